From an optimization exercise on the open Yosys and OpenROAD flow, aimed at small area; shortcuts taken in it are not production practice. Where RTL was checked, it was by simulation tests only, not by an equivalence proof against the original. The runs stand in the order in which they began. Some may have run side by side, so a run need not build on the results above it, and the first need not be the original design. The series may have gaps, and a smaller design here may also do less where the tests do not look. Only the layout flow was run in runs 7 to 13 and 25; the RTL was not checked for function there. No activity file was given, so power comes from the tool's default toggle rates.

### flow/design.v
package rv_pkg;
    localparam int XLEN = 32;                      
    typedef enum logic [6:0] {
        OPC_OP     = 7'b0110011,
        OPC_OP_IMM = 7'b0010011,
        OPC_LUI    = 7'b0110111,
        OPC_AUIPC  = 7'b0010111,
        OPC_JAL    = 7'b1101111,
        OPC_JALR   = 7'b1100111,
        OPC_BRANCH = 7'b1100011
    } opcode_e;
    typedef enum logic [3:0] {
        ALU_ADD, ALU_SUB, ALU_SLL, ALU_SLT, ALU_SLTU, ALU_XOR,
        ALU_SRL, ALU_SRA, ALU_OR, ALU_AND, ALU_PASS_B
    } alu_op_e;
    typedef enum logic [3:0] {
        BR_NONE, BR_BEQ, BR_BNE, BR_BLT, BR_BGE, BR_BLTU, BR_BGEU, BR_JAL, BR_JALR
    } br_op_e;
    typedef enum logic [1:0] {
        WB_NONE, WB_ALU, WB_LINK
    } wb_sel_e;
    localparam logic [6:0] FUNCT7_NORM = 7'b0000000;   
    localparam logic [6:0] FUNCT7_ALT  = 7'b0100000;   
    localparam logic [2:0] F3_ADD_SUB = 3'b000;
    localparam logic [2:0] F3_SLL     = 3'b001;
    localparam logic [2:0] F3_SLT     = 3'b010;
    localparam logic [2:0] F3_SLTU    = 3'b011;
    localparam logic [2:0] F3_XOR     = 3'b100;
    localparam logic [2:0] F3_SRL_SRA = 3'b101;
    localparam logic [2:0] F3_OR      = 3'b110;
    localparam logic [2:0] F3_AND     = 3'b111;
    localparam logic [2:0] F3_BEQ  = 3'b000;           
    localparam logic [2:0] F3_BNE  = 3'b001;
    localparam logic [2:0] F3_BLT  = 3'b100;
    localparam logic [2:0] F3_BGE  = 3'b101;
    localparam logic [2:0] F3_BLTU = 3'b110;
    localparam logic [2:0] F3_BGEU = 3'b111;
endpackage
`timescale 1ns/1ps
module ex_stage
#(
    parameter int XLEN = 32
) (
    input  logic            clk,
    input  logic            rst,
    input  logic            in_valid,
    input  logic [6:0]      opcode,
    input  logic [2:0]      funct3,
    input  logic [6:0]      funct7,
    input  logic [XLEN-1:0] rs1_data,
    input  logic [XLEN-1:0] rs2_data,
    input  logic [XLEN-1:0] imm,
    input  logic [XLEN-1:0] pc,
    output logic            out_valid,
    output logic [XLEN-1:0] out_result,
    output logic            out_illegal,
    output logic            redirect_valid,
    output logic [XLEN-1:0] redirect_pc
);
    logic is_op, is_opi, is_lui, is_auipc, is_jal, is_jalr, is_br;
    logic arith, link, f7n, f7a, bad;
    assign is_op    = (opcode == 7'b0110011);
    assign is_opi   = (opcode == 7'b0010011);
    assign is_lui   = (opcode == 7'b0110111);
    assign is_auipc = (opcode == 7'b0010111);
    assign is_jal   = (opcode == 7'b1101111);
    assign is_jalr  = (opcode == 7'b1100111);
    assign is_br    = (opcode == 7'b1100011);
    assign arith    = is_op | is_opi;
    assign link     = is_jal | is_jalr;
    assign f7n      = (funct7 == 7'b0000000);
    assign f7a      = (funct7 == 7'b0100000);
    assign bad = ~(arith | is_lui | is_auipc | link | is_br)
               | (is_op  & (funct3 == 3'b000 || funct3 == 3'b101) & ~(f7n | f7a))
               | (is_opi & (funct3 == 3'b101) & ~(f7n | f7a))
               | (arith  & (funct3 == 3'b001) & ~f7n)
               | (is_br  & (funct3[2:1] == 2'b01));
    logic [31:0] a, b, bx;
    logic        sub;
    logic [31:0] sum;
    logic [32:0] sum_c;
    assign a   = (is_auipc | link) ? pc : (is_lui ? 32'd0 : rs1_data);
    assign b   = link ? 32'd4 : ((is_op | is_br) ? rs2_data : imm);
    assign sub = is_br | (arith & (funct3[2:1] == 2'b01)) | (is_op & (funct3 == 3'b000) & f7a);
    assign bx  = b ^ {32{sub}};
    assign sum_c = {a, 1'b1} + {bx, sub};
    assign sum   = sum_c[32:1];
    logic uns, lt, eq;
    logic [31:0] lx, lo, la;
    assign uns = is_br ? funct3[1] : funct3[0];
    assign lt  = (a[31] == b[31]) ? sum[31] : (uns ? b[31] : a[31]);
    assign lx  = a ^ b;
    assign lo  = a | b;
    assign la  = a & b;
    assign eq  = ~|lx;
    logic [31:0] a_rev, sx, sr, sr_rev;
    logic        fill;
    always_comb begin
        for (int i = 0; i < 32; i++) begin
            a_rev[i] = a[31-i];
        end
    end
    assign sx   = funct3[2] ? a : a_rev;
    assign fill = funct3[2] & funct7[5] & a[31];
    assign sr   = 32'($signed({fill, sx}) >>> b[4:0]);
    always_comb begin
        for (int i = 0; i < 32; i++) begin
            sr_rev[i] = sr[31-i];
        end
    end
    logic [31:0] res;
    always_comb begin
        res = '0;
        if (!bad) begin
            if (arith) begin
                case (funct3)
                    3'b000:         res = sum;
                    3'b001:         res = sr_rev;
                    3'b010, 3'b011: res = {31'd0, lt};
                    3'b100:         res = lx;
                    3'b101:         res = sr;
                    3'b110:         res = lo;
                    default:        res = la;
                endcase
            end else if (!is_br) begin
                res = sum;
            end
        end
    end
    logic [31:0] tgt;
    logic        taken;
    assign tgt   = ((is_jalr ? rs1_data : pc) + imm) & {31'h7fffffff, ~is_jalr};
    assign taken = link | (is_br & (funct3[2:1] != 2'b01) & ((funct3[2] ? lt : eq) ^ funct3[0]));
    logic        v1, ill1, tk1;
    logic [31:0] r1, t1;
    always_ff @(posedge clk) begin
        v1   <= in_valid & ~rst;
        ill1 <= bad;
        tk1  <= taken;
        r1   <= res;
        t1   <= tgt;
    end
    logic accept;
    assign accept = v1 & ~redirect_valid & ~rst;
    always_ff @(posedge clk) begin
        out_valid      <= accept;
        out_illegal    <= accept & ill1;
        redirect_valid <= accept & tk1;
        out_result     <= r1;
        redirect_pc    <= t1;
    end
endmodule
### flow/run.sh
#!/bin/bash
# synth_recipe.tcl (not shown) runs the flow's synth.tcl, then flattens the netlist and writes it again
# the make line also repeats each setting of config.mk as NAME=value (left out here)
make -C /OpenROAD-flow-scripts/flow DESIGN_CONFIG=/design/flow/config.mk WORK_HOME=/design/flow/orfs CLKGATE_MAP_FILE= SYNTH_SCRIPT=/design/flow/synth_recipe.tcl finish
### flow/config.mk
export PLATFORM = sky130hd
export DESIGN_NAME = ex_stage
export DESIGN_NICKNAME = ex_stage
export VERILOG_FILES = /design/flow/design.v
export SDC_FILE = /design/flow/constraint.sdc
export NUM_CORES = 4
export LEC_CHECK = 0
export CAP_MARGIN = 20
export CORE_MARGIN = 2
export CORE_UTILIZATION = 40
export SLEW_MARGIN = 20
### flow/constraint.sdc
create_clock -name core_clock -period 7.0 [get_ports {clk}]
set_input_delay 1.4000 -clock core_clock [delete_from_list [all_inputs] [get_ports {clk}]]
set_output_delay 1.4000 -clock core_clock [all_outputs]
set_load 0.01 [all_outputs]
==> impl_metrics.py, run 1 <==
metrics = {
    "drt": {
        "vias": 12700,
        "drt_iter0_drc": 1371,
        "antenna_left": 0,
        "wl_per_cell_um": 26.1,
        "viasPerCell": 6.07,
        "drt-total-wl_um": 54600,
        "drcViolationCount": 0,
        "drt-pass1-iter-count": 5,
    },
    "critical_path": {
        "cp_common_cell": "buf_4",
        "cp-start-kind": "input port",
        "cp-startpoint": "opcode[5]",
        "slowest_delay_ps": 680,
        "ff2ff_setup_slack_ps": 6210,
        "endpoint_kind": "flip-flop",
        "worstPathMaxFanout": 21,
        "cp_num_cells": 17,
        "critPathBufInv": 5,
        "worst-setup-path-type": "input port to flip-flop",
        "cp.arrival_ps": 6310,
        "r2r_start": "redirect_valid",
        "path_cells": "clkdlybuf4s50_1 -> nand3b_4 -> nor2_2 -> or2_1 -> buf_4 -> buf_4 -> a22oi_1 -> buf_4 -> mux4_2 -> mux2i_1 -> buf_4 -> nand3_1 -> nand3_1 -> o21ai_0 -> o21ai_0 -> a22oi_1 -> o21ai_0",
        "cp_slowest_cell": "clkdlybuf4s50_1",
        "ff2ff_path_depth": 2,
        "path_delay_family": "buffers and inverters",
        "cp_data_required_time_ps": 7350,
    },
    "finish": {
        "nFillCells": 2961,
        "area_growth_syn_to_layout_pct": 26.6,
        "antennaDiodeCount": 0,
        "fin_nets": 1957,
        "drive_gt1_share_pct": 10.7,
    },
    "timing": {
        "fin_skew_ps": 11.2,
        "worst_pin_slew_ps": 1060,
        "fmax_mhz": 168,
        "slew_violations": 0,
        "finalHoldViolations": 0,
        "period_share_pct": 85.0,
        "fin_crit_ps": 5950,
        "rsz0062_at_grt": "no",
        "maxSlewHeadroom_pct": 29.0,
        "setup_viol": 0,
        "tns_ps": 0,
        "timing.hold.ws_ps": 324,
    },
    "yosys": {
        "synthTopCellsByArea": "dfxtp_1, ha_1, mux2i_1, mux4_2, a21oi_1",
        "syn-cell-area_um2": 12700,
        "yosysWarnings": 1,
        "syn_inst": 1481,
        "synth_top_area_share_pct": 21.2,
        "synthFlopType": "dfxtp_1",
        "synth_seq_area_share_pct": 21.2,
        "syn_avg_cell_area_um2": 8.54,
        "synth_top_cell_by_area": "dfxtp_1",
        "synth_edf_count": 0,
        "synth_fp_nets": 1756,
        "async_reset_ff_share_pct": 0,
        "synth-seq-cells": 134,
        "synth.distinct_cells": 84,
    },
    "clock_network": {
        "hold_buffers": 0,
        "clkSlewWorstSetupHoldPaths_ps": 60,
        "postCtsSetupBuffers": 0,
        "clockRootBuffer": "clkbuf_16",
        "tritoncts": "built",
        "cts_repair_resize_count": 0,
        "clock_path_buffers": 2,
        "cts.htree.levels": 4,
        "cts.sinks": 134,
        "cts_made_buffers": 17,
        "clock_latency_ps": 450,
    },
    "global_routing": {
        "track_usage_pct": 32.9,
        "grt_max_degree": 44,
        "grt_pass1_vias": 12500,
        "antenna_found_initial": 1,
        "overflow": 0,
        "grt_pass1_wl_um": 80500,
    },
    "worst_hold_path": {
        "worstHoldPathCells": 0,
        "holdCritStartpoint": "r1[2]",
        "hold_class": "flip-flop to flip-flop",
    },
    "pwr": {
        "p_sw_share_pct": 34.4,
        "intPower_w": 0.00208,
        "power_frac_comb_pct": 38.3,
        "seq_power_share_pct": 28.1,
        "power_density_nw_per_um2": 197,
        "leakage_nw": 7.14,
        "power.share.clock_pct": 33.6,
        "p_sw_w": 0.00109,
        "finalPower_w": 0.00316,
        "peakVddDrop_mv": 0.302,
    },
    "placement": {
        "hpwlAfterDp_um": 43800,
        "port-buffer-count": 214,
        "gp_congestion": 1.02,
    },
    "die": {
        "initial_core_util_pct": 40.4,
        "dieWidth_um": 182,
        "ios": 215,
        "fp.dieH_um": 182,
        "core_um2": 31300,
        "rows": 65,
        "dieArea_um2": 33100,
    },
    "status": {
        "status": "timing/DRC/antenna clean",
    },
    "flow_run": {
        "maxCapViolations": 0,
    },
}
==> metal layers <==
metal  global-route usage (%)  part of all wire (%)  vias up
met5                        0                     0        -
met4                     18.0                   5.8        0
met3                     6.08                   8.4      129
met2                     50.6                    43      723
met1                     43.7                    43     6048
li1                         -                     -     5835
==> sequential cells by signal (all words and copies together) (netlist names) <==
name and cells:
out_result 32, r1 32, redirect_pc 32, t1 32, ill1 1, out_illegal 1
out_valid 1, redirect_valid 1, tk1 1, v1 1
==> stage by stage <==
stage	setup slack [ps]	instance area, um^2	instances	util, %
6_report	1050	16000	2097	51.1
5_1_grt	772	16000	2097	51.1
4_1_cts	1150	16000	2097	51.1
3_5_place_dp	709	15300	2065	48.9
3_3_place_gp	710	15300	2065	48.9
2_1_floorplan	1160	12700	1481	-
==> final cells by class <==
cell class | instances | area, um^2 | share of cell area [%]
multi-input cells | 1181 | 9300 | 58.1
flip-flops and latches | 134 | 2680 | 16.8
repair buffers | 260 | 2510 | 15.7
well taps | 402 | 503 | 3.14
clock buffers | 21 | 470 | 2.94
inverters | 88 | 330 | 2.06
clock inverters | 11 | 219 | 1.37
==> cell usage after synthesis (7+ instances only) <==
master    number
dfxtp_1      134
nor3_1        20
mux2i_1      120
nand3_1       27
a22o_1        29
o31ai_1        7
xor2_1        43
a31oi_1       15
nand2b_1      15
buf_2         15
a211oi_1       9
clkbuf_1      43
nand2_1       99
mux2_2        35
nor2_1       121
nor4_1        11
a22oi_1        9
a21o_1        39
xnor2_1       52
buf_1         12
and3_1         7
o21bai_1      12
mux4_2        35
ha_1         126
o21ai_0       87
inv_1         84
o21a_1        11
a21oi_1      105
o221ai_1       8
o22ai_1       16
o211ai_1      16
nand4_1       14
==> power groups by stage <==
stage	combinational (W)	sequential, W	clock [W]
2_1_floorplan	0.000656	0.000921	0
3_3_place_gp	0.00118	0.000904	0
3_5_place_dp	0.00117	0.000903	0
4_1_cts	0.00118	0.000890	0.00109
5_1_grt	0.00128	0.000899	0.00112
6_report	0.00121	0.000889	0.00106
==> worst reg2reg max path, stage by stage (launching register included) <==
cell,delay (ps)
dfxtp_1,310
nor3b_1,260
and2_1,160
==> placed cells by master (no fill, tap or decap), types with 11 or more instances in the layout <==
cell	instances
a21o_1	39
a21oi_1	103
a22o_1	29
a31oi_1	15
buf_4	44
clkbuf_16	17
clkdlybuf4s50_1	213
dfxtp_1	134
ha_1	126
inv_1	84
mux2_2	35
mux2i_1	120
mux4_2	35
nand2_1	99
nand2b_1	15
nand3_1	27
nand4_1	14
nor2_1	120
nor3_1	18
nor4_1	11
o211ai_1	16
o21a_1	11
o21ai_0	87
o21bai_1	12
o22ai_1	16
xnor2_1	52
xor2_1	43
==> cells by family (layout without fill, tap and decap cells) <==
kind of cell,after synthesis,in the layout,synth area share [%]
buffers and inverters,166,380,5.60
muxes,195,195,19.6
and+or+nand+nor,346,346,12.6
adders and majority gates,127,127,12.6
DFF,134,134,21.2
AOI/OAI and AO/OA,418,418,21.8
xor gates and xnor gates,95,95,6.58
==> path summary, 6_finish.rpt <==
kind | to
worst min-delay path | out_result[2]
worst min register to register | out_result[2]
worst max-delay path | r1[29]
worst max register to register | redirect_valid
==> inputs of run 2 (changes only) <==
--- a/flow/design.v
+++ b/flow/design.v
@@ -75,78 +75,103 @@
                | (is_opi & (funct3 == 3'b101) & ~(f7n | f7a))
                | (arith  & (funct3 == 3'b001) & ~f7n)
                | (is_br  & (funct3[2:1] == 2'b01));
-    logic [31:0] a, b, bx;
-    logic        sub;
-    logic [31:0] sum;
-    logic [32:0] sum_c;
-    assign a   = (is_auipc | link) ? pc : (is_lui ? 32'd0 : rs1_data);
-    assign b   = link ? 32'd4 : ((is_op | is_br) ? rs2_data : imm);
-    assign sub = is_br | (arith & (funct3[2:1] == 2'b01)) | (is_op & (funct3 == 3'b000) & f7a);
-    assign bx  = b ^ {32{sub}};
-    assign sum_c = {a, 1'b1} + {bx, sub};
-    assign sum   = sum_c[32:1];
-    logic uns, lt, eq;
-    logic [31:0] lx, lo, la;
-    assign uns = is_br ? funct3[1] : funct3[0];
-    assign lt  = (a[31] == b[31]) ? sum[31] : (uns ? b[31] : a[31]);
-    assign lx  = a ^ b;
-    assign lo  = a | b;
-    assign la  = a & b;
-    assign eq  = ~|lx;
-    logic [31:0] a_rev, sx, sr, sr_rev;
-    logic        fill;
+    logic sel_pc, sel_rev, sel_rs1, sel_four, sel_rs2, sub;
+    assign sel_pc   = opcode[2] & (opcode[6] | ~opcode[5]);
+    assign sel_rev  = ~opcode[2] & ~opcode[6] & (funct3 == 3'b001);
+    assign sel_rs1  = ~opcode[2] & ~sel_rev;
+    assign sel_four = opcode[2] & opcode[6];
+    assign sel_rs2  = ~opcode[2] & opcode[5];
+    assign sub = ~opcode[2] & (opcode[6] | (~funct3[2] & (funct3[1] | (~funct3[0] & opcode[5] & funct7[5]))));
+    logic [31:0] rs1_rev, a, b, bx;
     always_comb begin
         for (int i = 0; i < 32; i++) begin
-            a_rev[i] = a[31-i];
+            rs1_rev[i] = rs1_data[31-i];
         end
     end
-    assign sx   = funct3[2] ? a : a_rev;
+    assign a  = (pc & {32{sel_pc}}) | (rs1_rev & {32{sel_rev}}) | (rs1_data & {32{sel_rs1}});
+    assign b  = sel_four ? 32'd4 : (sel_rs2 ? rs2_data : imm);
+    assign bx = b ^ {32{sub}};
+    logic [31:0] p, g, sum;
+    assign p = a ^ bx;
+    assign g = a & bx;
+    pg_add u_add (.p(p), .g(g), .ci(sub), .s(sum));
+    logic uns, lt, eq;
+    assign uns = opcode[6] ? funct3[1] : funct3[0];
+    assign lt  = (a[31] == b[31]) ? sum[31] : (uns ? b[31] : a[31]);
+    assign eq  = &p;
+    logic [31:0] sr, sr_rev;
+    logic        fill;
     assign fill = funct3[2] & funct7[5] & a[31];
-    assign sr   = 32'($signed({fill, sx}) >>> b[4:0]);
+    assign sr   = 32'($signed({fill, a}) >>> b[4:0]);
     always_comb begin
         for (int i = 0; i < 32; i++) begin
             sr_rev[i] = sr[31-i];
         end
     end
+    logic s_sum, s_sll, s_srl, s_lt, s_x, s_a, alu;
+    assign alu   = ~bad & ~opcode[2] & ~opcode[6];
+    assign s_sum = ~bad & (opcode[2] | (~opcode[6] & (funct3 == 3'b000)));
+    assign s_sll = alu & (funct3 == 3'b001);
+    assign s_lt  = alu & (funct3[2:1] == 2'b01);
+    assign s_srl = alu & (funct3 == 3'b101);
+    assign s_x   = alu & funct3[2] & ~funct3[0];                       
+    assign s_a   = alu & funct3[2] & funct3[1];                        
     logic [31:0] res;
-    always_comb begin
-        res = '0;
-        if (!bad) begin
-            if (arith) begin
-                case (funct3)
-                    3'b000:         res = sum;
-                    3'b001:         res = sr_rev;
-                    3'b010, 3'b011: res = {31'd0, lt};
-                    3'b100:         res = lx;
-                    3'b101:         res = sr;
-                    3'b110:         res = lo;
-                    default:        res = la;
-                endcase
-            end else if (!is_br) begin
-                res = sum;
-            end
-        end
-    end
-    logic [31:0] tgt;
+    assign res = (sum & {32{s_sum}}) | (sr_rev & {32{s_sll}}) | (sr & {32{s_srl}})
+               | (p & {32{s_x}}) | (g & {32{s_a}}) | {31'd0, lt & s_lt};
+    logic [31:0] tb, tsum, tgt;
     logic        taken;
-    assign tgt   = ((is_jalr ? rs1_data : pc) + imm) & {31'h7fffffff, ~is_jalr};
+    assign tb    = is_jalr ? rs1_data : pc;
+    pg_add u_tgt (.p(tb ^ imm), .g(tb & imm), .ci(1'b0), .s(tsum));
+    assign tgt   = tsum & {31'h7fffffff, ~is_jalr};
     assign taken = link | (is_br & (funct3[2:1] != 2'b01) & ((funct3[2] ? lt : eq) ^ funct3[0]));
-    logic        v1, ill1, tk1;
+    logic        v1, ill1, tk1, redir;
     logic [31:0] r1, t1;
+    assign redir = v1 & tk1;
     always_ff @(posedge clk) begin
-        v1   <= in_valid & ~rst;
+        v1   <= in_valid & ~rst & ~redir;
         ill1 <= bad;
         tk1  <= taken;
         r1   <= res;
-        t1   <= tgt;
+        if (!redir) begin
+            t1 <= tgt;
+        end
     end
+    assign redirect_pc = t1;
     logic accept;
-    assign accept = v1 & ~redirect_valid & ~rst;
+    assign accept = v1 & ~rst;
     always_ff @(posedge clk) begin
         out_valid      <= accept;
         out_illegal    <= accept & ill1;
         redirect_valid <= accept & tk1;
         out_result     <= r1;
-        redirect_pc    <= t1;
     end
 endmodule
+module pg_add #(
+    parameter int N = 32
+) (
+    input  logic [N-1:0] p,
+    input  logic [N-1:0] g,
+    input  logic         ci,
+    output logic [N-1:0] s
+);
+    logic [N-1:0] gg, pp;
+    always_comb begin
+        gg = g;
+        pp = p;
+        gg[0] = g[0] | (p[0] & ci);
+        for (int l = 0; (1 << l) < N; l++) begin
+            for (int i = (2 << l) - 1; i < N; i += (2 << l)) begin
+                gg[i] = gg[i] | (pp[i] & gg[i - (1 << l)]);
+                pp[i] = pp[i] & pp[i - (1 << l)];
+            end
+        end
+        for (int l = 4; l >= 0; l--) begin
+            for (int i = 3 * (1 << l) - 1; i < N; i += (2 << l)) begin
+                gg[i] = gg[i] | (pp[i] & gg[i - (1 << l)]);
+                pp[i] = pp[i] & pp[i - (1 << l)];
+            end
+        end
+        s = p ^ {gg[N-2:0], ci};
+    end
+endmodule
==> flow/flow/run.sh (new file) <==
#!/bin/bash
# Standard ORFS layout; ports get the smallest buffer instead of clkdlybuf4s50_1.
set -euo pipefail
bash standard.sh BUFFER_PORTS_ARGS="-buffer_cell sky130_fd_sc_hd__buf_1" finish > standard.log 2>&1
==> flow/standard.sh (new file) <==
#!/bin/bash
# synth_recipe.tcl (not shown) runs the flow's synth.tcl, then flattens the netlist and writes it again
# the make line also repeats each setting of config.mk as NAME=value (left out here)
make -C /OpenROAD-flow-scripts/flow DESIGN_CONFIG=/design/flow/config.mk WORK_HOME=/design/flow/orfs CLKGATE_MAP_FILE= SYNTH_SCRIPT=/design/flow/synth_recipe.tcl "${@:-finish}"
removed: flow/run.sh
==> impl_metrics.py, run 2 <==
metrics = {
    "flow_run": {
        "maxCapViolations": 0,
    },
    "timing": {
        "fin_skew_ps": 14.4,
        "timing.hold.ws_ps": 322,
        "period_share_pct": 91.4,
        "finalHoldViolations": 0,
        "slew_violations": 0,
        "setup_viol": 0,
        "rsz0062_at_grt": "no",
        "worst_pin_slew_ps": 1010,
        "tns_ps": 0,
        "maxSlewHeadroom_pct": 32.2,
        "fmax_mhz": 156,
        "fin_crit_ps": 6400,
    },
    "placement": {
        "gp_congestion": 1.02,
        "hpwlAfterDp_um": 34100,
        "port-buffer-count": 214,
    },
    "die": {
        "dieWidth_um": 163,
        "ios": 215,
        "dieArea_um2": 26500,
        "fp.dieH_um": 163,
        "core_um2": 25000,
        "initial_core_util_pct": 40.4,
        "rows": 58,
    },
    "pwr": {
        "power_density_nw_per_um2": 191,
        "peakVddDrop_mv": 0.107,
        "leakage_nw": 5.04,
    },
    "critical_path": {
        "cp_data_required_time_ps": 7130,
        "cp-startpoint": "opcode[2]",
        "endpoint_kind": "flip-flop",
        "rr_endpoint": "t1[14]",
        "ff2ff_path_depth": 2,
        "cp-start-kind": "input port",
        "cp.arrival_ps": 6530,
        "worst-setup-path-type": "input port to flip-flop",
        "r2r_start": "v1",
        "ff2ff_setup_slack_ps": 5860,
        "worstPathMaxFanout": 22,
        "critPathCapture": "t1[31]",
    },
    "finish": {
        "final_cell_mix": "buf_1, nand2_1, inv_1, dfxtp_1, nor2_1",
        "antennaDiodeCount": 0,
        "drive_gt1_share_pct": 7.94,
        "final_common_cell": "buf_1",
        "reg_top3": "out_result x32, r1 x32, t1 x32",
        "fin_nets": 1609,
        "area_growth_syn_to_layout_pct": 15.7,
    },
    "yosys": {
        "synth_edf_count": 32,
        "yosysWarnings": 2,
        "synthTopCellsByArea": "dfxtp_1, edfxtp_1, ha_1, fa_1, a221o_1",
        "synth.distinct_cells": 76,
        "ys_top_cells_by_count": "nand2_1, inv_1, dfxtp_1",
        "synth_seq_area_share_pct": 23.4,
        "synth_fp_nets": 1416,
        "synth_most_common_cell": "nand2_1",
        "synth_top_cell_by_area": "dfxtp_1",
        "synthFlopType": "dfxtp_1",
        "syn-cell-area_um2": 10100,
        "syn_avg_cell_area_um2": 8.58,
        "synth_top_area_share_pct": 13.9,
        "syn_inst": 1175,
        "async_reset_ff_share_pct": 0,
        "synth-seq-cells": 102,
    },
    "clock_network": {
        "clock_path_buffers": 2,
        "cts_repair_resize_count": 0,
        "hold_buffers": 0,
        "cts.htree.levels": 3,
        "clockRootBuffer": "clkbuf_16",
        "clkSlewWorstSetupHoldPaths_ps": 90,
        "tritoncts": "built",
        "cts_made_buffers": 9,
        "cts.sinks": 102,
        "postCtsSetupBuffers": 0,
        "clock_latency_ps": 380,
    },
    "global_routing": {
        "track_usage_pct": 31.6,
        "grt_max_degree": 35,
        "overflow": 0,
        "grt_pass1_wl_um": 62600,
        "antenna_found_initial": 1,
        "grt_pass1_vias": 10100,
    },
    "drt": {
        "drt_iter0_drc": 1384,
        "viasPerCell": 6.35,
        "drt-pass1-iter-count": 6,
        "drcViolationCount": 0,
        "drt-total-wl_um": 42400,
        "antenna_left": 0,
        "wl_per_cell_um": 24.9,
        "vias": 10800,
    },
    "worst_hold_path": {
        "hold_class": "flip-flop to flip-flop",
    },
    "status": {
        "status": "timing/DRC/antenna clean",
    },
}
==> run 2: metrics by stage <==
step	instances	worst slack [ps]	utilization [%]	total power, W	instance area, um^2
floorplan	1175	706	-	0.00131	10100
global placement	1686	463	45.4	0.00163	11300
detailed placement	1687	348	45.4	0.00163	11300
CTS	1703	707	46.8	0.00221	11700
global route	1703	272	46.8	0.00233	11700
finish	1703	600	46.8	0.00222	11700
==> run 2: report_power, final <==
| part | total, W | internal [W] | switching, W |
|---|---|---|---|
| logic | 0.000962 | 0.000347 | 0.000615 |
| registers | 0.000687 | 0.000671 | 0.0000158 |
| clock network | 0.000575 | 0.000290 | 0.000285 |
==> run 2: final cells by class <==
class / count / area, um^2
Clock buffer: 9 / 225
Fill cell: 2561 / 13300
Timing Repair Buffer: 252 / 1100
Clock inverter: 7 / 100
Sequential cell: 102 / 2360
Inverter: 91 / 342
Multi-Input combinational cell: 912 / 7130
Tap cell: 330 / 413
==> run 2: worst min-delay path by stage <==
stage,startpoint,cells after the start,slack (ps),to
2_1_floorplan,r1[0],0,310,out_result[0]
3_3_place_gp,r1[1],0,310,out_result[1]
3_5_place_dp,r1[0],0,310,out_result[0]
4_1_cts,r1[10],0,320,out_result[10]
5_1_grt,r1[23],0,340,out_result[23]
6_report,r1[10],0,320,out_result[10]
==> run 2: cell families after synthesis <==
kind of cell,Yosys count,synth area share (%)
adders and majority gates,93,13.9
muxes,85,9.23
xor gates and xnor gates,49,4.26
and+or+nand+nor,280,12.7
AOI/OAI and AO/OA,405,30.1
buffers and inverters,161,6.35
DFF,102,23.4
==> run 2: per-layer routing <==
metal	track usage (%)	wire, um
met4	12.4	1570
met2	52.1	19800
met5	0	0
met3	5.37	3870
met1	41.2	17200
==> run 2: critical path, cell delays in order <==
cell and delay, ps:
buf_1 490, and2_1 380, nand2_1 170, nor3_2 230, buf_4 230, buf_4 310
mux2_2 380, ha_1 320, a21o_1 210, a211oi_1 400, o21a_1 340, o211ai_1 160
a311o_1 350, a21o_1 200, a21oi_1 260, o21a_1 230, fa_1 220, xnor2_1 140
xnor2_1 100
==> inputs of run 3 (changes only) <==
==> flow/flow/run.sh (replaced) <==
#!/bin/bash
# The standard layout, with two changes: ABC maps for area with its own
# script (flow/abc.script), and ports get the smallest buffer.
set -euo pipefail
here=$(pwd)
bash standard.sh SYNTH_SCRIPT="$here/flow/my_synth.tcl" \
    BUFFER_PORTS_ARGS="-buffer_cell sky130_fd_sc_hd__buf_1" finish > standard.log 2>&1
==> flow/flow/abc.script (new file) <==
strash
dch
map -a
topo
stime -c
buffer -c
upsize -c
dnsize -c
==> flow/flow/my_synth.tcl (new file) <==
# The standard flow's synthesis, with ABC run on this folder's script instead of ORFS's
set ::my_flow_dir [file dirname [file normalize [info script]]]
proc abc {args} {
  set i [lsearch $args -script]
  if {$i >= 0} {
    lset args [expr {$i + 1}] [file join $::my_flow_dir abc.script]
  }
  yosys abc {*}$args
}
source [file join $::my_flow_dir .. synth_recipe.tcl]
==> impl_metrics.py, run 3 <==
metrics = {
    "drt": {
        "wl_per_cell_um": 18.0,
        "drcViolationCount": 0,
        "antenna_left": 0,
        "vias": 9437,
        "drt-total-wl_um": 31500,
        "drt_iter0_drc": 735,
        "drt-pass1-iter-count": 6,
        "viasPerCell": 5.39,
    },
    "placement": {
        "port-buffer-count": 214,
        "gp_congestion": 0.951,
        "post-place-ws_ps": 185,
        "hpwlAfterDp_um": 26100,
    },
    "critical_path": {
        "endpoint_kind": "flip-flop",
        "cp_slowest_cell": "fa_1",
        "cp-start-kind": "input port",
        "cp_data_required_time_ps": 7260,
        "rr_endpoint": "t1[9]",
        "slowest_delay_ps": 510,
        "cp_common_cell": "nor2_1",
        "ff2ff_setup_slack_ps": 5870,
        "ff2ff_path_depth": 2,
        "worst-setup-path-type": "input port to flip-flop",
        "worstPathMaxFanout": 44,
        "cp.arrival_ps": 6710,
        "r2r_start": "v1",
    },
    "timing": {
        "fin_crit_ps": 6450,
        "fmax_mhz": 155,
        "slew_violations": 0,
        "maxSlewHeadroom_pct": 37.9,
        "tns_ps": 0,
        "worst_pin_slew_ps": 932,
        "fin_skew_ps": 13.9,
        "rsz0062_at_grt": "no",
        "finalHoldViolations": 0,
        "setup_viol": 0,
        "period_share_pct": 92.1,
        "setup_ws_ps": 552,
    },
    "finish": {
        "reg_top3": "out_result x32, r1 x32, t1 x32",
        "drive_gt1_share_pct": 7.61,
        "area_growth_syn_to_layout_pct": 16.0,
        "antennaDiodeCount": 0,
        "final_common_cell": "nand2_1",
        "final_cell_mix": "nand2_1, buf_1, inv_1, nor2_1, o21ai_0",
        "multi_input_area_um2": 6190,
        "nFillCells": 2465,
        "fin_nets": 1669,
        "seqCellArea_um2": 2360,
    },
    "die": {
        "rows": 56,
        "fp.dieH_um": 157,
        "core_um2": 23300,
        "initial_core_util_pct": 40.4,
        "dieArea_um2": 24800,
        "ios": 215,
        "dieWidth_um": 157,
    },
    "yosys": {
        "synth_edf_count": 32,
        "async_reset_ff_share_pct": 0,
        "syn_avg_cell_area_um2": 7.56,
        "ys_top_cells_by_count": "nand2_1, inv_1, nor2_1",
        "syn-cell-area_um2": 9410,
        "synth_seq_area_share_pct": 25.1,
        "synth.distinct_cells": 65,
        "synthTopCellsByArea": "dfxtp_1, edfxtp_1, nand2_1, ha_1, fa_1",
        "synth-seq-cells": 102,
        "synth_top_area_share_pct": 14.9,
        "synth_top_cell_by_area": "dfxtp_1",
        "synth_most_common_cell": "nand2_1",
        "synth_fp_nets": 1485,
        "yosysWarnings": 2,
        "synthFlopType": "dfxtp_1",
        "syn_inst": 1244,
    },
    "worst_hold_path": {
        "worstHoldPathCells": 0,
        "worstHoldEndpoint": "out_result[5]",
        "holdCritStartpoint": "r1[5]",
        "hold_class": "flip-flop to flip-flop",
    },
    "clock_network": {
        "clock_latency_ps": 360,
        "clkSlewWorstSetupHoldPaths_ps": 80,
        "cts.sinks": 102,
        "cts_repair_resize_count": 0,
        "cts.htree.levels": 3,
        "cts_made_buffers": 9,
        "postCtsSetupBuffers": 0,
        "tritoncts": "built",
        "clock_path_buffers": 2,
        "hold_buffers": 0,
        "clockRootBuffer": "clkbuf_16",
    },
    "pwr": {
        "leakage_nw": 4.61,
        "p_sw_share_pct": 39.2,
        "power.share.clock_pct": 27.2,
        "power_density_nw_per_um2": 199,
        "peakVddDrop_mv": 0.113,
        "intPower_w": 0.00132,
        "seq_power_share_pct": 31.7,
        "power_frac_comb_pct": 41.2,
        "p_sw_w": 0.000851,
    },
    "global_routing": {
        "grt_pass1_vias": 9209,
        "antenna_found_initial": 0,
        "grt_max_degree": 45,
        "grt_pass1_wl_um": 49500,
        "track_usage_pct": 26.0,
        "overflow": 0,
    },
    "flow_run": {
        "maxCapViolations": 0,
    },
    "status": {
        "status": "timing/DRC/antenna clean",
    },
}
run 3: stage by stage:
stage               area (um^2)  hold WS [ps]  power [W]  cells  util [%]
global placement          10600           312    0.00158   1736      45.4
global route              10900           335    0.00232   1752      46.9
finish                    10900           326    0.00217   1752      46.9
floorplan                  9410           310    0.00131   1244         -
CTS                       10900           327    0.00218   1752      46.9
detailed placement        10600           312    0.00158   1736      45.4
run 3: power by group through the flow:
stage / combinational, W / clock (W) / sequential, W
floorplan: 0.000584 / 0 / 0.000727
CTS: 0.000885 / 0.000603 / 0.000688
finish: 0.000893 / 0.000589 / 0.000687
global route: 0.00100 / 0.000622 / 0.000692
global placement: 0.000878 / 0 / 0.000701
detailed placement: 0.000878 / 0 / 0.000700
run 3: kinds of logic (layout without fill, tap and decap cells):
group / after synthesis / after routing / synth area share (%)
AOI/OAI and AO/OA: 339 / 339 / 23.4
xor gates and xnor gates: 64 / 64 / 5.96
adders and majority gates: 93 / 93 / 14.9
buffers and inverters: 227 / 416 / 9.47
DFF: 102 / 102 / 25.1
muxes: 34 / 34 / 3.83
and+or+nand+nor: 385 / 385 / 17.3
run 3: worst max path at each step:
stage | cells past startpoint | start | to
final | 29 | opcode[2] | tk1
after detailed placement | 28 | opcode[2] | tk1
after floorplan | 26 | opcode[6] | tk1
after global routing | 28 | opcode[2] | tk1
after CTS | 28 | opcode[2] | tk1
after global placement | 28 | opcode[2] | tk1
run 3: cell type report:
cell class,instances,share of cell area [%]
clock inverters,7,1.07
well taps,319,3.66
flip-flops and latches,102,21.7
multi-input cells,915,56.8
inverters,160,5.51
clock buffers,9,2.06
repair buffers,240,9.27
run 3: routing by layer:
metal | track usage, % | up-vias | share of wire [%]
met4 | 7.53 | 0 | 2.4
met2 | 43.0 | 379 | 46
met3 | 4.10 | 51 | 7.3
met1 | 35.0 | 4376 | 44
met5 | 0 | - | 0
li1 | - | 4631 | -
run 3: critical path, delay by kind of cell:
family | cells | cell delay, ps
and+or+nand+nor | 11 | 1200
AOI/OAI and AO/OA | 9 | 1880
adders and majority gates | 2 | 950
xor gates and xnor gates | 1 | 230
buffers and inverters | 6 | 1020
==> inputs of run 4 (changes only) <==
==> flow/flow/abc.script (replaced) <==
strash
&get -n
&st
&dch
&nf -R 1000
&put
topo
stime -c
buffer -c
upsize -c
dnsize -c
==> impl_metrics.py, run 4 <==
metrics = {
    "die": {
        "dieArea_um2": 24100,
        "rows": 55,
        "dieWidth_um": 155,
        "core_um2": 22600,
        "fp.dieH_um": 155,
        "ios": 215,
        "initial_core_util_pct": 40.6,
    },
    "yosys": {
        "synth.distinct_cells": 62,
        "synth_seq_area_share_pct": 25.8,
        "syn-cell-area_um2": 9160,
        "syn_inst": 1146,
        "synthTopCellsByArea": "dfxtp_1, edfxtp_1, ha_1, fa_1, nand2_1",
        "async_reset_ff_share_pct": 0,
        "yosysWarnings": 2,
        "synth_edf_count": 32,
        "synth_most_common_cell": "nand2_1",
        "ys_top_cells_by_count": "nand2_1, nor2_1, a21oi_1",
        "synth-seq-cells": 102,
        "synth_top_cell_by_area": "dfxtp_1",
        "syn_avg_cell_area_um2": 7.99,
        "synthFlopType": "dfxtp_1",
        "synth_top_area_share_pct": 15.3,
        "synth_fp_nets": 1387,
    },
    "finish": {
        "antennaDiodeCount": 0,
        "reg_top3": "out_result x32, r1 x32, t1 x32",
        "final_cell_count_no_fill": 1639,
        "stdcell_area_um2": 10800,
        "drive_gt1_share_pct": 9.60,
        "final_common_cell": "buf_1",
        "final_cell_mix": "buf_1, nand2_1, nor2_1, a21oi_1, inv_1",
        "fin_nets": 1590,
        "area_growth_syn_to_layout_pct": 17.9,
    },
    "timing": {
        "worst_pin_slew_ps": 1080,
        "rsz0062_at_grt": "no",
        "period_share_pct": 93.7,
        "slew_violations": 0,
        "setup_viol": 0,
        "finalHoldViolations": 0,
        "fin_crit_ps": 6560,
        "fmax_mhz": 152,
        "fin_skew_ps": 9.94,
        "maxSlewHeadroom_pct": 28.1,
        "tns_ps": 0,
    },
    "clock_network": {
        "clkSlewWorstSetupHoldPaths_ps": 80,
        "clockRootBuffer": "clkbuf_16",
        "hold_buffers": 0,
        "cts.htree.levels": 3,
        "cts_made_buffers": 9,
        "postCtsSetupBuffers": 0,
        "clock_latency_ps": 380,
        "clock_path_buffers": 2,
        "cts.sinks": 102,
        "tritoncts": "built",
    },
    "worst_hold_path": {
        "holdCritStartpoint": "r1[5]",
        "hold_class": "flip-flop to flip-flop",
    },
    "critical_path": {
        "r2r_start": "v1",
        "worst-setup-path-type": "input port to flip-flop",
        "critPathBufInv": 1,
        "slowest_delay_ps": 420,
        "cp-start-kind": "input port",
        "path_delay_family": "compound AO/OA/AOI/OAI gates",
        "endpoint_kind": "flip-flop",
        "cp.arrival_ps": 6680,
        "cp_common_cell": "nor2_1",
        "worstPathMaxFanout": 6,
        "cp_data_required_time_ps": 7130,
        "cp_slowest_cell": "fa_1",
        "ff2ff_setup_slack_ps": 5870,
        "cp-startpoint": "opcode[5]",
    },
    "pwr": {
        "power_frac_comb_pct": 42.3,
        "power_density_nw_per_um2": 200,
        "leakage_nw": 4.48,
        "finalPower_w": 0.00216,
        "seq_power_share_pct": 31.7,
        "p_sw_share_pct": 39.8,
        "peakVddDrop_mv": 0.108,
        "intPower_w": 0.00130,
        "power.share.clock_pct": 26.0,
        "p_sw_w": 0.000860,
    },
    "drt": {
        "drcViolationCount": 0,
        "drt_iter0_drc": 942,
        "drt-pass1-iter-count": 6,
        "antenna_left": 0,
        "vias": 9293,
        "viasPerCell": 5.67,
        "wl_per_cell_um": 19.7,
        "drt-total-wl_um": 32300,
    },
    "global_routing": {
        "grt_max_degree": 65,
        "overflow": 0,
        "track_usage_pct": 26.6,
        "grt_pass1_vias": 8995,
        "antenna_found_initial": 0,
        "grt_pass1_wl_um": 49300,
    },
    "flow_run": {
        "maxCapViolations": 0,
    },
    "placement": {
        "hpwlAfterDp_um": 25900,
        "port-buffer-count": 214,
        "postPlaceCellArea_um2": 10500,
        "dpl.cell_count": 1622,
        "gp_congestion": 0.993,
    },
    "status": {
        "status": "timing/DRC/antenna clean",
    },
}
==> run 4: metal layers <==
| layer | global-route usage (%) | wire length, um |
|---|---|---|
| met3 | 3.45 | 1910 |
| met4 | 11.1 | 1190 |
| met2 | 46.5 | 15800 |
| met1 | 33.2 | 13400 |
| met5 | 0 | 0 |
==> run 4: cell type report <==
cell class / count / area (um^2)
Sequential cell: 102 / 2360
Inverter: 83 / 312
Clock inverter: 7 / 100
Tap cell: 285 / 357
Timing Repair Buffer: 266 / 1210
Fill cell: 2327 / 11800
Multi-Input combinational cell: 887 / 6230
Clock buffer: 9 / 225
==> run 4: cell families (layout without fill, tap and decap cells) <==
kind of cell	count (synthesis)	in the layout	share of synthesized area, %
flip-flops	102	102	25.8
multiplexers	54	54	6.37
buffers and inverters	157	365	6.73
adder cells (fa/ha/maj)	93	93	15.3
AND/OR/NAND/NOR	337	337	15.2
AO/OA/AOI/OAI	338	338	24.4
XOR/XNOR	65	65	6.22
==> run 4: timing repair <==
item / in CTS / in global routing
endpoints found under the hold margin: 0 / 0
gates resized for setup: 0 / 3
endpoints found under the setup margin: 0 / 2
==> run 4: power groups by stage <==
stage	clock network, W	logic [W]	registers, W
5_1_grt	0.000598	0.00101	0.000692
6_report	0.000562	0.000915	0.000686
2_1_floorplan	0	0.000572	0.000727
4_1_cts	0.000579	0.000906	0.000687
3_5_place_dp	0	0.000899	0.000701
3_3_place_gp	0	0.000901	0.000700
==> run 4: path summary, 6_finish.rpt <==
path	to	depth (start not counted)
worst max-delay path	t1[31]	27
worst max register to register	t1[13]	2
worst min register to register	out_result[5]	0
worst min-delay path	out_result[5]	0
==> run 4: metrics by stage <==
| stage | utilization [%] | hold slack [ps] | worst slack (ps) |
|---|---|---|---|
| 5_1_grt | 47.8 | 328 | 28.7 |
| 6_report | 47.8 | 324 | 442 |
| 3_5_place_dp | 46.3 | 312 | 4.11 |
| 4_1_cts | 47.7 | 320 | 371 |
| 3_3_place_gp | 46.3 | 312 | 153 |
| 2_1_floorplan | - | 310 | 106 |
==> inputs of run 5 (changes only) <==
--- a/flow/config.mk
+++ b/flow/config.mk
@@ -8,4 +8,5 @@
 export CAP_MARGIN = 20
 export CORE_MARGIN = 2
 export CORE_UTILIZATION = 40
+export GPL_TIMING_DRIVEN = 0
 export SLEW_MARGIN = 20
==> impl_metrics.py, run 5 <==
metrics = {
    "status": {
        "status": "timing/DRC/antenna clean",
    },
    "timing": {
        "fin_crit_ps": 6720,
        "tns_ps": 0,
        "finalHoldViolations": 0,
        "maxSlewHeadroom_pct": 26.0,
        "slew_violations": 0,
        "worst_pin_slew_ps": 1110,
        "fmax_mhz": 149,
        "fin_skew_ps": 11.3,
        "timing.hold.ws_ps": 318,
        "period_share_pct": 96.0,
        "setup_viol": 0,
    },
    "clock_network": {
        "clock_path_buffers": 2,
        "cts.sinks": 102,
        "hold_buffers": 0,
        "cts_made_buffers": 9,
        "cts.htree.levels": 3,
        "tritoncts": "built",
        "clock_latency_ps": 370,
        "clockRootBuffer": "clkbuf_16",
        "clkSlewWorstSetupHoldPaths_ps": 80,
    },
    "yosys": {
        "async_reset_ff_share_pct": 0,
        "yosysWarnings": 2,
        "synth-seq-cells": 102,
        "synthTopCellsByArea": "dfxtp_1, edfxtp_1, ha_1, fa_1, nand2_1",
        "synth_most_common_cell": "nand2_1",
        "synth_seq_area_share_pct": 25.8,
        "synth.distinct_cells": 62,
        "synth_top_area_share_pct": 15.3,
        "synth_edf_count": 32,
        "synth_fp_nets": 1387,
        "syn_avg_cell_area_um2": 7.99,
        "syn_inst": 1146,
        "syn-cell-area_um2": 9160,
        "ys_top_cells_by_count": "nand2_1, nor2_1, a21oi_1",
        "synthFlopType": "dfxtp_1",
        "synth_top_cell_by_area": "dfxtp_1",
    },
    "finish": {
        "area_growth_syn_to_layout_pct": 19.3,
        "fin_nets": 1627,
        "final_cell_mix": "buf_1, nand2_1, nor2_1, a21oi_1, inv_1",
        "antennaDiodeCount": 0,
        "final_common_cell": "buf_1",
        "drive_gt1_share_pct": 9.27,
        "reg_top3": "out_result x32, r1 x32, t1 x32",
        "nFillCells": 2330,
        "final_cell_count_no_fill": 1676,
    },
    "die": {
        "dieWidth_um": 155,
        "fp.dieH_um": 155,
        "rows": 55,
        "ios": 215,
        "initial_core_util_pct": 40.6,
        "dieArea_um2": 24100,
        "core_um2": 22600,
    },
    "critical_path": {
        "ff2ff_setup_slack_ps": 5700,
        "r2r_start": "v1",
        "ff2ff_path_depth": 1,
        "slowest_delay_ps": 420,
        "cp-startpoint": "opcode[6]",
        "critPathCapture": "t1[31]",
        "cp_slowest_cell": "fa_1",
        "cp_num_cells": 29,
        "path_delay_family": "compound AO/OA/AOI/OAI gates",
        "critPathBufInv": 3,
        "endpoint_kind": "flip-flop",
        "worstPathMaxFanout": 10,
        "cp_common_cell": "nor2_1",
        "cp_data_required_time_ps": 7120,
        "worst-setup-path-type": "input port to flip-flop",
        "cp.arrival_ps": 6840,
        "rr_endpoint": "t1[12]",
        "cp-start-kind": "input port",
    },
    "global_routing": {
        "antenna_found_initial": 0,
        "grt_max_degree": 35,
        "grt_pass1_vias": 9391,
        "overflow": 0,
        "track_usage_pct": 30.0,
        "grt_pass1_wl_um": 54400,
    },
    "flow_run": {
        "maxCapViolations": 0,
    },
    "drt": {
        "drt-total-wl_um": 36200,
        "drt_iter0_drc": 1186,
        "drt-pass1-iter-count": 13,
        "drcViolationCount": 0,
        "viasPerCell": 5.78,
        "vias": 9693,
        "antenna_left": 0,
        "wl_per_cell_um": 21.6,
    },
    "worst_hold_path": {
        "hold_class": "flip-flop to flip-flop",
    },
    "placement": {
        "hpwlAfterDp_um": 29700,
        "gp_congestion": 1.02,
        "port-buffer-count": 213,
        "dpl.cell_count": 1644,
    },
    "pwr": {
        "power_density_nw_per_um2": 201,
        "peakVddDrop_mv": 0.108,
        "leakage_nw": 4.51,
    },
}
## run 5: cell counts after synthesis
No cell type changed its count.
## run 5: metrics by stage
stage	util (%)	total power (W)	setup WS [ps]	area, um^2
2_1_floorplan	-	0.00130	106	9160
3_3_place_gp	45.7	0.00160	-1940	10300
3_5_place_dp	45.7	0.00160	-2000	10300
4_1_cts	47.8	0.00217	34.8	10800
5_1_grt	48.4	0.00232	-28.4	10900
6_report	48.4	0.00220	282	10900
## run 5: layer usage
metal	GRT usage (%)	wire (um)	vias up
li1	-	-	4549
met1	37.9	14600	4529
met2	49.7	16800	537
met3	6.24	3190	78
met4	13.3	1560	0
met5	0	0	-
## run 5: worst min-delay path by stage
stage,start,endpoint,slack [ps],cells after the start
finish,r1[23],out_result[23],320,0
global route,r1[17],out_result[17],330,0
CTS,r1[23],out_result[23],320,0
detailed placement,r1[22],out_result[22],310,0
global placement,r1[30],out_result[30],310,0
floorplan,r1[0],out_result[0],310,0
## run 5: report_power, final
part / internal (W) / switching (W) / leakage (nW)
Clock: 0.000285 / 0.000260 / 0.151
Combinational: 0.000349 / 0.000614 / 3.45
Sequential: 0.000673 / 0.0000145 / 0.905
Total: 0.00131 / 0.000889 / 4.51
## run 5: area by class of cell
cell class | instances | area, um^2 | area share, %
plain buffers | 64 | 320 | 2.93
clock buffers | 10 | 229 | 2.10
clock inverters | 6 | 76.3 | 0.698
inverters | 83 | 312 | 2.85
multi-input cells | 887 | 6260 | 57.3
flip-flops and latches | 102 | 2360 | 21.6
well taps | 285 | 357 | 3.26
repair buffers | 239 | 1010 | 9.24
## run 5: logic make-up after synthesis
logic type	Yosys count	share of synthesized area, %
AO/OA/AOI/OAI	338	24.4
XOR/XNOR	65	6.22
adder cells (fa/ha/maj)	93	15.3
buffers and inverters	157	6.73
flip-flops	102	25.8
multiplexers	54	6.37
AND/OR/NAND/NOR	337	15.2
## run 5: what timing repair did
action	CTS	global route
cloned	0	0
endpoints found under the setup margin	19	7
pin swaps	10	9
resized for setup	23	32
setup buffers	14	12
==> inputs of run 6 (changes only) <==
--- a/flow/config.mk
+++ b/flow/config.mk
@@ -7,6 +7,6 @@
 export LEC_CHECK = 0
 export CAP_MARGIN = 20
 export CORE_MARGIN = 2
-export CORE_UTILIZATION = 40
-export GPL_TIMING_DRIVEN = 0
+export CORE_UTILIZATION = 60
+export CTS_BUF_LIST = sky130_fd_sc_hd__clkbuf_8
 export SLEW_MARGIN = 20
==> impl_metrics.py, run 6 <==
metrics = {
    "status": {
        "status": "timing/DRC/antenna clean",
    },
    "worst_hold_path": {
        "hold_class": "flip-flop to flip-flop",
        "worstHoldPathCells": 0,
        "holdCritStartpoint": "r1[14]",
    },
    "timing": {
        "maxSlewHeadroom_pct": 22.4,
        "setup_ws_ps": 357,
        "finalHoldViolations": 0,
        "tns_ps": 0,
        "rsz0062_at_grt": "no",
        "slew_violations": 0,
        "period_share_pct": 94.9,
        "setup_viol": 0,
        "fin_crit_ps": 6640,
        "fin_skew_ps": 19.5,
        "timing.hold.ws_ps": 321,
        "worst_pin_slew_ps": 1160,
        "fmax_mhz": 151,
    },
    "placement": {
        "post-place-ws_ps": -9.91,
        "dpl.cell_count": 1517,
        "gp_congestion": 1.05,
        "port-buffer-count": 214,
        "hpwlAfterDp_um": 24000,
    },
    "global_routing": {
        "grt_pass1_vias": 9239,
        "overflow": 0,
        "track_usage_pct": 37.6,
        "antenna_found_initial": 1,
        "grt_pass1_wl_um": 47300,
        "grt_max_degree": 65,
    },
    "clock_network": {
        "hold_buffers": 0,
        "clkSlewWorstSetupHoldPaths_ps": 120,
        "cts.htree.levels": 3,
        "clockRootBuffer": "clkbuf_8",
        "tritoncts": "built",
        "clock_latency_ps": 410,
        "clock_path_buffers": 2,
        "cts.sinks": 102,
        "cts_made_buffers": 9,
    },
    "yosys": {
        "syn-cell-area_um2": 9160,
        "yosysWarnings": 2,
        "synth_most_common_cell": "nand2_1",
        "synthTopCellsByArea": "dfxtp_1, edfxtp_1, ha_1, fa_1, nand2_1",
        "async_reset_ff_share_pct": 0,
        "synth_top_area_share_pct": 15.3,
        "synthFlopType": "dfxtp_1",
        "syn_avg_cell_area_um2": 7.99,
        "ys_top_cells_by_count": "nand2_1, nor2_1, a21oi_1",
        "synth-seq-cells": 102,
        "synth_top_cell_by_area": "dfxtp_1",
        "syn_inst": 1146,
        "synth.distinct_cells": 62,
        "synth_fp_nets": 1387,
        "synth_edf_count": 32,
        "synth_seq_area_share_pct": 25.8,
    },
    "die": {
        "initial_core_util_pct": 60.9,
        "dieArea_um2": 16300,
        "core_um2": 15000,
        "ios": 215,
        "dieWidth_um": 128,
        "rows": 45,
        "fp.dieH_um": 128,
    },
    "finish": {
        "fin_nets": 1583,
        "final_cell_count_no_fill": 1534,
        "final_cell_mix": "buf_1, nand2_1, nor2_1, a21oi_1, inv_1",
        "reg_top3": "out_result x32, r1 x32, t1 x32",
        "final_common_cell": "buf_1",
        "area_growth_syn_to_layout_pct": 14.5,
        "antennaDiodeCount": 0,
        "drive_gt1_share_pct": 8.84,
    },
    "pwr": {
        "peakVddDrop_mv": 0.151,
        "power_density_nw_per_um2": 189,
        "leakage_nw": 4.38,
    },
    "critical_path": {
        "cp-startpoint": "opcode[6]",
        "cp_common_cell": "nor2_1",
        "worst-setup-path-type": "input port to flip-flop",
        "worstPathMaxFanout": 25,
        "slowest_delay_ps": 450,
        "ff2ff_setup_slack_ps": 5860,
        "cp_slowest_cell": "o31ai_1",
        "endpoint_kind": "flip-flop",
        "cp_num_cells": 27,
        "cp.arrival_ps": 6820,
        "critPathBufInv": 3,
        "path_delay_family": "compound AO/OA/AOI/OAI gates",
        "r2r_start": "v1",
        "cp_data_required_time_ps": 7170,
        "cp-start-kind": "input port",
        "ff2ff_path_depth": 2,
    },
    "drt": {
        "drt-total-wl_um": 30500,
        "drt_iter0_drc": 1029,
        "wl_per_cell_um": 19.9,
        "viasPerCell": 6.22,
        "drcViolationCount": 0,
        "drt-pass1-iter-count": 6,
        "vias": 9546,
        "antenna_left": 0,
    },
    "flow_run": {
        "maxCapViolations": 0,
    },
}
## run 6: cell counts after synthesis
No cell type changed its count.
## run 6: kinds of logic (layout without fill, tap and decap cells)
group | count (synthesis) | count (layout) | synth area share [%]
AO/OA/AOI/OAI | 338 | 338 | 24.4
AND/OR/NAND/NOR | 337 | 337 | 15.2
buffers and inverters | 157 | 357 | 6.73
flip-flops | 102 | 102 | 25.8
adder cells (fa/ha/maj) | 93 | 93 | 15.3
XOR/XNOR | 65 | 65 | 6.22
multiplexers | 54 | 54 | 6.37
## run 6: power breakdown
group | internal [W] | switching [W] | total, W
Combinational | 0.000342 | 0.000575 | 0.000917
Clock | 0.000134 | 0.000240 | 0.000375
Sequential | 0.000672 | 0.0000141 | 0.000687
## run 6: final cells by class
cell class | instances | area (um^2)
clock buffers | 9 | 124
well taps | 188 | 235
fillers | 1316 | 4550
inverters | 83 | 312
multi-input cells | 887 | 6250
clock inverters | 6 | 58.8
repair buffers | 259 | 1140
flip-flops and latches | 102 | 2360
## run 6: worst paths after layout
| check | end |
|---|---|
| worst max register to register | t1[10] |
| worst min register to register | out_result[14] |
| worst max-delay path | t1[31] |
| worst min-delay path | out_result[14] |
## run 6: per-stage QoR
| step | utilization, % | instance area (um^2) | total power, W |
|---|---|---|---|
| detailed placement | 68.3 | 10300 | 0.00159 |
| global route | 69.7 | 10500 | 0.00210 |
| floorplan | - | 9160 | 0.00130 |
| global placement | 68.3 | 10300 | 0.00158 |
| CTS | 69.6 | 10500 | 0.00196 |
| finish | 69.7 | 10500 | 0.00198 |
## run 6: timing repair
| item | CTS | global route |
|---|---|---|
| setup buffers | 0 | 2 |
| resized for setup | 0 | 1 |
| setup endpoints to repair | 0 | 1 |
## run 6: per-layer routing
layer	track usage, %	wire, um
met1	44.3	11600
met2	63.8	14300
met3	5.82	2510
met4	24.2	2070
met5	0	7
==> inputs of run 7 (changes only) <==
--- a/flow/design.v
+++ b/flow/design.v
@@ -108,36 +108,37 @@
             sr_rev[i] = sr[31-i];
         end
     end
+    logic redir, keep;
     logic s_sum, s_sll, s_srl, s_lt, s_x, s_a, alu;
-    assign alu   = ~bad & ~opcode[2] & ~opcode[6];
-    assign s_sum = ~bad & (opcode[2] | (~opcode[6] & (funct3 == 3'b000)));
+    assign keep  = ~bad & ~redir;
+    assign alu   = keep & ~opcode[2] & ~opcode[6];
+    assign s_sum = keep & (opcode[2] | (~opcode[6] & (funct3 == 3'b000)));
     assign s_sll = alu & (funct3 == 3'b001);
     assign s_lt  = alu & (funct3[2:1] == 2'b01);
     assign s_srl = alu & (funct3 == 3'b101);
     assign s_x   = alu & funct3[2] & ~funct3[0];                       
     assign s_a   = alu & funct3[2] & funct3[1];                        
-    logic [31:0] res;
+    logic [31:0] res, t1;
     assign res = (sum & {32{s_sum}}) | (sr_rev & {32{s_sll}}) | (sr & {32{s_srl}})
-               | (p & {32{s_x}}) | (g & {32{s_a}}) | {31'd0, lt & s_lt};
+               | (p & {32{s_x}}) | (g & {32{s_a}}) | {31'd0, lt & s_lt}
+               | (t1 & {32{redir}});
     logic [31:0] tb, tsum, tgt;
     logic        taken;
     assign tb    = is_jalr ? rs1_data : pc;
     pg_add u_tgt (.p(tb ^ imm), .g(tb & imm), .ci(1'b0), .s(tsum));
     assign tgt   = tsum & {31'h7fffffff, ~is_jalr};
     assign taken = link | (is_br & (funct3[2:1] != 2'b01) & ((funct3[2] ? lt : eq) ^ funct3[0]));
-    logic        v1, ill1, tk1, redir;
-    logic [31:0] r1, t1;
+    logic        v1, ill1, tk1;
+    logic [31:0] r1;
     assign redir = v1 & tk1;
     always_ff @(posedge clk) begin
         v1   <= in_valid & ~rst & ~redir;
         ill1 <= bad;
         tk1  <= taken;
         r1   <= res;
-        if (!redir) begin
-            t1 <= tgt;
-        end
+        t1   <= tgt;
     end
-    assign redirect_pc = t1;
+    assign redirect_pc = r1;
     logic accept;
     assign accept = v1 & ~rst;
     always_ff @(posedge clk) begin
--- a/flow/config.mk
+++ b/flow/config.mk
@@ -7,6 +7,5 @@
 export LEC_CHECK = 0
 export CAP_MARGIN = 20
 export CORE_MARGIN = 2
-export CORE_UTILIZATION = 60
-export CTS_BUF_LIST = sky130_fd_sc_hd__clkbuf_8
+export CORE_UTILIZATION = 40
 export SLEW_MARGIN = 20
==> impl_metrics.py, run 7 <==
metrics = {
    "status": {
        "status": "timing/DRC/antenna clean",
    },
    "pwr": {
        "peakVddDrop_mv": 0.103,
        "leakage_nw": 4.50,
        "power_density_nw_per_um2": 193,
        "finalPower_w": 0.00203,
    },
    "finish": {
        "area_growth_syn_to_layout_pct": 16.7,
        "final_cell_mix": "buf_1, nand2_1, nor2_1, dfxtp_1, a21oi_1",
        "drive_gt1_share_pct": 7.86,
        "final_common_cell": "buf_1",
        "post-route-util_pct": 47.9,
        "reg_top3": "out_result x32, r1 x32, t1 x32",
        "antennaDiodeCount": 0,
        "fin_nets": 1622,
    },
    "clock_network": {
        "clockRootBuffer": "clkbuf_16",
        "tritoncts": "built",
        "cts.sinks": 102,
        "clock_path_buffers": 2,
        "cts_repair_resize_count": 0,
        "clkSlewWorstSetupHoldPaths_ps": 70,
        "postCtsSetupBuffers": 0,
        "hold_buffers": 0,
        "clock_latency_ps": 370,
        "cts.htree.levels": 3,
        "cts_made_buffers": 9,
    },
    "global_routing": {
        "grt_max_degree": 65,
        "overflow": 0,
        "antenna_found_initial": 0,
        "track_usage_pct": 27.0,
        "grt_pass1_vias": 8909,
        "grt_pass1_wl_um": 49900,
    },
    "yosys": {
        "synth-seq-cells": 102,
        "yosysWarnings": 2,
        "synth_most_common_cell": "nand2_1",
        "synth_top_area_share_pct": 22.6,
        "synthTopCellsByArea": "dfxtp_1, ha_1, nand2_1, fa_1, a21oi_1",
        "synth_top_cell_by_area": "dfxtp_1",
        "synth_seq_area_share_pct": 22.6,
        "syn_avg_cell_area_um2": 7.56,
        "syn_inst": 1193,
        "synth.distinct_cells": 57,
        "synth_fp_nets": 1434,
        "async_reset_ff_share_pct": 0,
        "ys_top_cells_by_count": "nand2_1, nor2_1, dfxtp_1",
        "synthFlopType": "dfxtp_1",
        "synth_edf_count": 0,
        "syn-cell-area_um2": 9020,
    },
    "die": {
        "ios": 215,
        "fp.dieH_um": 154,
        "dieArea_um2": 23800,
        "rows": 54,
        "core_um2": 22000,
        "dieWidth_um": 154,
        "initial_core_util_pct": 41.1,
    },
    "drt": {
        "drt-total-wl_um": 32400,
        "drt_iter0_drc": 1053,
        "drt-pass1-iter-count": 8,
        "wl_per_cell_um": 19.5,
        "vias": 9459,
        "viasPerCell": 5.68,
        "antenna_left": 0,
        "drcViolationCount": 0,
    },
    "critical_path": {
        "cp-startpoint": "funct3[1]",
        "worst-setup-path-type": "input port to flip-flop",
        "cp-start-kind": "input port",
        "r2r_start": "v1",
        "cp.arrival_ps": 6860,
        "cp_data_required_time_ps": 7250,
        "endpoint_kind": "flip-flop",
        "worstPathMaxFanout": 8,
    },
    "timing": {
        "setup_viol": 0,
        "rsz0062_at_grt": "no",
        "period_share_pct": 94.4,
        "slew_violations": 0,
        "fin_crit_ps": 6610,
        "worst_pin_slew_ps": 1150,
        "fin_skew_ps": 11.2,
        "maxSlewHeadroom_pct": 23.6,
        "tns_ps": 0,
        "fmax_mhz": 151,
        "timing.hold.ws_ps": 350,
        "finalHoldViolations": 0,
    },
    "placement": {
        "hpwlAfterDp_um": 26000,
        "gp_congestion": 0.978,
        "port-buffer-count": 214,
    },
    "worst_hold_path": {
        "holdCritStartpoint": "r1[18]",
        "hold_class": "flip-flop to flip-flop",
    },
    "flow_run": {
        "maxCapViolations": 0,
    },
}
run 7: cell types whose count changed after synthesis, moves of 3 or more:
| cell | delta |
|---|---|
| nor2_1 | -8 |
| xnor2_1 | +11 |
| nand3_1 | +9 |
| a21o_1 | +3 |
| xor2_1 | -12 |
| dfxtp_1 | +32 |
| edfxtp_1 | -32 |
| a221o_1 | +9 |
| o211ai_1 | -8 |
| nand2_1 | +44 |
| mux2i_1 | +6 |
| o22a_1 | -7 |
run 7: final timing paths:
| path | depth (start not counted) | slack (ps) | endpoint |
|---|---|---|---|
| setup / recovery | 25 | 390 | r1[0] |
| hold / removal | 0 | 350 | out_result[18] |
| setup reg to reg | 9 | 4170 | r1[14] |
| hold reg to reg | 0 | 350 | out_result[18] |
run 7: power by group:
| part | total (W) | leakage, nW | internal, W | switching [W] |
|---|---|---|---|---|
| sequential | 0.000666 | 0.836 | 0.000635 | 0.0000309 |
| combinational | 0.000857 | 3.53 | 0.000327 | 0.000530 |
| clock | 0.000508 | 0.141 | 0.000250 | 0.000258 |
| total | 0.00203 | 4.50 | 0.00121 | 0.000819 |
run 7: cell type report:
class / instances / area [um^2]
fill: 2244 / 11400
multi-input combinational: 932 / 6410
sequential: 102 / 2040
timing repair buffer: 253 / 1110
tap: 280 / 350
inverter: 83 / 312
clock buffer: 9 / 225
clock inverter: 7 / 66.3
run 7: kinds of logic after synthesis:
kind of cell | after synthesis | synth area share (%)
buf+inv | 159 | 6.86
fa+ha+maj | 93 | 15.6
compound gates | 328 | 23.7
xor+xnor | 64 | 6.22
flops | 102 | 22.6
simple gates | 385 | 17.7
mux | 62 | 7.38
run 7: metal layers:
metal  wire (um)  GRT usage (%)  share of wire, %
met4         618           6.68               1.9
met3        2940           4.14               9.1
met2       13600           40.2                42
met1       15300           40.6                47
met5           0              0                 0
run 7: worst max-delay path, cell delays in order:
cell and delay, ps:
buf_1 160, nand2b_1 270, nor4_4 340, nor2_2 140, a222oi_1 410, inv_1 90
ha_1 330, nand2_1 80, nor2_1 50, a211oi_1 350, nor2_1 110, a2111oi_2 450
o21ai_0 230, inv_1 140, o21ai_1 100, a21oi_1 200, o21ai_0 190, a21oi_1 360
nor2_1 90, a211oi_1 320, fa_1 250, xnor2_1 100, a31oi_1 220, o21ai_0 140
or3_1 320
run 7: through the flow:
stage                     area (um^2)  std cells  setup WS (ps)
after CTS                       10500       1666            443
after floorplan                  9020       1193            310
after global placement          10200       1650            173
after global routing            10500       1666           27.6
final                           10500       1666            389
after detailed placement        10200       1650           67.7
==> inputs of run 8 (changes only) <==
--- a/flow/design.v
+++ b/flow/design.v
@@ -124,13 +124,15 @@
                | (t1 & {32{redir}});
     logic [31:0] tb, tsum, tgt;
     logic        taken;
-    assign tb    = is_jalr ? rs1_data : pc;
+    logic tjalr;
+    assign tjalr = opcode[2] & ~opcode[3];
+    assign tb    = tjalr ? rs1_data : pc;
     pg_add u_tgt (.p(tb ^ imm), .g(tb & imm), .ci(1'b0), .s(tsum));
-    assign tgt   = tsum & {31'h7fffffff, ~is_jalr};
-    assign taken = link | (is_br & (funct3[2:1] != 2'b01) & ((funct3[2] ? lt : eq) ^ funct3[0]));
+    assign tgt   = tsum & {31'h7fffffff, ~tjalr};
+    assign taken = opcode[6] & (opcode[2] | ((funct3[2] ? lt : eq) ^ funct3[0]));
     logic        v1, ill1, tk1;
     logic [31:0] r1;
-    assign redir = v1 & tk1;
+    assign redir = v1 & tk1 & ~ill1;
     always_ff @(posedge clk) begin
         v1   <= in_valid & ~rst & ~redir;
         ill1 <= bad;
@@ -144,7 +146,7 @@
     always_ff @(posedge clk) begin
         out_valid      <= accept;
         out_illegal    <= accept & ill1;
-        redirect_valid <= accept & tk1;
+        redirect_valid <= accept & tk1 & ~ill1;
         out_result     <= r1;
     end
 endmodule
==> impl_metrics.py, run 8 <==
metrics = {
    "pwr": {
        "p_sw_w": 0.000822,
        "peakVddDrop_mv": 0.141,
        "p_sw_share_pct": 39.3,
        "intPower_w": 0.00127,
        "power_frac_comb_pct": 41.6,
        "power.share.clock_pct": 26.1,
        "power_density_nw_per_um2": 197,
        "leakage_nw": 4.52,
        "seq_power_share_pct": 32.4,
    },
    "drt": {
        "viasPerCell": 5.54,
        "drt-total-wl_um": 31600,
        "wl_per_cell_um": 18.8,
        "antenna_left": 0,
        "drcViolationCount": 0,
        "vias": 9305,
        "drt-pass1-iter-count": 7,
        "drt_iter0_drc": 890,
    },
    "placement": {
        "gp_congestion": 0.948,
        "hpwlAfterDp_um": 25500,
        "postPlaceCellArea_um2": 10300,
        "dpl.cell_count": 1661,
        "port-buffer-count": 214,
    },
    "yosys": {
        "ys_top_cells_by_count": "nand2_1, nor2_1, a21oi_1",
        "synth_edf_count": 0,
        "synth_seq_area_share_pct": 22.6,
        "synth_top_cell_by_area": "dfxtp_1",
        "syn_avg_cell_area_um2": 7.53,
        "synthFlopType": "dfxtp_1",
        "yosysWarnings": 2,
        "syn-cell-area_um2": 9030,
        "async_reset_ff_share_pct": 0,
        "synth_top_area_share_pct": 22.6,
        "synthTopCellsByArea": "dfxtp_1, ha_1, nand2_1, fa_1, a21oi_1",
        "synth.distinct_cells": 59,
        "synth-seq-cells": 102,
        "syn_inst": 1199,
        "synth_fp_nets": 1440,
        "synth_most_common_cell": "nand2_1",
    },
    "critical_path": {
        "endpoint_kind": "flip-flop",
        "worstPathMaxFanout": 31,
        "cp_data_required_time_ps": 7250,
        "cp_slowest_cell": "a2111oi_2",
        "r2r_start": "v1",
        "cp-start-kind": "input port",
        "cp.arrival_ps": 6590,
        "worst-setup-path-type": "input port to flip-flop",
        "ff2ff_setup_slack_ps": 4070,
        "rr_endpoint": "r1[8]",
        "ff2ff_path_depth": 10,
        "cp-startpoint": "funct3[0]",
        "slowest_delay_ps": 430,
    },
    "flow_run": {
        "maxCapViolations": 0,
    },
    "clock_network": {
        "cts.sinks": 102,
        "tritoncts": "built",
        "clock_latency_ps": 370,
        "hold_buffers": 0,
        "cts.htree.levels": 3,
        "clkSlewWorstSetupHoldPaths_ps": 80,
        "clock_path_buffers": 2,
        "cts_made_buffers": 9,
        "clockRootBuffer": "clkbuf_16",
    },
    "global_routing": {
        "track_usage_pct": 26.0,
        "overflow": 0,
        "grt_pass1_vias": 8773,
        "antenna_found_initial": 1,
        "met2_usage_pct": 38.1,
        "grt_max_degree": 45,
        "grt_pass1_wl_um": 48700,
        "met1_usage_pct": 38.9,
        "use_met3_pct": 5.46,
        "grt_busiest_layer": "met1",
    },
    "timing": {
        "tns_ps": 0,
        "fin_crit_ps": 6340,
        "setup_viol": 0,
        "finalHoldViolations": 0,
        "fmax_mhz": 158,
        "period_share_pct": 90.6,
        "slew_violations": 0,
        "maxSlewHeadroom_pct": 28.2,
        "rsz0062_at_grt": "no",
        "fin_skew_ps": 18.0,
        "worst_pin_slew_ps": 1080,
    },
    "worst_hold_path": {
        "worstHoldPathCells": 0,
        "hold_class": "flip-flop to flip-flop",
        "holdCritStartpoint": "r1[23]",
        "worstHoldEndpoint": "out_result[23]",
    },
    "finish": {
        "final_cell_count_no_fill": 1679,
        "antennaDiodeCount": 0,
        "stdcell_area_um2": 10600,
        "fin_nets": 1635,
        "area_growth_syn_to_layout_pct": 17.3,
        "final_common_cell": "buf_1",
        "reg_top3": "out_result x32, r1 x32, t1 x32",
        "drive_gt1_share_pct": 8.29,
        "final_cell_mix": "buf_1, nand2_1, nor2_1, a21oi_1, dfxtp_1",
    },
    "die": {
        "fp.dieH_um": 154,
        "dieArea_um2": 23800,
        "core_um2": 22000,
        "initial_core_util_pct": 41.0,
        "dieWidth_um": 154,
        "ios": 215,
        "rows": 54,
    },
    "status": {
        "status": "timing/DRC/antenna clean",
    },
}
-- run 8: layer usage --
metal / part of all wire, % / vias up
li1: - / 4566
met4: 1.8 / 2
met3: 9.1 / 38
met5: 0.035 / -
met2: 41 / 467
met1: 48 / 4232
-- run 8: cell type report --
cell class              instances  area (um^2)
fillers                      2268        11400
repair buffers                259         1150
well taps                     280          350
clock inverters                 5         65.1
multi-input cells             935         6410
inverters                      87          327
flip-flops and latches        102         2040
clock buffers                  11          243
-- run 8: stage by stage --
step	hold WS, ps	worst slack, ps	total power, W	utilization (%)
after floorplan	382	186	0.00127	-
after global placement	338	349	0.00153	46.6
after detailed placement	335	95.3	0.00154	46.6
after CTS	350	468	0.00209	48.0
after global routing	357	83.4	0.00222	48.1
final	349	657	0.00209	48.1
-- run 8: cell families after synthesis --
family | Yosys count | share of synthesized area (%)
and+or+nand+nor | 376 | 17.2
buffers and inverters | 162 | 6.98
adders and majority gates | 93 | 15.5
DFF | 102 | 22.6
muxes | 61 | 7.23
xor gates and xnor gates | 65 | 6.30
AOI/OAI and AO/OA | 340 | 24.2
-- run 8: repair_timing --
item / CTS / global route
setup buffers: 0 / 2
setup endpoints to repair: 0 / 3
gates resized for setup: 0 / 1
-- run 8: power by group through the flow --
stage | clock [W] | sequential (W) | combinational, W
2_1_floorplan | 0 | 0.000674 | 0.000593
3_3_place_gp | 0 | 0.000689 | 0.000844
3_5_place_dp | 0 | 0.000689 | 0.000851
4_1_cts | 0.000555 | 0.000675 | 0.000856
5_1_grt | 0.000574 | 0.000679 | 0.000968
6_report | 0.000545 | 0.000677 | 0.000869
-- run 8: worst max-delay path by stage --
stage / endpoint / depth (start not counted)
floorplan: r1[0] / 30
global placement: r1[0] / 28
detailed placement: r1[0] / 28
CTS: r1[0] / 28
global route: r1[0] / 29
finish: r1[0] / 29
-- run 8: worst max-delay path, delay by kind of cell --
kind                       cells  cell delay [ps]
and+or+nand+nor               10             1140
buffers and inverters          3              650
AOI/OAI and AO/OA             13             2790
adders and majority gates      2              520
xor gates and xnor gates       1               90
==> inputs of run 9 (changes only) <==
--- a/flow/design.v
+++ b/flow/design.v
@@ -124,15 +124,13 @@
                | (t1 & {32{redir}});
     logic [31:0] tb, tsum, tgt;
     logic        taken;
-    logic tjalr;
-    assign tjalr = opcode[2] & ~opcode[3];
-    assign tb    = tjalr ? rs1_data : pc;
+    assign tb    = is_jalr ? rs1_data : pc;
     pg_add u_tgt (.p(tb ^ imm), .g(tb & imm), .ci(1'b0), .s(tsum));
-    assign tgt   = tsum & {31'h7fffffff, ~tjalr};
-    assign taken = opcode[6] & (opcode[2] | ((funct3[2] ? lt : eq) ^ funct3[0]));
+    assign tgt   = tsum & {31'h7fffffff, ~is_jalr};
+    assign taken = link | (is_br & (funct3[2:1] != 2'b01) & ((funct3[2] ? lt : eq) ^ funct3[0]));
     logic        v1, ill1, tk1;
     logic [31:0] r1;
-    assign redir = v1 & tk1 & ~ill1;
+    assign redir = v1 & tk1;
     always_ff @(posedge clk) begin
         v1   <= in_valid & ~rst & ~redir;
         ill1 <= bad;
@@ -146,7 +144,7 @@
     always_ff @(posedge clk) begin
         out_valid      <= accept;
         out_illegal    <= accept & ill1;
-        redirect_valid <= accept & tk1 & ~ill1;
+        redirect_valid <= accept & tk1;
         out_result     <= r1;
     end
 endmodule
--- a/flow/config.mk
+++ b/flow/config.mk
@@ -8,4 +8,5 @@
 export CAP_MARGIN = 20
 export CORE_MARGIN = 2
 export CORE_UTILIZATION = 40
+export CTS_BUF_LIST = sky130_fd_sc_hd__clkbuf_8
 export SLEW_MARGIN = 20
==> impl_metrics.py, run 9 <==
metrics = {
    "critical_path": {
        "worst-setup-path-type": "input port to flip-flop",
        "worstPathMaxFanout": 8,
        "cp-start-kind": "input port",
        "endpoint_kind": "flip-flop",
        "cp.arrival_ps": 6810,
        "cp_data_required_time_ps": 7290,
        "cp-startpoint": "funct3[1]",
        "r2r_start": "v1",
    },
    "yosys": {
        "syn-cell-area_um2": 9020,
        "synth_edf_count": 0,
        "yosysWarnings": 2,
        "synth_seq_area_share_pct": 22.6,
        "synthTopCellsByArea": "dfxtp_1, ha_1, nand2_1, fa_1, a21oi_1",
        "synth_top_cell_by_area": "dfxtp_1",
        "ys_top_cells_by_count": "nand2_1, nor2_1, dfxtp_1",
        "syn_avg_cell_area_um2": 7.56,
        "synth.distinct_cells": 57,
        "synthFlopType": "dfxtp_1",
        "synth_fp_nets": 1434,
        "syn_inst": 1193,
        "synth_most_common_cell": "nand2_1",
        "synth_top_area_share_pct": 22.6,
        "synth-seq-cells": 102,
        "async_reset_ff_share_pct": 0,
    },
    "pwr": {
        "power_density_nw_per_um2": 183,
        "leakage_nw": 4.46,
        "finalPower_w": 0.00191,
        "peakVddDrop_mv": 0.0782,
    },
    "timing": {
        "setup_ws_ps": 483,
        "period_share_pct": 93.1,
        "fin_skew_ps": 15.8,
        "slew_violations": 0,
        "finalHoldViolations": 0,
        "fmax_mhz": 153,
        "worst_pin_slew_ps": 1150,
        "rsz0062_at_grt": "no",
        "fin_crit_ps": 6520,
        "tns_ps": 0,
        "setup_viol": 0,
        "maxSlewHeadroom_pct": 23.1,
    },
    "placement": {
        "dpl.cell_count": 1650,
        "gp_congestion": 0.978,
        "port-buffer-count": 214,
        "hpwlAfterDp_um": 26000,
        "post-place-ws_ps": 67.7,
    },
    "die": {
        "fp.dieH_um": 154,
        "core_um2": 22000,
        "dieArea_um2": 23800,
        "initial_core_util_pct": 41.1,
        "ios": 215,
        "rows": 54,
        "dieWidth_um": 154,
    },
    "finish": {
        "reg_top3": "out_result x32, r1 x32, t1 x32",
        "final_cell_count_no_fill": 1666,
        "antennaDiodeCount": 0,
        "final_cell_mix": "buf_1, nand2_1, nor2_1, dfxtp_1, a21oi_1",
        "final_common_cell": "buf_1",
        "drive_gt1_share_pct": 7.86,
        "area_growth_syn_to_layout_pct": 15.5,
        "fin_nets": 1622,
        "nFillCells": 2258,
    },
    "worst_hold_path": {
        "hold_class": "flip-flop to flip-flop",
        "holdCritStartpoint": "r1[5]",
    },
    "global_routing": {
        "antenna_found_initial": 0,
        "grt_max_degree": 65,
        "grt_pass1_wl_um": 49900,
        "overflow": 0,
        "track_usage_pct": 27.0,
        "grt_pass1_vias": 8933,
    },
    "drt": {
        "vias": 9456,
        "wl_per_cell_um": 19.5,
        "viasPerCell": 5.68,
        "drt_iter0_drc": 993,
        "antenna_left": 0,
        "drt-total-wl_um": 32400,
        "drcViolationCount": 0,
        "drt-pass1-iter-count": 7,
    },
    "flow_run": {
        "maxCapViolations": 0,
    },
    "clock_network": {
        "cts.htree.levels": 3,
        "clkSlewWorstSetupHoldPaths_ps": 100,
        "clock_latency_ps": 410,
        "hold_buffers": 0,
        "cts.sinks": 102,
        "clockRootBuffer": "clkbuf_8",
        "tritoncts": "built",
        "cts_repair_resize_count": 0,
        "clock_path_buffers": 2,
        "cts_made_buffers": 9,
        "postCtsSetupBuffers": 0,
    },
    "status": {
        "status": "timing/DRC/antenna clean",
    },
}
## run 9: changes by cell type after synthesis, moves of 4 or more
| cell | previous run | this run |
|---|---|---|
| xnor2_1 | 37 | 48 |
| o21ai_0 | 87 | 77 |
| a222oi_1 | 20 | 33 |
| nand2_1 | 179 | 197 |
| a221o_1 | 16 | 10 |
| a221oi_1 | 16 | 10 |
| nand3_1 | 24 | 16 |
| nor2_1 | 137 | 127 |
| a21oi_1 | 105 | 96 |
| xor2_1 | 28 | 16 |
| nand2b_1 | 1 | 5 |
## run 9: cell families after synthesis
logic type / count (synthesis) / synth area share (%)
compound gates: 328 / 23.7
xor+xnor: 64 / 6.22
mux: 62 / 7.38
simple gates: 385 / 17.7
flops: 102 / 22.6
buf+inv: 159 / 6.86
fa+ha+maj: 93 / 15.6
## run 9: where the power goes
part | switching [W] | total [W] | internal [W]
clock network | 0.000247 | 0.000384 | 0.000137
logic | 0.000529 | 0.000856 | 0.000326
registers | 0.0000304 | 0.000666 | 0.000635
total | 0.000807 | 0.00191 | 0.00110
## run 9: critical path, cell delays in order
cell,delay [ps]
buf_1,160
nand2b_1,270
nor4_4,340
nor2_2,140
a222oi_1,430
inv_1,90
ha_1,330
nand2_1,80
nor2_1,50
a211oi_1,340
nor2_1,110
a2111oi_2,430
o21ai_0,230
inv_1,140
o21ai_1,100
a21oi_1,190
o21ai_0,180
a21oi_1,340
nor2_1,90
a211oi_1,320
fa_1,250
xnor2_1,110
a31oi_1,220
o21ai_0,140
or3_1,320
## run 9: through the flow
step	hold slack, ps	cell area (um^2)	utilization (%)
after global placement	333	10200	46.5
after floorplan	382	9020	-
after CTS	357	10400	47.4
final	355	10400	47.4
after global routing	360	10400	47.4
after detailed placement	335	10200	46.5
## run 9: final cells by class
cell class	count	area, um^2	area share [%]
timing repair buffer	253	1110	10.6
clock inverter	7	66.3	0.637
inverter	83	312	2.99
sequential	102	2040	19.6
clock buffer	9	124	1.19
multi-input combinational	932	6410	61.6
tap	280	350	3.36
## run 9: path summary, 6_finish.rpt
kind | to | slack [ps] | cells past startpoint
max | r1[0] | 480 | 25
min | out_result[5] | 360 | 0
max reg2reg | r1[14] | 4160 | 9
min reg2reg | out_result[5] | 360 | 0
## run 9: routing by layer
metal,up-vias,global-route usage (%),share of wire (%)
li1,4551,-,-
met1,4345,40.3,47
met2,514,40.0,42
met3,46,5.07,9.3
met4,0,6.45,2.0
met5,-,0,0
==> inputs of run 10 (changes only) <==
--- a/flow/design.v
+++ b/flow/design.v
@@ -94,10 +94,11 @@
     logic [31:0] p, g, sum;
     assign p = a ^ bx;
     assign g = a & bx;
-    pg_add u_add (.p(p), .g(g), .ci(sub), .s(sum));
+    logic        co;
+    pg_add u_add (.p(p), .g(g), .ci(sub), .s(sum), .co(co));
     logic uns, lt, eq;
     assign uns = opcode[6] ? funct3[1] : funct3[0];
-    assign lt  = (a[31] == b[31]) ? sum[31] : (uns ? b[31] : a[31]);
+    assign lt  = ~co ^ (~uns & (a[31] ^ b[31]));      
     assign eq  = &p;
     logic [31:0] sr, sr_rev;
     logic        fill;
@@ -124,13 +125,15 @@
                | (t1 & {32{redir}});
     logic [31:0] tb, tsum, tgt;
     logic        taken;
-    assign tb    = is_jalr ? rs1_data : pc;
-    pg_add u_tgt (.p(tb ^ imm), .g(tb & imm), .ci(1'b0), .s(tsum));
-    assign tgt   = tsum & {31'h7fffffff, ~is_jalr};
-    assign taken = link | (is_br & (funct3[2:1] != 2'b01) & ((funct3[2] ? lt : eq) ^ funct3[0]));
+    logic tjalr;
+    assign tjalr = opcode[2] & ~opcode[3];
+    assign tb    = tjalr ? rs1_data : pc;
+    pg_add u_tgt (.p(tb ^ imm), .g(tb & imm), .ci(1'b0), .s(tsum), .co());
+    assign tgt   = tsum & {31'h7fffffff, ~tjalr};
+    assign taken = opcode[6] & (opcode[2] | ((funct3[2] ? lt : eq) ^ funct3[0]));
     logic        v1, ill1, tk1;
     logic [31:0] r1;
-    assign redir = v1 & tk1;
+    assign redir = v1 & tk1 & ~ill1;
     always_ff @(posedge clk) begin
         v1   <= in_valid & ~rst & ~redir;
         ill1 <= bad;
@@ -144,7 +147,7 @@
     always_ff @(posedge clk) begin
         out_valid      <= accept;
         out_illegal    <= accept & ill1;
-        redirect_valid <= accept & tk1;
+        redirect_valid <= accept & tk1 & ~ill1;
         out_result     <= r1;
     end
 endmodule
@@ -154,7 +157,8 @@
     input  logic [N-1:0] p,
     input  logic [N-1:0] g,
     input  logic         ci,
-    output logic [N-1:0] s
+    output logic [N-1:0] s,
+    output logic         co
 );
     logic [N-1:0] gg, pp;
     always_comb begin
@@ -173,6 +177,7 @@
                 pp[i] = pp[i] & pp[i - (1 << l)];
             end
         end
-        s = p ^ {gg[N-2:0], ci};
+        s  = p ^ {gg[N-2:0], ci};
+        co = gg[N-1];
     end
 endmodule
--- a/flow/config.mk
+++ b/flow/config.mk
@@ -8,5 +8,5 @@
 export CAP_MARGIN = 20
 export CORE_MARGIN = 2
 export CORE_UTILIZATION = 40
-export CTS_BUF_LIST = sky130_fd_sc_hd__clkbuf_8
+export CTS_BUF_LIST = sky130_fd_sc_hd__clkbuf_8 sky130_fd_sc_hd__clkbuf_16
 export SLEW_MARGIN = 20
==> impl_metrics.py, run 10 <==
metrics = {
    "yosys": {
        "synthTopCellsByArea": "dfxtp_1, nand2_1, ha_1, fa_1, a21oi_1",
        "async_reset_ff_share_pct": 0,
        "synth_top_area_share_pct": 22.5,
        "yosysWarnings": 2,
        "synthFlopType": "dfxtp_1",
        "synth_most_common_cell": "nand2_1",
        "synth-seq-cells": 102,
        "synth_fp_nets": 1462,
        "synth_seq_area_share_pct": 22.5,
        "synth_edf_count": 0,
        "syn_inst": 1221,
        "synth.distinct_cells": 55,
        "syn-cell-area_um2": 9060,
        "ys_top_cells_by_count": "nand2_1, nor2_1, dfxtp_1",
        "syn_avg_cell_area_um2": 7.42,
        "synth_top_cell_by_area": "dfxtp_1",
    },
    "die": {
        "ios": 215,
        "rows": 55,
        "fp.dieH_um": 155,
        "core_um2": 22400,
        "dieArea_um2": 23900,
        "dieWidth_um": 155,
        "initial_core_util_pct": 40.4,
    },
    "critical_path": {
        "cp_common_cell": "nor2_1",
        "path_delay_family": "compound AO/OA/AOI/OAI gates",
        "worst-setup-path-type": "input port to flip-flop",
        "ff2ff_setup_slack_ps": 4320,
        "cp-start-kind": "input port",
        "worstPathMaxFanout": 31,
        "critPathBufInv": 3,
        "endpoint_kind": "flip-flop",
        "r2r_start": "v1",
        "cp.arrival_ps": 6280,
        "rr_endpoint": "r1[17]",
        "slowest_delay_ps": 440,
        "cp_slowest_cell": "a2111oi_4",
        "cp_data_required_time_ps": 7260,
        "ff2ff_path_depth": 10,
    },
    "drt": {
        "wl_per_cell_um": 18.7,
        "viasPerCell": 5.61,
        "drt_iter0_drc": 895,
        "vias": 9546,
        "drt-total-wl_um": 31800,
        "antenna_left": 0,
        "drcViolationCount": 0,
        "drt-pass1-iter-count": 7,
    },
    "placement": {
        "port-buffer-count": 214,
        "gp_congestion": 0.950,
        "hpwlAfterDp_um": 25800,
        "dpl.cell_count": 1687,
    },
    "finish": {
        "final_cell_count_no_fill": 1703,
        "fin_nets": 1654,
        "antennaDiodeCount": 0,
        "final_cell_mix": "buf_1, nand2_1, nor2_1, dfxtp_1, a21oi_1",
        "nFillCells": 2373,
        "seqCellArea_um2": 2040,
        "area_growth_syn_to_layout_pct": 17.1,
        "reg_top3": "out_result x32, r1 x32, t1 x32",
        "drive_gt1_share_pct": 7.97,
        "final_common_cell": "buf_1",
        "multi_input_area_um2": 6450,
    },
    "pwr": {
        "power_density_nw_per_um2": 198,
        "p_sw_share_pct": 38.7,
        "p_sw_w": 0.000813,
        "power.share.clock_pct": 26.4,
        "seq_power_share_pct": 31.9,
        "leakage_nw": 4.54,
        "intPower_w": 0.00129,
        "peakVddDrop_mv": 0.134,
        "power_frac_comb_pct": 41.7,
    },
    "timing": {
        "finalHoldViolations": 0,
        "fin_skew_ps": 15.3,
        "period_share_pct": 86.1,
        "worst_pin_slew_ps": 1050,
        "maxSlewHeadroom_pct": 30.0,
        "fmax_mhz": 166,
        "slew_violations": 0,
        "rsz0062_at_grt": "no",
        "fin_crit_ps": 6030,
        "tns_ps": 0,
        "setup_viol": 0,
    },
    "worst_hold_path": {
        "hold_class": "flip-flop to flip-flop",
        "worstHoldPathCells": 0,
        "worstHoldEndpoint": "out_result[25]",
        "holdCritStartpoint": "r1[25]",
    },
    "clock_network": {
        "clockRootBuffer": "clkbuf_16",
        "tritoncts": "built",
        "postCtsSetupBuffers": 0,
        "cts.sinks": 102,
        "cts.htree.levels": 3,
        "clkSlewWorstSetupHoldPaths_ps": 80,
        "hold_buffers": 0,
        "cts_made_buffers": 9,
        "clock_path_buffers": 2,
        "clock_latency_ps": 370,
        "cts_repair_resize_count": 0,
    },
    "global_routing": {
        "grt_max_degree": 65,
        "overflow": 0,
        "antenna_found_initial": 0,
        "grt_pass1_vias": 8658,
        "grt_pass1_wl_um": 48800,
        "track_usage_pct": 26.3,
    },
    "flow_run": {
        "maxCapViolations": 0,
    },
    "status": {
        "status": "timing/DRC/antenna clean",
    },
}
## run 10: cell types whose count changed after synthesis, sizes merged, moves of 10 or more
cell,change
o21ai,+16
a221oi,+10
xnor2,-10
xor2,+13
a222oi,-17
## run 10: worst max-delay path by stage
| stage | from | end | slack (ps) | cells after the start |
|---|---|---|---|---|
| floorplan | opcode[2] | t1[30] | 770 | 25 |
| global placement | funct3[0] | r1[31] | 740 | 26 |
| detailed placement | funct3[0] | r1[29] | 590 | 25 |
| CTS | funct3[0] | r1[29] | 980 | 25 |
| global route | funct3[0] | r1[29] | 480 | 25 |
| finish | funct3[0] | r1[29] | 970 | 25 |
## run 10: power by group through the flow
stage | registers (W) | logic, W | clock network, W
after floorplan | 0.000674 | 0.000605 | 0
after global placement | 0.000683 | 0.000854 | 0
after detailed placement | 0.000684 | 0.000860 | 0
after CTS | 0.000671 | 0.000865 | 0.000567
after global routing | 0.000675 | 0.000977 | 0.000587
final | 0.000671 | 0.000877 | 0.000554
## run 10: logic make-up after synthesis
logic type	Yosys count	synth area share, %
compound gates	337	23.8
mux	50	5.94
flops	102	22.5
buf+inv	161	6.83
fa+ha+maj	93	15.5
xor+xnor	67	6.48
simple gates	411	18.9
## run 10: metal layers
| layer | routed length [um] | global-route usage, % | vias to the layer above |
|---|---|---|---|
| li1 | - | - | 4627 |
| met1 | 15300 | 40.4 | 4392 |
| met2 | 13100 | 38.4 | 497 |
| met3 | 2910 | 3.81 | 30 |
| met4 | 515 | 6.17 | 0 |
| met5 | 0 | 0 | - |
## run 10: metrics by stage
stage          setup slack (ps)  power (W)  hold slack [ps]  instance area (um^2)  util, %
4_1_cts                     979    0.00210              351                 10600     47.3
3_5_place_dp                591    0.00154              337                 10300     45.9
3_3_place_gp                744    0.00154              336                 10300     45.9
6_report                    975    0.00210              350                 10600     47.3
2_1_floorplan               773    0.00128              382                  9060        -
5_1_grt                     479    0.00224              358                 10600     47.3
## run 10: area by class of cell
type                            count  share of cell area (%)
Multi-Input combinational cell    958                    60.8
Clock buffer                        9                    2.12
Clock inverter                      7                   0.908
Inverter                           86                    3.04
Timing Repair Buffer              256                    10.5
Tap cell                          285                    3.36
Sequential cell                   102                    19.2
==> inputs of run 11 (changes only) <==
--- a/flow/config.mk
+++ b/flow/config.mk
@@ -7,6 +7,5 @@
 export LEC_CHECK = 0
 export CAP_MARGIN = 20
 export CORE_MARGIN = 2
-export CORE_UTILIZATION = 40
-export CTS_BUF_LIST = sky130_fd_sc_hd__clkbuf_8 sky130_fd_sc_hd__clkbuf_16
+export CORE_UTILIZATION = 60
 export SLEW_MARGIN = 20
==> impl_metrics.py, run 11 <==
metrics = {
    "status": {
        "status": "timing/DRC/antenna clean",
    },
    "timing": {
        "fin_skew_ps": 16.3,
        "tns_ps": 0,
        "finalHoldViolations": 0,
        "worst_pin_slew_ps": 1070,
        "maxSlewHeadroom_pct": 28.8,
        "slew_violations": 0,
        "fmax_mhz": 158,
        "rsz0062_at_grt": "no",
        "period_share_pct": 90.5,
        "fin_crit_ps": 6340,
        "setup_viol": 0,
    },
    "clock_network": {
        "cts.htree.levels": 3,
        "cts_made_buffers": 9,
        "cts.sinks": 102,
        "cts_repair_resize_count": 0,
        "clock_latency_ps": 360,
        "clock_path_buffers": 2,
        "hold_buffers": 0,
        "clockRootBuffer": "clkbuf_16",
        "clkSlewWorstSetupHoldPaths_ps": 70,
        "postCtsSetupBuffers": 0,
        "tritoncts": "built",
    },
    "yosys": {
        "syn_inst": 1221,
        "synth_most_common_cell": "nand2_1",
        "syn_avg_cell_area_um2": 7.42,
        "ys_top_cells_by_count": "nand2_1, nor2_1, dfxtp_1",
        "synth-seq-cells": 102,
        "synth_edf_count": 0,
        "synthFlopType": "dfxtp_1",
        "yosysWarnings": 2,
        "synth_fp_nets": 1462,
        "synth_top_cell_by_area": "dfxtp_1",
        "synth.distinct_cells": 55,
        "synth_top_area_share_pct": 22.5,
        "synthTopCellsByArea": "dfxtp_1, nand2_1, ha_1, fa_1, a21oi_1",
        "syn-cell-area_um2": 9060,
        "async_reset_ff_share_pct": 0,
        "synth_seq_area_share_pct": 22.5,
    },
    "finish": {
        "reg_top3": "out_result x32, r1 x32, t1 x32",
        "drive_gt1_share_pct": 7.65,
        "final_cell_mix": "buf_1, nand2_1, nor2_1, dfxtp_1, a21oi_1",
        "antennaDiodeCount": 0,
        "area_growth_syn_to_layout_pct": 14.8,
        "fin_nets": 1648,
        "post-route-util_pct": 71.1,
        "final_common_cell": "buf_1",
    },
    "die": {
        "ios": 215,
        "core_um2": 14600,
        "rows": 44,
        "initial_core_util_pct": 61.9,
        "dieWidth_um": 127,
        "dieArea_um2": 16100,
        "fp.dieH_um": 127,
    },
    "pwr": {
        "peakVddDrop_mv": 0.129,
        "power_density_nw_per_um2": 196,
        "leakage_nw": 4.49,
    },
    "critical_path": {
        "cp_data_required_time_ps": 7240,
        "worst-setup-path-type": "input port to flip-flop",
        "endpoint_kind": "flip-flop",
        "cp.arrival_ps": 6570,
        "worstPathMaxFanout": 11,
        "cp-start-kind": "input port",
        "cp-startpoint": "opcode[2]",
        "r2r_start": "v1",
    },
    "drt": {
        "drcViolationCount": 0,
        "drt_iter0_drc": 1354,
        "drt-total-wl_um": 30500,
        "vias": 9899,
        "viasPerCell": 6.21,
        "wl_per_cell_um": 19.1,
        "antenna_left": 0,
        "drt-pass1-iter-count": 9,
    },
    "global_routing": {
        "grt_pass1_vias": 8843,
        "track_usage_pct": 37.4,
        "grt_pass1_wl_um": 47200,
        "antenna_found_initial": 0,
        "overflow": 0,
        "grt_max_degree": 64,
    },
    "worst_hold_path": {
        "holdCritStartpoint": "r1[5]",
        "hold_class": "flip-flop to flip-flop",
    },
    "placement": {
        "port-buffer-count": 214,
        "hpwlAfterDp_um": 24300,
        "gp_congestion": 1.00,
    },
    "flow_run": {
        "maxCapViolations": 0,
    },
}
[run 11: final cells by class]
class | count | area, um^2
sequential | 102 | 2040
inverter | 86 | 323
timing repair buffer | 250 | 1070
multi-input combinational | 958 | 6450
clock buffer | 9 | 225
tap | 184 | 230
fill | 1317 | 4240
clock inverter | 6 | 56.3
[run 11: layer usage]
metal,GRT usage [%],up-vias,part of all wire [%]
met2,56.9,692,43
met3,7.34,79,12
met1,54.1,4514,43
met4,10.7,0,2.8
met5,0,-,0
li1,-,4614,-
[run 11: path summary, 6_finish.rpt]
check / depth (start not counted) / end / slack, ps
max reg2reg: 9 / r1[5] / 4060
max: 25 / r1[31] / 660
min reg2reg: 0 / out_result[5] / 350
min: 0 / out_result[5] / 350
[run 11: power breakdown]
group | switching [W] | internal, W | total, W
logic | 0.000549 | 0.000328 | 0.000877
clock network | 0.000243 | 0.000246 | 0.000489
registers | 0.0000326 | 0.000643 | 0.000676
total | 0.000825 | 0.00122 | 0.00204
[run 11: metrics by stage]
| step | setup WS [ps] | hold slack (ps) | power [W] | cells | instance area, um^2 |
|---|---|---|---|---|---|
| floorplan | 773 | 382 | 0.00128 | 1221 | 9060 |
| global placement | 489 | 331 | 0.00152 | 1579 | 10100 |
| detailed placement | 383 | 336 | 0.00153 | 1579 | 10100 |
| CTS | 729 | 350 | 0.00202 | 1594 | 10400 |
| global route | 242 | 352 | 0.00216 | 1595 | 10400 |
| finish | 664 | 345 | 0.00204 | 1595 | 10400 |
[run 11: cell families (layout without fill, tap and decap cells)]
| kind of cell | count (synthesis) | after routing | synth area share, % |
|---|---|---|---|
| simple gates | 411 | 411 | 18.9 |
| compound gates | 337 | 337 | 23.8 |
| buf+inv | 161 | 351 | 6.83 |
| flops | 102 | 102 | 22.5 |
| fa+ha+maj | 93 | 93 | 15.5 |
| xor+xnor | 67 | 67 | 6.48 |
| mux | 50 | 50 | 5.94 |
[run 11: critical path, cell delays in order]
cell and delay (ps):
buf_1 510, nand2b_1 420, nor2_1 110, or3_1 410, xnor2_1 140, ha_1 380, nand2_1 90, nor2_1 50
a211oi_2 330, nor2_1 140, a2111oi_4 440, o21ai_1 190, inv_2 110, o21ai_1 90, a21oi_2 230, nor2_1 90
nor2_2 240, o21a_1 230, nor2_1 60, nor2_1 140, fa_1 210, xor2_1 130, o21ai_0 100, a221oi_1 230
nand3_1 110
==> inputs of run 12 (changes only) <==
==> flow/flow/run.sh (replaced) <==
#!/bin/bash
# The standard layout, with two changes: ABC maps for area with its own
# script (flow/abc.script), and ports get the smallest buffer.
set -euo pipefail
here=$(pwd)
bash standard.sh SYNTH_SCRIPT="$here/flow/my_synth.tcl" \
    BUFFER_PORTS_ARGS="-buffer_cell sky130_fd_sc_hd__buf_1" GPL_KEEP_OVERFLOW=0 finish > standard.log 2>&1
--- a/flow/config.mk
+++ b/flow/config.mk
@@ -7,5 +7,6 @@
 export LEC_CHECK = 0
 export CAP_MARGIN = 20
 export CORE_MARGIN = 2
-export CORE_UTILIZATION = 60
+export CORE_UTILIZATION = 40
+export CTS_BUF_LIST = sky130_fd_sc_hd__clkbuf_8 sky130_fd_sc_hd__clkbuf_16
 export SLEW_MARGIN = 20
==> impl_metrics.py, run 12 <==
metrics = {
    "finish": {
        "fin_nets": 1634,
        "drive_gt1_share_pct": 7.44,
        "nFillCells": 2320,
        "reg_top3": "out_result x32, r1 x32, t1 x32",
        "antennaDiodeCount": 0,
        "final_cell_mix": "buf_1, nand2_1, nor2_1, dfxtp_1, a21oi_1",
        "area_growth_syn_to_layout_pct": 17.5,
        "final_common_cell": "buf_1",
        "stdcell_area_um2": 10600,
    },
    "yosys": {
        "synth-seq-cells": 102,
        "synth_seq_area_share_pct": 22.5,
        "ys_top_cells_by_count": "nand2_1, nor2_1, dfxtp_1",
        "synth_most_common_cell": "nand2_1",
        "synthTopCellsByArea": "dfxtp_1, nand2_1, ha_1, fa_1, a21oi_1",
        "synth_fp_nets": 1462,
        "synthFlopType": "dfxtp_1",
        "synth.distinct_cells": 55,
        "async_reset_ff_share_pct": 0,
        "syn_inst": 1221,
        "synth_edf_count": 0,
        "yosysWarnings": 2,
        "synth_top_area_share_pct": 22.5,
        "syn-cell-area_um2": 9060,
        "syn_avg_cell_area_um2": 7.42,
        "synth_top_cell_by_area": "dfxtp_1",
    },
    "flow_run": {
        "maxCapViolations": 0,
    },
    "pwr": {
        "power_density_nw_per_um2": 192,
        "intPower_w": 0.00122,
        "power.share.clock_pct": 24.0,
        "leakage_nw": 4.50,
        "p_sw_w": 0.000829,
        "seq_power_share_pct": 32.7,
        "p_sw_share_pct": 40.4,
        "power_frac_comb_pct": 43.2,
        "peakVddDrop_mv": 0.104,
    },
    "drt": {
        "viasPerCell": 5.66,
        "vias": 9518,
        "antenna_left": 0,
        "drt_iter0_drc": 952,
        "wl_per_cell_um": 19.0,
        "drt-pass1-iter-count": 9,
        "drcViolationCount": 0,
        "drt-total-wl_um": 32000,
    },
    "timing": {
        "finalHoldViolations": 0,
        "rsz0062_at_grt": "no",
        "fmax_mhz": 152,
        "setup_viol": 0,
        "worst_pin_slew_ps": 1170,
        "period_share_pct": 94.0,
        "fin_skew_ps": 14.1,
        "setup_ws_ps": 422,
        "slew_violations": 0,
        "maxSlewHeadroom_pct": 21.8,
        "fin_crit_ps": 6580,
    },
    "placement": {
        "gp_congestion": 0.921,
        "post-place-ws_ps": -787,
        "hpwlAfterDp_um": 26100,
        "port-buffer-count": 214,
        "postPlaceCellArea_um2": 10300,
    },
    "clock_network": {
        "clkSlewWorstSetupHoldPaths_ps": 70,
        "hold_buffers": 0,
        "cts_made_buffers": 9,
        "clock_latency_ps": 370,
        "tritoncts": "built",
        "clock_path_buffers": 2,
        "cts.htree.levels": 3,
        "clockRootBuffer": "clkbuf_16",
        "cts.sinks": 102,
    },
    "die": {
        "fp.dieH_um": 155,
        "initial_core_util_pct": 40.4,
        "ios": 215,
        "rows": 55,
        "dieArea_um2": 23900,
        "core_um2": 22400,
        "dieWidth_um": 155,
    },
    "worst_hold_path": {
        "hold_class": "flip-flop to flip-flop",
        "holdCritStartpoint": "r1[0]",
        "worstHoldPathCells": 0,
    },
    "global_routing": {
        "overflow": 0,
        "grt_pass1_vias": 8598,
        "antenna_found_initial": 0,
        "track_usage_pct": 26.3,
        "grt_max_degree": 41,
        "grt_pass1_wl_um": 48800,
    },
    "critical_path": {
        "worst-setup-path-type": "input port to flip-flop",
        "r2r_start": "tk1",
        "cp_data_required_time_ps": 7240,
        "ff2ff_path_depth": 9,
        "cp-start-kind": "input port",
        "worstPathMaxFanout": 19,
        "cp.arrival_ps": 6820,
        "ff2ff_setup_slack_ps": 4220,
        "endpoint_kind": "flip-flop",
        "cp-startpoint": "opcode[2]",
    },
    "status": {
        "status": "timing/DRC/antenna clean",
    },
}
==> run 12: repair_timing <==
item | CTS | global route
pin swaps | 0 | 1
setup buffers | 0 | 4
gates resized for setup | 2 | 6
setup endpoints to repair | 11 | 11
==> run 12: area by class of cell <==
cell class	instances	area, um^2	area share, %
tap	285	357	3.35
clock buffer	9	225	2.12
timing repair buffer	236	1120	10.5
clock inverter	6	55.1	0.517
sequential	102	2040	19.2
inverter	86	323	3.03
multi-input combinational	958	6530	61.3
==> run 12: cells by family after synthesis <==
family          count (synthesis)  share of synthesized area, %
simple gates                  411                          18.9
compound gates                337                          23.8
buf+inv                       161                          6.83
flops                         102                          22.5
fa+ha+maj                      93                          15.5
xor+xnor                       67                          6.48
mux                            50                          5.94
==> run 12: final timing paths <==
check                       end
hold reg to reg   out_result[0]
setup reg to reg         r1[17]
hold / removal    out_result[0]
setup / recovery         r1[29]
==> run 12: stage by stage <==
| step | hold WS (ps) | power [W] | cells | TNS, ps | util (%) |
|---|---|---|---|---|---|
| after floorplan | 382 | 0.00128 | 1221 | 0 | - |
| after global placement | 335 | 0.00152 | 1645 | -90050 | 44.2 |
| after detailed placement | 337 | 0.00154 | 1663 | -7380 | 46.0 |
| after CTS | 353 | 0.00204 | 1678 | 0 | 47.2 |
| after global routing | 361 | 0.00219 | 1682 | 0 | 47.5 |
| final | 350 | 0.00205 | 1682 | 0 | 47.5 |
==> run 12: routing by layer <==
| metal | wire (um) | track usage (%) | vias up |
|---|---|---|---|
| met3 | 2760 | 4.62 | 25 |
| met5 | 0 | 0 | - |
| met1 | 15500 | 39.5 | 4399 |
| met4 | 431 | 5.91 | 0 |
| li1 | - | - | 4592 |
| met2 | 13300 | 39.1 | 502 |
==> run 12: power by group through the flow <==
stage / clock (W) / sequential (W) / combinational, W
2_1_floorplan: 0 / 0.000674 / 0.000605
3_3_place_gp: 0 / 0.000683 / 0.000840
3_5_place_dp: 0 / 0.000683 / 0.000862
4_1_cts: 0.000506 / 0.000669 / 0.000868
5_1_grt: 0.000531 / 0.000675 / 0.000985
6_report: 0.000493 / 0.000671 / 0.000886
==> run 12: worst max-delay path, stage by stage <==
cell and delay (ps):
clkbuf_2 410, nand2b_2 350, nor2_1 100, or3_2 680, xnor2_1 220, ha_1 390, nand2_1 90, nor2_1 50
a211oi_2 340, nor2_1 140, a2111oi_4 440, o21ai_1 180, inv_2 100, o21ai_1 90, a21oi_2 230, nor2_1 70
nor2_2 230, o21a_1 260, fa_1 210, xor2_1 140, nor2_1 50, a221o_1 280, a221oi_1 220, o21ai_1 120
==> inputs of run 13 (changes only) <==
==> flow/flow/run.sh (replaced) <==
#!/bin/bash
# The standard layout, with two changes: ABC maps for area with its own
# script (flow/abc.script), and ports get the smallest buffer.
set -euo pipefail
here=$(pwd)
bash standard.sh SYNTH_SCRIPT="$here/flow/my_synth.tcl" \
    BUFFER_PORTS_ARGS="-buffer_cell sky130_fd_sc_hd__buf_1" RECOVER_POWER=100 finish > standard.log 2>&1
==> impl_metrics.py, run 13 <==
metrics = {
    "status": {
        "status": "timing/DRC/antenna clean",
    },
    "die": {
        "initial_core_util_pct": 40.4,
        "dieArea_um2": 23900,
        "fp.dieH_um": 155,
        "ios": 215,
        "dieWidth_um": 155,
        "core_um2": 22400,
        "rows": 55,
    },
    "critical_path": {
        "cp_slowest_cell": "a2111oi_4",
        "critPathBufInv": 4,
        "worstPathMaxFanout": 15,
        "slowest_delay_ps": 430,
        "cp-start-kind": "input port",
        "cp_num_cells": 26,
        "cp_data_required_time_ps": 7250,
        "path_delay_family": "compound AO/OA/AOI/OAI gates",
        "endpoint_kind": "flip-flop",
        "cp_common_cell": "nor2_1",
        "ff2ff_setup_slack_ps": 4260,
        "cp.arrival_ps": 6510,
        "ff2ff_path_depth": 10,
        "worst-setup-path-type": "input port to flip-flop",
    },
    "timing": {
        "fmax_mhz": 160,
        "rsz0062_at_grt": "no",
        "setup_viol": 0,
        "maxSlewHeadroom_pct": 28.5,
        "slew_violations": 0,
        "fin_skew_ps": 14.3,
        "fin_crit_ps": 6260,
        "tns_ps": 0,
        "finalHoldViolations": 0,
        "period_share_pct": 89.4,
        "setup_ws_ps": 742,
        "worst_pin_slew_ps": 1070,
    },
    "finish": {
        "area_growth_syn_to_layout_pct": 17.0,
        "final_common_cell": "buf_1",
        "drive_gt1_share_pct": 7.69,
        "final_cell_mix": "buf_1, nand2_1, nor2_1, dfxtp_1, a21oi_1",
        "final_cell_count_no_fill": 1703,
        "reg_top3": "out_result x32, r1 x32, t1 x32",
        "fin_nets": 1654,
        "antennaDiodeCount": 0,
    },
    "global_routing": {
        "overflow": 0,
        "grt_max_degree": 65,
        "grt_pass1_wl_um": 48800,
        "antenna_found_initial": 0,
        "track_usage_pct": 26.3,
        "grt_pass1_vias": 8658,
    },
    "yosys": {
        "yosysWarnings": 2,
        "synthTopCellsByArea": "dfxtp_1, nand2_1, ha_1, fa_1, a21oi_1",
        "synth_top_cell_by_area": "dfxtp_1",
        "syn-cell-area_um2": 9060,
        "synth.distinct_cells": 55,
        "async_reset_ff_share_pct": 0,
        "synth_top_area_share_pct": 22.5,
        "synth_edf_count": 0,
        "ys_top_cells_by_count": "nand2_1, nor2_1, dfxtp_1",
        "synthFlopType": "dfxtp_1",
        "synth-seq-cells": 102,
        "syn_inst": 1221,
        "synth_seq_area_share_pct": 22.5,
        "syn_avg_cell_area_um2": 7.42,
        "synth_fp_nets": 1462,
        "synth_most_common_cell": "nand2_1",
    },
    "drt": {
        "viasPerCell": 5.57,
        "vias": 9491,
        "routed.top_layer": "met4",
        "wl_met3_um": 2970,
        "wl_met2_um": 13000,
        "drcViolationCount": 0,
        "drt_iter0_drc": 808,
        "wl_met1_um": 15200,
        "wl_per_cell_um": 18.6,
        "antenna_left": 0,
        "drt-total-wl_um": 31800,
        "drt-pass1-iter-count": 8,
    },
    "clock_network": {
        "clock_latency_ps": 370,
        "cts_made_buffers": 9,
        "clockRootBuffer": "clkbuf_16",
        "clock_path_buffers": 2,
        "tritoncts": "built",
        "cts.htree.levels": 3,
        "cts.sinks": 102,
        "cts_repair_resize_count": 0,
        "hold_buffers": 0,
        "postCtsSetupBuffers": 0,
        "clkSlewWorstSetupHoldPaths_ps": 80,
    },
    "placement": {
        "hpwlAfterDp_um": 25800,
        "gp_congestion": 0.950,
        "dpl.cell_count": 1687,
        "port-buffer-count": 214,
        "post-place-ws_ps": 591,
    },
    "pwr": {
        "peakVddDrop_mv": 0.133,
        "seq_power_share_pct": 32.0,
        "p_sw_w": 0.000811,
        "power_frac_comb_pct": 41.6,
        "leakage_nw": 4.53,
        "p_sw_share_pct": 38.7,
        "intPower_w": 0.00129,
        "power_density_nw_per_um2": 198,
        "power.share.clock_pct": 26.4,
    },
    "worst_hold_path": {
        "worstHoldPathCells": 0,
        "hold_class": "flip-flop to flip-flop",
    },
    "flow_run": {
        "maxCapViolations": 0,
    },
}
run 13: cell counts after synthesis:
No cell type changed its count.
run 13: cell families (layout without fill, tap and decap cells):
kind of cell | Yosys count | after routing | synth area share, %
DFF | 102 | 102 | 22.5
muxes | 50 | 50 | 5.94
and+or+nand+nor | 411 | 411 | 18.9
xor gates and xnor gates | 67 | 67 | 6.48
buffers and inverters | 161 | 358 | 6.83
adders and majority gates | 93 | 93 | 15.5
AOI/OAI and AO/OA | 337 | 337 | 23.8
run 13: power groups by stage:
stage	sequential, W	combinational [W]	clock (W)
2_1_floorplan	0.000674	0.000605	0
3_3_place_gp	0.000683	0.000854	0
3_5_place_dp	0.000684	0.000860	0
4_1_cts	0.000671	0.000865	0.000567
5_1_grt	0.000675	0.000975	0.000587
6_report	0.000671	0.000874	0.000554
run 13: worst paths after layout:
kind	startpoint	to
min reg2reg	r1[25]	out_result[25]
max reg2reg	v1	r1[17]
min	r1[25]	out_result[25]
max	opcode[2]	r1[29]
run 13: cell type report:
class	instances	area, um^2
Inverter	86	323
Timing Repair Buffer	256	1110
Clock inverter	7	96.3
Tap cell	285	357
Fill cell	2375	11800
Multi-Input combinational cell	958	6440
Sequential cell	102	2040
Clock buffer	9	225
run 13: metrics by stage:
step	total power, W	utilization, %	hold WS (ps)	area [um^2]
2_1_floorplan	0.00128	-	382	9060
3_3_place_gp	0.00154	45.9	336	10300
3_5_place_dp	0.00154	45.9	337	10300
4_1_cts	0.00210	47.3	351	10600
5_1_grt	0.00224	47.3	358	10600
6_report	0.00210	47.3	350	10600
run 13: per-layer routing:
layer	vias to the layer above	track usage, %
met3	29	3.81
met5	-	0
met2	460	38.4
met1	4376	40.4
li1	4626	-
met4	0	6.17
==> inputs of run 14 (changes only) <==
--- a/flow/design.v
+++ b/flow/design.v
@@ -82,15 +82,18 @@
     assign sel_four = opcode[2] & opcode[6];
     assign sel_rs2  = ~opcode[2] & opcode[5];
     assign sub = ~opcode[2] & (opcode[6] | (~funct3[2] & (funct3[1] | (~funct3[0] & opcode[5] & funct7[5]))));
-    logic [31:0] rs1_rev, a, b, bx;
+    logic [31:0] rs1_rev, a, bx;
     always_comb begin
         for (int i = 0; i < 32; i++) begin
             rs1_rev[i] = rs1_data[31-i];
         end
     end
     assign a  = (pc & {32{sel_pc}}) | (rs1_rev & {32{sel_rev}}) | (rs1_data & {32{sel_rs1}});
-    assign b  = sel_four ? 32'd4 : (sel_rs2 ? rs2_data : imm);
-    assign bx = b ^ {32{sub}};
+    logic sel_imm;
+    assign sel_imm = ~sel_rs2 & ~sel_four;
+    assign bx = (rs2_data & {32{sel_rs2 & ~sub}}) | (~rs2_data & {32{sel_rs2 & sub}})
+              | (imm & {32{sel_imm & ~sub}}) | (~imm & {32{sel_imm & sub}})
+              | {29'd0, sel_four, 2'd0};
     logic [31:0] p, g, sum;
     assign p = a ^ bx;
     assign g = a & bx;
@@ -98,12 +101,12 @@
     pg_add u_add (.p(p), .g(g), .ci(sub), .s(sum), .co(co));
     logic uns, lt, eq;
     assign uns = opcode[6] ? funct3[1] : funct3[0];
-    assign lt  = ~co ^ (~uns & (a[31] ^ b[31]));      
+    assign lt  = ~co ^ (~uns & ~p[31]);              
     assign eq  = &p;
     logic [31:0] sr, sr_rev;
     logic        fill;
     assign fill = funct3[2] & funct7[5] & a[31];
-    assign sr   = 32'($signed({fill, a}) >>> b[4:0]);
+    assign sr   = 32'($signed({fill, a}) >>> bx[4:0]);    
     always_comb begin
         for (int i = 0; i < 32; i++) begin
             sr_rev[i] = sr[31-i];
==> flow/flow/run.sh (replaced) <==
#!/bin/bash
# The standard layout, with two changes: ABC maps for area with its own
# script (flow/abc.script), and ports get the smallest buffer.
set -euo pipefail
here=$(pwd)
bash standard.sh SYNTH_SCRIPT="$here/flow/my_synth.tcl" \
    BUFFER_PORTS_ARGS="-buffer_cell sky130_fd_sc_hd__buf_1" finish > standard.log 2>&1
--- a/flow/config.mk
+++ b/flow/config.mk
@@ -7,6 +7,5 @@
 export LEC_CHECK = 0
 export CAP_MARGIN = 20
 export CORE_MARGIN = 2
-export CORE_UTILIZATION = 40
-export CTS_BUF_LIST = sky130_fd_sc_hd__clkbuf_8 sky130_fd_sc_hd__clkbuf_16
+export CORE_UTILIZATION = 60
 export SLEW_MARGIN = 20
==> impl_metrics.py, run 14 <==
metrics = {
    "status": {
        "status": "timing/DRC/antenna clean",
    },
    "global_routing": {
        "grt_busiest_layer": "met2",
        "track_usage_pct": 36.8,
        "use_met3_pct": 10.2,
        "antenna_found_initial": 0,
        "grt_pass1_wl_um": 46100,
        "grt_pass1_vias": 8543,
        "grt_max_degree": 64,
        "overflow": 0,
        "met2_usage_pct": 55.7,
        "met1_usage_pct": 52.1,
    },
    "pwr": {
        "peakVddDrop_mv": 0.129,
        "leakage_nw": 4.32,
        "power_density_nw_per_um2": 201,
    },
    "critical_path": {
        "slowest_delay_ps": 540,
        "cp_slowest_cell": "fa_1",
        "cp-start-kind": "input port",
        "worst-setup-path-type": "input port to flip-flop",
        "worstPathMaxFanout": 3,
        "cp.arrival_ps": 6840,
        "cp_data_required_time_ps": 7220,
        "endpoint_kind": "flip-flop",
        "path_delay_family": "compound AO/OA/AOI/OAI gates",
        "critPathBufInv": 5,
    },
    "placement": {
        "port-buffer-count": 214,
        "hpwlAfterDp_um": 23500,
        "post-place-ws_ps": 115,
        "postPlaceCellArea_um2": 10000,
        "gp_congestion": 0.982,
    },
    "finish": {
        "drive_gt1_share_pct": 9.04,
        "area_growth_syn_to_layout_pct": 15.6,
        "reg_top3": "out_result x32, r1 x32, t1 x32",
        "final_common_cell": "buf_1",
        "antennaDiodeCount": 0,
        "final_cell_mix": "buf_1, nor2_1, o21ai_0, dfxtp_1, nand2_1",
        "fin_nets": 1542,
        "stdcell_area_um2": 10300,
    },
    "yosys": {
        "synthFlopType": "dfxtp_1",
        "synth_most_common_cell": "nor2_1",
        "synth-seq-cells": 102,
        "synth_top_area_share_pct": 22.8,
        "synth_top_cell_by_area": "dfxtp_1",
        "synth_fp_nets": 1350,
        "synth.distinct_cells": 60,
        "syn-cell-area_um2": 8940,
        "syn_inst": 1108,
        "syn_avg_cell_area_um2": 8.07,
        "ys_top_cells_by_count": "nor2_1, o21ai_0, dfxtp_1",
        "yosysWarnings": 2,
        "synthTopCellsByArea": "dfxtp_1, ha_1, fa_1, o21ai_0, mux2i_1",
        "synth_edf_count": 0,
        "synth_seq_area_share_pct": 22.8,
        "async_reset_ff_share_pct": 0,
    },
    "die": {
        "rows": 44,
        "dieArea_um2": 15900,
        "dieWidth_um": 126,
        "ios": 215,
        "initial_core_util_pct": 61.5,
        "fp.dieH_um": 126,
        "core_um2": 14500,
    },
    "drt": {
        "vias": 9382,
        "drt-pass1-iter-count": 10,
        "wl_per_cell_um": 19.9,
        "viasPerCell": 6.30,
        "drcViolationCount": 0,
        "drt-total-wl_um": 29600,
        "drt_iter0_drc": 1335,
        "antenna_left": 0,
    },
    "clock_network": {
        "tritoncts": "built",
        "cts.htree.levels": 3,
        "postCtsSetupBuffers": 0,
        "clock_latency_ps": 360,
        "clock_path_buffers": 2,
        "clockRootBuffer": "clkbuf_16",
        "cts_made_buffers": 9,
        "cts.sinks": 102,
        "clkSlewWorstSetupHoldPaths_ps": 70,
    },
    "timing": {
        "finalHoldViolations": 0,
        "fin_crit_ps": 6620,
        "maxSlewHeadroom_pct": 20.6,
        "setup_viol": 0,
        "worst_pin_slew_ps": 1190,
        "fin_skew_ps": 14.3,
        "tns_ps": 0,
        "rsz0062_at_grt": "no",
        "setup_ws_ps": 379,
        "slew_violations": 0,
        "timing.hold.ws_ps": 344,
        "period_share_pct": 94.6,
        "fmax_mhz": 151,
    },
    "flow_run": {
        "maxCapViolations": 0,
    },
    "worst_hold_path": {
        "hold_class": "flip-flop to flip-flop",
    },
}
[run 14: cell count changes after synthesis, sizes merged, moves of 21 or more]
cell,previous run,this run
nand2,206,98
a21oi,101,53
mux2i,20,57
o21ai,107,133
nand3,25,3
a221oi,20,41
[run 14: path summary, 6_finish.rpt]
path / startpoint / end / slack [ps] / cells after the start
min: r1[2] / out_result[2] / 340 / 0
max reg2reg: v1 / r1[17] / 3930 / 9
min reg2reg: r1[2] / out_result[2] / 340 / 0
max: funct3[1] / r1[30] / 380 / 29
[run 14: worst reg2reg max path: cells and delay by family, from the launching register on]
kind / cells / cell delay (ps)
flip-flops: 1 / 330
AND/OR/NAND/NOR: 5 / 1690
AO/OA/AOI/OAI: 3 / 560
buffers and inverters: 1 / 380
[run 14: cell type report]
cell class	instances	area, um^2
Multi-Input combinational cell	847	6330
Clock buffer	9	225
Sequential cell	102	2040
Tap cell	184	230
Clock inverter	7	66.3
Fill cell	1218	4190
Inverter	85	319
Timing Repair Buffer	255	1130
[run 14: cells by family after synthesis]
group | Yosys count | synth area share [%]
buffers and inverters | 159 | 6.88
AOI/OAI and AO/OA | 370 | 28.7
and+or+nand+nor | 263 | 12.3
muxes | 87 | 10.2
DFF | 102 | 22.8
xor gates and xnor gates | 33 | 3.23
adders and majority gates | 94 | 15.9
[run 14: power breakdown]
group	leakage (nW)	switching (W)	internal [W]
clock	0.141	0.000240	0.000249
sequential	0.836	0.0000295	0.000642
combinational	3.34	0.000571	0.000347
[run 14: timing repair]
item,in CTS,in global routing
setup endpoints to repair,0,2
gates resized for setup,0,2
hold buffers,0,0
[run 14: layer usage]
layer	vias to the layer above	part of all wire, %
li1	4416	-
met1	4303	43
met2	620	43
met3	43	13
met4	0	1.9
met5	-	0
[run 14: through the flow]
step                std cells  total power [W]  utilization (%)
detailed placement       1472          0.00157             69.0
finish                   1489          0.00208             71.2
CTS                      1488          0.00206             71.0
global route             1489          0.00220             71.2
floorplan                1108          0.00129                -
global placement         1472          0.00155             69.0
==> inputs of run 15 (changes only) <==
==> flow/flow/run.sh (replaced) <==
#!/bin/bash
# The standard layout, with these changes:
#  - ABC maps with this folder's script (flow/abc.script, via flow/my_synth.tcl);
#  - full and half adder cells are left out, so ABC maps those gates itself;
#  - ports get the smallest buffer (buf_1).
set -euo pipefail
here=$(pwd)
cat > "$here/my_config.mk" <<EOF
include $here/config.mk
export DONT_USE_CELLS += $(cat "$here/flow/dont_use.txt")
EOF
bash standard.sh DESIGN_CONFIG="$here/my_config.mk" SYNTH_SCRIPT="$here/flow/my_synth.tcl" \
    BUFFER_PORTS_ARGS="-buffer_cell sky130_fd_sc_hd__buf_1" finish > standard.log 2>&1
==> flow/flow/dont_use.txt (new file) <==
sky130_fd_sc_hd__fa_1 sky130_fd_sc_hd__fa_2 sky130_fd_sc_hd__fa_4 sky130_fd_sc_hd__ha_1 sky130_fd_sc_hd__ha_2 sky130_fd_sc_hd__ha_4
==> impl_metrics.py, run 15 <==
metrics = {
    "status": {
        "status": "timing/DRC/antenna clean",
    },
    "critical_path": {
        "worstPathMaxFanout": 8,
        "cp-start-kind": "input port",
        "slowest_delay_ps": 390,
        "cp.arrival_ps": 6440,
        "worst-setup-path-type": "input port to flip-flop",
        "cp_slowest_cell": "maj3_1",
        "ff2ff_setup_slack_ps": 4170,
        "cp_data_required_time_ps": 7220,
        "endpoint_kind": "flip-flop",
        "cp_common_cell": "nand2_1",
    },
    "yosys": {
        "synthFlopType": "dfxtp_1",
        "syn-cell-area_um2": 8790,
        "synth.distinct_cells": 65,
        "syn_inst": 1260,
        "yosysWarnings": 2,
        "ys_top_cells_by_count": "nand2_1, nor2_1, o21ai_0",
        "synth_edf_count": 0,
        "synthTopCellsByArea": "dfxtp_1, o21ai_0, nand2_1, xnor2_1, nor2_1",
        "synth-seq-cells": 102,
        "async_reset_ff_share_pct": 0,
        "synth_seq_area_share_pct": 23.2,
        "syn_avg_cell_area_um2": 6.98,
        "synth_top_area_share_pct": 23.2,
        "synth_fp_nets": 1408,
        "synth_most_common_cell": "nand2_1",
        "synth_top_cell_by_area": "dfxtp_1",
    },
    "global_routing": {
        "track_usage_pct": 38.7,
        "antenna_found_initial": 0,
        "grt_max_degree": 63,
        "grt_pass1_wl_um": 48700,
        "grt_pass1_vias": 9102,
        "overflow": 0,
    },
    "drt": {
        "viasPerCell": 6.29,
        "drt-pass1-iter-count": 10,
        "wl_per_cell_um": 19.1,
        "vias": 10300,
        "drcViolationCount": 0,
        "drt_iter0_drc": 1834,
        "antenna_left": 0,
        "drt-total-wl_um": 31100,
    },
    "pwr": {
        "peakVddDrop_mv": 0.136,
        "leakage_nw": 4.05,
        "power_density_nw_per_um2": 206,
    },
    "die": {
        "initial_core_util_pct": 61.0,
        "dieArea_um2": 15600,
        "ios": 215,
        "core_um2": 14400,
        "dieWidth_um": 125,
        "fp.dieH_um": 125,
        "rows": 44,
    },
    "timing": {
        "finalHoldViolations": 0,
        "fmax_mhz": 161,
        "rsz0062_at_grt": "no",
        "slew_violations": 0,
        "setup_viol": 0,
        "fin_skew_ps": 14.9,
        "tns_ps": 0,
        "worst_pin_slew_ps": 1140,
        "maxSlewHeadroom_pct": 24.2,
        "fin_crit_ps": 6230,
        "period_share_pct": 89.0,
    },
    "clock_network": {
        "clkSlewWorstSetupHoldPaths_ps": 80,
        "tritoncts": "built",
        "cts_made_buffers": 9,
        "postCtsSetupBuffers": 0,
        "cts_repair_resize_count": 0,
        "clock_path_buffers": 2,
        "cts.htree.levels": 3,
        "cts.sinks": 102,
        "clock_latency_ps": 360,
        "hold_buffers": 0,
        "clockRootBuffer": "clkbuf_16",
    },
    "finish": {
        "final_cell_mix": "buf_1, nand2_1, nor2_1, o21ai_0, dfxtp_1",
        "final_common_cell": "buf_1",
        "post-route-util_pct": 70.0,
        "drive_gt1_share_pct": 6.98,
        "reg_top3": "out_result x32, r1 x32, t1 x32",
        "fin_nets": 1590,
        "nFillCells": 1330,
        "area_growth_syn_to_layout_pct": 14.9,
        "antennaDiodeCount": 0,
    },
    "placement": {
        "port-buffer-count": 214,
        "gp_congestion": 1.05,
        "hpwlAfterDp_um": 24400,
    },
    "flow_run": {
        "maxCapViolations": 0,
    },
    "worst_hold_path": {
        "hold_class": "flip-flop to flip-flop",
    },
}
==> run 15: changes by cell type after synthesis, sizes merged, moves of 33 or more <==
cell | before | now
xnor2 | 24 | 77
nor2 | 127 | 173
nand2 | 98 | 180
ha | 61 | 0
inv | 85 | 52
fa | 33 | 0
==> run 15: layout make-up <==
class / count / area (um^2) / share of cell area (%)
Multi-Input combinational cell: 1035 / 6340 / 62.7
Clock buffer: 10 / 229 / 2.27
Inverter: 52 / 195 / 1.93
Sequential cell: 102 / 2040 / 20.2
Timing Repair Buffer: 242 / 1010 / 10.0
Tap cell: 184 / 230 / 2.28
Clock inverter: 6 / 53.8 / 0.533
==> run 15: cell families (layout without fill, tap and decap cells) <==
family,Yosys count,in the layout,share of synthesized area (%)
XOR/XNOR,111,111,11.1
buffers and inverters,123,310,5.31
adder cells (fa/ha/maj),13,13,1.54
flip-flops,102,102,23.2
AO/OA/AOI/OAI,392,392,28.5
multiplexers,75,75,8.69
AND/OR/NAND/NOR,444,444,21.6
==> run 15: metal layers <==
metal  vias to the layer above  global-route usage (%)  wire, um
li1                       4825                       -         -
met1                      4628                    58.3     13100
met2                       741                    55.8     12500
met3                        66                    8.77      4740
met4                         0                    9.74       742
met5                         -                       0         0
==> run 15: power by group <==
group          internal [W]  total (W)  switching, W
Sequential         0.000641   0.000680     0.0000385
Combinational      0.000328   0.000924      0.000596
Clock              0.000247   0.000477      0.000230
Total               0.00122    0.00208      0.000865
==> run 15: worst paths after layout <==
kind              from              to  cells after the start
min reg2reg     r1[12]  out_result[12]                      0
min             r1[12]  out_result[12]                      0
max          funct3[0]          r1[31]                     33
max reg2reg         v1           r1[1]                      9
==> run 15: worst max-delay path: cells and delay by family <==
family          cells  cell delay (ps)
simple gates       16             2190
compound gates     10             1420
fa+ha+maj           1              390
xor+xnor            2              350
buf+inv             4              690
==> run 15: through the flow <==
step	instance area, um^2	total power, W	cells	hold WS, ps	worst slack, ps
final	10100	0.00208	1631	348	772
after global routing	10100	0.00218	1631	355	374
after CTS	10100	0.00204	1631	349	800
after detailed placement	9810	0.00157	1615	334	431
after global placement	9810	0.00156	1615	330	525
after floorplan	8790	0.00130	1260	382	918
==> inputs of run 16 (changes only) <==
--- a/flow/flow/run.sh
+++ b/flow/flow/run.sh
@@ -1,7 +1,7 @@
 #!/bin/bash
 # The standard layout, with these changes:
 #  - ABC maps with this folder's script (flow/abc.script, via flow/my_synth.tcl);
-#  - full and half adder cells are left out, so ABC maps those gates itself;
+#  - full adder cells are left out, so ABC maps those gates itself;
 #  - ports get the smallest buffer (buf_1).
 set -euo pipefail
 here=$(pwd)
==> flow/flow/dont_use.txt (replaced) <==
sky130_fd_sc_hd__fa_1 sky130_fd_sc_hd__fa_2 sky130_fd_sc_hd__fa_4
==> impl_metrics.py, run 16 <==
metrics = {
    "finish": {
        "stdcell_area_um2": 9920,
        "final_common_cell": "buf_1",
        "reg_top3": "out_result x32, r1 x32, t1 x32",
        "antennaDiodeCount": 0,
        "area_growth_syn_to_layout_pct": 14.1,
        "final_cell_mix": "buf_1, nand2_1, nor2_1, o21ai_0, dfxtp_1",
        "fin_nets": 1531,
        "drive_gt1_share_pct": 7.82,
    },
    "yosys": {
        "syn_avg_cell_area_um2": 7.83,
        "synth_most_common_cell": "nand2_1",
        "synth_fp_nets": 1353,
        "synth_seq_area_share_pct": 23.5,
        "synth_top_cell_by_area": "dfxtp_1",
        "synth-seq-cells": 102,
        "synth.distinct_cells": 62,
        "yosysWarnings": 2,
        "synth_top_area_share_pct": 23.5,
        "ys_top_cells_by_count": "nand2_1, nor2_1, o21ai_0",
        "synthFlopType": "dfxtp_1",
        "synthTopCellsByArea": "dfxtp_1, ha_1, nand2_1, o21ai_0, nor2_1",
        "async_reset_ff_share_pct": 0,
        "syn_inst": 1109,
        "synth_edf_count": 0,
        "syn-cell-area_um2": 8690,
    },
    "global_routing": {
        "grt_pass1_wl_um": 46100,
        "grt_pass1_vias": 8619,
        "overflow": 0,
        "antenna_found_initial": 0,
        "track_usage_pct": 37.1,
        "grt_max_degree": 46,
    },
    "die": {
        "ios": 215,
        "rows": 43,
        "fp.dieH_um": 124,
        "initial_core_util_pct": 62.1,
        "dieArea_um2": 15500,
        "dieWidth_um": 124,
        "core_um2": 14000,
    },
    "timing": {
        "maxSlewHeadroom_pct": 31.8,
        "rsz0062_at_grt": "no",
        "worst_pin_slew_ps": 1020,
        "fin_skew_ps": 14.9,
        "fin_crit_ps": 6520,
        "tns_ps": 0,
        "timing.hold.ws_ps": 348,
        "fmax_mhz": 153,
        "finalHoldViolations": 0,
        "period_share_pct": 93.1,
        "setup_viol": 0,
        "slew_violations": 0,
    },
    "status": {
        "status": "timing/DRC/antenna clean",
    },
    "critical_path": {
        "worst-setup-path-type": "input port to flip-flop",
        "cp.arrival_ps": 6730,
        "slowest_delay_ps": 380,
        "critPathCapture": "r1[31]",
        "r2r_start": "v1",
        "cp_slowest_cell": "a221oi_4",
        "ff2ff_setup_slack_ps": 4640,
        "worstPathMaxFanout": 4,
        "cp-startpoint": "funct3[0]",
        "cp_data_required_time_ps": 7210,
        "endpoint_kind": "flip-flop",
        "cp-start-kind": "input port",
        "cp_common_cell": "ha_1",
        "ff2ff_path_depth": 8,
        "rr_endpoint": "r1[10]",
    },
    "clock_network": {
        "clockRootBuffer": "clkbuf_16",
        "clkSlewWorstSetupHoldPaths_ps": 70,
        "hold_buffers": 0,
        "cts_repair_resize_count": 0,
        "cts_made_buffers": 9,
        "postCtsSetupBuffers": 0,
        "clock_path_buffers": 2,
        "tritoncts": "built",
        "cts.sinks": 102,
        "clock_latency_ps": 370,
        "cts.htree.levels": 3,
    },
    "placement": {
        "postPlaceCellArea_um2": 9620,
        "port-buffer-count": 214,
        "gp_congestion": 0.964,
        "hpwlAfterDp_um": 23000,
    },
    "drt": {
        "wl_per_cell_um": 20.1,
        "drcViolationCount": 0,
        "antenna_left": 0,
        "viasPerCell": 6.47,
        "drt-pass1-iter-count": 9,
        "drt_iter0_drc": 1676,
        "drt-total-wl_um": 29700,
        "vias": 9523,
    },
    "pwr": {
        "power_density_nw_per_um2": 209,
        "peakVddDrop_mv": 0.115,
        "leakage_nw": 4.16,
    },
    "worst_hold_path": {
        "worstHoldPathCells": 0,
        "hold_class": "flip-flop to flip-flop",
    },
    "flow_run": {
        "maxCapViolations": 0,
    },
}
## run 16: critical path, delay by kind of cell
family                     cells  cell delay (ps)
and+or+nand+nor               11             1360
buffers and inverters          3              290
AOI/OAI and AO/OA             13             2680
xor gates and xnor gates       1               70
adders and majority gates      4              910
## run 16: final cells by class
| type | instances | area [um^2] |
|---|---|---|
| clock buffers | 9 | 225 |
| clock inverters | 7 | 65.1 |
| fillers | 1211 | 4070 |
| inverters | 21 | 78.8 |
| multi-input cells | 914 | 6290 |
| flip-flops and latches | 102 | 2040 |
| well taps | 180 | 225 |
| repair buffers | 239 | 991 |
## run 16: routing by layer
metal  vias to the layer above  routed length, um  GRT usage (%)
met5                         -                  0              0
met4                         0                648           9.98
met3                        44               4440           11.1
met2                       695              12000           52.5
met1                      4305              12600           54.4
li1                       4479                  -              -
## run 16: power by group
| part | total [W] | internal (W) | switching (W) |
|---|---|---|---|
| Combinational | 0.000891 | 0.000329 | 0.000562 |
| Clock | 0.000506 | 0.000250 | 0.000256 |
| Sequential | 0.000678 | 0.000643 | 0.0000343 |
| Total | 0.00207 | 0.00122 | 0.000852 |
## run 16: logic make-up after synthesis
family / count (synthesis) / share of synthesized area (%)
mux: 82 / 9.89
simple gates: 353 / 16.9
flops: 102 / 23.5
fa+ha+maj: 96 / 13.8
compound gates: 350 / 28.0
buf+inv: 93 / 4.51
xor+xnor: 33 / 3.33
## run 16: through the flow
step / worst slack, ps / power, W / instances / util (%)
finish: 480 / 0.00207 / 1472 / 70.9
global route: 164 / 0.00219 / 1472 / 70.9
CTS: 536 / 0.00204 / 1472 / 70.9
detailed placement: 172 / 0.00154 / 1456 / 68.8
global placement: 249 / 0.00153 / 1456 / 68.8
floorplan: 366 / 0.00127 / 1109 / -
## run 16: worst min-delay path by stage
stage	start	to	slack, ps
floorplan	r1[0]	out_result[0]	380
global placement	r1[5]	out_result[5]	330
detailed placement	r1[12]	out_result[12]	330
CTS	r1[12]	out_result[12]	350
global route	r1[12]	out_result[12]	360
finish	r1[8]	out_result[8]	350
==> inputs of run 17 (changes only) <==
--- a/flow/config.mk
+++ b/flow/config.mk
@@ -8,4 +8,5 @@
 export CAP_MARGIN = 20
 export CORE_MARGIN = 2
 export CORE_UTILIZATION = 60
+export CTS_CLUSTER_SIZE = 30
 export SLEW_MARGIN = 20
==> impl_metrics.py, run 17 <==
metrics = {
    "yosys": {
        "synthFlopType": "dfxtp_1",
        "synth_fp_nets": 1353,
        "synth_most_common_cell": "nand2_1",
        "synthTopCellsByArea": "dfxtp_1, ha_1, nand2_1, o21ai_0, nor2_1",
        "synth_edf_count": 0,
        "synth_seq_area_share_pct": 23.5,
        "synth.distinct_cells": 62,
        "syn-cell-area_um2": 8690,
        "async_reset_ff_share_pct": 0,
        "syn_avg_cell_area_um2": 7.83,
        "ys_top_cells_by_count": "nand2_1, nor2_1, o21ai_0",
        "syn_inst": 1109,
        "yosysWarnings": 2,
        "synth-seq-cells": 102,
        "synth_top_cell_by_area": "dfxtp_1",
        "synth_top_area_share_pct": 23.5,
    },
    "worst_hold_path": {
        "hold_class": "flip-flop to flip-flop",
    },
    "timing": {
        "setup_ws_ps": 480,
        "rsz0062_at_grt": "no",
        "fin_skew_ps": 14.9,
        "slew_violations": 0,
        "worst_pin_slew_ps": 1020,
        "fmax_mhz": 153,
        "tns_ps": 0,
        "finalHoldViolations": 0,
        "setup_viol": 0,
        "maxSlewHeadroom_pct": 31.8,
        "period_share_pct": 93.1,
        "fin_crit_ps": 6520,
    },
    "critical_path": {
        "worstPathMaxFanout": 4,
        "cp_data_required_time_ps": 7210,
        "cp-start-kind": "input port",
        "cp.arrival_ps": 6730,
        "slowest_delay_ps": 380,
        "endpoint_kind": "flip-flop",
        "cp_common_cell": "ha_1",
        "cp_slowest_cell": "a221oi_4",
        "worst-setup-path-type": "input port to flip-flop",
    },
    "clock_network": {
        "clock_latency_ps": 370,
        "tritoncts": "built",
        "postCtsSetupBuffers": 0,
        "cts.sinks": 102,
        "cts_repair_resize_count": 0,
        "clockRootBuffer": "clkbuf_16",
        "hold_buffers": 0,
        "clock_path_buffers": 2,
        "cts_made_buffers": 9,
        "clkSlewWorstSetupHoldPaths_ps": 70,
        "cts.htree.levels": 3,
    },
    "pwr": {
        "p_sw_w": 0.000852,
        "power.share.clock_pct": 24.4,
        "leakage_nw": 4.16,
        "power_density_nw_per_um2": 209,
        "peakVddDrop_mv": 0.115,
        "intPower_w": 0.00122,
        "p_sw_share_pct": 41.1,
        "seq_power_share_pct": 32.7,
        "power_frac_comb_pct": 43.0,
    },
    "status": {
        "status": "timing/DRC/antenna clean",
    },
    "finish": {
        "nFillCells": 1211,
        "final_cell_mix": "buf_1, nand2_1, nor2_1, o21ai_0, dfxtp_1",
        "multi_input_area_um2": 6290,
        "reg_top3": "out_result x32, r1 x32, t1 x32",
        "area_growth_syn_to_layout_pct": 14.1,
        "final_common_cell": "buf_1",
        "antennaDiodeCount": 0,
        "seqCellArea_um2": 2040,
        "drive_gt1_share_pct": 7.82,
        "fin_nets": 1531,
    },
    "global_routing": {
        "met2_usage_pct": 52.5,
        "grt_pass1_wl_um": 46100,
        "overflow": 0,
        "track_usage_pct": 37.1,
        "met1_usage_pct": 54.4,
        "use_met3_pct": 11.1,
        "grt_pass1_vias": 8619,
        "grt_busiest_layer": "met1",
        "antenna_found_initial": 0,
        "grt_max_degree": 46,
    },
    "placement": {
        "gp_congestion": 0.964,
        "post-place-ws_ps": 172,
        "hpwlAfterDp_um": 23000,
        "port-buffer-count": 214,
    },
    "flow_run": {
        "maxCapViolations": 0,
    },
    "drt": {
        "drt-pass1-iter-count": 9,
        "wl_per_cell_um": 20.1,
        "vias": 9523,
        "drcViolationCount": 0,
        "drt_iter0_drc": 1676,
        "antenna_left": 0,
        "drt-total-wl_um": 29700,
        "viasPerCell": 6.47,
    },
    "die": {
        "initial_core_util_pct": 62.1,
        "core_um2": 14000,
        "rows": 43,
        "dieArea_um2": 15500,
        "fp.dieH_um": 124,
        "ios": 215,
        "dieWidth_um": 124,
    },
}
-- run 17: metal layers --
layer | vias up | wire length, um
li1 | 4479 | -
met1 | 4305 | 12600
met2 | 695 | 12000
met3 | 44 | 4440
met4 | 0 | 648
met5 | - | 0
-- run 17: area by class of cell --
| class | instances | share of cell area (%) |
|---|---|---|
| sequential | 102 | 20.6 |
| clock inverter | 7 | 0.656 |
| multi-input combinational | 914 | 63.4 |
| tap | 180 | 2.27 |
| timing repair buffer | 239 | 9.99 |
| inverter | 21 | 0.795 |
| clock buffer | 9 | 2.27 |
-- run 17: worst paths after layout --
| check | start | depth (start not counted) | end | slack [ps] |
|---|---|---|---|---|
| setup / recovery | funct3[0] | 32 | r1[31] | 480 |
| hold / removal | r1[8] | 0 | out_result[8] | 350 |
| setup reg to reg | v1 | 8 | r1[10] | 4640 |
| hold reg to reg | r1[8] | 0 | out_result[8] | 350 |
-- run 17: kinds of logic after synthesis --
logic type      share of synthesized area (%)
mux                                      9.89
fa+ha+maj                                13.8
buf+inv                                  4.51
compound gates                           28.0
xor+xnor                                 3.33
simple gates                             16.9
flops                                    23.5
-- run 17: worst max-delay path, delay by kind of cell --
| family | cells | cell delay (ps) |
|---|---|---|
| XOR/XNOR | 1 | 70 |
| buffers and inverters | 3 | 290 |
| adder cells (fa/ha/maj) | 4 | 910 |
| AND/OR/NAND/NOR | 11 | 1360 |
| AO/OA/AOI/OAI | 13 | 2680 |
-- run 17: power groups by stage --
| stage | Sequential, W | Clock, W | Combinational [W] |
|---|---|---|---|
| after floorplan | 0.000673 | 0 | 0.000600 |
| after global placement | 0.000686 | 0 | 0.000845 |
| after detailed placement | 0.000687 | 0 | 0.000854 |
| after CTS | 0.000674 | 0.000508 | 0.000863 |
| after global routing | 0.000678 | 0.000532 | 0.000977 |
| final | 0.000678 | 0.000506 | 0.000891 |
-- run 17: stage by stage --
stage / hold WS [ps] / instances / cell area, um^2 / utilization, % / total power, W
floorplan: 382 / 1109 / 8690 / - / 0.00127
global placement: 333 / 1456 / 9620 / 68.8 / 0.00153
detailed placement: 334 / 1456 / 9620 / 68.8 / 0.00154
CTS: 350 / 1472 / 9910 / 70.9 / 0.00204
global route: 355 / 1472 / 9920 / 70.9 / 0.00219
finish: 348 / 1472 / 9920 / 70.9 / 0.00207
==> inputs of run 18 (changes only) <==
==> flow/flow/abc.script (replaced) <==
strash
dch
amap
topo
stime -c
buffer -c
upsize -D {D}
dnsize -D {D}
--- a/flow/config.mk
+++ b/flow/config.mk
@@ -5,8 +5,8 @@
 export SDC_FILE = /design/flow/constraint.sdc
 export NUM_CORES = 4
 export LEC_CHECK = 0
+export ABC_CLOCK_PERIOD_IN_PS = 5000
 export CAP_MARGIN = 20
 export CORE_MARGIN = 2
 export CORE_UTILIZATION = 60
-export CTS_CLUSTER_SIZE = 30
 export SLEW_MARGIN = 20
==> impl_metrics.py, run 18 <==
metrics = {
    "pwr": {
        "p_sw_w": 0.000838,
        "power.share.clock_pct": 24.1,
        "p_sw_share_pct": 40.7,
        "leakage_nw": 4.09,
        "power_density_nw_per_um2": 209,
        "seq_power_share_pct": 32.4,
        "power_frac_comb_pct": 43.5,
        "intPower_w": 0.00122,
        "peakVddDrop_mv": 0.134,
    },
    "critical_path": {
        "cp_slowest_cell": "buf_1",
        "ff2ff_setup_slack_ps": 3620,
        "worstPathMaxFanout": 7,
        "critPathCapture": "r1[31]",
        "endpoint_kind": "flip-flop",
        "rr_endpoint": "r1[2]",
        "cp_data_required_time_ps": 7210,
        "cp_common_cell": "inv_2",
        "cp.arrival_ps": 6670,
        "slowest_delay_ps": 370,
        "ff2ff_path_depth": 12,
        "cp-start-kind": "input port",
        "cp_num_cells": 30,
        "cp-startpoint": "opcode[2]",
        "critPathBufInv": 6,
        "r2r_start": "ill1",
        "worst-setup-path-type": "input port to flip-flop",
        "path_delay_family": "compound AO/OA/AOI/OAI gates",
    },
    "timing": {
        "setup_viol": 0,
        "fin_skew_ps": 11.5,
        "rsz0062_at_grt": "no",
        "finalHoldViolations": 0,
        "timing.hold.ws_ps": 347,
        "period_share_pct": 92.2,
        "maxSlewHeadroom_pct": 35.0,
        "fmax_mhz": 155,
        "fin_crit_ps": 6450,
        "slew_violations": 0,
        "tns_ps": 0,
        "worst_pin_slew_ps": 975,
    },
    "yosys": {
        "synthAdderAreaFrac_pct": 13.9,
        "ys_top_cells_by_count": "inv_1, dfxtp_1, ha_1",
        "synth_most_common_cell": "inv_1",
        "synth_fp_nets": 1358,
        "syn-cell-area_um2": 8610,
        "async_reset_ff_share_pct": 0,
        "synth_top_area_share_pct": 23.7,
        "synth_edf_count": 0,
        "synth_comb_area_leader": "compound AO/OA/AOI/OAI gates",
        "synth-seq-cells": 102,
        "yosysWarnings": 2,
        "synth.distinct_cells": 59,
        "synth_seq_area_share_pct": 23.7,
        "syn_avg_cell_area_um2": 7.73,
        "synthTopCellsByArea": "dfxtp_1, ha_1, o22a_1, inv_1, o22ai_1",
        "synth_top_cell_by_area": "dfxtp_1",
        "synth-simple-area-share_pct": 9.38,
        "synthFlopType": "dfxtp_1",
        "synth_compound_area_share_pct": 43.1,
        "synthMuxAreaShare_pct": 0,
        "syn_inst": 1114,
        "synth_xor_area_share_pct": 0.102,
    },
    "finish": {
        "antennaDiodeCount": 0,
        "reg_top3": "out_result x32, r1 x32, t1 x32",
        "area_growth_syn_to_layout_pct": 14.1,
        "drive_gt1_share_pct": 6.52,
        "nFillCells": 1213,
        "final_common_cell": "buf_1",
        "final_cell_mix": "buf_1, inv_1, dfxtp_1, ha_1, nor2_1",
        "fin_nets": 1528,
    },
    "placement": {
        "gp_congestion": 1.02,
        "port-buffer-count": 214,
        "hpwlAfterDp_um": 23300,
    },
    "global_routing": {
        "overflow": 0,
        "met1_usage_pct": 56.6,
        "antenna_found_initial": 0,
        "grt_pass1_vias": 8562,
        "grt_max_degree": 35,
        "track_usage_pct": 38.5,
        "met2_usage_pct": 56.1,
        "grt_pass1_wl_um": 45300,
        "grt_busiest_layer": "met1",
        "use_met3_pct": 9.52,
    },
    "drt": {
        "wl_per_cell_um": 20.4,
        "drt-total-wl_um": 29900,
        "vias": 9782,
        "drcViolationCount": 0,
        "drt_iter0_drc": 1682,
        "viasPerCell": 6.66,
        "drt-pass1-iter-count": 11,
        "antenna_left": 0,
    },
    "clock_network": {
        "tritoncts": "built",
        "clock_path_buffers": 2,
        "postCtsSetupBuffers": 0,
        "clock_latency_ps": 360,
        "cts.htree.levels": 3,
        "clkSlewWorstSetupHoldPaths_ps": 70,
        "clockRootBuffer": "clkbuf_16",
        "cts.sinks": 102,
        "cts_repair_resize_count": 0,
        "cts_made_buffers": 9,
        "hold_buffers": 0,
    },
    "die": {
        "core_um2": 13900,
        "ios": 215,
        "dieArea_um2": 15300,
        "fp.dieH_um": 124,
        "dieWidth_um": 124,
        "initial_core_util_pct": 61.8,
        "rows": 43,
    },
    "flow_run": {
        "maxCapViolations": 0,
    },
    "worst_hold_path": {
        "hold_class": "flip-flop to flip-flop",
    },
    "status": {
        "status": "timing/DRC/antenna clean",
    },
}
run 18: worst min-delay path by stage:
| stage | startpoint | to | depth (start not counted) |
|---|---|---|---|
| after global routing | r1[2] | out_result[2] | 0 |
| final | r1[6] | out_result[6] | 0 |
| after floorplan | r1[0] | out_result[0] | 0 |
| after detailed placement | r1[6] | out_result[6] | 0 |
| after global placement | r1[18] | out_result[18] | 0 |
| after CTS | r1[6] | out_result[6] | 0 |
run 18: power by group through the flow:
stage / registers, W / logic (W) / clock network, W
2_1_floorplan: 0.000667 / 0.000603 / 0
3_3_place_gp: 0.000675 / 0.000844 / 0
3_5_place_dp: 0.000677 / 0.000849 / 0
4_1_cts: 0.000663 / 0.000858 / 0.000500
5_1_grt: 0.000669 / 0.000972 / 0.000529
6_report: 0.000666 / 0.000895 / 0.000496
run 18: layout make-up:
| type | instances | area, um^2 | area share, % |
|---|---|---|---|
| Clock inverter | 6 | 62.6 | 0.637 |
| Sequential cell | 102 | 2040 | 20.8 |
| Clock buffer | 10 | 229 | 2.33 |
| Timing Repair Buffer | 235 | 968 | 9.86 |
| Multi-Input combinational cell | 790 | 5750 | 58.5 |
| Inverter | 146 | 548 | 5.58 |
| Tap cell | 180 | 225 | 2.29 |
run 18: per-layer routing:
metal | vias to the layer above | part of all wire (%)
li1 | 4591 | -
met1 | 4379 | 41
met2 | 758 | 41
met3 | 54 | 16
met4 | 0 | 2.0
met5 | - | 0
run 18: through the flow:
step                      setup WS [ps]  utilization [%]  power [W]  cells  area, um^2
final                               548             70.5    0.00206   1469        9820
after global routing                139             70.5    0.00217   1469        9820
after CTS                           574             70.4    0.00202   1468        9810
after detailed placement            203             68.3    0.00153   1452        9520
after global placement              348             68.3    0.00152   1452        9520
after floorplan                     665                -    0.00127   1114        8610
run 18: cells by family after synthesis:
kind of cell | Yosys count
compound gates | 512
xor+xnor | 1
fa+ha+maj | 96
buf+inv | 222
flops | 102
simple gates | 181
==> inputs of run 19 (changes only) <==
==> flow/flow/run.sh (replaced) <==
#!/bin/bash
# The standard layout, with these changes:
#  - ABC maps with this folder's script (flow/abc.script, via flow/my_synth.tcl);
#  - full adder cells are left out, so ABC maps those gates itself;
#  - ports get the smallest buffer (buf_1);
#  - CTS adds no dummy loads to balance the clock tree.
set -euo pipefail
here=$(pwd)
cat > "$here/my_config.mk" <<EOF
include $here/config.mk
export DONT_USE_CELLS += $(cat "$here/flow/dont_use.txt")
EOF
bash standard.sh DESIGN_CONFIG="$here/my_config.mk" SYNTH_SCRIPT="$here/flow/my_synth.tcl" \
    BUFFER_PORTS_ARGS="-buffer_cell sky130_fd_sc_hd__buf_1" \
    CTS_ARGS="-sink_clustering_enable -repair_clock_nets -dont_use_dummy_load" finish > standard.log 2>&1
==> flow/flow/abc.script (replaced) <==
strash
&get -n
&st
&dch
&nf -R 1000
&put
topo
stime -c
buffer -c
upsize -c
dnsize -c
--- a/flow/config.mk
+++ b/flow/config.mk
@@ -5,7 +5,6 @@
 export SDC_FILE = /design/flow/constraint.sdc
 export NUM_CORES = 4
 export LEC_CHECK = 0
-export ABC_CLOCK_PERIOD_IN_PS = 5000
 export CAP_MARGIN = 20
 export CORE_MARGIN = 2
 export CORE_UTILIZATION = 60
==> impl_metrics.py, run 19 <==
metrics = {
    "placement": {
        "port-buffer-count": 214,
        "hpwlAfterDp_um": 23000,
        "gp_congestion": 0.964,
        "post-place-ws_ps": 172,
        "dpl.cell_count": 1456,
    },
    "clock_network": {
        "tritoncts": "built",
        "clockRootBuffer": "clkbuf_16",
        "postCtsSetupBuffers": 0,
        "cts_made_buffers": 9,
        "clkSlewWorstSetupHoldPaths_ps": 70,
        "clock_latency_ps": 360,
        "clock_path_buffers": 2,
        "cts.htree.levels": 3,
        "cts_repair_resize_count": 0,
        "hold_buffers": 0,
        "cts.sinks": 102,
    },
    "yosys": {
        "synth_most_common_cell": "nand2_1",
        "ys_top_cells_by_count": "nand2_1, nor2_1, o21ai_0",
        "syn_avg_cell_area_um2": 7.83,
        "synth_edf_count": 0,
        "synthTopCellsByArea": "dfxtp_1, ha_1, nand2_1, o21ai_0, nor2_1",
        "synth-seq-cells": 102,
        "synthAdderAreaFrac_pct": 13.8,
        "synthFlopType": "dfxtp_1",
        "synth_compound_area_share_pct": 28.0,
        "async_reset_ff_share_pct": 0,
        "syn_inst": 1109,
        "synth_top_area_share_pct": 23.5,
        "synth_seq_area_share_pct": 23.5,
        "synth_fp_nets": 1353,
        "yosysWarnings": 2,
        "syn-cell-area_um2": 8690,
        "synth_comb_area_leader": "compound AO/OA/AOI/OAI gates",
        "synth.distinct_cells": 62,
        "synthMuxAreaShare_pct": 9.89,
        "synth_xor_area_share_pct": 3.33,
        "synth-simple-area-share_pct": 16.9,
        "synth_top_cell_by_area": "dfxtp_1",
    },
    "timing": {
        "setup_viol": 0,
        "period_share_pct": 93.6,
        "maxSlewHeadroom_pct": 33.1,
        "fmax_mhz": 153,
        "slew_violations": 0,
        "fin_skew_ps": 17.0,
        "fin_crit_ps": 6560,
        "setup_ws_ps": 445,
        "worst_pin_slew_ps": 1000,
        "rsz0062_at_grt": "no",
        "finalHoldViolations": 0,
        "tns_ps": 0,
    },
    "finish": {
        "fin_nets": 1531,
        "final_cell_count_no_fill": 1465,
        "multi_input_area_um2": 6290,
        "final_cell_mix": "buf_1, nand2_1, nor2_1, o21ai_0, dfxtp_1",
        "reg_top3": "out_result x32, r1 x32, t1 x32",
        "final_common_cell": "buf_1",
        "nFillCells": 1223,
        "antennaDiodeCount": 0,
        "seqCellArea_um2": 2040,
        "area_growth_syn_to_layout_pct": 13.4,
        "drive_gt1_share_pct": 7.32,
    },
    "critical_path": {
        "cp_data_required_time_ps": 7210,
        "worstPathMaxFanout": 4,
        "cp.arrival_ps": 6760,
        "critPathBufInv": 3,
        "endpoint_kind": "flip-flop",
        "worst-setup-path-type": "input port to flip-flop",
        "cp_common_cell": "ha_1",
        "slowest_delay_ps": 400,
        "cp_slowest_cell": "a221oi_4",
        "cp-start-kind": "input port",
        "path_delay_family": "compound AO/OA/AOI/OAI gates",
    },
    "die": {
        "initial_core_util_pct": 62.1,
        "dieWidth_um": 124,
        "core_um2": 14000,
        "ios": 215,
        "fp.dieH_um": 124,
        "dieArea_um2": 15500,
        "rows": 43,
    },
    "status": {
        "status": "timing/DRC/antenna clean",
    },
    "drt": {
        "drt-pass1-iter-count": 14,
        "vias": 9491,
        "drt-total-wl_um": 29600,
        "drt_iter0_drc": 1586,
        "viasPerCell": 6.48,
        "wl_per_cell_um": 20.2,
        "drcViolationCount": 0,
        "antenna_left": 0,
    },
    "pwr": {
        "p_sw_share_pct": 40.2,
        "power_density_nw_per_um2": 204,
        "power_frac_comb_pct": 44.4,
        "seq_power_share_pct": 33.8,
        "power.share.clock_pct": 21.8,
        "peakVddDrop_mv": 0.115,
        "p_sw_w": 0.000805,
        "leakage_nw": 4.13,
        "intPower_w": 0.00120,
    },
    "global_routing": {
        "use_met3_pct": 8.72,
        "met1_usage_pct": 55.2,
        "track_usage_pct": 36.8,
        "overflow": 0,
        "grt_max_degree": 46,
        "grt_busiest_layer": "met1",
        "grt_pass1_wl_um": 45800,
        "antenna_found_initial": 0,
        "met2_usage_pct": 52.5,
        "grt_pass1_vias": 8540,
    },
    "flow_run": {
        "maxCapViolations": 0,
    },
    "worst_hold_path": {
        "hold_class": "flip-flop to flip-flop",
    },
}
==> run 19: cell types whose count changed after synthesis, moves of 42 or more <==
cell     delta
nand2_1   +121
inv_1     -114
o22a_1     -76
o22ai_1    -67
mux2i_1    +51
o21ai_0    +51
nor2_1     +45
o21ai_1    -42
==> run 19: per-layer routing <==
layer / part of all wire [%] / vias up
met5: 0 / -
met4: 2.5 / 0
met3: 13 / 56
met2: 40 / 662
met1: 44 / 4313
li1: - / 4460
==> run 19: final timing paths <==
| kind | from | end | slack (ps) | cells after the start |
|---|---|---|---|---|
| min reg2reg | r1[10] | out_result[10] | 340 | 0 |
| max reg2reg | v1 | r1[8] | 4600 | 8 |
| min | r1[10] | out_result[10] | 340 | 0 |
| max | funct3[0] | r1[31] | 440 | 32 |
==> run 19: final cells by class <==
class	count	area share (%)
clock buffers	9	2.29
repair buffers	239	10.1
multi-input cells	914	63.8
well taps	180	2.29
flip-flops and latches	102	20.7
inverters	21	0.800
==> run 19: through the flow <==
step / power, W / hold WS [ps] / utilization, % / instance area, um^2
floorplan: 0.00127 / 382 / - / 8690
global placement: 0.00153 / 333 / 68.8 / 9620
detailed placement: 0.00154 / 334 / 68.8 / 9620
CTS: 0.00197 / 342 / 70.4 / 9850
global route: 0.00211 / 343 / 70.4 / 9850
finish: 0.00201 / 339 / 70.4 / 9850
==> run 19: power groups by stage <==
stage | clock, W | sequential [W] | combinational, W
final | 0.000436 | 0.000678 | 0.000891
after floorplan | 0 | 0.000673 | 0.000600
after global routing | 0.000460 | 0.000678 | 0.000974
after detailed placement | 0 | 0.000687 | 0.000854
after CTS | 0.000439 | 0.000674 | 0.000861
after global placement | 0 | 0.000686 | 0.000845
==> run 19: cell families after synthesis <==
kind of cell             after synthesis
multiplexers                          82
adder cells (fa/ha/maj)               96
buffers and inverters                 93
AND/OR/NAND/NOR                      353
AO/OA/AOI/OAI                        350
XOR/XNOR                              33
flip-flops                           102
==> inputs of run 20 (changes only) <==
--- a/flow/design.v
+++ b/flow/design.v
@@ -103,13 +103,33 @@
     assign uns = opcode[6] ? funct3[1] : funct3[0];
     assign lt  = ~co ^ (~uns & ~p[31]);              
     assign eq  = &p;
-    logic [31:0] sr, sr_rev;
+    logic [31:0] sr_lo, sr_hi, sr_lo_rev, sr_hi_rev;
     logic        fill;
     assign fill = funct3[2] & funct7[5] & a[31];
-    assign sr   = 32'($signed({fill, a}) >>> bx[4:0]);    
-    always_comb begin
-        for (int i = 0; i < 32; i++) begin
-            sr_rev[i] = sr[31-i];
+    always_comb begin
+        logic [31:0] x, z;
+        logic [3:0] d, e;
+        for (int k = 0; k < 4; k++) begin
+            d[k] = (bx[1:0] == k);
+            e[k] = (bx[3:2] == k);
+        end
+        for (int i = 0; i < 32; i++) begin
+            x[i] = 1'b0;
+            for (int k = 0; k < 4; k++) x[i] = x[i] | (d[k] & ((i + k < 32) ? a[i + k] : fill));
+        end
+        for (int i = 0; i < 32; i++) begin
+            z[i] = 1'b0;
+            for (int k = 0; k < 4; k++) z[i] = z[i] | (e[k] & ((i + 4*k < 32) ? x[i + 4*k] : fill));
+        end
+        for (int i = 0; i < 32; i++) begin
+            sr_lo[i] = z[i];
+            sr_hi[i] = (i + 16 < 32) ? z[i + 16] : fill;
+        end
+    end
+    always_comb begin
+        for (int i = 0; i < 32; i++) begin
+            sr_lo_rev[i] = sr_lo[31-i];
+            sr_hi_rev[i] = sr_hi[31-i];
         end
     end
     logic redir, keep;
@@ -123,7 +143,9 @@
     assign s_x   = alu & funct3[2] & ~funct3[0];                       
     assign s_a   = alu & funct3[2] & funct3[1];                        
     logic [31:0] res, t1;
-    assign res = (sum & {32{s_sum}}) | (sr_rev & {32{s_sll}}) | (sr & {32{s_srl}})
+    assign res = (sum & {32{s_sum}})
+               | (sr_lo_rev & {32{s_sll & ~bx[4]}}) | (sr_hi_rev & {32{s_sll & bx[4]}})
+               | (sr_lo & {32{s_srl & ~bx[4]}}) | (sr_hi & {32{s_srl & bx[4]}})
                | (p & {32{s_x}}) | (g & {32{s_a}}) | {31'd0, lt & s_lt}
                | (t1 & {32{redir}});
     logic [31:0] tb, tsum, tgt;
==> flow/flow/run.sh (replaced) <==
#!/bin/bash
# The standard layout, with these changes:
#  - ABC maps with this folder's script (flow/abc.script, via flow/my_synth.tcl);
#  - full adder cells are left out, so ABC maps those gates itself;
#  - ports get the smallest buffer (buf_1).
set -euo pipefail
here=$(pwd)
cat > "$here/my_config.mk" <<EOF
include $here/config.mk
export DONT_USE_CELLS += $(cat "$here/flow/dont_use.txt")
EOF
bash standard.sh DESIGN_CONFIG="$here/my_config.mk" SYNTH_SCRIPT="$here/flow/my_synth.tcl" \
    BUFFER_PORTS_ARGS="-buffer_cell sky130_fd_sc_hd__buf_1" finish > standard.log 2>&1
==> impl_metrics.py, run 20 <==
metrics = {
    "timing": {
        "rsz0062_at_grt": "no",
        "timing.hold.ws_ps": 348,
        "setup_viol": 0,
        "fmax_mhz": 153,
        "fin_skew_ps": 15.8,
        "worst_pin_slew_ps": 1160,
        "slew_violations": 0,
        "finalHoldViolations": 0,
        "maxSlewHeadroom_pct": 22.7,
        "fin_crit_ps": 6550,
        "period_share_pct": 93.6,
    },
    "pwr": {
        "peakVddDrop_mv": 0.130,
        "power_density_nw_per_um2": 207,
        "leakage_nw": 4.04,
    },
    "global_routing": {
        "antenna_found_initial": 0,
        "grt_max_degree": 36,
        "overflow": 0,
        "track_usage_pct": 40.7,
        "grt_pass1_wl_um": 47400,
        "grt_pass1_vias": 8659,
    },
    "yosys": {
        "syn_inst": 1087,
        "synth.distinct_cells": 65,
        "ys_top_cells_by_count": "nand2_1, nor2_1, dfxtp_1",
        "synth_fp_nets": 1331,
        "synthFlopType": "dfxtp_1",
        "synth_edf_count": 0,
        "synth_seq_area_share_pct": 23.9,
        "synth-seq-cells": 102,
        "synth_top_area_share_pct": 23.9,
        "syn-cell-area_um2": 8530,
        "synthTopCellsByArea": "dfxtp_1, ha_1, nand2_1, a222oi_1, nor2_1",
        "syn_avg_cell_area_um2": 7.85,
        "yosysWarnings": 2,
        "async_reset_ff_share_pct": 0,
        "synth_top_cell_by_area": "dfxtp_1",
        "synth_most_common_cell": "nand2_1",
    },
    "clock_network": {
        "clock_path_buffers": 2,
        "cts.htree.levels": 3,
        "clock_latency_ps": 360,
        "clkSlewWorstSetupHoldPaths_ps": 70,
        "cts.sinks": 102,
        "cts_made_buffers": 9,
        "clockRootBuffer": "clkbuf_16",
        "hold_buffers": 0,
        "tritoncts": "built",
    },
    "status": {
        "status": "timing/DRC/antenna clean",
    },
    "die": {
        "rows": 43,
        "fp.dieH_um": 123,
        "core_um2": 13900,
        "dieArea_um2": 15200,
        "initial_core_util_pct": 61.4,
        "ios": 215,
        "dieWidth_um": 123,
    },
    "finish": {
        "final_cell_mix": "buf_1, nand2_1, nor2_1, dfxtp_1, ha_1",
        "area_growth_syn_to_layout_pct": 15.0,
        "final_common_cell": "buf_1",
        "drive_gt1_share_pct": 8.46,
        "stdcell_area_um2": 9800,
        "reg_top3": "out_result x32, r1 x32, t1 x32",
        "fin_nets": 1516,
        "antennaDiodeCount": 0,
    },
    "worst_hold_path": {
        "worstHoldPathCells": 0,
        "hold_class": "flip-flop to flip-flop",
    },
    "placement": {
        "hpwlAfterDp_um": 24100,
        "port-buffer-count": 214,
        "gp_congestion": 1.11,
        "postPlaceCellArea_um2": 9490,
    },
    "drt": {
        "drt-total-wl_um": 31600,
        "drt_iter0_drc": 2081,
        "wl_per_cell_um": 21.7,
        "drcViolationCount": 0,
        "viasPerCell": 6.88,
        "antenna_left": 0,
        "vias": 10000,
        "drt-pass1-iter-count": 14,
    },
    "critical_path": {
        "cp_data_required_time_ps": 7240,
        "worstPathMaxFanout": 4,
        "cp.arrival_ps": 6790,
        "ff2ff_path_depth": 11,
        "cp-start-kind": "input port",
        "slowest_delay_ps": 350,
        "cp_common_cell": "nor2_1",
        "worst-setup-path-type": "input port to flip-flop",
        "endpoint_kind": "flip-flop",
        "cp_slowest_cell": "ha_1",
    },
    "flow_run": {
        "maxCapViolations": 0,
    },
}
==> run 20: cell types whose count changed after synthesis, moves of 22 or more <==
cell / before / now
o21ai_0: 117 / 48
mux2i_1: 51 / 1
nand2_1: 160 / 205
a222oi_1: 36 / 75
o211a_1: 29 / 2
nor2_1: 140 / 115
nand3_1: 15 / 37
==> run 20: final timing paths <==
path / end / startpoint / slack (ps)
hold reg to reg: out_result[11] / r1[11] / 350
setup reg to reg: r1[22] / tk1 / 4000
hold / removal: out_result[11] / r1[11] / 350
setup / recovery: r1[25] / funct3[2] / 450
==> run 20: layout make-up <==
cell class                 instances  area, um^2
clock inverter                     6        55.1
timing repair buffer             243        1020
sequential                       102        2040
fill                            1173        4080
tap                              180         225
inverter                          12        45.0
clock buffer                       9         225
multi-input combinational        904        6190
==> run 20: logic make-up (layout without fill, tap and decap cells) <==
kind of cell               count (synthesis)  in the layout  synth area share, %
and+or+nand+nor                          400            400                 19.7
muxes                                     32             32                 4.21
DFF                                      102            102                 23.9
adders and majority gates                 96             96                 14.1
buffers and inverters                     81            270                 4.03
AOI/OAI and AO/OA                        343            343                 30.6
xor gates and xnor gates                  33             33                 3.39
==> run 20: timing repair <==
item	4_1_cts	5_1_grt
gates resized for setup	0	4
endpoints found under the setup margin	0	8
setup buffers	0	0
==> run 20: worst max-delay path: cells and delay by family <==
| kind | cells | cell delay, ps |
|---|---|---|
| AOI/OAI and AO/OA | 10 | 2540 |
| and+or+nand+nor | 11 | 1500 |
| adders and majority gates | 4 | 950 |
| buffers and inverters | 3 | 300 |
| xor gates and xnor gates | 1 | 70 |
==> run 20: layer usage <==
metal  track usage [%]  wire, um  vias to the layer above
li1                  -         -                     4541
met1              56.7     12700                     4533
met2              58.3     12800                      851
met3              14.9      5220                       85
met4              12.1       852                        0
met5                 0         0                        -
==> run 20: stage by stage <==
stage | cells | total power, W | worst slack (ps) | TNS (ps) | util [%]
floorplan | 1087 | 0.00124 | 512 | 0 | -
global placement | 1441 | 0.00148 | 31.8 | 0 | 68.4
detailed placement | 1441 | 0.00150 | -54.1 | -60.0 | 68.4
CTS | 1456 | 0.00198 | 275 | 0 | 70.4
global route | 1456 | 0.00212 | 55.1 | 0 | 70.6
finish | 1456 | 0.00203 | 451 | 0 | 70.6
==> run 20: power by group <==
group	internal [W]	switching (W)	total [W]
Clock	0.000246	0.000244	0.000490
Sequential	0.000643	0.0000336	0.000677
Combinational	0.000310	0.000552	0.000862
==> inputs of run 21 (changes only) <==
==> flow/flow/run.sh (replaced) <==
#!/bin/bash
# The standard layout, with these changes:
#  - ABC maps with this folder's script (flow/abc.script, via flow/my_synth.tcl);
#  - full adder cells are left out, so ABC maps those gates itself;
#  - ports get the smallest buffer (buf_1);
#  - CTS adds no dummy loads to balance the clock tree.
set -euo pipefail
here=$(pwd)
cat > "$here/my_config.mk" <<EOF
include $here/config.mk
export DONT_USE_CELLS += $(cat "$here/flow/dont_use.txt")
EOF
bash standard.sh DESIGN_CONFIG="$here/my_config.mk" SYNTH_SCRIPT="$here/flow/my_synth.tcl" \
    BUFFER_PORTS_ARGS="-buffer_cell sky130_fd_sc_hd__buf_1" \
    CTS_ARGS="-sink_clustering_enable -repair_clock_nets -dont_use_dummy_load" finish > standard.log 2>&1
==> impl_metrics.py, run 21 <==
metrics = {
    "critical_path": {
        "ff2ff_setup_slack_ps": 3980,
        "cp-startpoint": "funct3[2]",
        "slowest_delay_ps": 360,
        "cp_common_cell": "nor2_1",
        "rr_endpoint": "r1[22]",
        "worst-setup-path-type": "input port to flip-flop",
        "critPathCapture": "r1[25]",
        "critPathBufInv": 3,
        "path_delay_family": "compound AO/OA/AOI/OAI gates",
        "worstPathMaxFanout": 4,
        "r2r_start": "tk1",
        "cp.arrival_ps": 6820,
        "endpoint_kind": "flip-flop",
        "ff2ff_path_depth": 11,
        "cp_data_required_time_ps": 7230,
        "cp-start-kind": "input port",
        "cp_slowest_cell": "a2111oi_4",
        "cp_num_cells": 29,
    },
    "die": {
        "initial_core_util_pct": 61.4,
        "fp.dieH_um": 123,
        "rows": 43,
        "core_um2": 13900,
        "ios": 215,
        "dieArea_um2": 15200,
        "dieWidth_um": 123,
    },
    "timing": {
        "setup_viol": 0,
        "finalHoldViolations": 0,
        "fin_skew_ps": 17.4,
        "slew_violations": 0,
        "maxSlewHeadroom_pct": 20.6,
        "fin_crit_ps": 6590,
        "worst_pin_slew_ps": 1190,
        "fmax_mhz": 152,
        "rsz0062_at_grt": "no",
        "period_share_pct": 94.2,
        "timing.hold.ws_ps": 334,
    },
    "placement": {
        "port-buffer-count": 214,
        "dpl.cell_count": 1441,
        "postPlaceCellArea_um2": 9490,
        "hpwlAfterDp_um": 24100,
        "gp_congestion": 1.11,
    },
    "yosys": {
        "synth_top_area_share_pct": 23.9,
        "synth_seq_area_share_pct": 23.9,
        "syn-cell-area_um2": 8530,
        "synthFlopType": "dfxtp_1",
        "synthTopCellsByArea": "dfxtp_1, ha_1, nand2_1, a222oi_1, nor2_1",
        "synth_most_common_cell": "nand2_1",
        "synth_edf_count": 0,
        "async_reset_ff_share_pct": 0,
        "syn_avg_cell_area_um2": 7.85,
        "synth.distinct_cells": 65,
        "ys_top_cells_by_count": "nand2_1, nor2_1, dfxtp_1",
        "yosysWarnings": 2,
        "synth_top_cell_by_area": "dfxtp_1",
        "synth-seq-cells": 102,
        "synth_fp_nets": 1331,
        "syn_inst": 1087,
    },
    "finish": {
        "area_growth_syn_to_layout_pct": 14.3,
        "antennaDiodeCount": 0,
        "final_common_cell": "buf_1",
        "fin_nets": 1516,
        "drive_gt1_share_pct": 8.03,
        "final_cell_count_no_fill": 1450,
        "stdcell_area_um2": 9750,
        "final_cell_mix": "buf_1, nand2_1, nor2_1, dfxtp_1, ha_1",
        "reg_top3": "out_result x32, r1 x32, t1 x32",
    },
    "global_routing": {
        "grt_max_degree": 36,
        "track_usage_pct": 40.6,
        "overflow": 0,
        "grt_pass1_wl_um": 47300,
        "antenna_found_initial": 0,
        "grt_pass1_vias": 8620,
    },
    "drt": {
        "drt-pass1-iter-count": 12,
        "vias": 9910,
        "drt_iter0_drc": 1924,
        "drt-total-wl_um": 31500,
        "antenna_left": 0,
        "viasPerCell": 6.83,
        "drcViolationCount": 0,
        "wl_per_cell_um": 21.7,
    },
    "pwr": {
        "leakage_nw": 4.02,
        "finalPower_w": 0.00197,
        "peakVddDrop_mv": 0.130,
        "power_density_nw_per_um2": 202,
    },
    "clock_network": {
        "cts.htree.levels": 3,
        "clock_path_buffers": 2,
        "clockRootBuffer": "clkbuf_16",
        "clkSlewWorstSetupHoldPaths_ps": 70,
        "clock_latency_ps": 360,
        "tritoncts": "built",
        "cts.sinks": 102,
        "cts_made_buffers": 9,
    },
    "flow_run": {
        "maxCapViolations": 0,
    },
    "status": {
        "status": "timing/DRC/antenna clean",
    },
    "worst_hold_path": {
        "worstHoldPathCells": 0,
        "hold_class": "flip-flop to flip-flop",
    },
}
## run 21: worst reg2reg max path, stage by stage (launching register included)
cell	delay [ps]
dfxtp_1	320
nand2_1	90
nor2_2	40
buf_4	260
nor4_1	380
nand2_1	200
nor2_2	800
buf_4	390
a222oi_1	150
nand3_1	160
a221oi_1	70
nand2_1	90
## run 21: per-stage QoR
step	util (%)	setup WS [ps]	TNS [ps]
2_1_floorplan	-	512	0
6_report	70.2	407	0
4_1_cts	70.0	260	0
3_5_place_dp	68.4	-54.1	-60.0
5_1_grt	70.2	21.3	0
3_3_place_gp	68.4	31.8	0
## run 21: repair_timing
action / in CTS / in global routing
setup buffers: 0 / 0
hold buffers: 0 / 0
resized for setup: 0 / 4
setup endpoints to repair: 0 / 8
## run 21: how the worst min path moves through the flow
stage	startpoint	slack (ps)	end
after floorplan	r1[0]	380	out_result[0]
final	r1[11]	330	out_result[11]
after global routing	r1[11]	340	out_result[11]
after CTS	r1[11]	340	out_result[11]
after detailed placement	r1[12]	340	out_result[12]
after global placement	r1[15]	330	out_result[15]
## run 21: cell families (layout without fill, tap and decap cells)
| family | count (synthesis) | in the layout | share of synthesized area (%) |
|---|---|---|---|
| fa+ha+maj | 96 | 96 | 14.1 |
| xor+xnor | 33 | 33 | 3.39 |
| simple gates | 400 | 400 | 19.7 |
| compound gates | 343 | 343 | 30.6 |
| mux | 32 | 32 | 4.21 |
| flops | 102 | 102 | 23.9 |
| buf+inv | 81 | 264 | 4.03 |
## run 21: layout make-up
class	count	area (um^2)
Inverter	12	45.0
Clock buffer	9	225
Multi-Input combinational cell	904	6190
Fill cell	1185	4130
Timing Repair Buffer	243	1020
Sequential cell	102	2040
Tap cell	180	225
## run 21: routing by layer
metal	global-route usage, %	vias to the layer above	part of all wire [%]
met2	58.0	853	40
met3	14.6	84	17
met1	56.7	4441	40
met4	12.8	0	2.9
li1	-	4532	-
met5	0	-	0
## run 21: where the power goes
part           switching, W  internal, W  leakage (nW)
clock              0.000207     0.000227         0.111
combinational      0.000552     0.000310          3.07
sequential        0.0000339     0.000643         0.836
total              0.000792      0.00118          4.02
==> inputs of run 22 (changes only) <==
--- a/flow/config.mk
+++ b/flow/config.mk
@@ -7,5 +7,5 @@
 export LEC_CHECK = 0
 export CAP_MARGIN = 20
 export CORE_MARGIN = 2
-export CORE_UTILIZATION = 60
+export CORE_UTILIZATION = 70
 export SLEW_MARGIN = 20
==> impl_metrics.py, run 22 <==
metrics = {
    "yosys": {
        "synthMuxAreaShare_pct": 4.21,
        "synthAdderAreaFrac_pct": 14.1,
        "synth_comb_area_leader": "compound AO/OA/AOI/OAI gates",
        "synthFlopType": "dfxtp_1",
        "synth_top_area_share_pct": 23.9,
        "synth-simple-area-share_pct": 19.7,
        "synth-seq-cells": 102,
        "async_reset_ff_share_pct": 0,
        "synth_most_common_cell": "nand2_1",
        "synth_compound_area_share_pct": 30.6,
        "syn-cell-area_um2": 8530,
        "synthTopCellsByArea": "dfxtp_1, ha_1, nand2_1, a222oi_1, nor2_1",
        "synth.distinct_cells": 65,
        "synth_edf_count": 0,
        "synth_fp_nets": 1331,
        "synth_xor_area_share_pct": 3.39,
        "synth_top_cell_by_area": "dfxtp_1",
        "syn_inst": 1087,
        "synth_seq_area_share_pct": 23.9,
        "ys_top_cells_by_count": "nand2_1, nor2_1, dfxtp_1",
        "syn_avg_cell_area_um2": 7.85,
        "yosysWarnings": 2,
    },
    "finish": {
        "fin_nets": 1518,
        "drive_gt1_share_pct": 7.78,
        "reg_top3": "out_result x32, r1 x32, t1 x32",
        "post-route-util_pct": 81.1,
        "area_growth_syn_to_layout_pct": 13.7,
        "final_common_cell": "buf_1",
        "final_cell_count_no_fill": 1420,
        "final_cell_mix": "buf_1, nand2_1, nor2_1, dfxtp_1, ha_1",
    },
    "critical_path": {
        "cp_slowest_cell": "a2111oi_4",
        "cp-start-kind": "input port",
        "critPathCapture": "r1[25]",
        "cp.arrival_ps": 6900,
        "r2r_start": "tk1",
        "cp_data_required_time_ps": 7230,
        "cp_common_cell": "ha_1",
        "cp-startpoint": "opcode[6]",
        "rr_endpoint": "r1[4]",
        "endpoint_kind": "flip-flop",
        "cp_num_cells": 28,
        "ff2ff_setup_slack_ps": 4160,
        "ff2ff_path_depth": 10,
        "worst-setup-path-type": "input port to flip-flop",
        "slowest_delay_ps": 400,
        "critPathBufInv": 3,
        "worstPathMaxFanout": 6,
        "path_delay_family": "compound AO/OA/AOI/OAI gates",
    },
    "pwr": {
        "seq_power_share_pct": 33.8,
        "peakVddDrop_mv": 0.119,
        "power_frac_comb_pct": 44.0,
        "p_sw_share_pct": 40.7,
        "intPower_w": 0.00118,
        "p_sw_w": 0.000813,
        "power_density_nw_per_um2": 206,
        "power.share.clock_pct": 22.1,
        "leakage_nw": 4.03,
        "finalPower_w": 0.00200,
    },
    "global_routing": {
        "track_usage_pct": 47.6,
        "overflow": 0,
        "grt_max_degree": 36,
        "grt_pass1_vias": 9233,
        "grt_pass1_wl_um": 48700,
        "antenna_found_initial": 1,
    },
    "drt": {
        "drcViolationCount": 0,
        "wl_met3_um": 5690,
        "wl_met1_um": 11700,
        "vias": 10500,
        "drt-total-wl_um": 31700,
        "drt_iter0_drc": 2454,
        "routed.top_layer": "met4",
        "wl_met2_um": 13000,
        "viasPerCell": 7.42,
        "drt-pass1-iter-count": 17,
        "wl_per_cell_um": 22.3,
        "antenna_left": 0,
    },
    "clock_network": {
        "tritoncts": "built",
        "clock_path_buffers": 2,
        "cts.htree.levels": 3,
        "clkSlewWorstSetupHoldPaths_ps": 70,
        "cts.sinks": 102,
        "clock_latency_ps": 360,
        "cts_made_buffers": 9,
        "postCtsSetupBuffers": 0,
        "clockRootBuffer": "clkbuf_16",
    },
    "die": {
        "ios": 215,
        "initial_core_util_pct": 71.3,
        "rows": 40,
        "dieArea_um2": 13100,
        "core_um2": 12000,
        "dieWidth_um": 114,
        "fp.dieH_um": 114,
    },
    "timing": {
        "tns_ps": 0,
        "slew_violations": 0,
        "fmax_mhz": 150,
        "fin_crit_ps": 6660,
        "setup_viol": 0,
        "worst_pin_slew_ps": 789,
        "fin_skew_ps": 16.7,
        "finalHoldViolations": 0,
        "rsz0062_at_grt": "no",
        "period_share_pct": 95.2,
        "maxSlewHeadroom_pct": 46.8,
    },
    "placement": {
        "hpwlAfterDp_um": 24000,
        "dpl.cell_count": 1409,
        "port-buffer-count": 214,
        "gp_congestion": 1.09,
    },
    "status": {
        "status": "timing/DRC/antenna clean",
    },
    "flow_run": {
        "maxCapViolations": 0,
    },
    "worst_hold_path": {
        "hold_class": "flip-flop to flip-flop",
    },
}
-- run 22: cell count changes in the layout (fill, tap and decap cells not counted) --
cell	delta
nor2_2	-2
a21oi_1	+1
nor2_1	+4
o21ai_1	-1
a21oi_2	-1
diode_2	+1
nor2_4	-2
buf_4	+2
o21ai_0	+1
-- run 22: per-stage QoR --
stage / area [um^2] / hold WS (ps) / setup WS [ps]
floorplan: 8530 / 382 / 512
global placement: 9450 / 332 / 166
detailed placement: 9450 / 337 / 20.8
CTS: 9680 / 348 / 333
global route: 9700 / 348 / 63.9
finish: 9700 / 350 / 336
-- run 22: cells by family (layout without fill, tap and decap cells) --
| kind of cell | after synthesis | count (layout) |
|---|---|---|
| buf+inv | 81 | 266 |
| simple gates | 400 | 400 |
| compound gates | 343 | 343 |
| flops | 102 | 102 |
| fa+ha+maj | 96 | 96 |
| other cells | 0 | 1 |
| mux | 32 | 32 |
| xor+xnor | 33 | 33 |
-- run 22: layout make-up --
type | count | area [um^2]
timing repair buffer | 245 | 1040
antenna | 1 | 2.50
tap | 147 | 184
clock buffer | 9 | 225
fill | 843 | 2260
multi-input combinational | 904 | 6170
inverter | 12 | 45.0
sequential | 102 | 2040
-- run 22: how the worst min path moves through the flow --
stage,startpoint,end,slack (ps),cells after the start
global placement,r1[9],out_result[9],330,0
floorplan,r1[0],out_result[0],380,0
detailed placement,r1[18],out_result[18],340,0
global route,r1[27],out_result[27],350,0
CTS,r1[2],out_result[2],350,0
finish,r1[18],out_result[18],350,0
-- run 22: power groups by stage --
stage          Sequential [W]  Clock (W)  Combinational, W
5_1_grt              0.000678   0.000456          0.000935
4_1_cts              0.000672   0.000431          0.000825
6_report             0.000676   0.000442          0.000880
3_3_place_gp         0.000682          0          0.000796
3_5_place_dp         0.000685          0          0.000818
2_1_floorplan        0.000673          0          0.000565
-- run 22: timing repair --
item	4_1_cts	5_1_grt
hold buffers	0	0
endpoints found under the setup margin	0	5
resized for setup	0	2
-- run 22: worst reg2reg max path, cell delays in order (launching register included) --
cell and delay, ps:
dfxtp_1 340, nand2_1 80, nor2_2 90, buf_4 380, nor4_1 140, nand2_1 180
nor2_1 130, buf_4 270, a222oi_1 570, o211ai_1 220, a211o_1 330
-- run 22: metal layers --
layer | vias up | track usage, %
met5 | - | 0
met4 | 0 | 15.8
met2 | 1043 | 70.8
met1 | 4768 | 63.8
met3 | 184 | 17.6
li1 | 4547 | -
==> inputs of run 23 (changes only) <==
--- a/flow/config.mk
+++ b/flow/config.mk
@@ -7,5 +7,6 @@
 export LEC_CHECK = 0
 export CAP_MARGIN = 20
 export CORE_MARGIN = 2
-export CORE_UTILIZATION = 70
+export CORE_UTILIZATION = 60
+export CTS_BUF_LIST = sky130_fd_sc_hd__clkbuf_8
 export SLEW_MARGIN = 20
==> impl_metrics.py, run 23 <==
metrics = {
    "yosys": {
        "synth_top_area_share_pct": 23.9,
        "synthFlopType": "dfxtp_1",
        "synth_edf_count": 0,
        "synth-seq-cells": 102,
        "synth.distinct_cells": 65,
        "async_reset_ff_share_pct": 0,
        "syn_inst": 1087,
        "ys_top_cells_by_count": "nand2_1, nor2_1, dfxtp_1",
        "synth_fp_nets": 1331,
        "syn-cell-area_um2": 8530,
        "synth_top_cell_by_area": "dfxtp_1",
        "synth_seq_area_share_pct": 23.9,
        "synthTopCellsByArea": "dfxtp_1, ha_1, nand2_1, a222oi_1, nor2_1",
        "synth_most_common_cell": "nand2_1",
        "yosysWarnings": 2,
        "syn_avg_cell_area_um2": 7.85,
    },
    "finish": {
        "reg_top3": "out_result x32, r1 x32, t1 x32",
        "stdcell_area_um2": 9750,
        "fin_nets": 1516,
        "final_cell_count_no_fill": 1450,
        "final_common_cell": "buf_1",
        "final_cell_mix": "buf_1, nand2_1, nor2_1, dfxtp_1, ha_1",
        "drive_gt1_share_pct": 8.03,
        "antennaDiodeCount": 0,
        "area_growth_syn_to_layout_pct": 14.3,
    },
    "critical_path": {
        "cp_common_cell": "nor2_1",
        "slowest_delay_ps": 360,
        "path_delay_family": "compound AO/OA/AOI/OAI gates",
        "endpoint_kind": "flip-flop",
        "critPathBufInv": 3,
        "cp_data_required_time_ps": 7230,
        "cp_slowest_cell": "a2111oi_4",
        "worst-setup-path-type": "input port to flip-flop",
        "cp.arrival_ps": 6820,
        "cp-start-kind": "input port",
        "worstPathMaxFanout": 4,
    },
    "placement": {
        "port-buffer-count": 214,
        "gp_congestion": 1.11,
        "postPlaceCellArea_um2": 9490,
        "hpwlAfterDp_um": 24100,
        "dpl.cell_count": 1441,
    },
    "flow_run": {
        "maxCapViolations": 0,
    },
    "timing": {
        "finalHoldViolations": 0,
        "setup_viol": 0,
        "fmax_mhz": 152,
        "slew_violations": 0,
        "timing.hold.ws_ps": 334,
        "maxSlewHeadroom_pct": 20.6,
        "fin_skew_ps": 17.4,
        "fin_crit_ps": 6590,
        "rsz0062_at_grt": "no",
        "period_share_pct": 94.2,
        "worst_pin_slew_ps": 1190,
        "tns_ps": 0,
    },
    "drt": {
        "drt-total-wl_um": 31500,
        "antenna_left": 0,
        "drcViolationCount": 0,
        "drt-pass1-iter-count": 12,
        "viasPerCell": 6.83,
        "wl_per_cell_um": 21.7,
        "drt_iter0_drc": 1924,
        "vias": 9910,
    },
    "clock_network": {
        "clockRootBuffer": "clkbuf_16",
        "cts.sinks": 102,
        "clock_path_buffers": 2,
        "tritoncts": "built",
        "hold_buffers": 0,
        "clkSlewWorstSetupHoldPaths_ps": 70,
        "cts.htree.levels": 3,
        "clock_latency_ps": 360,
        "cts_made_buffers": 9,
    },
    "die": {
        "fp.dieH_um": 123,
        "rows": 43,
        "core_um2": 13900,
        "ios": 215,
        "dieArea_um2": 15200,
        "initial_core_util_pct": 61.4,
        "dieWidth_um": 123,
    },
    "global_routing": {
        "overflow": 0,
        "grt_max_degree": 36,
        "grt_pass1_wl_um": 47300,
        "antenna_found_initial": 0,
        "grt_pass1_vias": 8620,
        "track_usage_pct": 40.6,
    },
    "pwr": {
        "p_sw_w": 0.000792,
        "power_frac_comb_pct": 43.7,
        "seq_power_share_pct": 34.3,
        "peakVddDrop_mv": 0.130,
        "power_density_nw_per_um2": 202,
        "finalPower_w": 0.00197,
        "power.share.clock_pct": 22.0,
        "intPower_w": 0.00118,
        "p_sw_share_pct": 40.2,
        "leakage_nw": 4.02,
    },
    "worst_hold_path": {
        "hold_class": "flip-flop to flip-flop",
    },
    "status": {
        "status": "timing/DRC/antenna clean",
    },
}
==> run 23: layer usage <==
metal	vias up	wire [um]	GRT usage (%)
met5	-	0	0
met4	0	925	12.8
met3	84	5270	14.6
met2	853	12700	58.0
met1	4441	12600	56.7
li1	4532	-	-
==> run 23: area by class of cell <==
| class | instances | area, um^2 |
|---|---|---|
| sequential | 102 | 2040 |
| fill | 1185 | 4130 |
| clock buffer | 9 | 225 |
| inverter | 12 | 45.0 |
| timing repair buffer | 243 | 1020 |
| multi-input combinational | 904 | 6190 |
| tap | 180 | 225 |
==> run 23: repair_timing <==
item                       4_1_cts  5_1_grt
gates resized for setup          0        4
setup endpoints to repair        0        8
setup buffers                    0        0
==> run 23: logic make-up (layout without fill, tap and decap cells) <==
kind of cell	Yosys count	count (layout)	synth area share, %
fa+ha+maj	96	96	14.1
buf+inv	81	264	4.03
mux	32	32	4.21
flops	102	102	23.9
simple gates	400	400	19.7
compound gates	343	343	30.6
xor+xnor	33	33	3.39
==> run 23: per-stage QoR <==
step | utilization, % | worst slack, ps
3_5_place_dp | 68.4 | -54.1
6_report | 70.2 | 407
4_1_cts | 70.0 | 260
3_3_place_gp | 68.4 | 31.8
5_1_grt | 70.2 | 21.3
2_1_floorplan | - | 512
==> run 23: worst paths after layout <==
check	cells past startpoint	endpoint	from	slack, ps
worst max-delay path	29	r1[25]	funct3[2]	410
worst min-delay path	0	out_result[11]	r1[11]	330
worst max register to register	11	r1[22]	tk1	3980
worst min register to register	0	out_result[11]	r1[11]	330
==> run 23: power groups by stage <==
stage | clock [W] | combinational, W | sequential (W)
2_1_floorplan | 0 | 0.000565 | 0.000673
3_3_place_gp | 0 | 0.000800 | 0.000685
3_5_place_dp | 0 | 0.000810 | 0.000686
4_1_cts | 0.000433 | 0.000815 | 0.000673
5_1_grt | 0.000453 | 0.000931 | 0.000678
6_report | 0.000434 | 0.000862 | 0.000677
==> inputs of run 24 (changes only) <==
==> flow/config.mk (replaced) <==
export PLATFORM = sky130hd
export DESIGN_NAME = ex_stage
export DESIGN_NICKNAME = ex_stage
export VERILOG_FILES = /design/flow/design.v
export SDC_FILE = /design/flow/constraint.sdc
export NUM_CORES = 4
export LEC_CHECK = 0
export CAP_MARGIN = 5
export CORE_MARGIN = 2
export CORE_UTILIZATION = 60
export SLEW_MARGIN = 5
==> impl_metrics.py, run 24 <==
metrics = {
    "status": {
        "status": "timing/DRC/antenna clean",
    },
    "global_routing": {
        "track_usage_pct": 40.3,
        "grt_pass1_wl_um": 46800,
        "grt_pass1_vias": 8550,
        "antenna_found_initial": 0,
        "overflow": 0,
        "grt_max_degree": 36,
    },
    "finish": {
        "area_growth_syn_to_layout_pct": 14.1,
        "drive_gt1_share_pct": 7.87,
        "final_cell_mix": "buf_1, nand2_1, nor2_1, dfxtp_1, ha_1",
        "antennaDiodeCount": 0,
        "final_common_cell": "buf_1",
        "post-route-util_pct": 70.1,
        "fin_nets": 1516,
        "reg_top3": "out_result x32, r1 x32, t1 x32",
    },
    "yosys": {
        "async_reset_ff_share_pct": 0,
        "yosysWarnings": 2,
        "synthTopCellsByArea": "dfxtp_1, ha_1, nand2_1, a222oi_1, nor2_1",
        "syn_avg_cell_area_um2": 7.85,
        "synthFlopType": "dfxtp_1",
        "synth_fp_nets": 1331,
        "syn-cell-area_um2": 8530,
        "synth_most_common_cell": "nand2_1",
        "syn_inst": 1087,
        "synth_seq_area_share_pct": 23.9,
        "ys_top_cells_by_count": "nand2_1, nor2_1, dfxtp_1",
        "synth_top_cell_by_area": "dfxtp_1",
        "synth.distinct_cells": 65,
        "synth_edf_count": 0,
        "synth-seq-cells": 102,
        "synth_top_area_share_pct": 23.9,
    },
    "drt": {
        "drt-total-wl_um": 31400,
        "wl_per_cell_um": 21.6,
        "drt-pass1-iter-count": 13,
        "vias": 9966,
        "antenna_left": 0,
        "viasPerCell": 6.87,
        "drcViolationCount": 0,
        "drt_iter0_drc": 2080,
    },
    "timing": {
        "maxSlewHeadroom_pct": 11.8,
        "fin_skew_ps": 16.9,
        "setup_viol": 0,
        "period_share_pct": 94.0,
        "finalHoldViolations": 0,
        "tns_ps": 0,
        "worst_pin_slew_ps": 1320,
        "fmax_mhz": 152,
        "fin_crit_ps": 6580,
        "slew_violations": 0,
    },
    "clock_network": {
        "clockRootBuffer": "clkbuf_16",
        "hold_buffers": 0,
        "clock_latency_ps": 360,
        "cts_made_buffers": 9,
        "cts.htree.levels": 3,
        "tritoncts": "built",
        "cts.sinks": 102,
        "clock_path_buffers": 2,
        "clkSlewWorstSetupHoldPaths_ps": 70,
    },
    "critical_path": {
        "cp.arrival_ps": 6820,
        "endpoint_kind": "flip-flop",
        "cp_common_cell": "nor2_1",
        "cp-start-kind": "input port",
        "worst-setup-path-type": "input port to flip-flop",
        "worstPathMaxFanout": 4,
        "slowest_delay_ps": 350,
        "cp_data_required_time_ps": 7230,
        "cp_slowest_cell": "a2111oi_4",
    },
    "placement": {
        "gp_congestion": 1.11,
        "port-buffer-count": 214,
        "hpwlAfterDp_um": 24000,
    },
    "flow_run": {
        "maxCapViolations": 0,
    },
    "die": {
        "fp.dieH_um": 123,
        "initial_core_util_pct": 61.4,
        "core_um2": 13900,
        "dieWidth_um": 123,
        "dieArea_um2": 15200,
        "ios": 215,
        "rows": 43,
    },
    "pwr": {
        "seq_power_share_pct": 34.4,
        "p_sw_share_pct": 40.0,
        "p_sw_w": 0.000787,
        "leakage_nw": 4.02,
        "power_density_nw_per_um2": 202,
        "intPower_w": 0.00118,
        "power.share.clock_pct": 22.1,
        "power_frac_comb_pct": 43.5,
        "peakVddDrop_mv": 0.129,
    },
    "worst_hold_path": {
        "hold_class": "flip-flop to flip-flop",
    },
}
## run 24: routing by layer
metal	wire length, um	vias to the layer above	GRT usage [%]
met5	0	-	0
met4	1130	0	15.1
met3	5010	97	12.6
met2	12500	872	56.8
met1	12700	4460	57.0
li1	-	4537	-
## run 24: path summary, 6_finish.rpt
kind / start / end / slack [ps] / depth (start not counted)
min: r1[13] / out_result[13] / 330 / 0
min reg2reg: r1[13] / out_result[13] / 330 / 0
max reg2reg: v1 / r1[22] / 4020 / 11
max: funct3[2] / r1[25] / 420 / 29
## run 24: cell families (layout without fill, tap and decap cells)
group           after synthesis  in the layout  share of synthesized area (%)
simple gates                400            400                           19.7
xor+xnor                     33             33                           3.39
mux                          32             32                           4.21
fa+ha+maj                    96             96                           14.1
compound gates              343            343                           30.6
flops                       102            102                           23.9
buf+inv                      81            264                           4.03
## run 24: cell type report
cell class                      count  area, um^2
Clock buffer                        9         225
Timing Repair Buffer              243        1020
Sequential cell                   102        2040
Multi-Input combinational cell    904        6170
Tap cell                          180         225
Inverter                           12        45.0
Fill cell                        1168        4150
## run 24: timing repair
action	CTS	global route
setup buffers	0	0
resized for setup	0	3
setup endpoints to repair	0	7
## run 24: metrics by stage
stage	power (W)	area [um^2]	std cells	hold WS (ps)	setup slack (ps)
after floorplan	0.00124	8530	1087	382	512
after global placement	0.00148	9490	1441	331	31.8
after detailed placement	0.00149	9490	1441	335	-22.5
after CTS	0.00192	9710	1450	337	287
after global routing	0.00206	9730	1450	344	-5.00
final	0.00197	9730	1450	334	418
## run 24: critical path: cells and delay by family
kind            cells  cell delay [ps]
xor+xnor            1               70
buf+inv             3              290
fa+ha+maj           4              910
simple gates       11             1510
compound gates     10             2600
## run 24: power by group through the flow
stage | clock [W] | sequential [W] | combinational [W]
CTS | 0.000434 | 0.000673 | 0.000814
global route | 0.000456 | 0.000679 | 0.000924
global placement | 0 | 0.000685 | 0.000800
floorplan | 0 | 0.000673 | 0.000565
detailed placement | 0 | 0.000686 | 0.000809
finish | 0.000434 | 0.000676 | 0.000856
==> inputs of run 25 (changes only) <==
--- a/flow/design.v
+++ b/flow/design.v
@@ -98,7 +98,7 @@
     assign p = a ^ bx;
     assign g = a & bx;
     logic        co;
-    pg_add u_add (.p(p), .g(g), .ci(sub), .s(sum), .co(co));
+    pg_add_sk u_add (.p(p), .g(g), .ci(sub), .s(sum), .co(co));
     logic uns, lt, eq;
     assign uns = opcode[6] ? funct3[1] : funct3[0];
     assign lt  = ~co ^ (~uns & ~p[31]);              
@@ -206,3 +206,31 @@
         co = gg[N-1];
     end
 endmodule
+module pg_add_sk #(
+    parameter int N = 32
+) (
+    input  logic [N-1:0] p,
+    input  logic [N-1:0] g,
+    input  logic         ci,
+    output logic [N-1:0] s,
+    output logic         co
+);
+    logic [N-1:0] gg, pp, gn, pn;
+    always_comb begin
+        gg = g;
+        pp = p;
+        gg[0] = g[0] | (p[0] & ci);
+        for (int l = 0; (1 << l) < N; l++) begin
+            gn = gg; pn = pp;
+            for (int i = 0; i < N; i++) begin
+                if ((i >> l) & 1) begin
+                    gn[i] = gg[i] | (pp[i] & gg[((i >> l) << l) - 1]);
+                    pn[i] = pp[i] & pp[((i >> l) << l) - 1];
+                end
+            end
+            gg = gn; pp = pn;
+        end
+        s  = p ^ {gg[N-2:0], ci};
+        co = gg[N-1];
+    end
+endmodule
==> impl_metrics.py, run 25 <==
metrics = {
    "clock_network": {
        "clkSlewWorstSetupHoldPaths_ps": 70,
        "cts.htree.levels": 3,
        "cts.sinks": 102,
        "clock_latency_ps": 360,
        "postCtsSetupBuffers": 0,
        "cts_made_buffers": 9,
        "clock_path_buffers": 2,
        "cts_repair_resize_count": 0,
        "tritoncts": "built",
        "hold_buffers": 0,
        "clockRootBuffer": "clkbuf_16",
    },
    "global_routing": {
        "antenna_found_initial": 0,
        "track_usage_pct": 39.9,
        "overflow": 0,
        "grt_max_degree": 36,
        "grt_pass1_vias": 8718,
        "grt_pass1_wl_um": 46900,
    },
    "drt": {
        "drt_iter0_drc": 1863,
        "drt-total-wl_um": 31100,
        "drt-pass1-iter-count": 13,
        "antenna_left": 0,
        "viasPerCell": 6.83,
        "drcViolationCount": 0,
        "vias": 9971,
        "wl_per_cell_um": 21.3,
    },
    "timing": {
        "rsz0062_at_grt": "no",
        "maxSlewHeadroom_pct": 24.6,
        "tns_ps": 0,
        "fin_crit_ps": 6480,
        "fmax_mhz": 154,
        "setup_viol": 0,
        "slew_violations": 0,
        "finalHoldViolations": 0,
        "worst_pin_slew_ps": 1130,
        "fin_skew_ps": 16.5,
        "period_share_pct": 92.6,
    },
    "critical_path": {
        "cp.arrival_ps": 6740,
        "endpoint_kind": "flip-flop",
        "worstPathMaxFanout": 5,
        "cp-start-kind": "input port",
        "worst-setup-path-type": "input port to flip-flop",
        "cp_data_required_time_ps": 7260,
        "ff2ff_path_depth": 10,
    },
    "die": {
        "initial_core_util_pct": 61.9,
        "dieWidth_um": 124,
        "rows": 43,
        "core_um2": 14000,
        "dieArea_um2": 15400,
        "fp.dieH_um": 124,
        "ios": 215,
    },
    "finish": {
        "final_cell_mix": "buf_1, nand2_1, nor2_1, dfxtp_1, ha_1",
        "final_cell_count_no_fill": 1460,
        "post-route-util_pct": 69.7,
        "fin_nets": 1515,
        "area_growth_syn_to_layout_pct": 12.6,
        "nFillCells": 1183,
        "seqCellArea_um2": 2040,
        "drive_gt1_share_pct": 7.19,
        "multi_input_area_um2": 6260,
        "reg_top3": "out_result x32, r1 x32, t1 x32",
        "antennaDiodeCount": 0,
        "final_common_cell": "buf_1",
    },
    "yosys": {
        "synth.distinct_cells": 67,
        "ys_top_cells_by_count": "nand2_1, nor2_1, dfxtp_1",
        "syn-cell-area_um2": 8650,
        "synth_top_area_share_pct": 23.6,
        "syn_inst": 1110,
        "synth_seq_area_share_pct": 23.6,
        "synthMuxAreaShare_pct": 4.27,
        "synthAdderAreaFrac_pct": 12.3,
        "synth_xor_area_share_pct": 3.75,
        "synth-seq-cells": 102,
        "synth_top_cell_by_area": "dfxtp_1",
        "yosysWarnings": 3,
        "synth_most_common_cell": "nand2_1",
        "synthFlopType": "dfxtp_1",
        "async_reset_ff_share_pct": 0,
        "synthTopCellsByArea": "dfxtp_1, ha_1, nand2_1, a222oi_1, nor2_1",
        "syn_avg_cell_area_um2": 7.79,
        "synth_fp_nets": 1343,
        "synth-simple-area-share_pct": 19.1,
        "synth_comb_area_leader": "compound AO/OA/AOI/OAI gates",
        "synth_edf_count": 0,
        "synth_compound_area_share_pct": 32.8,
    },
    "placement": {
        "gp_congestion": 1.08,
        "hpwlAfterDp_um": 23900,
        "port-buffer-count": 214,
        "dpl.cell_count": 1451,
    },
    "pwr": {
        "peakVddDrop_mv": 0.133,
        "leakage_nw": 3.89,
        "power_density_nw_per_um2": 201,
        "finalPower_w": 0.00196,
    },
    "worst_hold_path": {
        "worstHoldPathCells": 0,
        "hold_class": "flip-flop to flip-flop",
    },
    "flow_run": {
        "maxCapViolations": 0,
    },
    "status": {
        "status": "timing/DRC/antenna clean",
    },
}
==> run 25: cell count changes in the layout (fill, tap and decap cells not counted), moves of 12 or more <==
| cell | before | now |
|---|---|---|
| a222oi_1 | 75 | 44 |
| nand2_1 | 205 | 159 |
| nor3_1 | 3 | 15 |
| nand3_1 | 37 | 24 |
| a21oi_1 | 45 | 62 |
| xor2_1 | 1 | 16 |
==> run 25: power by group <==
part | internal, W | total [W] | leakage (nW) | switching, W
Sequential | 0.000643 | 0.000677 | 0.836 | 0.0000337
Clock | 0.000227 | 0.000433 | 0.111 | 0.000206
Combinational | 0.000303 | 0.000850 | 2.94 | 0.000547
==> run 25: layout make-up <==
type / instances / share of cell area, %
inverters: 13 / 0.526
repair buffers: 232 / 9.63
clock buffers: 9 / 2.31
well taps: 180 / 2.31
flip-flops and latches: 102 / 21.0
multi-input cells: 924 / 64.3
==> run 25: metrics by stage <==
stage	area [um^2]	setup WS (ps)	hold WS, ps
6_report	9750	516	338
5_1_grt	9750	307	339
4_1_cts	9750	660	341
3_5_place_dp	9520	303	335
3_3_place_gp	9520	494	330
2_1_floorplan	8650	1050	382
==> run 25: path summary, 6_finish.rpt <==
check             slack (ps)      start             end
setup / recovery         520  funct3[0]             tk1
hold / removal           340     r1[26]  out_result[26]
setup reg to reg        3880         v1          r1[23]
hold reg to reg          340     r1[26]  out_result[26]
==> run 25: critical path: stages <==
cell and delay (ps):
buf_1 140, inv_2 100, a31oi_1 80, nor2_1 120
nor2_2 60, nor2_2 200, nor2_2 80, a221oi_2 280
o21a_2 240, inv_4 60, ha_1 340, ha_1 220
or2_2 280, ha_1 200, or2_1 230, nand3_1 90
nand2_1 100, a221oi_1 500, o21ai_1 220, a21o_1 290
a21oi_1 480, nor3_1 100, nor4_1 290, xor2_1 230
mux2i_1 130, xnor2_1 130, nor2_1 90, nor2_1 50
==> run 25: logic make-up after synthesis <==
| kind of cell | count (synthesis) |
|---|---|
| buf+inv | 84 |
| compound gates | 392 |
| fa+ha+maj | 85 |
| xor+xnor | 37 |
| mux | 33 |
| simple gates | 377 |
| flops | 102 |
==> run 25: per-layer routing <==
layer  global-route usage, %  share of wire, %  up-vias  routed length, um
li1                        -                 -     4593                  -
met1                    55.9                41     4510              12700
met2                    58.4                41      767              12900
met3                    10.5                14      101               4420
met4                    14.5               3.7        0               1140
met5                       0                 0        -                  0
==> inputs of run 26 (changes only) <==
--- a/flow/design.v
+++ b/flow/design.v
@@ -98,7 +98,7 @@
     assign p = a ^ bx;
     assign g = a & bx;
     logic        co;
-    pg_add_sk u_add (.p(p), .g(g), .ci(sub), .s(sum), .co(co));
+    pg_add u_add (.p(p), .g(g), .ci(sub), .s(sum), .co(co));
     logic uns, lt, eq;
     assign uns = opcode[6] ? funct3[1] : funct3[0];
     assign lt  = ~co ^ (~uns & ~p[31]);              
@@ -206,31 +206,3 @@
         co = gg[N-1];
     end
 endmodule
-module pg_add_sk #(
-    parameter int N = 32
-) (
-    input  logic [N-1:0] p,
-    input  logic [N-1:0] g,
-    input  logic         ci,
-    output logic [N-1:0] s,
-    output logic         co
-);
-    logic [N-1:0] gg, pp, gn, pn;
-    always_comb begin
-        gg = g;
-        pp = p;
-        gg[0] = g[0] | (p[0] & ci);
-        for (int l = 0; (1 << l) < N; l++) begin
-            gn = gg; pn = pp;
-            for (int i = 0; i < N; i++) begin
-                if ((i >> l) & 1) begin
-                    gn[i] = gg[i] | (pp[i] & gg[((i >> l) << l) - 1]);
-                    pn[i] = pp[i] & pp[((i >> l) << l) - 1];
-                end
-            end
-            gg = gn; pp = pn;
-        end
-        s  = p ^ {gg[N-2:0], ci};
-        co = gg[N-1];
-    end
-endmodule
==> flow/flow/run.sh (replaced) <==
#!/bin/bash
# The standard layout, with these changes:
#  - ABC maps with this folder's script (flow/abc.script, via flow/my_synth.tcl);
#  - full adder cells are left out, so ABC maps those gates itself;
#  - ports get the smallest buffer (buf_1);
#  - CTS builds the clock tree from clkbuf_8 and adds no dummy loads.
set -euo pipefail
here=$(pwd)
cat > "$here/my_config.mk" <<EOF
include $here/config.mk
export DONT_USE_CELLS += $(cat "$here/flow/dont_use.txt")
EOF
bash standard.sh DESIGN_CONFIG="$here/my_config.mk" SYNTH_SCRIPT="$here/flow/my_synth.tcl" \
    BUFFER_PORTS_ARGS="-buffer_cell sky130_fd_sc_hd__buf_1" \
    CTS_ARGS="-sink_clustering_enable -repair_clock_nets -dont_use_dummy_load -buf_list sky130_fd_sc_hd__clkbuf_8" finish > standard.log 2>&1
==> impl_metrics.py, run 26 <==
metrics = {
    "status": {
        "status": "timing/DRC/antenna clean",
    },
    "clock_network": {
        "clockRootBuffer": "clkbuf_8",
        "cts.sinks": 102,
        "clock_latency_ps": 400,
        "clock_path_buffers": 2,
        "cts.htree.levels": 3,
        "clkSlewWorstSetupHoldPaths_ps": 100,
        "tritoncts": "built",
        "cts_made_buffers": 9,
        "postCtsSetupBuffers": 0,
    },
    "yosys": {
        "synthFlopType": "dfxtp_1",
        "synth-seq-cells": 102,
        "synth_top_area_share_pct": 23.9,
        "syn_inst": 1087,
        "synth_fp_nets": 1331,
        "synth.distinct_cells": 65,
        "synth_seq_area_share_pct": 23.9,
        "synth_edf_count": 0,
        "yosysWarnings": 2,
        "synth_top_cell_by_area": "dfxtp_1",
        "synth_most_common_cell": "nand2_1",
        "synthTopCellsByArea": "dfxtp_1, ha_1, nand2_1, a222oi_1, nor2_1",
        "ys_top_cells_by_count": "nand2_1, nor2_1, dfxtp_1",
        "async_reset_ff_share_pct": 0,
        "syn-cell-area_um2": 8530,
        "syn_avg_cell_area_um2": 7.85,
    },
    "critical_path": {
        "r2r_start": "tk1",
        "slowest_delay_ps": 340,
        "ff2ff_setup_slack_ps": 4010,
        "cp-start-kind": "input port",
        "worstPathMaxFanout": 4,
        "endpoint_kind": "flip-flop",
        "cp-startpoint": "funct3[2]",
        "cp_common_cell": "nor2_1",
        "critPathCapture": "r1[25]",
        "cp_num_cells": 29,
        "path_delay_family": "compound AO/OA/AOI/OAI gates",
        "worst-setup-path-type": "input port to flip-flop",
        "critPathBufInv": 3,
        "cp_slowest_cell": "a311oi_2",
        "rr_endpoint": "r1[22]",
        "cp.arrival_ps": 6800,
        "cp_data_required_time_ps": 7260,
        "ff2ff_path_depth": 11,
    },
    "global_routing": {
        "met1_usage_pct": 56.6,
        "use_met3_pct": 13.0,
        "grt_max_degree": 36,
        "grt_pass1_vias": 8578,
        "met2_usage_pct": 56.7,
        "track_usage_pct": 40.3,
        "antenna_found_initial": 0,
        "overflow": 0,
        "grt_pass1_wl_um": 46800,
        "grt_busiest_layer": "met2",
    },
    "die": {
        "initial_core_util_pct": 61.4,
        "dieWidth_um": 123,
        "dieArea_um2": 15200,
        "fp.dieH_um": 123,
        "ios": 215,
        "core_um2": 13900,
        "rows": 43,
    },
    "pwr": {
        "finalPower_w": 0.00184,
        "leakage_nw": 3.97,
        "power_density_nw_per_um2": 191,
        "peakVddDrop_mv": 0.129,
    },
    "finish": {
        "stdcell_area_um2": 9630,
        "antennaDiodeCount": 0,
        "reg_top3": "out_result x32, r1 x32, t1 x32",
        "area_growth_syn_to_layout_pct": 12.9,
        "final_common_cell": "buf_1",
        "drive_gt1_share_pct": 7.87,
        "final_cell_count_no_fill": 1450,
        "fin_nets": 1516,
        "final_cell_mix": "buf_1, nand2_1, nor2_1, dfxtp_1, ha_1",
    },
    "drt": {
        "vias": 9877,
        "viasPerCell": 6.81,
        "drt-pass1-iter-count": 10,
        "wl_per_cell_um": 21.5,
        "drt-total-wl_um": 31100,
        "drt_iter0_drc": 2016,
        "antenna_left": 0,
        "drcViolationCount": 0,
    },
    "timing": {
        "fmax_mhz": 153,
        "finalHoldViolations": 0,
        "setup_viol": 0,
        "rsz0062_at_grt": "no",
        "slew_violations": 0,
        "tns_ps": 0,
        "fin_crit_ps": 6530,
        "period_share_pct": 93.3,
        "fin_skew_ps": 28.3,
        "worst_pin_slew_ps": 1300,
        "maxSlewHeadroom_pct": 13.2,
    },
    "placement": {
        "gp_congestion": 1.11,
        "postPlaceCellArea_um2": 9490,
        "dpl.cell_count": 1441,
        "port-buffer-count": 214,
        "hpwlAfterDp_um": 24000,
    },
    "worst_hold_path": {
        "holdCritStartpoint": "r1[13]",
        "hold_class": "flip-flop to flip-flop",
    },
    "flow_run": {
        "maxCapViolations": 0,
    },
}
[run 26: cell type report]
class / count / area (um^2)
Sequential cell: 102 / 2040
Multi-Input combinational cell: 904 / 6170
Inverter: 12 / 45.0
Fill cell: 1174 / 4250
Tap cell: 180 / 225
Timing Repair Buffer: 243 / 1020
Clock buffer: 9 / 124
[run 26: how the worst min path moves through the flow]
stage                                end  cells after the start  slack (ps)
final                     out_result[13]                      0         330
after floorplan            out_result[0]                      0         380
after global placement    out_result[15]                      0         330
after detailed placement  out_result[16]                      0         330
after global routing       out_result[8]                      0         340
after CTS                 out_result[13]                      0         340
[run 26: logic make-up after synthesis]
| family | share of synthesized area, % |
|---|---|
| buffers and inverters | 4.03 |
| multiplexers | 4.21 |
| adder cells (fa/ha/maj) | 14.1 |
| XOR/XNOR | 3.39 |
| AO/OA/AOI/OAI | 30.6 |
| AND/OR/NAND/NOR | 19.7 |
| flip-flops | 23.9 |
[run 26: per-stage QoR]
| step | utilization [%] | worst slack, ps | hold WS (ps) |
|---|---|---|---|
| finish | 69.4 | 469 | 330 |
| global route | 69.4 | 29.2 | 344 |
| CTS | 69.3 | 328 | 337 |
| detailed placement | 68.4 | -22.5 | 335 |
| global placement | 68.4 | 31.8 | 331 |
| floorplan | - | 512 | 382 |
[run 26: timing repair]
action,in CTS,in global routing
hold buffers,0,0
endpoints found under the setup margin,0,7
gates resized for setup,0,3
[run 26: report_power, final]
| group | leakage, nW | internal, W | total (W) | switching [W] |
|---|---|---|---|---|
| clock | 0.0647 | 0.000116 | 0.000309 | 0.000193 |
| combinational | 3.07 | 0.000309 | 0.000855 | 0.000546 |
| sequential | 0.836 | 0.000643 | 0.000676 | 0.0000332 |
| total | 3.97 | 0.00107 | 0.00184 | 0.000772 |
[run 26: layer usage]
layer	vias up	routed length, um
met3	86	4910
met5	-	0
li1	4534	-
met1	4459	12800
met4	0	1080
met2	798	12300
==> inputs of run 27 (changes only) <==
--- a/flow/flow/run.sh
+++ b/flow/flow/run.sh
@@ -1,7 +1,8 @@
 #!/bin/bash
 # The standard layout, with these changes:
 #  - ABC maps with this folder's script (flow/abc.script, via flow/my_synth.tcl);
-#  - full adder cells are left out, so ABC maps those gates itself;
+#  - full adder cells are left out, so ABC maps those gates itself, and
+#    buffers above buf_2 are left out, so repairs use small buffers;
 #  - ports get the smallest buffer (buf_1);
 #  - CTS builds the clock tree from clkbuf_8 and adds no dummy loads.
 set -euo pipefail
==> flow/flow/dont_use.txt (replaced) <==
sky130_fd_sc_hd__fa_1 sky130_fd_sc_hd__fa_2 sky130_fd_sc_hd__fa_4 sky130_fd_sc_hd__buf_4 sky130_fd_sc_hd__buf_6 sky130_fd_sc_hd__buf_8 sky130_fd_sc_hd__buf_12 sky130_fd_sc_hd__buf_16
==> impl_metrics.py, run 27 <==
metrics = {
    "global_routing": {
        "grt_pass1_vias": 8586,
        "grt_pass1_wl_um": 47100,
        "grt_max_degree": 32,
        "antenna_found_initial": 0,
        "track_usage_pct": 40.6,
        "overflow": 0,
    },
    "timing": {
        "slew_violations": 0,
        "finalHoldViolations": 0,
        "fin_skew_ps": 26.2,
        "period_share_pct": 95.2,
        "fmax_mhz": 150,
        "rsz0062_at_grt": "no",
        "setup_ws_ps": 335,
        "worst_pin_slew_ps": 1350,
        "fin_crit_ps": 6670,
        "setup_viol": 0,
        "maxSlewHeadroom_pct": 9.58,
        "tns_ps": 0,
    },
    "finish": {
        "drive_gt1_share_pct": 6.83,
        "reg_top3": "out_result x32, r1 x32, t1 x32",
        "final_cell_mix": "buf_1, nand2_1, nor2_1, dfxtp_1, ha_1",
        "area_growth_syn_to_layout_pct": 13.9,
        "final_common_cell": "buf_1",
        "nFillCells": 1221,
        "fin_nets": 1520,
        "antennaDiodeCount": 0,
    },
    "clock_network": {
        "clockRootBuffer": "clkbuf_8",
        "cts.sinks": 102,
        "cts_made_buffers": 9,
        "cts.htree.levels": 3,
        "hold_buffers": 0,
        "tritoncts": "built",
        "clkSlewWorstSetupHoldPaths_ps": 100,
        "clock_path_buffers": 2,
        "clock_latency_ps": 390,
    },
    "die": {
        "core_um2": 13900,
        "dieArea_um2": 15200,
        "fp.dieH_um": 123,
        "initial_core_util_pct": 61.6,
        "dieWidth_um": 123,
        "rows": 43,
        "ios": 215,
    },
    "critical_path": {
        "ff2ff_setup_slack_ps": 3830,
        "cp_data_required_time_ps": 7270,
        "worst-setup-path-type": "input port to flip-flop",
        "cp-start-kind": "input port",
        "endpoint_kind": "flip-flop",
        "worstPathMaxFanout": 6,
        "cp.arrival_ps": 6940,
    },
    "drt": {
        "antenna_left": 0,
        "vias": 10100,
        "drcViolationCount": 0,
        "wl_met3_um": 4950,
        "wl_per_cell_um": 21.8,
        "drt-total-wl_um": 31600,
        "routed.top_layer": "met4",
        "viasPerCell": 6.94,
        "wl_met1_um": 12700,
        "drt_iter0_drc": 2069,
        "wl_met2_um": 13000,
        "drt-pass1-iter-count": 13,
    },
    "yosys": {
        "syn_inst": 1087,
        "syn-cell-area_um2": 8550,
        "synth_top_area_share_pct": 23.9,
        "syn_avg_cell_area_um2": 7.87,
        "synthFlopType": "dfxtp_1",
        "synth_edf_count": 0,
        "synth_fp_nets": 1331,
        "yosysWarnings": 2,
        "synth_seq_area_share_pct": 23.9,
        "ys_top_cells_by_count": "nand2_1, nor2_1, dfxtp_1",
        "async_reset_ff_share_pct": 0,
        "synth_top_cell_by_area": "dfxtp_1",
        "synth_most_common_cell": "nand2_1",
        "synth.distinct_cells": 65,
        "synth-seq-cells": 102,
        "synthTopCellsByArea": "dfxtp_1, ha_1, nand2_1, a222oi_1, nor2_1",
    },
    "worst_hold_path": {
        "hold_class": "flip-flop to flip-flop",
    },
    "pwr": {
        "power_density_nw_per_um2": 191,
        "leakage_nw": 4.05,
        "peakVddDrop_mv": 0.119,
    },
    "placement": {
        "hpwlAfterDp_um": 24500,
        "gp_congestion": 1.09,
        "port-buffer-count": 214,
        "post-place-ws_ps": 45.4,
    },
    "status": {
        "status": "timing/DRC/antenna clean",
    },
    "flow_run": {
        "maxCapViolations": 0,
    },
}
run 27: changes by cell type in the layout (fill, tap and decap cells not counted), moves of 3 or more:
cell and delta:
o21ai_0 -3, clkdlybuf4s18_2 +6, dlygate4sd1_1 +22, bufbuf_8 +3, buf_4 -29, o21ai_1 +3
run 27: area by class of cell:
class,count,area [um^2],share of cell area [%]
Multi-Input combinational cell,904,6180,63.5
Sequential cell,102,2040,21.0
Timing Repair Buffer,247,1120,11.5
Tap cell,180,225,2.31
Clock buffer,9,124,1.27
Inverter,12,45.0,0.462
run 27: power by group:
| part | switching [W] | internal [W] | total (W) | leakage, nW |
|---|---|---|---|---|
| registers | 0.0000281 | 0.000643 | 0.000671 | 0.836 |
| logic | 0.000561 | 0.000318 | 0.000879 | 3.15 |
| clock network | 0.000195 | 0.000116 | 0.000311 | 0.0647 |
run 27: kinds of logic after synthesis:
| family | count (synthesis) | share of synthesized area [%] |
|---|---|---|
| AOI/OAI and AO/OA | 343 | 30.8 |
| xor gates and xnor gates | 33 | 3.38 |
| adders and majority gates | 96 | 14.0 |
| buffers and inverters | 81 | 4.07 |
| DFF | 102 | 23.9 |
| muxes | 32 | 4.20 |
| and+or+nand+nor | 400 | 19.6 |
run 27: layer usage:
metal	vias to the layer above	GRT usage, %
li1	4545	-
met1	4608	59.0
met2	853	58.6
met3	78	10.4
met4	0	11.8
met5	-	0
run 27: final timing paths:
check | startpoint | to | depth (start not counted)
setup / recovery | funct3[1] | r1[27] | 28
hold / removal | r1[20] | out_result[20] | 0
setup reg to reg | v1 | r1[17] | 9
hold reg to reg | r1[20] | out_result[20] | 0
run 27: critical path, cell delays in order:
cell	delay, ps
buf_1	200
nor2b_2	260
a311oi_2	90
nor2_2	230
nor2_2	80
a221oi_2	260
o21a_2	200
inv_2	60
ha_1	320
ha_1	220
or2_2	270
ha_1	200
or2_1	220
a31oi_1	270
nor2_1	90
a2111oi_2	400
o21ai_1	170
a21o_1	250
a21oi_2	190
nor2_1	60
nor2_1	220
o21ai_0	130
ha_1	230
nor2_1	170
xnor2_1	100
a222oi_1	370
o211a_1	220
nand2_1	50
run 27: through the flow:
stage / power (W) / utilization [%] / cell area [um^2] / instances / hold slack (ps)
6_report: 0.00186 / 70.2 / 9740 / 1454 / 328
5_1_grt: 0.00194 / 70.2 / 9740 / 1454 / 335
4_1_cts: 0.00181 / 70.2 / 9740 / 1453 / 333
3_5_place_dp: 0.00151 / 69.3 / 9610 / 1444 / 337
3_3_place_gp: 0.00150 / 69.3 / 9610 / 1444 / 332
2_1_floorplan: 0.00124 / - / 8550 / 1087 / 382
run 27: timing repair:
action | CTS | global route
setup buffers | 0 | 1
gates resized for setup | 0 | 4
endpoints found under the setup margin | 0 | 4
==> inputs of run 28 (changes only) <==
--- a/flow/flow/run.sh
+++ b/flow/flow/run.sh
@@ -1,8 +1,7 @@
 #!/bin/bash
 # The standard layout, with these changes:
 #  - ABC maps with this folder's script (flow/abc.script, via flow/my_synth.tcl);
-#  - full adder cells are left out, so ABC maps those gates itself, and
-#    buffers above buf_2 are left out, so repairs use small buffers;
+#  - full adder cells are left out, so ABC maps those gates itself;
 #  - ports get the smallest buffer (buf_1);
 #  - CTS builds the clock tree from clkbuf_8 and adds no dummy loads.
 set -euo pipefail
==> flow/flow/dont_use.txt (replaced) <==
sky130_fd_sc_hd__fa_1 sky130_fd_sc_hd__fa_2 sky130_fd_sc_hd__fa_4
--- a/flow/config.mk
+++ b/flow/config.mk
@@ -5,7 +5,7 @@
 export SDC_FILE = /design/flow/constraint.sdc
 export NUM_CORES = 4
 export LEC_CHECK = 0
-export CAP_MARGIN = 5
+export CAP_MARGIN = 0
 export CORE_MARGIN = 2
 export CORE_UTILIZATION = 60
-export SLEW_MARGIN = 5
+export SLEW_MARGIN = 0
==> impl_metrics.py, run 28 <==
metrics = {
    "timing": {
        "tns_ps": 0,
        "maxSlewHeadroom_pct": 13.2,
        "fmax_mhz": 153,
        "period_share_pct": 93.3,
        "fin_skew_ps": 28.3,
        "rsz0062_at_grt": "no",
        "setup_ws_ps": 469,
        "setup_viol": 0,
        "fin_crit_ps": 6530,
        "slew_violations": 0,
        "worst_pin_slew_ps": 1300,
        "finalHoldViolations": 0,
    },
    "critical_path": {
        "worstPathMaxFanout": 4,
        "rr_endpoint": "r1[22]",
        "cp-start-kind": "input port",
        "critPathBufInv": 3,
        "endpoint_kind": "flip-flop",
        "path_delay_family": "compound AO/OA/AOI/OAI gates",
        "worst-setup-path-type": "input port to flip-flop",
        "ff2ff_setup_slack_ps": 4010,
        "cp_slowest_cell": "a311oi_2",
        "ff2ff_path_depth": 11,
        "slowest_delay_ps": 340,
        "cp_data_required_time_ps": 7260,
        "cp_common_cell": "nor2_1",
        "r2r_start": "tk1",
        "cp.arrival_ps": 6800,
    },
    "yosys": {
        "synth.distinct_cells": 65,
        "synth_top_cell_by_area": "dfxtp_1",
        "synth-seq-cells": 102,
        "synth_edf_count": 0,
        "yosysWarnings": 2,
        "syn_avg_cell_area_um2": 7.85,
        "synth_fp_nets": 1331,
        "synthTopCellsByArea": "dfxtp_1, ha_1, nand2_1, a222oi_1, nor2_1",
        "syn_inst": 1087,
        "synth_seq_area_share_pct": 23.9,
        "synthFlopType": "dfxtp_1",
        "ys_top_cells_by_count": "nand2_1, nor2_1, dfxtp_1",
        "synth_top_area_share_pct": 23.9,
        "syn-cell-area_um2": 8530,
        "async_reset_ff_share_pct": 0,
        "synth_most_common_cell": "nand2_1",
    },
    "worst_hold_path": {
        "holdCritStartpoint": "r1[13]",
        "worstHoldEndpoint": "out_result[13]",
        "hold_class": "flip-flop to flip-flop",
        "worstHoldPathCells": 0,
    },
    "finish": {
        "antennaDiodeCount": 0,
        "reg_top3": "out_result x32, r1 x32, t1 x32",
        "nFillCells": 1174,
        "drive_gt1_share_pct": 7.87,
        "final_cell_mix": "buf_1, nand2_1, nor2_1, dfxtp_1, ha_1",
        "final_common_cell": "buf_1",
        "area_growth_syn_to_layout_pct": 12.9,
        "fin_nets": 1516,
    },
    "pwr": {
        "power_frac_comb_pct": 46.5,
        "p_sw_share_pct": 42.0,
        "p_sw_w": 0.000772,
        "intPower_w": 0.00107,
        "power.share.clock_pct": 16.8,
        "power_density_nw_per_um2": 191,
        "peakVddDrop_mv": 0.129,
        "leakage_nw": 3.97,
        "seq_power_share_pct": 36.8,
    },
    "clock_network": {
        "clkSlewWorstSetupHoldPaths_ps": 100,
        "clock_latency_ps": 400,
        "clock_path_buffers": 2,
        "hold_buffers": 0,
        "postCtsSetupBuffers": 0,
        "cts_made_buffers": 9,
        "cts.htree.levels": 3,
        "tritoncts": "built",
        "cts.sinks": 102,
        "clockRootBuffer": "clkbuf_8",
    },
    "flow_run": {
        "maxCapViolations": 0,
    },
    "global_routing": {
        "grt_pass1_vias": 8578,
        "grt_busiest_layer": "met2",
        "track_usage_pct": 40.3,
        "grt_max_degree": 36,
        "met2_usage_pct": 56.7,
        "use_met3_pct": 13.0,
        "overflow": 0,
        "grt_pass1_wl_um": 46800,
        "met1_usage_pct": 56.6,
        "antenna_found_initial": 0,
    },
    "die": {
        "core_um2": 13900,
        "rows": 43,
        "fp.dieH_um": 123,
        "initial_core_util_pct": 61.4,
        "ios": 215,
        "dieArea_um2": 15200,
        "dieWidth_um": 123,
    },
    "drt": {
        "drt-total-wl_um": 31100,
        "viasPerCell": 6.81,
        "drt-pass1-iter-count": 10,
        "vias": 9877,
        "drcViolationCount": 0,
        "antenna_left": 0,
        "drt_iter0_drc": 2016,
        "wl_per_cell_um": 21.5,
    },
    "placement": {
        "gp_congestion": 1.11,
        "post-place-ws_ps": -22.5,
        "hpwlAfterDp_um": 24000,
        "port-buffer-count": 214,
    },
    "status": {
        "status": "timing/DRC/antenna clean",
    },
}
run 28: changes by cell type after synthesis, sizes merged:
cell / delta
buf: +5
clkbuf: -5
run 28: final cells by class:
type / instances / area [um^2] / area share (%)
inverter: 12 / 45.0 / 0.468
multi-input combinational: 904 / 6170 / 64.1
sequential: 102 / 2040 / 21.2
tap: 180 / 225 / 2.34
clock buffer: 9 / 124 / 1.29
timing repair buffer: 243 / 1020 / 10.6
run 28: repair_timing:
| item | 4_1_cts | 5_1_grt |
|---|---|---|
| endpoints found under the setup margin | 0 | 7 |
| endpoints found under the hold margin | 0 | 0 |
| gates resized for setup | 0 | 3 |
run 28: metrics by stage:
stage          util [%]  hold WS [ps]  power [W]  std cells  area [um^2]
6_report           69.4           330    0.00184       1450         9630
5_1_grt            69.4           344    0.00193       1450         9630
4_1_cts            69.3           337    0.00179       1450         9610
3_5_place_dp       68.4           335    0.00149       1441         9490
3_3_place_gp       68.4           331    0.00148       1441         9490
2_1_floorplan         -           382    0.00124       1087         8530
run 28: power groups by stage:
stage	sequential, W	combinational, W	clock, W
detailed placement	0.000686	0.000809	0
finish	0.000676	0.000855	0.000309
global placement	0.000685	0.000800	0
floorplan	0.000673	0.000565	0
CTS	0.000673	0.000814	0.000308
global route	0.000679	0.000925	0.000327
run 28: worst max-delay path by stage:
stage / startpoint / endpoint / cells after the start
final: funct3[2] / r1[25] / 29
after global routing: funct3[2] / r1[25] / 29
after CTS: funct3[2] / r1[25] / 29
after detailed placement: funct3[2] / r1[25] / 29
after global placement: funct3[1] / r1[25] / 29
after floorplan: funct3[0] / r1[25] / 29
run 28: cell families (layout without fill, tap and decap cells):
family          Yosys count  count (layout)  synth area share [%]
flops                   102             102                  23.9
buf+inv                  81             264                  4.03
simple gates            400             400                  19.7
fa+ha+maj                96              96                  14.1
compound gates          343             343                  30.6
mux                      32              32                  4.21
xor+xnor                 33              33                  3.39
run 28: per-layer routing:
metal	up-vias	wire length, um
met4	0	1080
li1	4534	-
met5	-	0
met2	798	12300
met3	86	4910
met1	4459	12800
run 28: worst reg2reg max path: stages, from the launching register on:
cell      delay [ps]
dfxtp_1          330
nand2_1           90
nor2_2            40
buf_4            250
nor4_1           370
nand2_1          200
nor2_2           780
buf_4            390
a222oi_1         140
nand3_1          160
a221oi_1          70
nand2_1          100
==> inputs of run 29 (changes only) <==
==> flow/config.mk (replaced) <==
export PLATFORM = sky130hd
export DESIGN_NAME = ex_stage
export DESIGN_NICKNAME = ex_stage
export VERILOG_FILES = /design/flow/design.v
export SDC_FILE = /design/flow/constraint.sdc
export NUM_CORES = 4
export LEC_CHECK = 0
export CAP_MARGIN = 5
export CORE_MARGIN = 2
export CORE_UTILIZATION = 70
export SLEW_MARGIN = 5
==> impl_metrics.py, run 29 <==
metrics = {
    "status": {
        "status": "timing/DRC/antenna clean",
    },
    "drt": {
        "viasPerCell": 7.36,
        "drt-total-wl_um": 31800,
        "drt-pass1-iter-count": 17,
        "drt_iter0_drc": 2422,
        "wl_per_cell_um": 22.4,
        "drcViolationCount": 0,
        "vias": 10500,
        "antenna_left": 0,
    },
    "timing": {
        "maxSlewHeadroom_pct": 25.4,
        "tns_ps": 0,
        "rsz0062_at_grt": "no",
        "worst_pin_slew_ps": 1110,
        "finalHoldViolations": 0,
        "fin_crit_ps": 6660,
        "setup_viol": 0,
        "setup_ws_ps": 343,
        "slew_violations": 0,
        "period_share_pct": 95.1,
        "fmax_mhz": 150,
        "fin_skew_ps": 31.0,
    },
    "critical_path": {
        "cp_common_cell": "ha_1",
        "slowest_delay_ps": 380,
        "cp_data_required_time_ps": 7250,
        "cp-start-kind": "input port",
        "endpoint_kind": "flip-flop",
        "cp.arrival_ps": 6910,
        "cp_slowest_cell": "a2111oi_4",
        "worst-setup-path-type": "input port to flip-flop",
        "worstPathMaxFanout": 6,
    },
    "pwr": {
        "power_density_nw_per_um2": 195,
        "peakVddDrop_mv": 0.0975,
        "leakage_nw": 3.98,
    },
    "clock_network": {
        "tritoncts": "built",
        "cts_made_buffers": 9,
        "clkSlewWorstSetupHoldPaths_ps": 110,
        "clock_latency_ps": 390,
        "clockRootBuffer": "clkbuf_8",
        "hold_buffers": 0,
        "cts.sinks": 102,
        "clock_path_buffers": 2,
        "cts.htree.levels": 3,
    },
    "yosys": {
        "async_reset_ff_share_pct": 0,
        "synth.distinct_cells": 65,
        "synth_compound_area_share_pct": 30.6,
        "synth_most_common_cell": "nand2_1",
        "syn-cell-area_um2": 8530,
        "synth_top_cell_by_area": "dfxtp_1",
        "synthAdderAreaFrac_pct": 14.1,
        "synthFlopType": "dfxtp_1",
        "synth_top_area_share_pct": 23.9,
        "synth_edf_count": 0,
        "synth-seq-cells": 102,
        "synth_xor_area_share_pct": 3.39,
        "syn_avg_cell_area_um2": 7.85,
        "synth_seq_area_share_pct": 23.9,
        "synth_comb_area_leader": "compound AO/OA/AOI/OAI gates",
        "syn_inst": 1087,
        "ys_top_cells_by_count": "nand2_1, nor2_1, dfxtp_1",
        "yosysWarnings": 2,
        "synthTopCellsByArea": "dfxtp_1, ha_1, nand2_1, a222oi_1, nor2_1",
        "synthMuxAreaShare_pct": 4.21,
        "synth_fp_nets": 1331,
        "synth-simple-area-share_pct": 19.7,
    },
    "placement": {
        "gp_congestion": 1.09,
        "port-buffer-count": 214,
        "post-place-ws_ps": 20.8,
        "hpwlAfterDp_um": 24000,
    },
    "die": {
        "fp.dieH_um": 114,
        "core_um2": 12000,
        "initial_core_util_pct": 71.3,
        "dieWidth_um": 114,
        "dieArea_um2": 13100,
        "ios": 215,
        "rows": 40,
    },
    "global_routing": {
        "antenna_found_initial": 2,
        "track_usage_pct": 47.3,
        "grt_pass1_vias": 9275,
        "overflow": 0,
        "grt_max_degree": 36,
        "grt_pass1_wl_um": 48500,
    },
    "worst_hold_path": {
        "hold_class": "flip-flop to flip-flop",
    },
    "finish": {
        "final_common_cell": "buf_1",
        "nFillCells": 864,
        "fin_nets": 1517,
        "reg_top3": "out_result x32, r1 x32, t1 x32",
        "final_cell_mix": "buf_1, nand2_1, nor2_1, dfxtp_1, ha_1",
        "area_growth_syn_to_layout_pct": 12.5,
        "drive_gt1_share_pct": 7.71,
    },
    "flow_run": {
        "maxCapViolations": 0,
    },
}
-- run 29: changes by cell type in the layout (fill, tap and decap cells not counted), sizes merged --
cell,change
buf,+1
diode,+2
-- run 29: layout make-up --
type | instances | area [um^2] | share of cell area, %
diodes | 2 | 5.00 | 0.0522
clock buffers | 9 | 124 | 1.29
inverters | 12 | 45.0 | 0.469
multi-input cells | 904 | 6170 | 64.3
flip-flops and latches | 102 | 2040 | 21.3
well taps | 147 | 184 | 1.92
repair buffers | 244 | 1030 | 10.7
-- run 29: cell families (layout without fill, tap and decap cells) --
| logic type | after synthesis | count (layout) |
|---|---|---|
| compound gates | 343 | 343 |
| xor+xnor | 33 | 33 |
| fa+ha+maj | 96 | 96 |
| buf+inv | 81 | 265 |
| flops | 102 | 102 |
| mux | 32 | 32 |
| other cells | 0 | 2 |
| simple gates | 400 | 400 |
-- run 29: per-layer routing --
layer  track usage (%)  part of all wire [%]
met5              1.96                     0
met2              69.8                    41
met3              18.8                    18
met4              15.4                   4.4
met1              62.9                    37
-- run 29: final timing paths --
kind	from	endpoint	slack [ps]	cells past startpoint
worst max-delay path	opcode[6]	r1[25]	340	28
worst min-delay path	r1[2]	out_result[2]	340	0
worst max register to register	v1	r1[4]	4150	10
worst min register to register	r1[2]	out_result[2]	340	0
-- run 29: metrics by stage --
stage | cell area [um^2] | power, W | hold slack [ps] | std cells | utilization [%]
3_3_place_gp | 9450 | 0.00148 | 332 | 1409 | 79.0
5_1_grt | 9590 | 0.00194 | 328 | 1418 | 80.2
6_report | 9590 | 0.00187 | 343 | 1420 | 80.2
4_1_cts | 9570 | 0.00180 | 333 | 1418 | 80.0
2_1_floorplan | 8530 | 0.00124 | 382 | 1087 | -
3_5_place_dp | 9450 | 0.00150 | 337 | 1409 | 79.0
-- run 29: repair_timing --
item,CTS,global route
setup endpoints to repair,0,5
resized for setup,0,2
setup buffers,0,0
-- run 29: critical path, delay by kind of cell --
kind	cells	cell delay, ps
AOI/OAI and AO/OA	10	2530
and+or+nand+nor	10	1560
xor gates and xnor gates	1	80
adders and majority gates	4	920
buffers and inverters	3	450
-- run 29: power breakdown --
| part | internal (W) | switching [W] | total [W] | leakage (nW) |
|---|---|---|---|---|
| Clock | 0.000116 | 0.000197 | 0.000313 | 0.0647 |
| Sequential | 0.000643 | 0.0000322 | 0.000675 | 0.836 |
| Combinational | 0.000312 | 0.000566 | 0.000878 | 3.07 |
==> inputs of run 30 (changes only) <==
==> flow/flow/abc.script (replaced) <==
strash
&get -n
&st
&dch
&nf -R 1000 -p -F 10 -A 5
&put
topo
stime -c
buffer -c
upsize -c
dnsize -c
--- a/flow/config.mk
+++ b/flow/config.mk
@@ -7,5 +7,5 @@
 export LEC_CHECK = 0
 export CAP_MARGIN = 5
 export CORE_MARGIN = 2
-export CORE_UTILIZATION = 70
+export CORE_UTILIZATION = 60
 export SLEW_MARGIN = 5
==> impl_metrics.py, run 30 <==
metrics = {
    "critical_path": {
        "ff2ff_setup_slack_ps": 3720,
        "critPathCapture": "r1[25]",
        "cp.arrival_ps": 6840,
        "endpoint_kind": "flip-flop",
        "rr_endpoint": "r1[4]",
        "cp-startpoint": "funct3[2]",
        "r2r_start": "v1",
        "worst-setup-path-type": "input port to flip-flop",
        "cp_common_cell": "nor2_1",
        "cp-start-kind": "input port",
        "worstPathMaxFanout": 5,
        "slowest_delay_ps": 360,
        "cp_slowest_cell": "a311oi_2",
        "cp_data_required_time_ps": 7270,
        "ff2ff_path_depth": 9,
    },
    "placement": {
        "hpwlAfterDp_um": 24300,
        "postPlaceCellArea_um2": 9490,
        "gp_congestion": 1.09,
        "port-buffer-count": 214,
    },
    "drt": {
        "antenna_left": 0,
        "drt-total-wl_um": 31300,
        "vias": 9910,
        "viasPerCell": 6.83,
        "wl_per_cell_um": 21.6,
        "drt_iter0_drc": 1996,
        "drt-pass1-iter-count": 14,
        "drcViolationCount": 0,
    },
    "die": {
        "initial_core_util_pct": 61.4,
        "dieArea_um2": 15200,
        "ios": 215,
        "dieWidth_um": 123,
        "core_um2": 13900,
        "fp.dieH_um": 123,
        "rows": 43,
    },
    "pwr": {
        "power.share.clock_pct": 16.4,
        "seq_power_share_pct": 36.7,
        "p_sw_share_pct": 41.8,
        "peakVddDrop_mv": 0.106,
        "p_sw_w": 0.000765,
        "power_density_nw_per_um2": 190,
        "power_frac_comb_pct": 46.8,
        "intPower_w": 0.00107,
        "leakage_nw": 3.97,
    },
    "timing": {
        "maxSlewHeadroom_pct": 9.14,
        "finalHoldViolations": 0,
        "slew_violations": 0,
        "fin_crit_ps": 6570,
        "fin_skew_ps": 25.4,
        "worst_pin_slew_ps": 1360,
        "fmax_mhz": 152,
        "tns_ps": 0,
        "period_share_pct": 93.9,
        "rsz0062_at_grt": "no",
        "setup_viol": 0,
    },
    "clock_network": {
        "clkSlewWorstSetupHoldPaths_ps": 100,
        "tritoncts": "built",
        "clock_latency_ps": 390,
        "clockRootBuffer": "clkbuf_8",
        "clock_path_buffers": 2,
        "cts_made_buffers": 9,
        "cts.htree.levels": 3,
        "cts.sinks": 102,
        "hold_buffers": 0,
    },
    "yosys": {
        "synthFlopType": "dfxtp_1",
        "synth-seq-cells": 102,
        "async_reset_ff_share_pct": 0,
        "synth_seq_area_share_pct": 23.9,
        "yosysWarnings": 2,
        "synth.distinct_cells": 64,
        "syn-cell-area_um2": 8530,
        "synth_most_common_cell": "nand2_1",
        "syn_inst": 1092,
        "syn_avg_cell_area_um2": 7.81,
        "synth_top_area_share_pct": 23.9,
        "synth_edf_count": 0,
        "synth_fp_nets": 1336,
        "ys_top_cells_by_count": "nand2_1, nor2_1, dfxtp_1",
        "synth_top_cell_by_area": "dfxtp_1",
        "synthTopCellsByArea": "dfxtp_1, ha_1, nand2_1, a222oi_1, nor2_1",
    },
    "global_routing": {
        "antenna_found_initial": 0,
        "track_usage_pct": 40.7,
        "grt_pass1_wl_um": 47300,
        "grt_pass1_vias": 8703,
        "grt_max_degree": 36,
        "overflow": 0,
    },
    "finish": {
        "final_cell_mix": "buf_1, nand2_1, nor2_1, dfxtp_1, ha_1",
        "drive_gt1_share_pct": 7.71,
        "final_common_cell": "buf_1",
        "fin_nets": 1517,
        "reg_top3": "out_result x32, r1 x32, t1 x32",
        "post-route-util_pct": 69.3,
        "antennaDiodeCount": 0,
        "area_growth_syn_to_layout_pct": 12.8,
        "nFillCells": 1214,
        "stdcell_area_um2": 9620,
    },
    "worst_hold_path": {
        "hold_class": "flip-flop to flip-flop",
    },
    "flow_run": {
        "maxCapViolations": 0,
    },
    "status": {
        "status": "timing/DRC/antenna clean",
    },
}
-- run 30: power groups by stage --
stage          registers, W  logic, W  clock network, W
6_report           0.000673  0.000858          0.000301
3_3_place_gp       0.000683  0.000803                 0
3_5_place_dp       0.000683  0.000813                 0
2_1_floorplan      0.000673  0.000560                 0
4_1_cts            0.000670  0.000819          0.000303
5_1_grt            0.000677  0.000926          0.000325
-- run 30: cells by family (layout without fill, tap and decap cells) --
kind of cell	Yosys count	in the layout	share of synthesized area, %
adder cells (fa/ha/maj)	96	96	14.1
buffers and inverters	85	264	4.14
XOR/XNOR	32	32	3.29
AND/OR/NAND/NOR	400	400	19.8
flip-flops	102	102	23.9
AO/OA/AOI/OAI	345	345	30.6
multiplexers	32	32	4.21
-- run 30: how the worst min path moves through the flow --
stage,from,endpoint,cells past startpoint
after floorplan,r1[0],out_result[0],0
after global placement,r1[10],out_result[10],0
after detailed placement,r1[1],out_result[1],0
after CTS,r1[20],out_result[20],0
after global routing,r1[20],out_result[20],0
final,r1[20],out_result[20],0
-- run 30: per-layer routing --
layer | track usage (%) | vias to the layer above | routed length [um]
met5 | 0 | - | 0
met4 | 13.4 | 0 | 955
met3 | 14.3 | 87 | 5030
met2 | 58.3 | 851 | 12700
met1 | 56.6 | 4437 | 12700
li1 | - | 4535 | -
-- run 30: final cells by class --
cell class	instances	area [um^2]	share of cell area, %
multi-input combinational	905	6150	63.9
timing repair buffer	245	1040	10.8
tap	180	225	2.34
clock buffer	9	124	1.29
inverter	10	37.5	0.390
sequential	102	2040	21.2
-- run 30: critical path: cells and delay by family --
kind	cells	cell delay (ps)
AOI/OAI and AO/OA	10	2460
and+or+nand+nor	11	1500
buffers and inverters	3	450
xor gates and xnor gates	1	70
adders and majority gates	4	950
-- run 30: through the flow --
step	setup WS (ps)	hold slack (ps)	std cells	total power (W)
after floorplan	635	382	1092	0.00123
after global placement	238	331	1442	0.00149
after detailed placement	130	333	1442	0.00150
after CTS	485	326	1451	0.00179
after global routing	41.7	322	1451	0.00193
final	428	323	1451	0.00183
-- run 30: timing repair --
| action | CTS | global route |
|---|---|---|
| endpoints found under the setup margin | 0 | 1 |
| setup buffers | 0 | 0 |
| resized for setup | 0 | 3 |

## static timing again, ports no longer ideal
Ports are ideal in the flow. The routed layouts listed here were re-timed in OpenROAD.
Step 1 sets driving cells, clkbuf_16 on the clock port and buf_2 on the other inputs (assumed; they add their load-dependent delay and slew).
Step 2 also shifts input and output timing later by t, the mid clock arrival at the registers, as if the neighbouring blocks saw the same clock.
a / b / c = ideal ports / drivers / drivers and shift; a / b = the first two.
| run | shift t [ns] | slack for setup (ns) | worst hold slack (ns) | worst register clock-pin slew, ns |
|---|---|---|---|---|
| run 1 | 0.496 | 1.048 / 1.078 / 0.581 | 0.324 / 0.324 / 0.324 | 0.07 / 0.07 |
| run 2 | 0.419 | 0.600 / 0.619 / 0.200 | 0.322 / 0.322 / 0.322 | 0.09 / 0.09 |
| run 3 | 0.402 | 0.552 / 0.557 / 0.155 | 0.326 / 0.326 / 0.326 | 0.09 / 0.09 |
| run 4 | 0.419 | 0.442 / 0.465 / 0.046 | 0.324 / 0.324 / 0.324 | 0.09 / 0.09 |
| run 5 | 0.415 | 0.282 / 0.306 / -0.109 | 0.318 / 0.318 / 0.318 | 0.08 / 0.08 |
| run 6 | 0.446 | 0.357 / 0.377 / -0.069 | 0.321 / 0.321 / 0.321 | 0.13 / 0.13 |
| run 7 | 0.408 | 0.389 / 0.407 / -0.002 | 0.350 / 0.350 / 0.350 | 0.08 / 0.08 |
| run 8 | 0.404 | 0.657 / 0.677 / 0.273 | 0.349 / 0.349 / 0.349 | 0.08 / 0.08 |
| run 9 | 0.448 | 0.483 / 0.499 / 0.051 | 0.355 / 0.355 / 0.355 | 0.12 / 0.12 |
| run 10 | 0.409 | 0.975 / 0.997 / 0.588 | 0.350 / 0.350 / 0.350 | 0.08 / 0.08 |
| run 11 | 0.401 | 0.664 / 0.685 / 0.284 | 0.345 / 0.345 / 0.345 | 0.08 / 0.08 |
| run 12 | 0.410 | 0.422 / 0.440 / 0.030 | 0.350 / 0.350 / 0.350 | 0.08 / 0.08 |
| run 13 | 0.406 | 0.742 / 0.764 / 0.357 | 0.350 / 0.350 / 0.350 | 0.08 / 0.08 |
| run 14 | 0.401 | 0.379 / 0.404 / 0.003 | 0.344 / 0.344 / 0.344 | 0.08 / 0.08 |
| run 15 | 0.393 | 0.772 / 0.773 / 0.380 | 0.348 / 0.348 / 0.348 | 0.08 / 0.08 |
| run 16 | 0.406 | 0.480 / 0.502 / 0.095 | 0.348 / 0.348 / 0.348 | 0.09 / 0.09 |
| run 17 | 0.406 | 0.480 / 0.502 / 0.095 | 0.348 / 0.348 / 0.348 | 0.09 / 0.09 |
| run 18 | 0.403 | 0.548 / 0.573 / 0.170 | 0.347 / 0.347 / 0.347 | 0.08 / 0.08 |
| run 19 | 0.396 | 0.445 / 0.469 / 0.073 | 0.339 / 0.339 / 0.339 | 0.07 / 0.07 |
| run 20 | 0.405 | 0.451 / 0.474 / 0.069 | 0.348 / 0.348 / 0.348 | 0.08 / 0.08 |
| run 21 | 0.396 | 0.407 / 0.431 / 0.035 | 0.334 / 0.334 / 0.334 | 0.07 / 0.07 |
| run 22 | 0.397 | 0.336 / 0.358 / -0.039 | 0.350 / 0.350 / 0.350 | 0.07 / 0.07 |
| run 23 | 0.396 | 0.407 / 0.431 / 0.035 | 0.334 / 0.334 / 0.334 | 0.07 / 0.07 |
| run 24 | 0.398 | 0.418 / 0.442 / 0.044 | 0.334 / 0.334 / 0.334 | 0.07 / 0.07 |
| run 25 | 0.402 | 0.516 / 0.542 / 0.140 | 0.338 / 0.338 / 0.338 | 0.07 / 0.07 |
| run 26 | 0.429 | 0.469 / 0.490 / 0.060 | 0.330 / 0.330 / 0.330 | 0.11 / 0.11 |
| run 27 | 0.421 | 0.335 / 0.357 / -0.064 | 0.328 / 0.328 / 0.328 | 0.10 / 0.10 |
| run 28 | 0.429 | 0.469 / 0.490 / 0.060 | 0.330 / 0.330 / 0.330 | 0.11 / 0.11 |
| run 29 | 0.418 | 0.343 / 0.362 / -0.057 | 0.343 / 0.343 / 0.343 | 0.11 / 0.11 |
| run 30 | 0.420 | 0.428 / 0.444 / 0.023 | 0.323 / 0.323 / 0.323 | 0.10 / 0.10 |
With both steps, setup timing fails in 6 of these runs, where it was met with ideal ports. For run 1, which loses most, drivers alone change the setup slack by +0.030 ns; drivers and shift together by -0.467 ns.
